Background: an optimization exercise with open tools, aiming at small area, a short achievable clock period and few clock cycles. Do not read the settings as production practice. RTL that was checked went through simulation tests only; none was proved equivalent to the original. Order is by start time. A run may have started before the one above it ended, and the first run may already hold edits. Not every run is shown, and edits may drop behaviour that the tests do not exercise. The RTL of runs 2 to 9, 11 to 13, 15 and 17 was laid out without a check of its function.

## flow/design.v

```verilog
`default_nettype none
package dsf_pkg;
  typedef enum logic [1:0] {
    OP_FREQ     = 2'd0,
    OP_AMP      = 2'd1,
    OP_PHASE    = 2'd2,
    OP_FREQ_ALL = 2'd3
  } dsf_op_t;
  localparam logic [1:0] CFG_SELECT = 2'd0;
  localparam logic [1:0] CFG_FREQ   = 2'd1;
  localparam logic [1:0] CFG_AMP    = 2'd2;
  localparam logic [1:0] CFG_PHASE  = 2'd3;
  localparam logic [6:0] SELECT_ADDR_RESET = 7'd0;
  localparam logic [6:0] FREQ_ADDR_RESET   = 7'd4;
  localparam logic [6:0] AMP_ADDR_RESET    = 7'd6;
  localparam logic [6:0] PHASE_ADDR_RESET  = 7'd5;
  localparam logic [15:0] AMP_ENABLE  = 16'h1000;
  localparam logic [7:0]  SELECT_BASE = 8'h10;
  localparam int unsigned FTW_SHIFT = 51;
  localparam logic [75:0] FTW_RECIP_FULL =
    ((76'd1 << 75) + 76'd1953124) / 76'd1953125;
  localparam logic [54:0] FTW_RECIP    = FTW_RECIP_FULL[54:0];
  localparam logic [31:0] FTW_RECIP_LO = FTW_RECIP[31:0];
  localparam logic [22:0] FTW_RECIP_HI = FTW_RECIP[54:32];
  localparam logic [24:0] PHASE_FULL  = 25'd23592960;
  localparam logic [24:0] PHASE_ROUND = 25'd720;
  localparam int unsigned PH_SHIFT = 26;
  localparam logic [26:0] PH_RECIP_FULL = ((27'd1 << 26) + 27'd44) / 27'd45;
  localparam logic [20:0] PH_RECIP = PH_RECIP_FULL[20:0];
  typedef struct packed {
    logic [6:0] select_addr;
    logic [6:0] freq_addr;
    logic [6:0] amp_addr;
    logic [6:0] phase_addr;
  } dsf_addr_t;
  typedef struct packed {
    dsf_op_t     op;
    logic [1:0]  channel;
    logic [31:0] value;
  } dsf_cmd_t;
endpackage
`default_nettype wire
`default_nettype none
import dsf_pkg::*;
module dsf_calc
#(
  parameter int NUM_CHANNELS = 4
) (
  input  wire logic         clk,
  input  wire logic         rst,
  input  wire logic         cmd_valid,
  output logic              cmd_ready,
  input  wire logic [1:0]   cmd_op,
  input  wire logic [2:0]   cmd_channel,
  input  wire logic [28:0]  cmd_frequency_hz,
  input  wire logic [15:0]  cmd_amplitude_word,
  input  wire logic [25:0]  cmd_phase_deg_q16,
  output dsf_pkg::dsf_cmd_t res,
  output logic              res_valid,
  input  wire logic         res_ready
);
  logic rdy1, rdy2, rdy3;
  logic        v1;
  dsf_pkg::dsf_op_t     op1;
  logic [1:0]  ch1;
  logic [28:0] hz1;
  logic [15:0] amp1;
  logic [19:0] m1;
  logic        v2;
  dsf_pkg::dsf_op_t     op2;
  logic [1:0]  ch2;
  logic [15:0] amp2;
  logic [60:0] plo2;
  logic [51:0] phi2;
  logic [40:0] pm2;
  logic        v3;
  dsf_pkg::dsf_cmd_t    r3;
  dsf_pkg::dsf_op_t     in_op;
  logic        in_keep;
  logic [24:0] ph_clamp;
  logic [24:0] ph_num;
  logic [83:0] ftw_sum;
  logic [31:0] value_next;
  assign rdy3 = !v3 || res_ready;
  assign rdy2 = !v2 || rdy3;
  assign rdy1 = !v1 || rdy2;
  assign cmd_ready = rdy1;
  assign in_op   = dsf_pkg::dsf_op_t'(cmd_op);
  assign in_keep = (in_op == OP_FREQ_ALL) || (cmd_channel < 3'(NUM_CHANNELS));
  always_comb begin
    if (cmd_phase_deg_q16[25]) begin
      ph_clamp = '0;
    end else if (cmd_phase_deg_q16[24:0] > PHASE_FULL) begin
      ph_clamp = PHASE_FULL;
    end else begin
      ph_clamp = cmd_phase_deg_q16[24:0];
    end
    ph_num = PHASE_FULL - ph_clamp + PHASE_ROUND;
  end
  assign ftw_sum = {phi2, 32'b0} + {23'b0, plo2};
  always_comb begin
    case (op2)
      OP_AMP:   value_next = {16'b0, amp2};
      OP_PHASE: value_next = {17'b0, pm2[40:PH_SHIFT]};
      default:  value_next = ftw_sum[FTW_SHIFT+31:FTW_SHIFT];
    endcase
  end
  always_ff @(posedge clk) begin
    if (rst) begin
      v1 <= 1'b0;
      v2 <= 1'b0;
      v3 <= 1'b0;
    end else begin
      if (rdy1) begin
        v1 <= cmd_valid && in_keep;
      end
      if (rdy2) begin
        v2 <= v1;
      end
      if (rdy3) begin
        v3 <= v2;
      end
    end
  end
  always_ff @(posedge clk) begin
    if (rdy1) begin
      op1  <= in_op;
      ch1  <= cmd_channel[1:0];
      hz1  <= cmd_frequency_hz;
      amp1 <= cmd_amplitude_word | AMP_ENABLE;
      m1   <= ph_num[24:5];
    end
    if (rdy2) begin
      op2  <= op1;
      ch2  <= ch1;
      amp2 <= amp1;
      plo2 <= 61'(hz1) * 61'(FTW_RECIP_LO);
      phi2 <= 52'(hz1) * 52'(FTW_RECIP_HI);
      pm2  <= 41'(m1) * 41'(PH_RECIP);
    end
    if (rdy3) begin
      r3.op      <= op2;
      r3.channel <= ch2;
      r3.value   <= value_next;
    end
  end
  assign res       = r3;
  assign res_valid = v3;
endmodule
`default_nettype wire
`default_nettype none
import dsf_pkg::*;
module dsf_serializer
#(
  parameter int NUM_CHANNELS = 4
) (
  input  wire logic         clk,
  input  wire logic         rst,
  input  dsf_pkg::dsf_addr_t addr,
  input  dsf_pkg::dsf_cmd_t  req,
  input  wire logic         req_valid,
  output logic              req_ready,
  output logic              spi_valid,
  input  wire logic         spi_ready,
  output logic [7:0]        spi_byte,
  output logic              spi_frame_end,
  output logic              spi_last
);
  logic        busy;
  dsf_pkg::dsf_cmd_t    cur;
  logic [2:0]  idx;
  logic [1:0]  ch_cur;
  logic        out_valid;
  logic [7:0]  out_byte;
  logic        out_frame_end;
  logic        out_last;
  logic        adv;
  logic [2:0]  lidx;
  logic [1:0]  bsel;
  logic        pair_end;
  logic        cmd_end;
  logic [1:0]  ch_sel;
  logic [6:0]  val_addr;
  logic [7:0]  byte_next;
  assign adv      = !out_valid || spi_ready;
  assign bsel     = 2'(lidx - idx);
  assign pair_end = (idx == lidx);
  assign cmd_end  = pair_end &&
                    ((cur.op != OP_FREQ_ALL) || (ch_cur == 2'(NUM_CHANNELS - 1)));
  assign ch_sel   = (cur.op == OP_FREQ_ALL) ? ch_cur : cur.channel;
  assign req_ready = !busy || (adv && cmd_end);
  always_comb begin
    case (cur.op)
      OP_AMP:   lidx = 3'd5;
      OP_PHASE: lidx = 3'd4;
      default:  lidx = 3'd6;
    endcase
  end
  always_comb begin
    case (cur.op)
      OP_AMP:   val_addr = addr.amp_addr;
      OP_PHASE: val_addr = addr.phase_addr;
      default:  val_addr = addr.freq_addr;
    endcase
  end
  always_comb begin
    case (idx)
      3'd0:    byte_next = {1'b0, addr.select_addr};
      3'd1:    byte_next = SELECT_BASE << ch_sel;
      3'd2:    byte_next = {1'b0, val_addr};
      default: byte_next = cur.value[{bsel, 3'b000} +: 8];
    endcase
  end
  always_ff @(posedge clk) begin
    if (rst) begin
      busy      <= 1'b0;
      out_valid <= 1'b0;
      idx       <= '0;
      ch_cur    <= '0;
    end else begin
      if (adv) begin
        out_valid <= busy;
      end
      if (req_ready) begin
        busy <= req_valid;
      end
      if (req_ready && req_valid) begin
        idx    <= '0;
        ch_cur <= '0;
      end else if (busy && adv) begin
        if (pair_end) begin
          idx    <= '0;
          ch_cur <= ch_cur + 2'd1;
        end else begin
          idx <= idx + 3'd1;
        end
      end
    end
  end
  always_ff @(posedge clk) begin
    if (req_ready && req_valid) begin
      cur <= req;
    end
    if (busy && adv) begin
      out_byte      <= byte_next;
      out_frame_end <= (idx == 3'd1) || pair_end;
      out_last      <= cmd_end;
    end
  end
  assign spi_valid     = out_valid;
  assign spi_byte  = out_byte;
  assign spi_frame_end = out_frame_end;
  assign spi_last      = out_last;
endmodule
`default_nettype wire
`default_nettype none
import dsf_pkg::*;
module dds_spi_command_framer_core
#(
  parameter int NUM_CHANNELS = 4
) (
  input  wire logic        clk,
  input  wire logic        rst,
  input  wire logic        cmd_valid,
  output logic             cmd_ready,
  input  wire logic [1:0]  cmd_op,
  input  wire logic [2:0]  cmd_channel,
  input  wire logic [28:0] cmd_frequency_hz,
  input  wire logic [15:0] cmd_amplitude_word,
  input  wire logic [25:0] cmd_phase_deg_q16,
  output logic             spi_valid,
  input  wire logic        spi_ready,
  output logic [7:0]       spi_byte,
  output logic             spi_frame_end,
  output logic             spi_last,
  input  wire logic        cfg_wr_en,
  input  wire logic [1:0]  cfg_index,
  input  wire logic [6:0]  cfg_data
);
  dsf_pkg::dsf_addr_t addr;
  dsf_pkg::dsf_cmd_t  calc_res;
  logic      calc_valid;
  logic      calc_ready;
  always_ff @(posedge clk) begin
    if (rst) begin
      addr.select_addr <= SELECT_ADDR_RESET;
      addr.freq_addr   <= FREQ_ADDR_RESET;
      addr.amp_addr    <= AMP_ADDR_RESET;
      addr.phase_addr  <= PHASE_ADDR_RESET;
    end else if (cfg_wr_en) begin
      case (cfg_index)
        CFG_SELECT: addr.select_addr <= cfg_data;
        CFG_FREQ:   addr.freq_addr   <= cfg_data;
        CFG_AMP:    addr.amp_addr    <= cfg_data;
        CFG_PHASE:  addr.phase_addr  <= cfg_data;
        default:    addr.select_addr <= addr.select_addr;
      endcase
    end
  end
  dsf_calc #(
    .NUM_CHANNELS(NUM_CHANNELS)
  ) u_calc (
    .clk       (clk),
    .rst       (rst),
    .cmd_valid          (cmd_valid),
    .cmd_ready          (cmd_ready),
    .cmd_op             (cmd_op),
    .cmd_channel        (cmd_channel),
    .cmd_frequency_hz   (cmd_frequency_hz),
    .cmd_amplitude_word (cmd_amplitude_word),
    .cmd_phase_deg_q16  (cmd_phase_deg_q16),
    .res       (calc_res),
    .res_valid (calc_valid),
    .res_ready (calc_ready)
  );
  dsf_serializer #(
    .NUM_CHANNELS(NUM_CHANNELS)
  ) u_serializer (
    .clk       (clk),
    .rst       (rst),
    .addr      (addr),
    .req       (calc_res),
    .req_valid (calc_valid),
    .req_ready (calc_ready),
    .spi_valid     (spi_valid),
    .spi_ready     (spi_ready),
    .spi_byte      (spi_byte),
    .spi_frame_end (spi_frame_end),
    .spi_last      (spi_last)
  );
endmodule
`default_nettype wire
```

## flow/run.sh

```bash
#!/bin/bash
# synth_recipe.tcl (not shown) runs the flow's synth.tcl, then flattens the netlist and writes it again
# the make line also repeats each setting of config.mk as NAME=value (left out here)
make -C /OpenROAD-flow-scripts/flow DESIGN_CONFIG=/design/flow/config.mk WORK_HOME=/design/flow/orfs CLKGATE_MAP_FILE= SYNTH_SCRIPT=/design/flow/synth_recipe.tcl finish
```

## flow/config.mk

```make
export PLATFORM = sky130hd
export DESIGN_NAME = dds_spi_command_framer_core
export DESIGN_NICKNAME = dds_spi_command_framer_core
export VERILOG_FILES = /design/flow/design.v
export SDC_FILE = /design/flow/constraint.sdc
export NUM_CORES = 4
export LEC_CHECK = 0
export CAP_MARGIN = 20
export CORE_MARGIN = 2
export CORE_UTILIZATION = 40
export SLEW_MARGIN = 20
```

## flow/constraint.sdc

```tcl
create_clock -name core_clock -period 10.0 [get_ports {clk}]
set_input_delay 2.0000 -clock core_clock [delete_from_list [all_inputs] [get_ports {clk}]]
set_output_delay 2.0000 -clock core_clock [all_outputs]
set_load 0.01 [all_outputs]
```

==> flow_summary.yaml, run 1 <==
sta:
  rsz0062_at_grt: "no"
  skew_ns: 0.02854
  post-route-period-util_pct: 83.28
  maxSlewViolCount: 0
  finalCriticalPeriod_ns: 8.328
  slew_headroom_pct: 29.27
  hold_viol: 0
  tns_ns: 0
  fmax_mhz: 120.1
  worst_pin_slew_ns: 1.061
  setup_violations: 0
  whs_ns: 0.4142
route:
  ant_nets: 0
  post_drt_wl_per_cell_um: 19.50
  drt_iter0_markers: 1280
  met1Wirelength_mm: 48.70
  vias: 26900
  route.met3.wl_mm: 4.086
  drtPass1Iterations: 5
  dr_wl_met2_mm: 50.80
  drc: 0
  routed_wl_mm: 106.8
  vias_per_cell: 4.910
  routed.top_layer: "met5"
clocking:
  clock_latency_ns: 0.57
  cts_setup_buffers: 0
  h-tree-depth: 2
  clock-root-buffer: "clkbuf_16"
  ctsResizeCount: 0
  cts.sinks: 302
  tritoncts: "built"
  cts_made_buffers: 35
  postCtsHoldBufs: 0
  clk_pin_slew_ns: 0.06
  clockBufferDepth: 3
flow_run:
  drv_cap: 0
floorplanning:
  initial_core_util_pct: 40.46
  rows: 119
  io_pins: 102
  fp.coreArea_um2: 105700
  die_h_um: 331.0
  die_w_um: 331.0
  die-area_um2: 109600
setup_path:
  crit_fanout: 14
  end_kind: "register"
  critPathKind: "register to register"
  cp.required_ns: 10.31
  worstSetupStartpointType: "register"
  critPathArrivalTime_ns: 8.64
yosys:
  syn_area_um2: 42770
  avgSynthCellArea_um2: 10.95
  yosysUniqueCellTypes: 69
  yosysTopAreaCellShare_pct: 30.00
  synth-seq-cells: 302
  synth_top_area_cell: "fa_1"
  synth_flop_cell: "edfxtp_1"
  synthTopCellsByArea: "fa_1 (30%), ha_1 (25%), edfxtp_1 (19%)"
  synth_edf_count: 264
  synth_nets: 5483
  async_reset_ff_share_pct: 0
  yosysWarnings: 3
  netlist_instances: 3907
  ys_seq_area_share_pct: 20.31
global_routing:
  grt_max_degree: 86
  grt_pass1_vias: 29410
  grt_overflow_total: 0
  track_usage_pct: 20.31
  antenna_found_initial: 2
  grt_pass1_wl_mm: 168.9
layout:
  final_common_cell: "inv_1"
  final_cell_mix: "inv_1 (1078), ha_1 (845), fa_1 (641), edfxtp_1 (264), a21oi_1 (136)"
  area_growth_pct: 9.551
  drive_gt1_share_pct: 2.888
  nNetsFinal: 5636
  fillers: 9940
run_status:
  status: "complete, no violations"
placement:
  portBuffers: 100
  place_congestion: 0.9523
  dp.final_hpwl_mm: 91.95
hold_path:
  hold_class: "register to register"
synthesized netlist by cell type, types with 14 or more instances:
library cell	number
inv_1	1078
ha_1	845
fa_1	641
edfxtp_1	264
a21oi_1	136
nor2_1	107
nand2_1	94
xnor2_1	82
a21o_1	65
o21ai_0	60
xor2_1	50
dfxtp_1	38
nand3_1	36
nor3_1	33
and2_1	24
and3_1	24
clkbuf_1	23
o21a_1	22
mux2i_1	21
nor2b_1	20
a221oi_1	19
a211oi_1	18
nand4_1	18
nand2b_1	15
o21bai_1	14
per-layer routing:
metal | up-vias | GRT usage [%]
met1 | 13270 | 27.40
met2 | 490 | 34.52
met4 | 2 | 5.797
met5 | - | 0
met3 | 152 | 2.293
li1 | 12990 | -
final timing paths:
kind                                              start  cells after the start                        endpoint  slack [ns]
worst max-delay path            u_calc.hz1[6]$_DFFE_PP_                     21       u_calc.plo2[55]$_DFFE_PP_        1.67
worst min-delay path            u_calc.r3[18]$_DFFE_PP_                      0  u_serializer.cur[18]$_DFFE_PP_        0.41
worst max register to register  u_calc.hz1[6]$_DFFE_PP_                     21       u_calc.plo2[55]$_DFFE_PP_        1.67
worst min register to register  u_calc.r3[18]$_DFFE_PP_                      0  u_serializer.cur[18]$_DFFE_PP_        0.41
registers in the layout (all words and copies together) (netlist names), 2 cells and up:
name and cells:
u_calc.phi2 51, u_calc.r3 36, u_serializer.cur 36, u_calc.hz1 29, u_calc.plo2 29, addr 28
u_calc.m1 20, u_calc.amp1 15, u_calc.amp2 15, u_calc.pm2 15, u_serializer.out_byte 8, u_serializer.idx 3
u_calc.ch1 2, u_calc.ch2 2, u_calc.op1 2, u_calc.op2 2, u_serializer.ch_cur 2
cells by family (layout without fill, tap and decap cells):
family / count (synthesis) / in the layout / synth area share [%]
muxes: 30 / 30 / 0.9390
other: 0 / 1 / 0
and+or+nand+nor: 424 / 424 / 5.014
DFF: 302 / 302 / 20.31
xor gates and xnor gates: 132 / 132 / 2.703
buffers and inverters: 1104 / 1283 / 9.697
adders and majority gates: 1486 / 1486 / 54.72
AOI/OAI and AO/OA: 429 / 429 / 6.617
layout make-up:
cell class	count	area (µm²)	share of cell area [%]
diodes	1	2.502	0.005340
clock buffers	39	890.9	1.901
clock inverters	24	216.5	0.4619
inverters	1078	4046	8.635
multi-input cells	2501	29960	63.93
flip-flops and latches	302	8688	18.54
well taps	1391	1740	3.714
repair buffers	142	1316	2.809
stage by stage:
stage,util [%],instances,instance area [µm²],setup WS (ns)
after floorplan,-,3907,42770,2.912
after global placement,43.28,5414,45750,1.673
after CTS,44.32,5477,46860,1.657
after detailed placement,43.28,5414,45750,1.665
after global routing,44.33,5478,46860,1.162
final,44.33,5478,46860,1.672
critical path: stages, from the launching register on:
cell and delay, ns:
edfxtp_1 1.04, inv_1 0.38, fa_1 0.63, fa_1 0.55
fa_1 0.51, inv_1 0.06, fa_1 0.58, fa_1 0.45
fa_1 0.52, fa_1 0.43, ha_1 0.30, a21oi_1 0.27
o21ai_0 0.16, a21oi_1 0.18, o211ai_1 0.11, a21oi_1 0.53
o21ai_0 0.25, a41oi_1 0.26, buf_4 0.18, o211ai_1 0.14
a2111oi_0 0.42, nor3_1 0.11
Testbench counts, summed over its fixed seeds: cycles 10,956.
Power of run 1 is left out: the tool's default activity adds up to more than one toggle a clock period on the data nets, which glitch-free logic cannot reach.
==> run 2, diff against run 1 <==
==> flow/design.v (replaced) <==
`default_nettype none
package dsf_pkg;
  localparam logic [1:0] OP_FREQ     = 2'd0;
  localparam logic [1:0] OP_AMP      = 2'd1;
  localparam logic [1:0] OP_PHASE    = 2'd2;
  localparam logic [1:0] OP_FREQ_ALL = 2'd3;
  localparam logic [6:0] SELECT_ADDR_RESET = 7'd0;
  localparam logic [6:0] FREQ_ADDR_RESET   = 7'd4;
  localparam logic [6:0] AMP_ADDR_RESET    = 7'd6;
  localparam logic [6:0] PHASE_ADDR_RESET  = 7'd5;
  localparam logic [20:0] DIV_FREQ = 21'd1953125;
  localparam logic [20:0] DIV_PHASE = 21'd1474560;
  localparam logic [24:0] PHASE_FULL = 25'd23592960;
  localparam logic [24:0] PHASE_TOP  = 25'd23593680;
endpackage
`default_nettype wire
`default_nettype none
module dsf_calc (
  input  wire logic        phase,
  input  wire logic [20:0] a,
  input  wire logic        din,
  output logic [20:0]      a_next,
  output logic             q
);
  logic [21:0] x;
  logic [21:0] d;
  logic [21:0] diff;
  assign x      = {a, din};
  assign d      = {1'b0, phase ? dsf_pkg::DIV_PHASE : dsf_pkg::DIV_FREQ};
  assign diff   = x - d;
  assign q      = (x >= d);
  assign a_next = q ? diff[20:0] : x[20:0];
endmodule
`default_nettype wire
`default_nettype none
module dds_spi_command_framer_core (
  input  wire logic        clk,
  input  wire logic        rst,
  input  wire logic        cmd_valid,
  output logic             cmd_ready,
  input  wire logic [1:0]  cmd_op,
  input  wire logic [2:0]  cmd_channel,
  input  wire logic [28:0] cmd_frequency_hz,
  input  wire logic [15:0] cmd_amplitude_word,
  input  wire logic [25:0] cmd_phase_deg_q16,
  output logic             spi_valid,
  input  wire logic        spi_ready,
  output logic [7:0]       spi_byte,
  output logic             spi_frame_end,
  output logic             spi_last,
  input  wire logic        cfg_wr_en,
  input  wire logic [1:0]  cfg_index,
  input  wire logic [6:0]  cfg_data
);
  localparam int STEPS = 5;
  logic [6:0]  sel_addr, freq_addr, amp_addr, phase_addr;
  logic        busy;
  logic [1:0]  op;
  logic [1:0]  ch;
  logic [2:0]  idx;
  logic [20:0] a;
  logic [31:0] q;
  logic        out_valid;
  logic [7:0]  out_byte;
  logic        out_frame_end;
  logic        out_last;
  logic        adv;
  logic        dv;
  logic [2:0]  lidx;
  logic        pair_end;
  logic        cmd_end;
  logic        take;
  logic        keep;
  logic        step_en;
  logic [6:0]  val_addr;
  logic [7:0]  byte_next;
  logic [20:0] sa [STEPS+1];
  logic [31:0] sq [STEPS+1];
  logic [24:0] ph_clamp;
  logic [24:0] ph_num;
  logic [20:0] a_init;
  logic [31:0] q_init;
  always_ff @(posedge clk) begin
    if (rst) begin
      sel_addr   <= dsf_pkg::SELECT_ADDR_RESET;
      freq_addr  <= dsf_pkg::FREQ_ADDR_RESET;
      amp_addr   <= dsf_pkg::AMP_ADDR_RESET;
      phase_addr <= dsf_pkg::PHASE_ADDR_RESET;
    end else if (cfg_wr_en) begin
      case (cfg_index)
        2'd0: sel_addr   <= cfg_data;
        2'd1: freq_addr  <= cfg_data;
        2'd2: amp_addr   <= cfg_data;
        default: phase_addr <= cfg_data;
      endcase
    end
  end
  assign adv      = !out_valid || spi_ready;
  assign dv       = (op == dsf_pkg::OP_FREQ) || (op == dsf_pkg::OP_PHASE) ||
                    ((op == dsf_pkg::OP_FREQ_ALL) && (ch == 2'd0));
  assign pair_end = (idx == lidx);
  assign cmd_end  = pair_end && ((op != dsf_pkg::OP_FREQ_ALL) || (ch == 2'd3));
  assign cmd_ready = !busy || (adv && cmd_end);
  assign take     = cmd_valid && cmd_ready;
  assign keep     = (cmd_op == dsf_pkg::OP_FREQ_ALL) || !cmd_channel[2];
  assign step_en  = busy && adv && dv;
  always_comb begin
    case (op)
      dsf_pkg::OP_AMP:   lidx = 3'd5;
      dsf_pkg::OP_PHASE: lidx = 3'd4;
      default:           lidx = 3'd6;
    endcase
  end
  always_comb begin
    case (op)
      dsf_pkg::OP_AMP:   val_addr = amp_addr;
      dsf_pkg::OP_PHASE: val_addr = phase_addr;
      default:           val_addr = freq_addr;
    endcase
  end
  assign sa[0] = a;
  assign sq[0] = q;
  for (genvar i = 0; i < STEPS; i++) begin : g_step
    logic din;
    logic qb;
    if (i == STEPS - 1) begin : g_last
      assign din = sq[i][31] && (idx != 3'd6);
    end else begin : g_mid
      assign din = sq[i][31];
    end
    dsf_calc u_step (
      .phase  (op == dsf_pkg::OP_PHASE),
      .a      (sa[i]),
      .din    (din),
      .a_next (sa[i+1]),
      .q      (qb)
    );
    assign sq[i+1] = {sq[i][30:0], qb};
  end
  always_comb begin
    if (cmd_phase_deg_q16[25]) begin
      ph_clamp = '0;
    end else if (cmd_phase_deg_q16[24:0] > dsf_pkg::PHASE_FULL) begin
      ph_clamp = dsf_pkg::PHASE_FULL;
    end else begin
      ph_clamp = cmd_phase_deg_q16[24:0];
    end
    ph_num = dsf_pkg::PHASE_TOP - ph_clamp;
  end
  always_comb begin
    case (cmd_op)
      dsf_pkg::OP_PHASE: begin
        a_init = {5'd0, ph_num[24:9]};
        q_init = {ph_num[8:0], 23'd0};
      end
      dsf_pkg::OP_AMP: begin
        a_init = {3'd0, cmd_frequency_hz[28:11]};
        q_init = {8'h00, cmd_amplitude_word[15:8] | 8'h10, cmd_amplitude_word[7:0], 8'h00};
      end
      default: begin
        a_init = {3'd0, cmd_frequency_hz[28:11]};
        q_init = {cmd_frequency_hz[10:0], 21'd0};
      end
    endcase
  end
  always_comb begin
    case (idx)
      3'd0:    byte_next = {1'b0, sel_addr};
      3'd1:    byte_next = 8'h10 << ch;
      3'd2:    byte_next = {1'b0, val_addr};
      3'd3:    byte_next = dv ? q[11:4] : q[31:24];
      3'd4:    byte_next = dv ? q[8:1]  : q[23:16];
      3'd5:    byte_next = dv ? sq[2][7:0] : q[15:8];
      default: byte_next = dv ? sq[5][7:0] : q[7:0];
    endcase
  end
  always_ff @(posedge clk) begin
    if (rst) begin
      busy      <= 1'b0;
      out_valid <= 1'b0;
    end else begin
      if (adv) begin
        out_valid <= busy;
      end
      if (cmd_ready) begin
        busy <= cmd_valid && keep;
      end
    end
  end
  always_ff @(posedge clk) begin
    if (take) begin
      op  <= cmd_op;
      ch  <= (cmd_op == dsf_pkg::OP_FREQ_ALL) ? 2'd0 : cmd_channel[1:0];
      idx <= 3'd0;
      a   <= a_init;
      q   <= q_init;
    end else begin
      if (busy && adv) begin
        if (pair_end) begin
          idx <= 3'd0;
          ch  <= ch + 2'd1;
        end else begin
          idx <= idx + 3'd1;
        end
      end
      if (step_en) begin
        a <= sa[STEPS];
        q <= sq[STEPS];
      end
    end
  end
  always_ff @(posedge clk) begin
    if (busy && adv) begin
      out_byte      <= byte_next;
      out_frame_end <= (idx == 3'd1) || pair_end;
      out_last      <= cmd_end;
    end
  end
  assign spi_valid     = out_valid;
  assign spi_byte      = out_byte;
  assign spi_frame_end = out_frame_end;
  assign spi_last      = out_last;
endmodule
`default_nettype wire
==> flow_summary.yaml, run 2 <==
route:
  drt_iter0_markers: 1435
  vias: 17330
  dr_wl_met2_mm: 29.06
  drtPass1Iterations: 5
  ant_nets: 0
  routed_wl_mm: 59.85
  route.met3.wl_mm: 2.965
  vias_per_cell: 5.966
  routed.top_layer: "met4"
  post_drt_wl_per_cell_um: 20.61
  drc: 0
  met1Wirelength_mm: 25.33
sta:
  post-route-period-util_pct: 106.6
  whs_ns: 0.4563
  finalCriticalPeriod_ns: 10.66
  worst_pin_slew_ns: 1.037
  setup_violations: 23
  hold_viol: 0
  maxSlewViolCount: 0
  rsz0062_at_grt: "yes"
  skew_ns: 0.007317
  worst_slack_ns: -0.6552
  slew_headroom_pct: 30.63
  fmax_mhz: 93.85
placement:
  portBuffers: 100
  placement.cell_area_um2: 19470
  dp.final_hpwl_mm: 45.94
  dp_slack_ns: -1.179
  place_congestion: 0.9598
flow_run:
  drv_cap: 0
layout:
  nNetsFinal: 2575
  top_register: "q"
  area_growth_pct: 48.81
  drive_gt1_share_pct: 34.85
  final_area_um2: 21420
  largest_reg_flops: 32
  final_util_pct: 60.38
  top_regs: "q (32), a (21), out_byte (8)"
  fillers: 3181
  final_cell_mix: "buf_4 (543), nand2_1 (216), nor2_1 (161), a21oi_1 (131), clkdlybuf4s50_1 (100)"
  final_common_cell: "buf_4"
setup_path:
  end_kind: "register"
  worstSetupStartpointType: "register"
  critPathKind: "register to register"
  critPathArrivalTime_ns: 10.73
  critPathMostFrequentCell: "ha_4"
  crit_path_top_delay_cell: "or4_4"
  startpoint: "op[0]$_DFFE_PP_"
  critPathMaxStageDelay_ns: 0.50
  cp.required_ns: 10.08
  r2r_cells: 58
  crit_fanout: 6
  r2r_start: "op[0]$_DFFE_PP_"
clocking:
  clockBufferDepth: 2
  tritoncts: "built"
  h-tree-depth: 3
  clock_latency_ns: 0.36
  cts_made_buffers: 9
  cts.sinks: 100
  clk_pin_slew_ns: 0.07
  clock-root-buffer: "clkbuf_16"
  postCtsHoldBufs: 0
global_routing:
  grt_overflow_total: 0
  antenna_found_initial: 1
  grt_pass1_vias: 16830
  track_usage_pct: 30.59
  grt_max_degree: 62
  grt_pass1_wl_mm: 92.32
yosys:
  synthTopCellsByArea: "edfxtp_1 (14%), xnor2_1 (6.4%), nand2_1 (5.9%)"
  synth_edf_count: 67
  yosysUniqueCellTypes: 128
  yosysWarnings: 5
  synth_top_area_cell: "edfxtp_1"
  async_reset_ff_share_pct: 0
  synth-seq-cells: 100
  synth_flop_cell: "edfxtp_1"
  netlist_instances: 1871
  ys_seq_area_share_pct: 18.56
  avgSynthCellArea_um2: 7.695
  synth.top_cells.by_count: "nand2_1 (225), nor2_1 (171), a21oi_1 (154)"
  synth_most_common_cell: "nand2_1"
  synth_nets: 2009
  yosysTopAreaCellShare_pct: 13.97
  syn_area_um2: 14400
floorplanning:
  initial_core_util_pct: 40.58
  fp.coreArea_um2: 35480
  io_pins: 102
  die_w_um: 193.7
  rows: 69
  die-area_um2: 37530
  die_h_um: 193.7
hold_path:
  hp-start: "amp_addr[0]$_SDFFE_PP0P_"
  hold_class: "register to register"
  whs_path_depth: 2
run_status:
  check-failures: "negative setup slack"
  status: "failed layout checks"
==> run 2: cell type report <==
| type | instances | area (µm²) | area share, % |
|---|---|---|---|
| tap | 461 | 576.8 | 2.692 |
| timing repair buffer | 672 | 5475 | 25.56 |
| clock buffer | 10 | 229.0 | 1.069 |
| clock inverter | 6 | 75.07 | 0.3504 |
| multi-input combinational | 1604 | 12200 | 56.93 |
| antenna | 1 | 2.502 | 0.01168 |
| sequential | 100 | 2673 | 12.47 |
| inverter | 50 | 195.2 | 0.9111 |
==> run 2: cells by family after synthesis <==
family          synth area share [%]
compound gates                 32.77
flops                          18.56
simple gates                   25.30
buf+inv                        5.075
fa+ha+maj                      4.171
mux                            2.920
xor+xnor                       11.20
==> run 2: repair_timing <==
item                                    4_1_cts  5_1_grt
resized for setup                           121       68
cloned                                        2        0
setup buffers                                50       36
endpoints found under the setup margin       23       23
pin swaps                                    90       81
==> run 2: final timing paths <==
path                                    to  slack, ns
setup / recovery           a[11]$_DFFE_PP_      -0.66
hold / removal    amp_addr[0]$_SDFFE_PP0P_       0.46
setup reg to reg           a[11]$_DFFE_PP_      -0.66
hold reg to reg   amp_addr[0]$_SDFFE_PP0P_       0.46
==> run 2: through the flow <==
stage	instances	setup TNS [ns]
after CTS	2870	-9.831
after floorplan	1871	-44.34
after detailed placement	2803	-23.79
final	2904	-13.14
after global routing	2904	-23.32
after global placement	2803	-23.64
==> run 2: worst max-delay path, delay by kind of cell (launching register included) <==
| family | cells | cell delay (ns) |
|---|---|---|
| buffers and inverters | 10 | 1.25 |
| AOI/OAI and AO/OA | 14 | 2.69 |
| DFF | 1 | 0.43 |
| and+or+nand+nor | 20 | 2.83 |
| muxes | 4 | 0.81 |
| xor gates and xnor gates | 4 | 0.58 |
| adders and majority gates | 6 | 1.71 |
==> run 2: layer usage <==
metal / track usage (%) / vias to the layer above
met5: 0 / -
met4: 12.78 / 0
met3: 2.053 / 145
met2: 53.16 / 686
met1: 39.26 / 8320
li1: - / 8174
Power of run 2 is left out for the same reason.
==> run 3, diff against run 2 <==
--- a/flow/design.v
+++ b/flow/design.v
@@ -22,14 +22,70 @@
   output logic [20:0]      a_next,
   output logic             q
 );
-  logic [21:0] x;
-  logic [21:0] d;
-  logic [21:0] diff;
-  assign x      = {a, din};
-  assign d      = {1'b0, phase ? dsf_pkg::DIV_PHASE : dsf_pkg::DIV_FREQ};
-  assign diff   = x - d;
-  assign q      = (x >= d);
-  assign a_next = q ? diff[20:0] : x[20:0];
+  localparam int W = 22;
+  localparam logic [W-1:0] DF = {1'b0, dsf_pkg::DIV_FREQ};
+  localparam logic [W-1:0] DP = {1'b0, dsf_pkg::DIV_PHASE};
+  logic [W-1:0] x;
+  logic [W:0]   bf;      
+  logic [W:0]   bp;      
+  logic         gef, gep;
+  assign x = {a, din};
+  always_comb begin
+    logic [W-1:0] g, p, g2, p2;
+    for (int i = 0; i < W; i++) begin
+      g[i] = DF[i] ? !x[i] : 1'b0;
+      p[i] = DF[i] ? 1'b1 : !x[i];
+    end
+    for (int s = 1; s < W; s = s * 2) begin
+      for (int i = 0; i < W; i++) begin
+        if (i >= s) begin
+          g2[i] = g[i] | (p[i] & g[i-s]);
+          p2[i] = p[i] & p[i-s];
+        end else begin
+          g2[i] = g[i];
+          p2[i] = p[i];
+        end
+      end
+      g = g2;
+      p = p2;
+    end
+    bf[0] = 1'b0;
+    for (int i = 0; i < W; i++) bf[i+1] = g[i];
+  end
+  always_comb begin
+    logic [W-1:0] g, p, g2, p2;
+    for (int i = 0; i < W; i++) begin
+      g[i] = DP[i] ? !x[i] : 1'b0;
+      p[i] = DP[i] ? 1'b1 : !x[i];
+    end
+    for (int s = 1; s < W; s = s * 2) begin
+      for (int i = 0; i < W; i++) begin
+        if (i >= s) begin
+          g2[i] = g[i] | (p[i] & g[i-s]);
+          p2[i] = p[i] & p[i-s];
+        end else begin
+          g2[i] = g[i];
+          p2[i] = p[i];
+        end
+      end
+      g = g2;
+      p = p2;
+    end
+    bp[0] = 1'b0;
+    for (int i = 0; i < W; i++) bp[i+1] = g[i];
+  end
+  assign gef = !bf[W];
+  assign gep = !bp[W];
+  assign q   = phase ? gep : gef;
+  always_comb begin
+    for (int i = 0; i < W - 1; i++) begin
+      if (phase) begin
+        a_next[i] = x[i] ^ (gep & (DP[i] ^ bp[i]));
+      end else begin
+        a_next[i] = x[i] ^ (gef & (DF[i] ^ bf[i]));
+      end
+    end
+  end
 endmodule
 `default_nettype wire
 `default_nettype none
==> flow_summary.yaml, run 3 <==
run_status:
  status: "failed layout checks"
  check-failures: "negative setup slack"
hold_path:
  hp-start: "phase_addr[4]$_SDFFE_PP0P_"
  hold_class: "register to register"
  whs_path_depth: 2
  min_to: "phase_addr[4]$_SDFFE_PP0P_"
clocking:
  cts.sinks: 100
  clockBufferDepth: 2
  tritoncts: "built"
  clock-root-buffer: "clkbuf_16"
  clock_latency_ns: 0.36
  postCtsHoldBufs: 0
  cts_made_buffers: 9
  h-tree-depth: 3
  clk_pin_slew_ns: 0.08
route:
  drc: 0
  routed_wl_mm: 38.32
  drt_iter0_markers: 1036
  ant_nets: 0
  vias_per_cell: 5.982
  post_drt_wl_per_cell_um: 19.42
  drtPass1Iterations: 8
  vias: 11800
layout:
  antenna_cells: 0
  area_growth_pct: 34.97
  final_cells: 1973
  largest_reg_flops: 32
  final_cell_mix: "buf_4 (233), nand2_1 (165), nor2_1 (141), clkdlybuf4s50_1 (99), a21oi_1 (93)"
  drive_gt1_share_pct: 23.08
  nNetsFinal: 1747
  top_register: "q"
  top_regs: "q (32), a (21), out_byte (8)"
  final_common_cell: "buf_4"
setup_path:
  crit_fanout: 7
  critPathArrivalTime_ns: 10.13
  critPathMostFrequentCell: "buf_4"
  startpoint: "a[16]$_DFFE_PP_"
  critical_path_cell_count: 53
  critPathMaxStageDelay_ns: 0.48
  rr_endpoint: "a[5]$_DFFE_PP_"
  critPathKind: "register to register"
  r2r_start: "a[16]$_DFFE_PP_"
  r2r_cells: 53
  crit_path_top_delay_cell: "o41a_1"
  worstSetupStartpointType: "register"
  end_kind: "register"
  cp.required_ns: 10.10
  path_delay_family: "compound AO/OA/AOI/OAI gates"
  cp.buffers_inverters: 17
  reg2reg_setup_slack_ns: -0.03
sta:
  worst_slack_ns: -0.03304
  slew_headroom_pct: 34.82
  setup_violations: 2
  maxSlewViolCount: 0
  fmax_mhz: 99.67
  tns_ns: -0.03959
  skew_ns: 0.01303
  post-route-period-util_pct: 100.3
  finalCriticalPeriod_ns: 10.03
  hold_viol: 0
  rsz0062_at_grt: "yes"
  worst_pin_slew_ns: 0.9719
floorplanning:
  die-area_um2: 27670
  die_h_um: 166.3
  rows: 59
  fp.coreArea_um2: 25980
  die_w_um: 166.3
  io_pins: 102
  initial_core_util_pct: 40.57
yosys:
  synth_edf_count: 67
  synth_top_area_cell: "edfxtp_1"
  synth-seq-cells: 100
  yosysWarnings: 6
  synth_most_common_cell: "nand2_1"
  synth.top_cells.by_count: "nand2_1 (170), nor2_1 (149), a21oi_1 (100)"
  syn_area_um2: 10540
  yosysUniqueCellTypes: 106
  avgSynthCellArea_um2: 7.774
  synth_nets: 1470
  async_reset_ff_share_pct: 0
  synthTopCellsByArea: "edfxtp_1 (19%), dfxtp_1 (6.3%), nand2_1 (6.1%)"
  yosysTopAreaCellShare_pct: 19.09
  synth_flop_cell: "edfxtp_1"
  netlist_instances: 1356
  ys_seq_area_share_pct: 25.35
placement:
  place_congestion: 0.9199
  dp.final_hpwl_mm: 28.56
  dp_cells: 1882
  portBuffers: 100
global_routing:
  antenna_found_initial: 0
  grt_overflow_total: 0
  track_usage_pct: 26.18
  grt_pass1_wl_mm: 58.77
  grt_pass1_vias: 10980
  grt_max_degree: 63
flow_run:
  drv_cap: 0
run 3: changes by cell type in the layout (fill, tap and decap cells not counted), sizes merged, moves of 16 or more:
cell	delta
buf	-333
o21ai	-31
nor2	-23
xnor2	-43
a21oi	-62
nand2	-59
ha	-24
a221oi	-16
and2	-21
nand3	-16
run 3: worst register-to-register path: cells and delay by family (launching register included):
kind	cells	cell delay, ns
AO/OA/AOI/OAI	20	4.43
buffers and inverters	17	2.30
AND/OR/NAND/NOR	11	1.60
adder cells (fa/ha/maj)	3	0.53
flip-flops	1	0.45
multiplexers	1	0.39
XOR/XNOR	1	0.08
run 3: routing by layer:
metal / part of all wire, % / track usage [%] / up-vias / routed length [µm]
li1: - / - / 5641 / -
met1: 45 / 36.52 / 5684 / 17140
met2: 47 / 43.95 / 407 / 18040
met3: 5.7 / 2.169 / 70 / 2174
met4: 2.5 / 6.559 / 0 / 956
met5: 0 / 0 / - / 0
run 3: cell type report:
cell class | instances | area (µm²)
inverter | 39 | 146.4
fill | 2463 | 11760
clock inverter | 5 | 53.80
sequential | 100 | 2673
timing repair buffer | 338 | 2804
tap | 335 | 419.2
clock buffer | 11 | 254.0
multi-input combinational | 1145 | 7878
run 3: how the worst max path moves through the flow:
stage | end | slack, ns
2_1_floorplan | a[5]$_DFFE_PP_ | -0.12
3_3_place_gp | a[5]$_DFFE_PP_ | -0.29
3_5_place_dp | a[5]$_DFFE_PP_ | -0.39
4_1_cts | a[5]$_DFFE_PP_ | 0.01
5_1_grt | a[5]$_DFFE_PP_ | -0.30
6_report | a[5]$_DFFE_PP_ | -0.03
run 3: through the flow:
step                cell area, µm²  setup slack [ns]  utilization, %  hold WS [ns]
floorplan                    10650           -0.1161               -        0.4359
detailed placement           12980           -0.3901           49.94        0.4498
finish                       14230          -0.03304           54.75        0.4610
global placement             12980           -0.2895           49.94        0.4447
global route                 14230           -0.2983           54.75        0.4826
CTS                          13850          0.009845           53.29        0.4666
run 3: logic make-up after synthesis:
group           share of synthesized area (%)
compound gates                          30.71
fa+ha+maj                               2.849
xor+xnor                                8.439
flops                                   25.35
buf+inv                                 4.522
mux                                     3.691
simple gates                            24.44
run 3: repair_timing:
item | CTS | global route
cloned | 0 | 1
setup buffers | 58 | 17
gates resized for setup | 27 | 47
pin swaps | 25 | 26
setup endpoints to repair | 23 | 23
Power of run 3 is left out for the same reason.
==> run 4, diff against run 3 <==
--- a/flow/config.mk
+++ b/flow/config.mk
@@ -5,6 +5,7 @@
 export SDC_FILE = /design/flow/constraint.sdc
 export NUM_CORES = 4
 export LEC_CHECK = 0
+export ABC_AREA = 1
 export CAP_MARGIN = 20
 export CORE_MARGIN = 2
 export CORE_UTILIZATION = 40
==> flow_summary.yaml, run 4 <==
clocking:
  clock-root-buffer: "clkbuf_16"
  cts_setup_buffers: 0
  clk_pin_slew_ns: 0.08
  postCtsHoldBufs: 0
  clock_latency_ns: 0.35
  h-tree-depth: 3
  cts_made_buffers: 9
  tritoncts: "built"
  cts.sinks: 100
  ctsResizeCount: 0
  clockBufferDepth: 2
sta:
  fmax_mhz: 114.6
  maxSlewViolCount: 0
  tns_ns: 0
  skew_ns: 0.01498
  rsz0062_at_grt: "no"
  hold_viol: 0
  finalCriticalPeriod_ns: 8.729
  post-route-period-util_pct: 87.29
  whs_ns: 0.4545
  worst_pin_slew_ns: 1.007
  slew_headroom_pct: 32.60
  setup_violations: 0
global_routing:
  track_usage_pct: 24.45
  grt_pass1_vias: 10230
  grt_max_degree: 63
  grt_pass1_wl_mm: 52.24
  grt_overflow_total: 0
  antenna_found_initial: 0
yosys:
  synth_compound_area_share_pct: 15.11
  synth_edf_count: 67
  synth_top_area_cell: "nand2_1"
  synthTopCellsByArea: "nand2_1 (20%), edfxtp_1 (20%), nand3_1 (8.7%)"
  netlist_instances: 1726
  synth_flop_cell: "edfxtp_1"
  synth-xor-area-share_pct: 0.6843
  avgSynthCellArea_um2: 5.933
  syn_area_um2: 10240
  synth_comb_area_leader: "simple AND/OR/NAND/NOR gates"
  synth-seq-cells: 100
  synthSimpleGateAreaFrac_pct: 43.80
  synth_nets: 1840
  synthMuxAreaShare_pct: 0
  synth.top_cells.by_count: "nand2_1 (552), inv_1 (226), nand3_1 (177)"
  yosysWarnings: 6
  synthAdderAreaFrac_pct: 2.933
  yosysTopAreaCellShare_pct: 20.23
  ys_seq_area_share_pct: 26.10
  synth_most_common_cell: "nand2_1"
  async_reset_ff_share_pct: 0
  yosysUniqueCellTypes: 55
setup_path:
  path_delay_family: "simple AND/OR/NAND/NOR gates"
  crit_path_top_delay_cell: "ha_1"
  rr_endpoint: "a[1]$_DFFE_PP_"
  cp.required_ns: 10.09
  cp.buffers_inverters: 6
  critPathArrivalTime_ns: 8.82
  critPathMostFrequentCell: "nand2_1"
  critPathKind: "register to register"
  crit_fanout: 11
  reg2reg_setup_slack_ns: 1.27
  worstSetupStartpointType: "register"
  r2r_start: "op[0]$_DFFE_PP_"
  critPathMaxStageDelay_ns: 0.60
  r2r_cells: 52
  end_kind: "register"
placement:
  place_congestion: 0.9153
  dp.final_hpwl_mm: 25.84
  portBuffers: 100
layout:
  nNetsFinal: 1919
  top_register: "q"
  top_regs: "q (32), a (21), out_byte (8)"
  antenna_cells: 0
  largest_reg_flops: 32
  drive_gt1_share_pct: 5.801
  fillers: 2683
  final_common_cell: "nand2_1"
  final_cell_mix: "nand2_1 (551), inv_1 (226), nand3_1 (177), nor2_1 (174), o21ai_0 (108)"
  area_growth_pct: 15.57
hold_path:
  whs_path_depth: 2
  min_to: "phase_addr[3]$_SDFFE_PP0P_"
  hp-start: "phase_addr[3]$_SDFFE_PP0P_"
  hold_class: "register to register"
flow_run:
  drv_cap: 0
route:
  drt_iter0_markers: 847
  drtPass1Iterations: 5
  ant_nets: 0
  drc: 0
  post_drt_wl_per_cell_um: 15.30
  vias_per_cell: 5.309
  routed_wl_mm: 32.74
  vias: 11360
floorplanning:
  rows: 58
  fp.coreArea_um2: 25180
  die-area_um2: 26900
  die_h_um: 164
  initial_core_util_pct: 40.66
  io_pins: 102
  die_w_um: 164
run_status:
  status: "complete, no violations"
## run 4: layout make-up
type                    count  area (µm²)  share of cell area, %
multi-input cells        1332        6417                  54.23
flip-flops and latches    100        2673                  22.58
repair buffers            108        1061                  8.966
inverters                 254       953.4                  8.057
well taps                 330       412.9                  3.489
clock buffers               9       225.2                  1.903
clock inverters             7       91.34                 0.7718
## run 4: worst register-to-register path, delay by kind of cell (launching register included)
family	cells	cell delay, ns
and+or+nand+nor	35	4.94
adders and majority gates	4	1.28
buffers and inverters	6	0.72
AOI/OAI and AO/OA	4	0.69
DFF	1	0.50
xor gates and xnor gates	3	0.36
## run 4: kinds of logic (layout without fill, tap and decap cells)
kind of cell,after synthesis,after routing
xor+xnor,8,8
simple gates,1024,1024
compound gates,276,276
fa+ha+maj,24,24
flops,100,100
buf+inv,294,378
## run 4: worst max path at each step
stage | endpoint | start | depth (start not counted)
finish | a[1]$_DFFE_PP_ | op[0]$_DFFE_PP_ | 52
global placement | a[1]$_DFFE_PP_ | op[0]$_DFFE_PP_ | 53
global route | a[1]$_DFFE_PP_ | q[31]$_DFFE_PP_ | 57
detailed placement | a[1]$_DFFE_PP_ | op[0]$_DFFE_PP_ | 53
CTS | a[1]$_DFFE_PP_ | op[0]$_DFFE_PP_ | 53
floorplan | a[1]$_DFFE_PP_ | a[12]$_DFFE_PP_ | 58
## run 4: through the flow
step                worst slack (ns)  std cells  util [%]  cell area (µm²)
floorplan                      3.050       1726         -            10240
global placement               1.489       2124     45.74            11520
detailed placement             1.373       2124     45.74            11520
CTS                            1.320       2140     46.99            11830
global route                  0.2668       2140     46.99            11830
finish                         1.271       2140     46.99            11830
## run 4: layer usage
layer / GRT usage, % / routed length (µm) / up-vias
li1: - / - / 5805
met1: 33.29 / 15170 / 5187
met2: 40.97 / 15030 / 325
met3: 1.641 / 1495 / 45
met4: 8.652 / 1051 / 0
met5: 0 / 0 / -
Power of run 4 is left out for the same reason.
==> run 5, diff against run 4 <==
--- a/flow/config.mk
+++ b/flow/config.mk
@@ -9,4 +9,5 @@
 export CAP_MARGIN = 20
 export CORE_MARGIN = 2
 export CORE_UTILIZATION = 40
+export SETUP_SLACK_MARGIN = 5
 export SLEW_MARGIN = 20
==> flow_summary.yaml, run 5 <==
yosys:
  synth_flop_cell: "edfxtp_1"
  netlist_instances: 1726
  async_reset_ff_share_pct: 0
  synth_nets: 1840
  ys_seq_area_share_pct: 26.10
  synthTopCellsByArea: "nand2_1 (20%), edfxtp_1 (20%), nand3_1 (8.7%)"
  synth_top_area_cell: "nand2_1"
  yosysTopAreaCellShare_pct: 20.23
  synth_edf_count: 67
  syn_area_um2: 10240
  yosysUniqueCellTypes: 55
  synth-seq-cells: 100
  avgSynthCellArea_um2: 5.933
  synth_most_common_cell: "nand2_1"
  yosysWarnings: 6
  synth.top_cells.by_count: "nand2_1 (552), inv_1 (226), nand3_1 (177)"
setup_path:
  critPathArrivalTime_ns: 6.88
  crit_path_top_delay_cell: "edfxtp_1"
  end_kind: "register"
  cp.required_ns: 10.11
  critPathMaxStageDelay_ns: 0.49
  critPathKind: "register to register"
  worstSetupStartpointType: "register"
  crit_fanout: 7
  critPathMostFrequentCell: "nand2_4"
clocking:
  tritoncts: "built"
  cts.sinks: 100
  clockBufferDepth: 2
  h-tree-depth: 3
  clock-root-buffer: "clkbuf_16"
  clock_latency_ns: 0.36
  clk_pin_slew_ns: 0.08
  cts_made_buffers: 9
  postCtsHoldBufs: 0
route:
  drtPass1Iterations: 8
  post_drt_wl_per_cell_um: 16.05
  ant_nets: 0
  vias_per_cell: 5.324
  vias: 12040
  drc: 0
  routed_wl_mm: 36.29
  drt_iter0_markers: 1007
sta:
  setup_violations: 0
  tns_ns: 0
  finalCriticalPeriod_ns: 6.769
  rsz0062_at_grt: "yes"
  fmax_mhz: 147.7
  slew_headroom_pct: 32.14
  hold_viol: 0
  post-route-period-util_pct: 67.69
  maxSlewViolCount: 0
  worst_pin_slew_ns: 1.014
  skew_ns: 0.01477
layout:
  top_regs: "q (32), a (21), out_byte (8)"
  antenna_cells: 0
  final_common_cell: "nand2_1"
  nNetsFinal: 2040
  top_register: "q"
  final_cell_mix: "nand2_1 (501), inv_1 (213), nand3_1 (162), nor2_1 (147), buf_4 (111)"
  largest_reg_flops: 32
  drive_gt1_share_pct: 19.21
  area_growth_pct: 32.72
  fillers: 2480
floorplanning:
  die_w_um: 164
  die-area_um2: 26900
  die_h_um: 164
  rows: 58
  initial_core_util_pct: 40.66
  io_pins: 102
  fp.coreArea_um2: 25180
global_routing:
  antenna_found_initial: 0
  track_usage_pct: 26.64
  grt_pass1_wl_mm: 56.88
  grt_overflow_total: 0
  grt_pass1_vias: 11180
  grt_max_degree: 56
run_status:
  status: "complete, no violations"
placement:
  dp.final_hpwl_mm: 26.12
  portBuffers: 100
  place_congestion: 0.9376
flow_run:
  drv_cap: 0
hold_path:
  hold_class: "register to register"
[run 5: area by class of cell]
class | count | area, µm² | share of cell area [%]
Timing Repair inverter | 1 | 6.256 | 0.04603
Tap cell | 330 | 412.9 | 3.038
Multi-Input combinational cell | 1336 | 7222 | 53.14
Clock buffer | 9 | 225.2 | 1.657
Timing Repair Buffer | 224 | 1999 | 14.71
Sequential cell | 100 | 2673 | 19.66
Clock inverter | 7 | 78.83 | 0.5800
Inverter | 254 | 973.4 | 7.163
[run 5: worst max-delay path, delay by kind of cell (launching register included)]
kind | cells | cell delay, ns
xor gates and xnor gates | 2 | 0.16
adders and majority gates | 4 | 0.83
AOI/OAI and AO/OA | 3 | 0.55
buffers and inverters | 6 | 0.43
and+or+nand+nor | 41 | 4.04
DFF | 1 | 0.49
[run 5: cells by family after synthesis]
family	synth area share, %
AOI/OAI and AO/OA	15.12
buffers and inverters	11.36
and+or+nand+nor	43.81
DFF	26.10
adders and majority gates	2.933
xor gates and xnor gates	0.6842
[run 5: routing by layer]
layer | global-route usage (%) | share of wire (%) | vias up
met3 | 2.273 | 5.2 | 74
met1 | 35.64 | 44 | 5507
met2 | 44.71 | 47 | 403
met4 | 10.13 | 3.6 | 0
li1 | - | - | 6054
met5 | 0 | 0 | -
[run 5: worst paths after layout]
kind	slack, ns	from	endpoint	depth (start not counted)
max	3.23	a[8]$_DFFE_PP_	a[6]$_DFFE_PP_	56
min	0.46	phase_addr[5]$_SDFFE_PP0P_	phase_addr[5]$_SDFFE_PP0P_	2
max reg2reg	3.23	a[8]$_DFFE_PP_	a[6]$_DFFE_PP_	56
min reg2reg	0.46	phase_addr[5]$_SDFFE_PP0P_	phase_addr[5]$_SDFFE_PP0P_	2
[run 5: stage by stage]
stage / setup WS (ns) / hold slack (ns) / area [µm²] / cells / util [%]
final: 3.231 / 0.4589 / 13590 / 2261 / 53.97
after global routing: 2.923 / 0.4921 / 13590 / 2261 / 53.97
after CTS: 3.474 / 0.4609 / 13120 / 2230 / 52.09
after detailed placement: 1.881 / 0.4481 / 11610 / 2122 / 46.10
after global placement: 1.930 / 0.4366 / 11610 / 2122 / 46.10
after floorplan: 3.482 / 0.4236 / 10350 / 1726 / -
[run 5: timing repair]
action / 4_1_cts / 5_1_grt
pin swaps: 60 / 64
cloned: 3 / 2
setup endpoints to repair: 26 / 30
resized for setup: 133 / 74
setup buffers: 89 / 29
Power of run 5 is left out for the same reason.
==> run 6, diff against run 5 <==
--- a/flow/config.mk
+++ b/flow/config.mk
@@ -9,5 +9,5 @@
 export CAP_MARGIN = 20
 export CORE_MARGIN = 2
 export CORE_UTILIZATION = 40
-export SETUP_SLACK_MARGIN = 5
+export SETUP_SLACK_MARGIN = 3
 export SLEW_MARGIN = 20
==> flow_summary.yaml, run 6 <==
route:
  drtPass1Iterations: 6
  routed_wl_mm: 34.62
  ant_nets: 0
  drt_iter0_markers: 958
  vias_per_cell: 5.357
  post_drt_wl_per_cell_um: 15.62
  vias: 11870
  drc: 0
layout:
  nNetsFinal: 1995
  final_cell_mix: "nand2_1 (506), inv_1 (219), nand3_1 (167), nor2_1 (153), clkdlybuf4s50_1 (100)"
  antenna_cells: 0
  area_growth_pct: 27.49
  top_register: "q"
  largest_reg_flops: 32
  final_common_cell: "nand2_1"
  fillers: 2596
  top_regs: "q (32), a (21), out_byte (8)"
  drive_gt1_share_pct: 15.22
setup_path:
  cp.required_ns: 10.20
  crit_fanout: 7
  critPathMaxStageDelay_ns: 0.51
  critPathKind: "register to register"
  critPathMostFrequentCell: "nand2_2"
  end_kind: "register"
  crit_path_top_delay_cell: "edfxtp_1"
  worstSetupStartpointType: "register"
  critPathArrivalTime_ns: 6.92
sta:
  worst_pin_slew_ns: 1.015
  skew_ns: 0.01449
  setup_violations: 0
  hold_viol: 0
  worst_slack_ns: 3.273
  tns_ns: 0
  maxSlewViolCount: 0
  post-route-period-util_pct: 67.27
  rsz0062_at_grt: "yes"
  slew_headroom_pct: 32.11
  whs_ns: 0.4591
  fmax_mhz: 148.6
  finalCriticalPeriod_ns: 6.727
floorplanning:
  io_pins: 102
  fp.coreArea_um2: 25180
  die_h_um: 164
  die-area_um2: 26900
  die_w_um: 164
  initial_core_util_pct: 40.66
  rows: 58
yosys:
  yosysUniqueCellTypes: 55
  synth_flop_cell: "edfxtp_1"
  ys_seq_area_share_pct: 26.10
  netlist_instances: 1726
  synth_most_common_cell: "nand2_1"
  async_reset_ff_share_pct: 0
  synth-seq-cells: 100
  synth_edf_count: 67
  yosysWarnings: 6
  synthTopCellsByArea: "nand2_1 (20%), edfxtp_1 (20%), nand3_1 (8.7%)"
  yosysTopAreaCellShare_pct: 20.23
  syn_area_um2: 10240
  synth_top_area_cell: "nand2_1"
  synth_nets: 1840
  avgSynthCellArea_um2: 5.933
  synth.top_cells.by_count: "nand2_1 (552), inv_1 (226), nand3_1 (177)"
clocking:
  tritoncts: "built"
  cts_made_buffers: 9
  clk_pin_slew_ns: 0.08
  clock_latency_ns: 0.36
  clock-root-buffer: "clkbuf_16"
  clockBufferDepth: 2
  cts.sinks: 100
  h-tree-depth: 3
global_routing:
  track_usage_pct: 25.16
  grt_overflow_total: 0
  grt_pass1_wl_mm: 53.79
  grt_pass1_vias: 10620
  antenna_found_initial: 0
  grt_max_degree: 63
hold_path:
  hold_class: "register to register"
placement:
  dp_slack_ns: 1.373
  portBuffers: 100
  place_congestion: 0.9153
  dp.final_hpwl_mm: 25.84
flow_run:
  drv_cap: 0
run_status:
  status: "complete, no violations"
==> run 6: cell counts after synthesis <==
No cell type changed its count.
==> run 6: area by class of cell <==
class,count,area [µm²],area share [%]
inverters,254,973.4,7.456
repair buffers,179,1655,12.68
well taps,330,412.9,3.163
multi-input cells,1336,7018,53.76
repair inverters,1,6.256,0.04792
clock buffers,9,225.2,1.725
flip-flops and latches,100,2673,20.47
clock inverters,7,91.34,0.6996
==> run 6: routing by layer <==
layer | part of all wire (%) | GRT usage (%)
met1 | 45 | 33.76
met2 | 46 | 42.27
met3 | 4.9 | 1.793
met4 | 3.8 | 9.769
met5 | 0 | 0
==> run 6: repair_timing <==
item                                    in CTS  in global routing
endpoints found under the setup margin      23                 23
pin swaps                                   32                 64
hold buffers                                 0                  0
setup buffers                               43                 27
resized for setup                           69                103
cloned                                       1                  5
==> run 6: critical path: cells and delay by family (launching register included) <==
| family | cells | cell delay (ns) |
|---|---|---|
| AND/OR/NAND/NOR | 41 | 4.14 |
| adder cells (fa/ha/maj) | 4 | 0.81 |
| AO/OA/AOI/OAI | 4 | 0.58 |
| flip-flops | 1 | 0.51 |
| buffers and inverters | 6 | 0.38 |
| XOR/XNOR | 1 | 0.11 |
==> run 6: logic make-up after synthesis <==
| kind of cell | Yosys count | synth area share, % |
|---|---|---|
| AO/OA/AOI/OAI | 276 | 15.12 |
| XOR/XNOR | 8 | 0.6842 |
| adder cells (fa/ha/maj) | 24 | 2.933 |
| buffers and inverters | 294 | 11.36 |
| flip-flops | 100 | 26.10 |
| AND/OR/NAND/NOR | 1024 | 43.81 |
==> run 6: stage by stage <==
stage | utilization (%) | std cells | cell area, µm²
6_report | 51.84 | 2216 | 13060
5_1_grt | 51.84 | 2216 | 13060
4_1_cts | 49.36 | 2184 | 12430
3_5_place_dp | 45.74 | 2124 | 11520
3_3_place_gp | 45.74 | 2124 | 11520
2_1_floorplan | - | 1726 | 10240
==> run 6: worst paths after layout <==
path | start | end | slack [ns] | depth (start not counted)
worst min-delay path | phase_addr[3]$_SDFFE_PP0P_ | phase_addr[3]$_SDFFE_PP0P_ | 0.46 | 2
worst max register to register | a[8]$_DFFE_PP_ | a[19]$_SDFFCE_PP0P_ | 3.27 | 56
worst max-delay path | a[8]$_DFFE_PP_ | a[19]$_SDFFCE_PP0P_ | 3.27 | 56
worst min register to register | phase_addr[3]$_SDFFE_PP0P_ | phase_addr[3]$_SDFFE_PP0P_ | 0.46 | 2
Power of run 6 is left out for the same reason.
==> run 7, diff against run 6 <==
--- a/flow/design.v
+++ b/flow/design.v
@@ -8,36 +8,19 @@
   localparam logic [6:0] FREQ_ADDR_RESET   = 7'd4;
   localparam logic [6:0] AMP_ADDR_RESET    = 7'd6;
   localparam logic [6:0] PHASE_ADDR_RESET  = 7'd5;
-  localparam logic [20:0] DIV_FREQ = 21'd1953125;
-  localparam logic [20:0] DIV_PHASE = 21'd1474560;
+  localparam logic [22:0] DIV_FREQ = 23'd1953125;
+  localparam logic [22:0] DIV_PHASE = 23'd1474560;
   localparam logic [24:0] PHASE_FULL = 25'd23592960;
   localparam logic [24:0] PHASE_TOP  = 25'd23593680;
-endpackage
-`default_nettype wire
-`default_nettype none
-module dsf_calc (
-  input  wire logic        phase,
-  input  wire logic [20:0] a,
-  input  wire logic        din,
-  output logic [20:0]      a_next,
-  output logic             q
-);
-  localparam int W = 22;
-  localparam logic [W-1:0] DF = {1'b0, dsf_pkg::DIV_FREQ};
-  localparam logic [W-1:0] DP = {1'b0, dsf_pkg::DIV_PHASE};
-  logic [W-1:0] x;
-  logic [W:0]   bf;      
-  logic [W:0]   bp;      
-  logic         gef, gep;
-  assign x = {a, din};
-  always_comb begin
-    logic [W-1:0] g, p, g2, p2;
-    for (int i = 0; i < W; i++) begin
-      g[i] = DF[i] ? !x[i] : 1'b0;
-      p[i] = DF[i] ? 1'b1 : !x[i];
-    end
-    for (int s = 1; s < W; s = s * 2) begin
-      for (int i = 0; i < W; i++) begin
+  function automatic logic [23:0] borrows(input logic [22:0] x, input logic [22:0] d, input int w);
+    logic [22:0] g, p, g2, p2;
+    logic [23:0] b;
+    for (int i = 0; i < 23; i++) begin
+      g[i] = (i < w) && d[i] && !x[i];
+      p[i] = (i < w) && (d[i] || !x[i]);
+    end
+    for (int s = 1; s < 23; s = s * 2) begin
+      for (int i = 0; i < 23; i++) begin
         if (i >= s) begin
           g2[i] = g[i] | (p[i] & g[i-s]);
           p2[i] = p[i] & p[i-s];
@@ -49,17 +32,19 @@
       g = g2;
       p = p2;
     end
-    bf[0] = 1'b0;
-    for (int i = 0; i < W; i++) bf[i+1] = g[i];
-  end
-  always_comb begin
-    logic [W-1:0] g, p, g2, p2;
-    for (int i = 0; i < W; i++) begin
-      g[i] = DP[i] ? !x[i] : 1'b0;
-      p[i] = DP[i] ? 1'b1 : !x[i];
-    end
-    for (int s = 1; s < W; s = s * 2) begin
-      for (int i = 0; i < W; i++) begin
+    b[0] = 1'b0;
+    for (int i = 0; i < 23; i++) b[i+1] = g[i];
+    borrows = b;
+  endfunction
+  function automatic logic [24:0] sub25(input logic [24:0] x, input logic [24:0] d);
+    logic [24:0] g, p, g2, p2;
+    logic [25:0] b;
+    for (int i = 0; i < 25; i++) begin
+      g[i] = d[i] && !x[i];
+      p[i] = d[i] || !x[i];
+    end
+    for (int s = 1; s < 25; s = s * 2) begin
+      for (int i = 0; i < 25; i++) begin
         if (i >= s) begin
           g2[i] = g[i] | (p[i] & g[i-s]);
           p2[i] = p[i] & p[i-s];
@@ -71,21 +56,65 @@
       g = g2;
       p = p2;
     end
-    bp[0] = 1'b0;
-    for (int i = 0; i < W; i++) bp[i+1] = g[i];
-  end
-  assign gef = !bf[W];
-  assign gep = !bp[W];
-  assign q   = phase ? gep : gef;
-  always_comb begin
-    for (int i = 0; i < W - 1; i++) begin
-      if (phase) begin
-        a_next[i] = x[i] ^ (gep & (DP[i] ^ bp[i]));
-      end else begin
-        a_next[i] = x[i] ^ (gef & (DF[i] ^ bf[i]));
-      end
-    end
-  end
+    b[0] = 1'b0;
+    for (int i = 0; i < 25; i++) b[i+1] = g[i];
+    sub25 = x ^ d ^ b[24:0];
+  endfunction
+endpackage
+`default_nettype wire
+`default_nettype none
+module dsf_calc #(
+  parameter int K = 1
+) (
+  input  wire logic         phase,
+  input  wire logic [20:0]  a,
+  input  wire logic [K-1:0] din,
+  output logic [20:0]       a_next,
+  output logic [K-1:0]      q
+);
+  localparam int W = 21 + K;
+  localparam int M = (1 << K) - 1;
+  logic [W-1:0] x;
+  logic [M:1]   gef, gep;
+  logic [23:0]  bf [M+1];
+  logic [23:0]  bp [M+1];
+  logic [22:0]  df [M+1];
+  logic [22:0]  dp [M+1];
+  logic [M:0]   sel;
+  logic [W-1:0] flip;
+  assign x = {a, din};
+  always_comb begin
+    for (int j = 1; j <= M; j++) begin
+      df[j] = 23'(dsf_pkg::DIV_FREQ * j);
+      dp[j] = 23'(dsf_pkg::DIV_PHASE * j);
+      bf[j] = dsf_pkg::borrows(23'(x), df[j], W);
+      bp[j] = dsf_pkg::borrows(23'(x), dp[j], W);
+      gef[j] = !bf[j][W];
+      gep[j] = !bp[j][W];
+    end
+    df[0] = '0;
+    dp[0] = '0;
+    bf[0] = '0;
+    bp[0] = '0;
+  end
+  always_comb begin
+    logic [M+1:1] ge;
+    ge[M+1] = 1'b0;
+    for (int j = 1; j <= M; j++) ge[j] = phase ? gep[j] : gef[j];
+    sel[0] = !ge[1];
+    for (int j = 1; j <= M; j++) sel[j] = ge[j] && !ge[j+1];
+    q = '0;
+    for (int j = 1; j <= M; j++) if (sel[j]) q = K'(j);
+  end
+  always_comb begin
+    for (int i = 0; i < W; i++) begin
+      flip[i] = 1'b0;
+      for (int j = 1; j <= M; j++) begin
+        flip[i] = flip[i] | (sel[j] & (phase ? (dp[j][i] ^ bp[j][i]) : (df[j][i] ^ bf[j][i])));
+      end
+    end
+  end
+  assign a_next = x[20:0] ^ flip[20:0];
 endmodule
 `default_nettype wire
 `default_nettype none
@@ -108,7 +137,6 @@
   input  wire logic [1:0]  cfg_index,
   input  wire logic [6:0]  cfg_data
 );
-  localparam int STEPS = 5;
   logic [6:0]  sel_addr, freq_addr, amp_addr, phase_addr;
   logic        busy;
   logic [1:0]  op;
@@ -130,9 +158,10 @@
   logic        step_en;
   logic [6:0]  val_addr;
   logic [7:0]  byte_next;
-  logic [20:0] sa [STEPS+1];
-  logic [31:0] sq [STEPS+1];
-  logic [24:0] ph_clamp;
+  logic [20:0] sa [4];
+  logic [31:0] sq2, sq5;
+  logic        is_phase;
+  logic        last_byte;
   logic [24:0] ph_num;
   logic [20:0] a_init;
   logic [31:0] q_init;
@@ -152,8 +181,7 @@
     end
   end
   assign adv      = !out_valid || spi_ready;
-  assign dv       = (op == dsf_pkg::OP_FREQ) || (op == dsf_pkg::OP_PHASE) ||
-                    ((op == dsf_pkg::OP_FREQ_ALL) && (ch == 2'd0));
+  assign last_byte = (idx == 3'd6);
   assign pair_end = (idx == lidx);
   assign cmd_end  = pair_end && ((op != dsf_pkg::OP_FREQ_ALL) || (ch == 2'd3));
   assign cmd_ready = !busy || (adv && cmd_end);
@@ -174,34 +202,29 @@
       default:           val_addr = freq_addr;
     endcase
   end
-  assign sa[0] = a;
-  assign sq[0] = q;
-  for (genvar i = 0; i < STEPS; i++) begin : g_step
-    logic din;
-    logic qb;
-    if (i == STEPS - 1) begin : g_last
-      assign din = sq[i][31] && (idx != 3'd6);
-    end else begin : g_mid
-      assign din = sq[i][31];
-    end
-    dsf_calc u_step (
-      .phase  (op == dsf_pkg::OP_PHASE),
-      .a      (sa[i]),
-      .din    (din),
-      .a_next (sa[i+1]),
-      .q      (qb)
-    );
-    assign sq[i+1] = {sq[i][30:0], qb};
-  end
+  logic [1:0] qa, qb;
+  logic       qc;
+  logic       din_c;
+  dsf_calc #(.K(2)) u_step0 (
+    .phase (is_phase), .a (a), .din (q[31:30]), .a_next (sa[1]), .q (qa)
+  );
+  dsf_calc #(.K(2)) u_step1 (
+    .phase (is_phase), .a (sa[1]), .din (q[29:28]), .a_next (sa[2]), .q (qb)
+  );
+  assign din_c = q[27] && !last_byte;
+  dsf_calc #(.K(1)) u_step2 (
+    .phase (is_phase), .a (sa[2]), .din (din_c), .a_next (sa[3]), .q (qc)
+  );
+  assign sq2 = {q[29:0], qa};
+  assign sq5 = {q[26:0], qa, qb, qc};
   always_comb begin
     if (cmd_phase_deg_q16[25]) begin
-      ph_clamp = '0;
+      ph_num = dsf_pkg::PHASE_TOP;
     end else if (cmd_phase_deg_q16[24:0] > dsf_pkg::PHASE_FULL) begin
-      ph_clamp = dsf_pkg::PHASE_FULL;
+      ph_num = dsf_pkg::PHASE_TOP - dsf_pkg::PHASE_FULL;
     end else begin
-      ph_clamp = cmd_phase_deg_q16[24:0];
-    end
-    ph_num = dsf_pkg::PHASE_TOP - ph_clamp;
+      ph_num = ~dsf_pkg::sub25(cmd_phase_deg_q16[24:0], dsf_pkg::PHASE_TOP + 25'd1);
+    end
   end
   always_comb begin
     case (cmd_op)
@@ -226,8 +249,8 @@
       3'd2:    byte_next = {1'b0, val_addr};
       3'd3:    byte_next = dv ? q[11:4] : q[31:24];
       3'd4:    byte_next = dv ? q[8:1]  : q[23:16];
-      3'd5:    byte_next = dv ? sq[2][7:0] : q[15:8];
-      default: byte_next = dv ? sq[5][7:0] : q[7:0];
+      3'd5:    byte_next = dv ? sq2[7:0] : q[15:8];
+      default: byte_next = dv ? sq5[7:0] : q[7:0];
     endcase
   end
   always_ff @(posedge clk) begin
@@ -246,6 +269,8 @@
   always_ff @(posedge clk) begin
     if (take) begin
       op  <= cmd_op;
+      is_phase <= (cmd_op == dsf_pkg::OP_PHASE);
+      dv  <= (cmd_op != dsf_pkg::OP_AMP);
       ch  <= (cmd_op == dsf_pkg::OP_FREQ_ALL) ? 2'd0 : cmd_channel[1:0];
       idx <= 3'd0;
       a   <= a_init;
@@ -254,14 +279,15 @@
       if (busy && adv) begin
         if (pair_end) begin
           idx <= 3'd0;
+          dv  <= 1'b0;
           ch  <= ch + 2'd1;
         end else begin
           idx <= idx + 3'd1;
         end
       end
       if (step_en) begin
-        a <= sa[STEPS];
-        q <= sq[STEPS];
+        a <= sa[3];
+        q <= sq5;
       end
     end
   end
--- a/flow/config.mk
+++ b/flow/config.mk
@@ -9,5 +9,5 @@
 export CAP_MARGIN = 20
 export CORE_MARGIN = 2
 export CORE_UTILIZATION = 40
-export SETUP_SLACK_MARGIN = 3
+export SETUP_SLACK_MARGIN = 2
 export SLEW_MARGIN = 20
==> flow_summary.yaml, run 7 <==
yosys:
  ys_seq_area_share_pct: 25.75
  syn_area_um2: 10610
  synth-seq-cells: 102
  synth_nets: 1836
  avgSynthCellArea_um2: 6.137
  yosysTopAreaCellShare_pct: 19.53
  synth_flop_cell: "edfxtp_1"
  synth_edf_count: 69
  synth_top_area_cell: "edfxtp_1"
  yosysWarnings: 12
  synthTopCellsByArea: "edfxtp_1 (20%), nand2_1 (16%), nand3_1 (9.5%)"
  netlist_instances: 1729
  async_reset_ff_share_pct: 0
  synth.top_cells.by_count: "nand2_1 (446), nor2_1 (215), nand3_1 (202)"
  yosysUniqueCellTypes: 55
  synth_most_common_cell: "nand2_1"
sta:
  worst_pin_slew_ns: 0.8999
  post-route-period-util_pct: 60.36
  fmax_mhz: 165.7
  slew_headroom_pct: 39.78
  finalCriticalPeriod_ns: 6.036
  skew_ns: 0.01755
  rsz0062_at_grt: "no"
  setup_violations: 0
  maxSlewViolCount: 0
  tns_ns: 0
  hold_viol: 0
floorplanning:
  die_h_um: 166.9
  die-area_um2: 27850
  die_w_um: 166.9
  io_pins: 102
  initial_core_util_pct: 40.72
  fp.coreArea_um2: 26060
  rows: 59
hold_path:
  hp-start: "freq_addr[2]$_SDFFE_PP1P_"
  min_to: "freq_addr[2]$_SDFFE_PP1P_"
  hold_class: "register to register"
  whs_path_depth: 2
global_routing:
  track_usage_pct: 26.30
  grt_pass1_wl_mm: 59.11
  grt_overflow_total: 0
  grt_max_degree: 60
  antenna_found_initial: 0
  grt_pass1_vias: 10900
layout:
  nNetsFinal: 1890
  fillers: 2769
  top_register: "q"
  drive_gt1_share_pct: 8.277
  final-seq-area_um2: 2733
  final_cell_mix: "nand2_1 (445), nor2_1 (215), nand3_1 (202), inv_1 (159), o21ai_0 (115)"
  area_growth_pct: 13.42
  top_regs: "q (32), a (21), out_byte (8)"
  largest_reg_flops: 32
  final_common_cell: "nand2_1"
  multiInputGateArea_um2: 6798
  antenna_cells: 0
setup_path:
  crit_path_top_delay_cell: "a21oi_4"
  critPathMaxStageDelay_ns: 0.70
  crit_fanout: 22
  worstSetupStartpointType: "register"
  critPathKind: "register to register"
  critPathArrivalTime_ns: 6.14
  critPathMostFrequentCell: "nand2_1"
  cp.required_ns: 10.10
  end_kind: "register"
  r2r_start: "q[31]$_DFFE_PP_"
  rr_endpoint: "a[15]$_DFFE_PP_"
  reg2reg_setup_slack_ns: 3.96
  r2r_cells: 30
placement:
  portBuffers: 100
  dp.final_hpwl_mm: 29.29
  place_congestion: 0.9443
clocking:
  clock-root-buffer: "clkbuf_16"
  cts.sinks: 102
  cts_setup_buffers: 0
  tritoncts: "built"
  h-tree-depth: 3
  clockBufferDepth: 2
  ctsResizeCount: 0
  cts_made_buffers: 9
  clk_pin_slew_ns: 0.09
  postCtsHoldBufs: 0
  clock_latency_ns: 0.37
route:
  post_drt_wl_per_cell_um: 17.75
  routed_wl_mm: 37.69
  drt_iter0_markers: 1359
  vias: 12080
  vias_per_cell: 5.691
  drc: 0
  drtPass1Iterations: 8
  ant_nets: 0
run_status:
  status: "complete, no violations"
flow_run:
  drv_cap: 0
==> run 7: area by class of cell <==
| type | instances | share of cell area, % |
|---|---|---|
| repair buffers | 105 | 8.629 |
| well taps | 335 | 3.483 |
| flip-flops and latches | 102 | 22.71 |
| inverters | 194 | 6.113 |
| clock inverters | 7 | 0.7173 |
| clock buffers | 9 | 1.871 |
| multi-input cells | 1371 | 56.48 |
==> run 7: kinds of logic (layout without fill, tap and decap cells) <==
kind of cell / count (synthesis) / in the layout / synth area share (%)
fa+ha+maj: 17 / 17 / 2.004
buf+inv: 256 / 315 / 10.32
simple gates: 1061 / 1061 / 45.99
flops: 102 / 102 / 25.75
xor+xnor: 6 / 6 / 0.4952
compound gates: 287 / 287 / 15.45
==> run 7: how the worst max path moves through the flow <==
stage                     from               to  slack (ns)  cells after the start
6_report       q[31]$_DFFE_PP_  a[15]$_DFFE_PP_        3.96                     30
5_1_grt        q[31]$_DFFE_PP_  a[15]$_DFFE_PP_        3.62                     28
4_1_cts        q[31]$_DFFE_PP_  a[15]$_DFFE_PP_        4.20                     30
3_5_place_dp   q[31]$_DFFE_PP_  a[15]$_DFFE_PP_        4.22                     30
3_3_place_gp   q[31]$_DFFE_PP_  a[15]$_DFFE_PP_        4.20                     30
2_1_floorplan        spi_ready   a[0]$_DFFE_PP_        3.54                      4
==> run 7: critical path, delay by kind of cell, from the launching register on <==
kind                   cells  cell delay (ns)
flip-flops                 1             0.55
buffers and inverters      2             0.35
AND/OR/NAND/NOR           26             3.73
AO/OA/AOI/OAI              2             1.08
==> run 7: routing by layer <==
layer  track usage [%]  wire (µm)  vias up
met3             2.994       2856       63
met1             39.12      17600     5517
li1                  -          -     5963
met2             39.29      15990      539
met5                 0          0        -
met4             8.996       1235        0
==> run 7: through the flow <==
stage          hold WS [ns]  util [%]  setup WS [ns]  cell area (µm²)  instances
3_5_place_dp         0.4374     44.99          4.223            11720       2107
5_1_grt              0.5100     46.19          3.622            12040       2123
6_report             0.4581     46.19          3.964            12040       2123
3_3_place_gp         0.4348     44.99          4.202            11720       2107
4_1_cts              0.4598     46.19          4.197            12040       2123
2_1_floorplan        0.4236         -          3.535            10610       1729
Power of run 7 is not shown: the default activity estimate is doubtful for this run.
==> run 8, diff against run 7 <==
--- a/flow/config.mk
+++ b/flow/config.mk
@@ -9,5 +9,5 @@
 export CAP_MARGIN = 20
 export CORE_MARGIN = 2
 export CORE_UTILIZATION = 40
-export SETUP_SLACK_MARGIN = 2
+export SETUP_SLACK_MARGIN = 5
 export SLEW_MARGIN = 20
==> flow_summary.yaml, run 8 <==
route:
  ant_nets: 0
  drtPass1Iterations: 6
  routed_wl_mm: 41.38
  vias_per_cell: 5.773
  drt_iter0_markers: 1452
  vias: 12950
  drc: 0
  post_drt_wl_per_cell_um: 18.45
layout:
  area_growth_pct: 31.39
  final_common_cell: "nand2_1"
  final_cell_mix: "nand2_1 (399), nor2_1 (191), nand3_1 (185), inv_1 (156), o21ai_0 (108)"
  antenna_cells: 0
  top_regs: "q (32), a (21), out_byte (8)"
  top_register: "q"
  drive_gt1_share_pct: 19.55
  nNetsFinal: 2010
  final_cells: 2243
  largest_reg_flops: 32
sta:
  slew_headroom_pct: 28.69
  finalCriticalPeriod_ns: 4.855
  maxSlewViolCount: 0
  whs_ns: 0.4608
  setup_violations: 0
  fmax_mhz: 206.0
  worst_pin_slew_ns: 1.066
  hold_viol: 0
  worst_slack_ns: 5.145
  skew_ns: 0.01256
  rsz0062_at_grt: "no"
  post-route-period-util_pct: 48.55
  tns_ns: 0
clocking:
  cts_made_buffers: 9
  cts.sinks: 102
  clock-root-buffer: "clkbuf_16"
  tritoncts: "built"
  clk_pin_slew_ns: 0.09
  clock_latency_ns: 0.37
  clockBufferDepth: 2
  postCtsHoldBufs: 0
  h-tree-depth: 3
yosys:
  synth_edf_count: 69
  async_reset_ff_share_pct: 0
  synthTopCellsByArea: "edfxtp_1 (20%), nand2_1 (16%), nand3_1 (9.5%)"
  synthAdderAreaFrac_pct: 2.004
  synth-seq-cells: 102
  synthSimpleGateAreaFrac_pct: 45.99
  yosysWarnings: 12
  netlist_instances: 1729
  synth_top_area_cell: "edfxtp_1"
  yosysUniqueCellTypes: 55
  synth.top_cells.by_count: "nand2_1 (446), nor2_1 (215), nand3_1 (202)"
  synth-xor-area-share_pct: 0.4952
  synth_compound_area_share_pct: 15.45
  synth_flop_cell: "edfxtp_1"
  synth_most_common_cell: "nand2_1"
  synth_comb_area_leader: "simple AND/OR/NAND/NOR gates"
  ys_seq_area_share_pct: 25.75
  yosysTopAreaCellShare_pct: 19.53
  synth_nets: 1836
  syn_area_um2: 10610
  synthMuxAreaShare_pct: 0
  avgSynthCellArea_um2: 6.137
setup_path:
  crit_chain: "clkdlybuf4s50_1 > inv_1 > nand2_2 > nand2_1 > nand2_2 > buf_2"
  critPathMostFrequentCell: "nand2_2"
  cp.required_ns: 8.00
  cp.buffers_inverters: 3
  r2r_cells: 31
  reg2reg_setup_slack_ns: 5.18
  critPathArrivalTime_ns: 2.85
  path_delay_family: "buffers and inverters"
  rr_endpoint: "a[15]$_DFFE_PP_"
  crit_fanout: 3
  end_kind: "output port"
  critPathKind: "input port to output port"
  worstSetupStartpointType: "input port"
  r2r_start: "a[13]$_DFFE_PP_"
  critPathMaxStageDelay_ns: 0.46
  crit_path_top_delay_cell: "clkdlybuf4s50_1"
placement:
  portBuffers: 100
  dp.final_hpwl_mm: 29.45
  dp_cells: 2107
  dp_slack_ns: 4.191
  place_congestion: 0.9435
hold_path:
  min_to: "freq_addr[2]$_SDFFE_PP1P_"
  whs_path_depth: 2
  hold_class: "register to register"
  hp-start: "freq_addr[2]$_SDFFE_PP1P_"
floorplanning:
  fp.coreArea_um2: 26060
  io_pins: 102
  rows: 59
  die_h_um: 166.9
  die_w_um: 166.9
  initial_core_util_pct: 40.72
  die-area_um2: 27850
global_routing:
  grt_pass1_wl_mm: 60.89
  grt_overflow_total: 0
  grt_pass1_vias: 11130
  track_usage_pct: 27.19
  grt_max_degree: 65
  antenna_found_initial: 0
flow_run:
  drv_cap: 0
run_status:
  status: "complete, no violations"
## run 8: cell counts after synthesis
Identical to the previous run, type by type.
## run 8: cell type report
cell class,count,area [µm²]
Fill cell,2632,12120
Multi-Input combinational cell,1377,7571
Sequential cell,102,2733
Timing Repair Buffer,217,2091
Inverter,194,795.8
Tap cell,335,419.2
Clock buffer,9,225.2
Clock inverter,7,93.84
Timing Repair inverter,2,13.76
## run 8: how the worst max path moves through the flow
stage / from / end / slack, ns / cells past startpoint
floorplan: cmd_phase_deg_q16[1] / a[14]$_DFFE_PP_ / 5.49 / 20
global placement: q[31]$_DFFE_PP_ / a[15]$_DFFE_PP_ / 4.20 / 28
detailed placement: q[31]$_DFFE_PP_ / a[15]$_DFFE_PP_ / 4.19 / 28
CTS: a[15]$_DFFE_PP_ / a[15]$_DFFE_PP_ / 4.99 / 31
global route: a[13]$_DFFE_PP_ / a[15]$_DFFE_PP_ / 4.94 / 32
finish: spi_ready / cmd_ready / 5.15 / 6
## run 8: repair_timing
item / CTS / global route
setup buffers: 25 / 85
pin swaps: 3 / 47
setup endpoints to repair: 24 / 24
gates resized for setup: 37 / 181
gates cloned: 1 / 9
## run 8: cell families (layout without fill, tap and decap cells)
kind of cell,Yosys count,count (layout)
buffers and inverters,256,429
xor gates and xnor gates,6,6
and+or+nand+nor,1061,1066
AOI/OAI and AO/OA,287,288
DFF,102,102
adders and majority gates,17,17
## run 8: stage by stage
step | area (µm²) | util, %
after floorplan | 10620 | -
after global placement | 11720 | 44.99
after detailed placement | 11720 | 44.99
after CTS | 12410 | 47.62
after global routing | 13940 | 53.50
final | 13940 | 53.50
## run 8: worst min-delay path, cell delays in order (launching register included)
cell and delay [ns]:
dfxtp_1 0.33, nand2_1 0.05, nand3_1 0.05
## run 8: per-layer routing
| metal | part of all wire, % | vias up | track usage, % |
|---|---|---|---|
| met5 | 0 | - | 0 |
| met1 | 44 | 5965 | 39.96 |
| met3 | 8.5 | 88 | 3.256 |
| met4 | 2.4 | 0 | 6.897 |
| met2 | 45 | 665 | 42.24 |
| li1 | - | 6230 | - |
Power of run 8 is not shown: default switching activity piles up to over one toggle a cycle in this logic, so the estimate is an artifact.
==> run 9, diff against run 8 <==
--- a/flow/design.v
+++ b/flow/design.v
@@ -21,16 +21,19 @@
     end
     for (int s = 1; s < 23; s = s * 2) begin
       for (int i = 0; i < 23; i++) begin
-        if (i >= s) begin
-          g2[i] = g[i] | (p[i] & g[i-s]);
-          p2[i] = p[i] & p[i-s];
-        end else begin
-          g2[i] = g[i];
-          p2[i] = p[i];
+        if ((i + 1) % (2 * s) == 0) begin
+          g[i] = g[i] | (p[i] & g[i-s]);
+          p[i] = p[i] & p[i-s];
+        end
+      end
+    end
+    for (int s = 16; s >= 1; s = s / 2) begin
+      for (int i = 0; i < 23; i++) begin
+        if ((i + 1) % (2 * s) == s && i >= 2 * s) begin
+          g[i] = g[i] | (p[i] & g[i-s]);
+          p[i] = p[i] & p[i-s];
         end
       end
-      g = g2;
-      p = p2;
     end
     b[0] = 1'b0;
     for (int i = 0; i < 23; i++) b[i+1] = g[i];
==> flow_summary.yaml, run 9 <==
run_status:
  status: "complete, no violations"
layout:
  top_register: "q"
  final_common_cell: "nand2_1"
  final-seq-area_um2: 2733
  fillers: 2379
  antenna_cells: 0
  largest_reg_flops: 32
  area_growth_pct: 34.56
  final_cells: 2027
  drive_gt1_share_pct: 24.25
  top_regs: "q (32), a (21), out_byte (8)"
  final_cell_mix: "nand2_1 (315), nor2_1 (162), inv_1 (137), nand3_1 (117), clkdlybuf4s50_1 (99)"
  multiInputGateArea_um2: 7159
  nNetsFinal: 1805
sta:
  fmax_mhz: 198.1
  rsz0062_at_grt: "yes"
  tns_ns: 0
  finalCriticalPeriod_ns: 5.047
  skew_ns: 0.01645
  hold_viol: 0
  slew_headroom_pct: 32.90
  post-route-period-util_pct: 50.47
  worst_pin_slew_ns: 1.003
  maxSlewViolCount: 0
  setup_violations: 0
setup_path:
  critPathMaxStageDelay_ns: 0.49
  critPathKind: "register to register"
  worstSetupStartpointType: "register"
  path_delay_family: "simple AND/OR/NAND/NOR gates"
  crit_path_top_delay_cell: "edfxtp_1"
  end_kind: "register"
  cp.buffers_inverters: 4
  critPathMostFrequentCell: "nand2_2"
  critPathArrivalTime_ns: 5.17
  cp.required_ns: 10.13
  crit_fanout: 8
placement:
  place_congestion: 0.9578
  dp.final_hpwl_mm: 24.15
  portBuffers: 100
  dp_cells: 1895
floorplanning:
  die_w_um: 160.8
  fp.coreArea_um2: 24250
  rows: 57
  io_pins: 102
  initial_core_util_pct: 40.55
  die-area_um2: 25850
  die_h_um: 160.8
hold_path:
  hold_class: "register to register"
yosys:
  syn_area_um2: 9833
  yosysWarnings: 12
  synthTopCellsByArea: "edfxtp_1 (21%), nand2_1 (15%), nand3_1 (7.3%)"
  synth_top_area_cell: "edfxtp_1"
  synth.top_cells.by_count: "nand2_1 (392), nor2_1 (180), nand3_1 (144)"
  ys_seq_area_share_pct: 27.79
  synth_most_common_cell: "nand2_1"
  avgSynthCellArea_um2: 6.478
  synth_edf_count: 69
  yosysUniqueCellTypes: 64
  async_reset_ff_share_pct: 0
  yosysTopAreaCellShare_pct: 21.07
  synth-seq-cells: 102
  netlist_instances: 1518
  synth_flop_cell: "edfxtp_1"
  synth_nets: 1625
clocking:
  h-tree-depth: 3
  clockBufferDepth: 2
  clock_latency_ns: 0.38
  clock-root-buffer: "clkbuf_16"
  clk_pin_slew_ns: 0.08
  tritoncts: "built"
  cts_made_buffers: 9
  cts.sinks: 102
flow_run:
  drv_cap: 0
route:
  routed_wl_mm: 35.81
  drtPass1Iterations: 5
  post_drt_wl_per_cell_um: 17.67
  ant_nets: 0
  drt_iter0_markers: 1026
  vias_per_cell: 5.635
  vias: 11420
  drc: 0
global_routing:
  grt_overflow_total: 0
  track_usage_pct: 25.88
  antenna_found_initial: 0
  grt_pass1_wl_mm: 53.40
  grt_pass1_vias: 10080
  grt_max_degree: 83
[run 9: timing repair]
action                     CTS  global route
gates cloned                 8             2
hold buffers                 0             0
setup endpoints to repair   24            24
setup buffers               47            59
gates resized for setup     80           161
pin swaps                   31           110
[run 9: cells by family (layout without fill, tap and decap cells)]
group,count (synthesis),after routing,synth area share (%)
AO/OA/AOI/OAI,260,260,15.80
XOR/XNOR,16,16,1.998
adder cells (fa/ha/maj),17,17,2.163
buffers and inverters,223,398,9.696
flip-flops,102,102,27.79
AND/OR/NAND/NOR,900,910,42.55
[run 9: cell type report]
type,instances,area share [%]
tap,324,3.064
clock buffer,11,2.080
inverter,170,5.031
sequential,102,20.65
timing repair buffer,212,14.54
multi-input combinational,1203,54.11
clock inverter,5,0.5201
[run 9: metrics by stage]
step	hold slack [ns]	cell area, µm²	utilization, %	worst slack (ns)
floorplan	0.4236	9837	-	5.508
global placement	0.4498	10990	45.31	4.024
detailed placement	0.4559	10990	45.31	3.967
CTS	0.4778	12160	50.13	4.987
global route	0.4971	13230	54.57	4.666
finish	0.4757	13230	54.57	4.953
[run 9: routing by layer]
| metal | share of wire (%) | GRT usage, % | routed length (µm) |
|---|---|---|---|
| met1 | 44 | 37.50 | 15790 |
| met2 | 45 | 40.67 | 16230 |
| met3 | 8.8 | 4.055 | 3151 |
| met4 | 1.8 | 5.804 | 644 |
| met5 | 0 | 0 | 0 |
[run 9: worst register-to-register path: cells and delay by family (launching register included)]
kind | cells | cell delay [ns]
AOI/OAI and AO/OA | 4 | 0.69
DFF | 1 | 0.49
buffers and inverters | 4 | 0.51
and+or+nand+nor | 28 | 2.77
xor gates and xnor gates | 2 | 0.38
[run 9: final timing paths]
path	from	to	slack [ns]	cells past startpoint
setup / recovery	a[4]$_DFFE_PP_	a[0]$_DFFE_PP_	4.95	38
hold / removal	phase_addr[0]$_SDFFE_PP1P_	phase_addr[0]$_SDFFE_PP1P_	0.48	2
setup reg to reg	a[4]$_DFFE_PP_	a[0]$_DFFE_PP_	4.95	38
hold reg to reg	phase_addr[0]$_SDFFE_PP1P_	phase_addr[0]$_SDFFE_PP1P_	0.48	2
Power of run 9 is left out for the same reason.
==> run 10, diff against run 9 <==
--- a/flow/design.v
+++ b/flow/design.v
@@ -21,19 +21,16 @@
     end
     for (int s = 1; s < 23; s = s * 2) begin
       for (int i = 0; i < 23; i++) begin
-        if ((i + 1) % (2 * s) == 0) begin
-          g[i] = g[i] | (p[i] & g[i-s]);
-          p[i] = p[i] & p[i-s];
-        end
-      end
-    end
-    for (int s = 16; s >= 1; s = s / 2) begin
-      for (int i = 0; i < 23; i++) begin
-        if ((i + 1) % (2 * s) == s && i >= 2 * s) begin
-          g[i] = g[i] | (p[i] & g[i-s]);
-          p[i] = p[i] & p[i-s];
+        if ((i / s) % 2 == 1) begin
+          g2[i] = g[i] | (p[i] & g[(i / s) * s - 1]);
+          p2[i] = p[i] & p[(i / s) * s - 1];
+        end else begin
+          g2[i] = g[i];
+          p2[i] = p[i];
         end
       end
+      g = g2;
+      p = p2;
     end
     b[0] = 1'b0;
     for (int i = 0; i < 23; i++) b[i+1] = g[i];
==> flow_summary.yaml, run 10 <==
global_routing:
  antenna_found_initial: 0
  grt_max_degree: 61
  grt_most_used_layer: "met2"
  grt_pass1_wl_mm: 53.07
  grtUsageMet3_pct: 3.570
  track_usage_pct: 25.34
  gr-usage-met2_pct: 41.88
  grt_overflow_total: 0
  grt_pass1_vias: 10140
  grt_util_met1_pct: 34.74
floorplanning:
  fp.coreArea_um2: 24320
  die_h_um: 161.5
  die_w_um: 161.5
  io_pins: 102
  rows: 57
  initial_core_util_pct: 40.79
  die-area_um2: 26080
route:
  drc: 0
  post_drt_wl_per_cell_um: 16.97
  vias_per_cell: 5.537
  drt_iter0_markers: 1324
  drtPass1Iterations: 6
  routed_wl_mm: 35.34
  ant_nets: 0
  vias: 11530
yosys:
  synth_nets: 1693
  async_reset_ff_share_pct: 0
  synth-seq-cells: 102
  synth.top_cells.by_count: "nand2_1 (428), nor2_1 (191), inv_1 (169)"
  netlist_instances: 1586
  yosysWarnings: 12
  synth_top_area_cell: "edfxtp_1"
  ys_seq_area_share_pct: 27.54
  synth_most_common_cell: "nand2_1"
  synth_flop_cell: "edfxtp_1"
  synthTopCellsByArea: "edfxtp_1 (21%), nand2_1 (16%), nand3_1 (8.5%)"
  synth_edf_count: 69
  yosysUniqueCellTypes: 58
  avgSynthCellArea_um2: 6.255
  yosysTopAreaCellShare_pct: 20.89
  syn_area_um2: 9921
layout:
  area_growth_pct: 29.75
  top_regs: "q (32), a (21), out_byte (8)"
  antenna_cells: 0
  multiInputGateArea_um2: 6795
  drive_gt1_share_pct: 18.26
  final_common_cell: "nand2_1"
  fillers: 2441
  nNetsFinal: 1860
  final_cell_mix: "nand2_1 (372), nor2_1 (175), inv_1 (164), nand3_1 (151), o21ai_0 (110)"
  final-seq-area_um2: 2733
  largest_reg_flops: 32
  top_register: "q"
sta:
  fmax_mhz: 205.0
  skew_ns: 0.01272
  rsz0062_at_grt: "no"
  post-route-period-util_pct: 48.78
  setup_violations: 0
  tns_ns: 0
  hold_viol: 0
  maxSlewViolCount: 0
  worst_pin_slew_ns: 0.9380
  slew_headroom_pct: 36.89
  finalCriticalPeriod_ns: 4.878
clocking:
  clock-root-buffer: "clkbuf_16"
  h-tree-depth: 3
  cts_made_buffers: 9
  postCtsHoldBufs: 0
  clk_pin_slew_ns: 0.08
  cts.sinks: 102
  clock_latency_ns: 0.37
  clockBufferDepth: 2
  tritoncts: "built"
setup_path:
  cp.required_ns: 8.00
  critPathArrivalTime_ns: 2.88
  end_kind: "output port"
  crit_fanout: 3
  critPathKind: "input port to output port"
  worstSetupStartpointType: "input port"
flow_run:
  drv_cap: 0
placement:
  portBuffers: 100
  dp.final_hpwl_mm: 24.65
  place_congestion: 0.9111
run_status:
  status: "complete, no violations"
hold_path:
  hold_class: "register to register"
[run 10: cell types whose count changed after synthesis, sizes merged, moves of 5 or more]
cell	change
xor2	-7
o21ai	+9
inv	+16
a21oi	+6
nor3	-7
nor2	+5
nand3	+25
nand4	+8
o211ai	-9
nand2	+29
[run 10: layout make-up]
class                      count  area share (%)
timing repair inverter         1         0.06804
tap                          324           3.149
timing repair buffer         206           14.66
inverter                     184           5.667
clock buffer                   9           1.750
multi-input combinational   1249           52.79
sequential                   102           21.23
clock inverter                 7          0.6901
[run 10: logic make-up (layout without fill, tap and decap cells)]
kind of cell	after synthesis	after routing	synth area share, %
simple gates	959	963	43.86
compound gates	258	258	15.22
buf+inv	239	407	10.06
flops	102	102	27.54
fa+ha+maj	17	17	2.144
xor+xnor	11	11	1.160
[run 10: timing repair]
action,4_1_cts,5_1_grt
gates cloned,1,5
setup endpoints to repair,25,24
pin swaps,9,64
setup buffers,22,76
gates resized for setup,38,128
[run 10: critical path: stages]
cell and delay, ns:
clkdlybuf4s50_1 0.45, inv_1 0.03, nand2_1 0.09, nand2_1 0.06
nand2_1 0.10, clkbuf_2 0.14
[run 10: path summary, 6_finish.rpt]
kind	startpoint	endpoint	slack (ns)	cells after the start
max	spi_ready	cmd_ready	5.12	6
min	amp_addr[2]$_SDFFE_PP1P_	amp_addr[2]$_SDFFE_PP1P_	0.47	2
max reg2reg	a[16]$_DFFE_PP_	a[1]$_DFFE_PP_	5.13	32
min reg2reg	amp_addr[2]$_SDFFE_PP1P_	amp_addr[2]$_SDFFE_PP1P_	0.47	2
[run 10: metrics by stage]
stage	utilization, %	instances	setup WS, ns	area (µm²)	hold slack (ns)
final	52.93	2082	5.122	12870	0.4677
after CTS	48.36	2001	4.980	11760	0.4715
after detailed placement	45.60	1962	3.417	11090	0.4478
after floorplan	-	1586	5.733	9925	0.4236
after global placement	45.60	1962	3.413	11090	0.4327
after global routing	52.93	2082	4.860	12870	0.4929
[run 10: per-layer routing]
metal	share of wire [%]	vias up
li1	-	5679
met1	45	5347
met2	47	437
met3	5.8	64
met4	2.6	0
met5	0	-
Testbench counts for the RTL of run 10, summed over its fixed seeds: cycles 10,932.
Power of run 10 is left out for the same reason.
==> run 11, diff against run 10 <==
--- a/flow/design.v
+++ b/flow/design.v
@@ -9,7 +9,7 @@
   localparam logic [6:0] AMP_ADDR_RESET    = 7'd6;
   localparam logic [6:0] PHASE_ADDR_RESET  = 7'd5;
   localparam logic [22:0] DIV_FREQ = 23'd1953125;
-  localparam logic [22:0] DIV_PHASE = 23'd1474560;
+  localparam logic [6:0]  DIV_PHASE  = 7'd45;
   localparam logic [24:0] PHASE_FULL = 25'd23592960;
   localparam logic [24:0] PHASE_TOP  = 25'd23593680;
   function automatic logic [23:0] borrows(input logic [22:0] x, input logic [22:0] d, input int w);
@@ -45,9 +45,9 @@
     end
     for (int s = 1; s < 25; s = s * 2) begin
       for (int i = 0; i < 25; i++) begin
-        if (i >= s) begin
-          g2[i] = g[i] | (p[i] & g[i-s]);
-          p2[i] = p[i] & p[i-s];
+        if ((i / s) % 2 == 1) begin
+          g2[i] = g[i] | (p[i] & g[(i / s) * s - 1]);
+          p2[i] = p[i] & p[(i / s) * s - 1];
         end else begin
           g2[i] = g[i];
           p2[i] = p[i];
@@ -66,7 +66,6 @@
 module dsf_calc #(
   parameter int K = 1
 ) (
-  input  wire logic         phase,
   input  wire logic [20:0]  a,
   input  wire logic [K-1:0] din,
   output logic [20:0]       a_next,
@@ -75,32 +74,23 @@
   localparam int W = 21 + K;
   localparam int M = (1 << K) - 1;
   logic [W-1:0] x;
-  logic [M:1]   gef, gep;
+  logic [M+1:1] ge;
   logic [23:0]  bf [M+1];
-  logic [23:0]  bp [M+1];
   logic [22:0]  df [M+1];
-  logic [22:0]  dp [M+1];
   logic [M:0]   sel;
   logic [W-1:0] flip;
   assign x = {a, din};
   always_comb begin
     for (int j = 1; j <= M; j++) begin
       df[j] = 23'(dsf_pkg::DIV_FREQ * j);
-      dp[j] = 23'(dsf_pkg::DIV_PHASE * j);
       bf[j] = dsf_pkg::borrows(23'(x), df[j], W);
-      bp[j] = dsf_pkg::borrows(23'(x), dp[j], W);
-      gef[j] = !bf[j][W];
-      gep[j] = !bp[j][W];
+      ge[j] = !bf[j][W];
     end
+    ge[M+1] = 1'b0;
     df[0] = '0;
-    dp[0] = '0;
     bf[0] = '0;
-    bp[0] = '0;
   end
   always_comb begin
-    logic [M+1:1] ge;
-    ge[M+1] = 1'b0;
-    for (int j = 1; j <= M; j++) ge[j] = phase ? gep[j] : gef[j];
     sel[0] = !ge[1];
     for (int j = 1; j <= M; j++) sel[j] = ge[j] && !ge[j+1];
     q = '0;
@@ -109,13 +99,22 @@
   always_comb begin
     for (int i = 0; i < W; i++) begin
       flip[i] = 1'b0;
-      for (int j = 1; j <= M; j++) begin
-        flip[i] = flip[i] | (sel[j] & (phase ? (dp[j][i] ^ bp[j][i]) : (df[j][i] ^ bf[j][i])));
-      end
+      for (int j = 1; j <= M; j++) flip[i] = flip[i] | (sel[j] & (df[j][i] ^ bf[j][i]));
     end
   end
   assign a_next = x[20:0] ^ flip[20:0];
 endmodule
+module dsf_phase_step (
+  input  wire logic [5:0] r,
+  input  wire logic       din,
+  output logic [5:0]      r_next,
+  output logic            q
+);
+  logic [6:0] x;
+  assign x      = {r, din};
+  assign q      = (x >= dsf_pkg::DIV_PHASE);
+  assign r_next = q ? 6'(x - dsf_pkg::DIV_PHASE) : x[5:0];
+endmodule
 `default_nettype wire
 `default_nettype none
 module dds_spi_command_framer_core (
@@ -142,6 +141,8 @@
   logic [1:0]  op;
   logic [1:0]  ch;
   logic [2:0]  idx;
+  logic        dv;         
+  logic        is_phase;
   logic [20:0] a;
   logic [31:0] q;
   logic        out_valid;
@@ -149,7 +150,6 @@
   logic        out_frame_end;
   logic        out_last;
   logic        adv;
-  logic        dv;
   logic [2:0]  lidx;
   logic        pair_end;
   logic        cmd_end;
@@ -158,10 +158,13 @@
   logic        step_en;
   logic [6:0]  val_addr;
   logic [7:0]  byte_next;
-  logic [20:0] sa [4];
+  logic [20:0] fa1, fa2, fa3;
+  logic [1:0]  qa, qb;
+  logic        qc;
+  logic        din_c;
   logic [31:0] sq2, sq5;
-  logic        is_phase;
-  logic        last_byte;
+  logic [5:0]  pr [6];
+  logic [4:0]  pq;
   logic [24:0] ph_num;
   logic [20:0] a_init;
   logic [31:0] q_init;
@@ -180,14 +183,13 @@
       endcase
     end
   end
-  assign adv      = !out_valid || spi_ready;
-  assign last_byte = (idx == 3'd6);
-  assign pair_end = (idx == lidx);
-  assign cmd_end  = pair_end && ((op != dsf_pkg::OP_FREQ_ALL) || (ch == 2'd3));
+  assign adv       = !out_valid || spi_ready;
+  assign pair_end  = (idx == lidx);
+  assign cmd_end   = pair_end && ((op != dsf_pkg::OP_FREQ_ALL) || (ch == 2'd3));
   assign cmd_ready = !busy || (adv && cmd_end);
-  assign take     = cmd_valid && cmd_ready;
-  assign keep     = (cmd_op == dsf_pkg::OP_FREQ_ALL) || !cmd_channel[2];
-  assign step_en  = busy && adv && dv;
+  assign take      = cmd_valid && cmd_ready;
+  assign keep      = (cmd_op == dsf_pkg::OP_FREQ_ALL) || !cmd_channel[2];
+  assign step_en   = busy && adv && dv;
   always_comb begin
     case (op)
       dsf_pkg::OP_AMP:   lidx = 3'd5;
@@ -202,21 +204,16 @@
       default:           val_addr = freq_addr;
     endcase
   end
-  logic [1:0] qa, qb;
-  logic       qc;
-  logic       din_c;
-  dsf_calc #(.K(2)) u_step0 (
-    .phase (is_phase), .a (a), .din (q[31:30]), .a_next (sa[1]), .q (qa)
-  );
-  dsf_calc #(.K(2)) u_step1 (
-    .phase (is_phase), .a (sa[1]), .din (q[29:28]), .a_next (sa[2]), .q (qb)
-  );
-  assign din_c = q[27] && !last_byte;
-  dsf_calc #(.K(1)) u_step2 (
-    .phase (is_phase), .a (sa[2]), .din (din_c), .a_next (sa[3]), .q (qc)
-  );
+  dsf_calc #(.K(2)) u_step0 (.a (a),   .din (q[31:30]), .a_next (fa1), .q (qa));
+  dsf_calc #(.K(2)) u_step1 (.a (fa1), .din (q[29:28]), .a_next (fa2), .q (qb));
+  assign din_c = q[27] && (idx != 3'd6);
+  dsf_calc #(.K(1)) u_step2 (.a (fa2), .din (din_c),    .a_next (fa3), .q (qc));
+  assign pr[0] = a[5:0];
+  for (genvar i = 0; i < 5; i++) begin : g_ph
+    dsf_phase_step u_ph (.r (pr[i]), .din (q[31-i]), .r_next (pr[i+1]), .q (pq[4-i]));
+  end
   assign sq2 = {q[29:0], qa};
-  assign sq5 = {q[26:0], qa, qb, qc};
+  assign sq5 = {q[26:0], (is_phase ? pq : {qa, qb, qc})};
   always_comb begin
     if (cmd_phase_deg_q16[25]) begin
       ph_num = dsf_pkg::PHASE_TOP;
@@ -227,17 +224,16 @@
     end
   end
   always_comb begin
+    a_init = {3'd0, cmd_frequency_hz[28:11]};
     case (cmd_op)
       dsf_pkg::OP_PHASE: begin
-        a_init = {5'd0, ph_num[24:9]};
-        q_init = {ph_num[8:0], 23'd0};
+        a_init[5:0] = {5'd0, ph_num[24]};
+        q_init = {ph_num[23:5], 13'd0};
       end
       dsf_pkg::OP_AMP: begin
-        a_init = {3'd0, cmd_frequency_hz[28:11]};
         q_init = {8'h00, cmd_amplitude_word[15:8] | 8'h10, cmd_amplitude_word[7:0], 8'h00};
       end
       default: begin
-        a_init = {3'd0, cmd_frequency_hz[28:11]};
         q_init = {cmd_frequency_hz[10:0], 21'd0};
       end
     endcase
@@ -268,25 +264,25 @@
   end
   always_ff @(posedge clk) begin
     if (take) begin
-      op  <= cmd_op;
+      op       <= cmd_op;
       is_phase <= (cmd_op == dsf_pkg::OP_PHASE);
-      dv  <= (cmd_op != dsf_pkg::OP_AMP);
-      ch  <= (cmd_op == dsf_pkg::OP_FREQ_ALL) ? 2'd0 : cmd_channel[1:0];
-      idx <= 3'd0;
-      a   <= a_init;
-      q   <= q_init;
+      dv       <= (cmd_op != dsf_pkg::OP_AMP);
+      ch       <= (cmd_op == dsf_pkg::OP_FREQ_ALL) ? 2'd0 : cmd_channel[1:0];
+      idx      <= 3'd0;
+      a        <= a_init;
+      q        <= q_init;
     end else begin
       if (busy && adv) begin
         if (pair_end) begin
           idx <= 3'd0;
-          dv  <= 1'b0;
           ch  <= ch + 2'd1;
+          dv  <= 1'b0;
         end else begin
           idx <= idx + 3'd1;
         end
       end
       if (step_en) begin
-        a <= sa[3];
+        a <= {fa3[20:6], (is_phase ? pr[5] : fa3[5:0])};
         q <= sq5;
       end
     end
==> flow_summary.yaml, run 11 <==
run_status:
  status: "complete, no violations"
yosys:
  synth.top_cells.by_count: "nand2_1 (438), inv_1 (181), nand3_1 (168)"
  async_reset_ff_share_pct: 0
  ys_seq_area_share_pct: 27.09
  synth_edf_count: 66
  syn_area_um2: 9975
  synth-seq-cells: 102
  synth_nets: 1687
  synth_most_common_cell: "nand2_1"
  synthTopCellsByArea: "edfxtp_1 (20%), nand2_1 (16%), nand3_1 (8.4%)"
  synth_flop_cell: "edfxtp_1"
  yosysTopAreaCellShare_pct: 19.87
  netlist_instances: 1566
  avgSynthCellArea_um2: 6.369
  yosysUniqueCellTypes: 57
  synth_top_area_cell: "edfxtp_1"
  yosysWarnings: 9
clocking:
  cts.sinks: 102
  h-tree-depth: 3
  clk_pin_slew_ns: 0.08
  postCtsHoldBufs: 0
  clockBufferDepth: 2
  clock-root-buffer: "clkbuf_16"
  cts_made_buffers: 9
  clock_latency_ns: 0.36
  tritoncts: "built"
global_routing:
  grt_pass1_vias: 10540
  track_usage_pct: 24.76
  antenna_found_initial: 0
  grt_max_degree: 54
  grt_pass1_wl_mm: 52.21
  grt_overflow_total: 0
placement:
  place_congestion: 0.9264
  dp_slack_ns: 3.814
  portBuffers: 100
  dp.final_hpwl_mm: 23.87
  placement.cell_area_um2: 11220
layout:
  top_register: "q"
  nNetsFinal: 1881
  area_growth_pct: 34.97
  top_regs: "q (32), a (21), out_byte (8)"
  final_area_um2: 13460
  antenna_cells: 0
  drive_gt1_share_pct: 24.02
  final_common_cell: "nand2_1"
  largest_reg_flops: 32
  final_cell_mix: "nand2_1 (351), inv_1 (165), nand3_1 (147), nor2_1 (129), clkdlybuf4s50_1 (99)"
sta:
  post-route-period-util_pct: 48.75
  tns_ns: 0
  maxSlewViolCount: 0
  whs_ns: 0.4524
  fmax_mhz: 205.1
  finalCriticalPeriod_ns: 4.875
  setup_violations: 0
  skew_ns: 0.01001
  slew_headroom_pct: 44.66
  rsz0062_at_grt: "yes"
  worst_slack_ns: 5.125
  worst_pin_slew_ns: 0.8237
  hold_viol: 0
setup_path:
  crit_path_top_delay_cell: "edfxtp_1"
  critPathKind: "register to register"
  worstSetupStartpointType: "register"
  crit_fanout: 8
  critPathMostFrequentCell: "nand2_4"
  critPathArrivalTime_ns: 4.99
  end_kind: "register"
  cp.required_ns: 10.12
  critPathMaxStageDelay_ns: 0.47
floorplanning:
  die-area_um2: 26210
  rows: 57
  initial_core_util_pct: 40.89
  fp.coreArea_um2: 24390
  die_h_um: 161.9
  die_w_um: 161.9
  io_pins: 102
route:
  routed.top_layer: "met4"
  vias: 11490
  post_drt_wl_per_cell_um: 16.32
  routed_wl_mm: 34.10
  drtPass1Iterations: 8
  drt_iter0_markers: 964
  vias_per_cell: 5.500
  dr_wl_met2_mm: 16.61
  route.met3.wl_mm: 1.704
  drc: 0
  ant_nets: 0
  met1Wirelength_mm: 14.59
hold_path:
  hold_class: "register to register"
flow_run:
  drv_cap: 0
[run 11: changes by cell type after synthesis, sizes merged, moves of 6 or more]
| cell | before | now |
|---|---|---|
| clkbuf | 26 | 19 |
| nand4 | 76 | 67 |
| ha | 17 | 31 |
| buf | 29 | 15 |
| inv | 183 | 199 |
| o21ai | 124 | 115 |
| a32oi | 9 | 1 |
| xor2 | 7 | 17 |
| nor2 | 198 | 164 |
| nor3 | 18 | 12 |
| nand2 | 469 | 486 |
[run 11: layer usage]
layer	track usage, %	vias up
met5	0	-
met4	9.775	0
met1	32.24	5389
met3	2.579	84
met2	42.19	381
li1	-	5635
[run 11: worst max-delay path, delay by kind of cell, from the launching register on]
family,cells,cell delay (ns)
AOI/OAI and AO/OA,3,0.47
adders and majority gates,3,0.46
buffers and inverters,4,0.49
DFF,1,0.47
and+or+nand+nor,24,2.71
[run 11: logic make-up (layout without fill, tap and decap cells)]
logic type	Yosys count	count (layout)	share of synthesized area [%]
xor gates and xnor gates	19	19	1.894
AOI/OAI and AO/OA	243	244	14.97
and+or+nand+nor	932	934	42.44
DFF	102	102	27.09
adders and majority gates	31	31	3.889
buffers and inverters	239	435	9.721
[run 11: final timing paths]
| path | slack (ns) | from | cells past startpoint | endpoint |
|---|---|---|---|---|
| worst min register to register | 0.45 | phase_addr[5]$_SDFFE_PP0P_ | 2 | phase_addr[5]$_SDFFE_PP0P_ |
| worst min-delay path | 0.45 | phase_addr[5]$_SDFFE_PP0P_ | 2 | phase_addr[5]$_SDFFE_PP0P_ |
| worst max register to register | 5.13 | q[31]$_DFFE_PP_ | 34 | a[1]$_DFFE_PP_ |
| worst max-delay path | 5.13 | q[31]$_DFFE_PP_ | 34 | a[1]$_DFFE_PP_ |
[run 11: final cells by class]
class | count | area, µm²
repair buffers | 214 | 1973
fillers | 2425 | 10930
well taps | 324 | 405.4
flip-flops and latches | 102 | 2703
inverters | 205 | 787.0
multi-input cells | 1228 | 7296
clock buffers | 10 | 250.2
clock inverters | 6 | 48.80
[run 11: metrics by stage]
| step | instances | util, % |
|---|---|---|
| 6_report | 2089 | 55.20 |
| 5_1_grt | 2089 | 55.20 |
| 4_1_cts | 2041 | 50.93 |
| 3_5_place_dp | 1960 | 45.98 |
| 3_3_place_gp | 1960 | 45.98 |
| 2_1_floorplan | 1566 | - |
[run 11: repair_timing]
| item | in CTS | in global routing |
|---|---|---|
| gates resized for setup | 105 | 186 |
| setup endpoints to repair | 24 | 29 |
| pin swaps | 43 | 103 |
| gates cloned | 3 | 0 |
| setup buffers | 62 | 48 |
Power of run 11 is left out for the same reason.
==> run 12, diff against run 11 <==
--- a/flow/design.v
+++ b/flow/design.v
@@ -149,7 +149,13 @@
   logic [7:0]  out_byte;
   logic        out_frame_end;
   logic        out_last;
+  logic        sk_valid;
+  logic [7:0]  sk_byte;
+  logic        sk_frame_end;
+  logic        sk_last;
   logic        adv;
+  logic        out_free;
+  logic        fe_next;
   logic [2:0]  lidx;
   logic        pair_end;
   logic        cmd_end;
@@ -183,13 +189,15 @@
       endcase
     end
   end
-  assign adv       = !out_valid || spi_ready;
+  assign adv       = busy && !sk_valid;
+  assign out_free  = !out_valid || spi_ready;
   assign pair_end  = (idx == lidx);
   assign cmd_end   = pair_end && ((op != dsf_pkg::OP_FREQ_ALL) || (ch == 2'd3));
-  assign cmd_ready = !busy || (adv && cmd_end);
+  assign cmd_ready = !busy || (!sk_valid && cmd_end);
   assign take      = cmd_valid && cmd_ready;
   assign keep      = (cmd_op == dsf_pkg::OP_FREQ_ALL) || !cmd_channel[2];
-  assign step_en   = busy && adv && dv;
+  assign step_en   = adv && dv;
+  assign fe_next   = (idx == 3'd1) || pair_end;
   always_comb begin
     case (op)
       dsf_pkg::OP_AMP:   lidx = 3'd5;
@@ -253,9 +261,13 @@
     if (rst) begin
       busy      <= 1'b0;
       out_valid <= 1'b0;
+      sk_valid  <= 1'b0;
     end else begin
-      if (adv) begin
-        out_valid <= busy;
+      if (out_free) begin
+        out_valid <= sk_valid || adv;
+        sk_valid  <= 1'b0;
+      end else if (adv) begin
+        sk_valid  <= 1'b1;
       end
       if (cmd_ready) begin
         busy <= cmd_valid && keep;
@@ -272,7 +284,7 @@
       a        <= a_init;
       q        <= q_init;
     end else begin
-      if (busy && adv) begin
+      if (adv) begin
         if (pair_end) begin
           idx <= 3'd0;
           ch  <= ch + 2'd1;
@@ -288,10 +300,20 @@
     end
   end
   always_ff @(posedge clk) begin
-    if (busy && adv) begin
-      out_byte      <= byte_next;
-      out_frame_end <= (idx == 3'd1) || pair_end;
-      out_last      <= cmd_end;
+    if (out_free) begin
+      if (sk_valid) begin
+        out_byte      <= sk_byte;
+        out_frame_end <= sk_frame_end;
+        out_last      <= sk_last;
+      end else if (adv) begin
+        out_byte      <= byte_next;
+        out_frame_end <= fe_next;
+        out_last      <= cmd_end;
+      end
+    end else if (adv) begin
+      sk_byte       <= byte_next;
+      sk_frame_end  <= fe_next;
+      sk_last       <= cmd_end;
     end
   end
   assign spi_valid     = out_valid;
==> flow/flow/run.sh (new file) <==
#!/bin/bash
# The standard layout (standard synthesis included), with the port buffers
# made of sky130_fd_sc_hd__buf_1 instead of the delay cell buffer_ports picks
# by default. ORFS keeps each step's full log under orfs/logs; make's own
# output goes to make_finish.log here.
set -euo pipefail
bash standard.sh "BUFFER_PORTS_ARGS=-buffer_cell sky130_fd_sc_hd__buf_1" finish > make_finish.log 2>&1
==> flow/standard.sh (new file) <==
#!/bin/bash
# synth_recipe.tcl (not shown) runs the flow's synth.tcl, then flattens the netlist and writes it again
# the make line also repeats each setting of config.mk as NAME=value (left out here)
make -C /OpenROAD-flow-scripts/flow DESIGN_CONFIG=/design/flow/config.mk WORK_HOME=/design/flow/orfs CLKGATE_MAP_FILE= SYNTH_SCRIPT=/design/flow/synth_recipe.tcl "${@:-finish}"
removed: flow/run.sh
==> flow_summary.yaml, run 12 <==
setup_path:
  end_kind: "register"
  critPathMostFrequentCell: "nand2_2"
  crit_fanout: 8
  critPathArrivalTime_ns: 5.08
  cp.required_ns: 10.17
  r2r_cells: 41
  critPathMaxStageDelay_ns: 0.44
  crit_path_top_delay_cell: "edfxtp_1"
  worstSetupStartpointType: "register"
  critPathKind: "register to register"
sta:
  skew_ns: 0.01583
  post-route-period-util_pct: 49.04
  tns_ns: 0
  rsz0062_at_grt: "yes"
  worst_slack_ns: 5.096
  fmax_mhz: 203.9
  hold_viol: 0
  slew_headroom_pct: 42.05
  maxSlewViolCount: 0
  setup_violations: 0
  worst_pin_slew_ns: 0.8613
  finalCriticalPeriod_ns: 4.904
route:
  vias: 12020
  drt_iter0_markers: 1145
  routed_wl_mm: 36.81
  post_drt_wl_per_cell_um: 17.08
  drc: 0
  vias_per_cell: 5.577
  drtPass1Iterations: 5
  ant_nets: 0
yosys:
  synth_edf_count: 76
  ys_seq_area_share_pct: 28.51
  syn_area_um2: 10600
  avgSynthCellArea_um2: 6.534
  yosysWarnings: 9
  synth_top_area_cell: "edfxtp_1"
  netlist_instances: 1623
  synth_nets: 1745
  async_reset_ff_share_pct: 0
  yosysUniqueCellTypes: 63
  synth.top_cells.by_count: "nand2_1 (463), nand3_1 (174), inv_1 (160)"
  synth-seq-cells: 113
  synth_flop_cell: "edfxtp_1"
  synthTopCellsByArea: "edfxtp_1 (22%), nand2_1 (16%), nand3_1 (8.2%)"
  synth_most_common_cell: "nand2_1"
  yosysTopAreaCellShare_pct: 21.52
floorplanning:
  die-area_um2: 27830
  initial_core_util_pct: 40.69
  die_h_um: 166.8
  die_w_um: 166.8
  io_pins: 102
  fp.coreArea_um2: 26060
  rows: 59
global_routing:
  grt_overflow_total: 0
  grt_pass1_vias: 10980
  track_usage_pct: 24.69
  antenna_found_initial: 0
  grt_pass1_wl_mm: 55.88
  grt_max_degree: 57
layout:
  final_common_cell: "nand2_1"
  largest_reg_flops: 32
  drive_gt1_share_pct: 22.58
  area_growth_pct: 27.85
  antenna_cells: 0
  top_regs: "q (32), a (21)"
  top_register: "q"
  nNetsFinal: 1929
  final_cell_mix: "nand2_1 (379), nand3_1 (155), inv_1 (150), nor2_1 (142), buf_1 (100)"
run_status:
  status: "complete, no violations"
hold_path:
  hold_class: "register to register"
  whs_path_depth: 2
clocking:
  cts.sinks: 113
  clock-root-buffer: "clkbuf_16"
  h-tree-depth: 4
  clock_latency_ns: 0.43
  cts_made_buffers: 17
  clockBufferDepth: 2
  postCtsHoldBufs: 0
  tritoncts: "built"
  clk_pin_slew_ns: 0.06
placement:
  dp_slack_ns: 3.722
  place_congestion: 0.8996
  portBuffers: 100
  dp.final_hpwl_mm: 25.07
flow_run:
  drv_cap: 0
-- run 12: cell count changes in the layout (fill, tap and decap cells not counted), sizes merged, moves of 10 or more --
| cell | delta |
|---|---|
| buf | +92 |
| clkdlybuf4s50 | -99 |
| edfxtp | +10 |
| nand2 | +24 |
| nand4 | +11 |
-- run 12: metrics by stage --
step | cell area (µm²) | hold slack, ns | util (%) | cells
3_5_place_dp | 11140 | 0.4436 | 42.77 | 2018
2_1_floorplan | 10600 | 0.4236 | - | 1623
3_3_place_gp | 11140 | 0.4365 | 42.77 | 2018
6_report | 13560 | 0.4659 | 52.02 | 2155
4_1_cts | 12430 | 0.4631 | 47.71 | 2096
5_1_grt | 13560 | 0.4749 | 52.02 | 2155
-- run 12: layer usage --
metal	global-route usage, %	up-vias	wire, µm
met1	31.93	5559	15830
met3	4.135	105	2162
met4	7.571	0	1129
li1	-	5853	-
met5	0	-	0
met2	42.15	501	17690
-- run 12: final cells by class --
cell class	count	area, µm²
Multi-Input combinational cell	1279	7455
Fill cell	2567	12500
Clock inverter	13	121.4
Inverter	189	737.0
Sequential cell	113	3023
Timing Repair Buffer	207	1326
Clock buffer	19	475.5
Tap cell	335	419.2
-- run 12: timing repair --
action,4_1_cts,5_1_grt
setup buffers,43,57
endpoints found under the hold margin,0,0
setup endpoints to repair,26,29
pin swaps,33,92
resized for setup,80,163
cloned,3,2
-- run 12: path summary, 6_finish.rpt --
kind                                               start                        to  slack [ns]
worst max-delay path                     q[31]$_DFFE_PP_     out_byte[0]$_DFFE_PP_        5.10
worst min-delay path            amp_addr[1]$_SDFFE_PP1P_  amp_addr[1]$_SDFFE_PP1P_        0.47
worst max register to register           q[31]$_DFFE_PP_     out_byte[0]$_DFFE_PP_        5.10
worst min register to register  amp_addr[1]$_SDFFE_PP1P_  amp_addr[1]$_SDFFE_PP1P_        0.47
-- run 12: kinds of logic (layout without fill, tap and decap cells) --
logic type      Yosys count  in the layout  share of synthesized area (%)
simple gates            975            979                          42.05
buf+inv                 235            428                          9.558
compound gates          245            245                          13.96
fa+ha+maj                32             32                          3.776
flops                   113            113                          28.51
xor+xnor                 23             23                          2.148
-- run 12: worst max-delay path, delay by kind of cell, from the launching register on --
kind,cells,cell delay [ns]
buffers and inverters,7,0.81
DFF,1,0.44
and+or+nand+nor,32,3.10
adders and majority gates,2,0.29
Power of run 12 is left out for the same reason.
==> run 13, diff against run 12 <==
--- a/flow/design.v
+++ b/flow/design.v
@@ -12,15 +12,15 @@
   localparam logic [6:0]  DIV_PHASE  = 7'd45;
   localparam logic [24:0] PHASE_FULL = 25'd23592960;
   localparam logic [24:0] PHASE_TOP  = 25'd23593680;
-  function automatic logic [23:0] borrows(input logic [22:0] x, input logic [22:0] d, input int w);
-    logic [22:0] g, p, g2, p2;
-    logic [23:0] b;
-    for (int i = 0; i < 23; i++) begin
+  function automatic logic [24:0] borrows(input logic [23:0] x, input logic [23:0] d, input int w);
+    logic [23:0] g, p, g2, p2;
+    logic [24:0] b;
+    for (int i = 0; i < 24; i++) begin
       g[i] = (i < w) && d[i] && !x[i];
       p[i] = (i < w) && (d[i] || !x[i]);
     end
-    for (int s = 1; s < 23; s = s * 2) begin
-      for (int i = 0; i < 23; i++) begin
+    for (int s = 1; s < 24; s = s * 2) begin
+      for (int i = 0; i < 24; i++) begin
         if ((i / s) % 2 == 1) begin
           g2[i] = g[i] | (p[i] & g[(i / s) * s - 1]);
           p2[i] = p[i] & p[(i / s) * s - 1];
@@ -33,7 +33,7 @@
       p = p2;
     end
     b[0] = 1'b0;
-    for (int i = 0; i < 23; i++) b[i+1] = g[i];
+    for (int i = 0; i < 24; i++) b[i+1] = g[i];
     borrows = b;
   endfunction
   function automatic logic [24:0] sub25(input logic [24:0] x, input logic [24:0] d);
@@ -75,15 +75,15 @@
   localparam int M = (1 << K) - 1;
   logic [W-1:0] x;
   logic [M+1:1] ge;
-  logic [23:0]  bf [M+1];
-  logic [22:0]  df [M+1];
+  logic [24:0]  bf [M+1];
+  logic [23:0]  df [M+1];
   logic [M:0]   sel;
   logic [W-1:0] flip;
   assign x = {a, din};
   always_comb begin
     for (int j = 1; j <= M; j++) begin
-      df[j] = 23'(dsf_pkg::DIV_FREQ * j);
-      bf[j] = dsf_pkg::borrows(23'(x), df[j], W);
+      df[j] = 24'(dsf_pkg::DIV_FREQ * j);
+      bf[j] = dsf_pkg::borrows(24'(x), df[j], W);
       ge[j] = !bf[j][W];
     end
     ge[M+1] = 1'b0;
@@ -164,9 +164,9 @@
   logic        step_en;
   logic [6:0]  val_addr;
   logic [7:0]  byte_next;
-  logic [20:0] fa1, fa2, fa3;
-  logic [1:0]  qa, qb;
-  logic        qc;
+  logic [20:0] fa1, fa2;
+  logic [2:0]  qa;
+  logic [1:0]  qb;
   logic        din_c;
   logic [31:0] sq2, sq5;
   logic [5:0]  pr [6];
@@ -212,16 +212,15 @@
       default:           val_addr = freq_addr;
     endcase
   end
-  dsf_calc #(.K(2)) u_step0 (.a (a),   .din (q[31:30]), .a_next (fa1), .q (qa));
-  dsf_calc #(.K(2)) u_step1 (.a (fa1), .din (q[29:28]), .a_next (fa2), .q (qb));
+  dsf_calc #(.K(3)) u_step0 (.a (a),   .din (q[31:29]), .a_next (fa1), .q (qa));
   assign din_c = q[27] && (idx != 3'd6);
-  dsf_calc #(.K(1)) u_step2 (.a (fa2), .din (din_c),    .a_next (fa3), .q (qc));
+  dsf_calc #(.K(2)) u_step1 (.a (fa1), .din ({q[28], din_c}), .a_next (fa2), .q (qb));
   assign pr[0] = a[5:0];
   for (genvar i = 0; i < 5; i++) begin : g_ph
     dsf_phase_step u_ph (.r (pr[i]), .din (q[31-i]), .r_next (pr[i+1]), .q (pq[4-i]));
   end
-  assign sq2 = {q[29:0], qa};
-  assign sq5 = {q[26:0], (is_phase ? pq : {qa, qb, qc})};
+  assign sq2 = {q[29:0], qa[2:1]};
+  assign sq5 = {q[26:0], (is_phase ? pq : {qa, qb})};
   always_comb begin
     if (cmd_phase_deg_q16[25]) begin
       ph_num = dsf_pkg::PHASE_TOP;
@@ -294,7 +293,7 @@
         end
       end
       if (step_en) begin
-        a <= {fa3[20:6], (is_phase ? pr[5] : fa3[5:0])};
+        a <= {fa2[20:6], (is_phase ? pr[5] : fa2[5:0])};
         q <= sq5;
       end
     end
==> flow_summary.yaml, run 13 <==
run_status:
  status: "complete, no violations"
layout:
  largest_reg_flops: 32
  drive_gt1_share_pct: 14.93
  top_regs: "q (32), a (21)"
  final_cells: 2150
  area_growth_pct: 18.43
  final_common_cell: "nand2_1"
  final_area_um2: 12690
  nNetsFinal: 1922
  top_register: "q"
  final_cell_mix: "nand2_1 (450), nor2_1 (187), inv_1 (179), nand3_1 (145)"
  antenna_cells: 0
clocking:
  cts_made_buffers: 17
  h-tree-depth: 4
  clock_latency_ns: 0.42
  clockBufferDepth: 2
  clk_pin_slew_ns: 0.06
  clock-root-buffer: "clkbuf_16"
  cts.sinks: 113
  tritoncts: "built"
route:
  routed_wl_mm: 34.15
  post_drt_wl_per_cell_um: 15.88
  drt_iter0_markers: 1171
  vias: 11690
  ant_nets: 0
  drtPass1Iterations: 6
  vias_per_cell: 5.435
  drc: 0
sta:
  skew_ns: 0.01216
  finalCriticalPeriod_ns: 4.748
  rsz0062_at_grt: "yes"
  setup_violations: 0
  fmax_mhz: 210.6
  maxSlewViolCount: 0
  slew_headroom_pct: 42.78
  worst_pin_slew_ns: 0.8518
  hold_viol: 0
  post-route-period-util_pct: 47.48
  tns_ns: 0
yosys:
  yosysUniqueCellTypes: 62
  async_reset_ff_share_pct: 0
  synth-seq-cells: 113
  synth_edf_count: 76
  synthTopCellsByArea: "edfxtp_1 (21%), nand2_1 (17%), nand3_1 (7.0%)"
  syn_area_um2: 10710
  synth_flop_cell: "edfxtp_1"
  synth_nets: 1791
  yosysWarnings: 9
  yosysTopAreaCellShare_pct: 21.30
  synth_top_area_cell: "edfxtp_1"
  synth.top_cells.by_count: "nand2_1 (479), nor2_1 (197), inv_1 (183)"
  netlist_instances: 1671
  ys_seq_area_share_pct: 28.21
  synth_most_common_cell: "nand2_1"
  avgSynthCellArea_um2: 6.412
setup_path:
  crit_path_top_delay_cell: "edfxtp_1"
  end_kind: "register"
  worstSetupStartpointType: "register"
  critPathArrivalTime_ns: 4.92
  crit_fanout: 8
  critPathMostFrequentCell: "nand2_2"
  critPathMaxStageDelay_ns: 0.44
  critPathKind: "register to register"
  cp.required_ns: 10.17
flow_run:
  drv_cap: 0
floorplanning:
  io_pins: 102
  die_h_um: 167.7
  initial_core_util_pct: 40.88
  die-area_um2: 28110
  die_w_um: 167.7
  rows: 59
  fp.coreArea_um2: 26210
placement:
  dp_cells: 2065
  portBuffers: 100
  dp.final_hpwl_mm: 25.52
  placement.cell_area_um2: 11300
  place_congestion: 0.9558
global_routing:
  track_usage_pct: 23.43
  grt_max_degree: 54
  grt_pass1_wl_mm: 53.23
  antenna_found_initial: 0
  grt_overflow_total: 0
  grt_pass1_vias: 10250
hold_path:
  hold_class: "register to register"
==> run 13: cell types whose count changed after synthesis, moves of 16 or more <==
| cell | change |
|---|---|
| nor2_1 | +43 |
| o21ai_0 | +19 |
| nand2_1 | +16 |
| nand3_1 | -24 |
| nand4_1 | -37 |
| inv_1 | +23 |
==> run 13: path summary, 6_finish.rpt <==
path / from / endpoint / slack [ns] / cells past startpoint
max reg2reg: q[31]$_DFFE_PP_ / out_byte[0]$_DFFE_PP_ / 5.25 / 38
min: phase_addr[1]$_SDFFE_PP0P_ / phase_addr[1]$_SDFFE_PP0P_ / 0.45 / 2
min reg2reg: phase_addr[1]$_SDFFE_PP0P_ / phase_addr[1]$_SDFFE_PP0P_ / 0.45 / 2
max: q[31]$_DFFE_PP_ / out_byte[0]$_DFFE_PP_ / 5.25 / 38
==> run 13: layout make-up <==
cell class	count	area [µm²]
clock buffer	20	478.0
timing repair buffer	155	812.0
inverter	207	814.5
tap	335	419.2
multi-input combinational	1308	7048
fill	2701	13520
clock inverter	12	93.84
sequential	113	3023
==> run 13: worst max-delay path: cells and delay by family, from the launching register on <==
family / cells / cell delay [ns]
simple gates: 26 / 2.46
buf+inv: 6 / 0.60
compound gates: 3 / 0.50
fa+ha+maj: 3 / 0.47
flops: 1 / 0.44
==> run 13: kinds of logic after synthesis <==
logic type / after synthesis / share of synthesized area, %
flops: 113 / 28.21
xor+xnor: 18 / 1.542
fa+ha+maj: 30 / 3.503
buf+inv: 252 / 9.623
simple gates: 987 / 41.96
compound gates: 271 / 15.16
==> run 13: what timing repair did <==
item / in CTS / in global routing
pin swaps: 5 / 32
setup endpoints to repair: 26 / 29
cloned: 1 / 1
gates resized for setup: 9 / 98
hold buffers: 0 / 0
setup buffers: 12 / 39
==> run 13: metrics by stage <==
stage	worst slack [ns]	hold WS [ns]	util, %
final	5.252	0.4490	48.42
after global routing	4.940	0.4712	48.42
after global placement	4.490	0.4364	43.12
after detailed placement	4.429	0.4388	43.12
after floorplan	5.301	0.4236	-
after CTS	5.033	0.4548	45.78
==> run 13: metal layers <==
metal  GRT usage [%]  share of wire (%)
met1           34.61                 47
met2           36.21                 44
met3           2.883                6.6
met4           5.898                2.0
met5               0                  0
Power of run 13 is left out for the same reason.
==> run 14, diff against run 13 <==
==> flow/design.v: back to that of run 10 <==
==> flow_summary.yaml, run 14 <==
clocking:
  clock_latency_ns: 0.37
  clock-root-buffer: "clkbuf_16"
  postCtsHoldBufs: 0
  clockBufferDepth: 2
  cts.sinks: 102
  clk_pin_slew_ns: 0.09
  cts_made_buffers: 9
  tritoncts: "built"
  h-tree-depth: 3
yosys:
  avgSynthCellArea_um2: 6.255
  async_reset_ff_share_pct: 0
  synthAdderAreaFrac_pct: 2.144
  synth_flop_cell: "edfxtp_1"
  synth_compound_area_share_pct: 15.22
  yosysWarnings: 12
  synthMuxAreaShare_pct: 0
  syn_area_um2: 9921
  synth_comb_area_leader: "simple AND/OR/NAND/NOR gates"
  synth_top_area_cell: "edfxtp_1"
  synth_most_common_cell: "nand2_1"
  synth-xor-area-share_pct: 1.160
  netlist_instances: 1586
  synth_edf_count: 69
  yosysUniqueCellTypes: 58
  yosysTopAreaCellShare_pct: 20.89
  ys_seq_area_share_pct: 27.54
  synth_nets: 1693
  synthSimpleGateAreaFrac_pct: 43.86
  synth.top_cells.by_count: "nand2_1 (428), nor2_1 (191), inv_1 (169)"
  synthTopCellsByArea: "edfxtp_1 (21%), nand2_1 (16%), nand3_1 (8.5%)"
  synth-seq-cells: 102
global_routing:
  grt_pass1_wl_mm: 51.52
  grt_pass1_vias: 9944
  track_usage_pct: 24.62
  grt_max_degree: 66
  grt_overflow_total: 0
  antenna_found_initial: 0
sta:
  maxSlewViolCount: 0
  rsz0062_at_grt: "yes"
  hold_viol: 0
  finalCriticalPeriod_ns: 4.917
  worst_pin_slew_ns: 0.8663
  post-route-period-util_pct: 49.17
  skew_ns: 0.01630
  fmax_mhz: 203.4
  slew_headroom_pct: 41.81
  setup_violations: 0
  tns_ns: 0
setup_path:
  critPathMostFrequentCell: "nand2_2"
  r2r_cells: 33
  critPathKind: "register to register"
  r2r_start: "a[12]$_DFFE_PP_"
  crit_path_top_delay_cell: "edfxtp_1"
  critPathMaxStageDelay_ns: 0.54
  crit_fanout: 8
  rr_endpoint: "a[1]$_DFFE_PP_"
  worstSetupStartpointType: "register"
  cp.required_ns: 10.23
  end_kind: "register"
  cp.buffers_inverters: 2
  critPathArrivalTime_ns: 5.15
  path_delay_family: "simple AND/OR/NAND/NOR gates"
  reg2reg_setup_slack_ns: 5.08
layout:
  final_common_cell: "nand2_1"
  antenna_cells: 0
  top_regs: "q (32), a (21), out_byte (8)"
  area_growth_pct: 22.49
  drive_gt1_share_pct: 17.59
  fillers: 2510
  largest_reg_flops: 32
  top_register: "q"
  nNetsFinal: 1847
  final_cell_mix: "nand2_1 (368), nor2_1 (178), inv_1 (163), nand3_1 (152), o21ai_0 (109)"
route:
  drt_iter0_markers: 1301
  drtPass1Iterations: 6
  vias_per_cell: 5.579
  vias: 11540
  routed_wl_mm: 34.62
  drc: 0
  ant_nets: 0
  post_drt_wl_per_cell_um: 16.73
floorplanning:
  die_w_um: 161.5
  die_h_um: 161.5
  die-area_um2: 26080
  initial_core_util_pct: 40.79
  rows: 57
  fp.coreArea_um2: 24320
  io_pins: 102
hold_path:
  hold_class: "register to register"
  min_to: "phase_addr[0]$_SDFFE_PP1P_"
  whs_path_depth: 2
  hp-start: "phase_addr[0]$_SDFFE_PP1P_"
placement:
  dp.final_hpwl_mm: 24.37
  portBuffers: 100
  place_congestion: 0.9471
run_status:
  status: "complete, no violations"
flow_run:
  drv_cap: 0
==> run 14: cell count changes after synthesis, sizes merged, moves of 9 or more <==
| cell | change |
|---|---|
| nand4 | +35 |
| inv | -21 |
| a32oi | +9 |
| ha | -13 |
| nor2 | -18 |
| nand2 | -64 |
| a31oi | -9 |
| nand3 | +18 |
==> run 14: kinds of logic (layout without fill, tap and decap cells) <==
logic type	count (synthesis)	after routing
and+or+nand+nor	959	964
AOI/OAI and AO/OA	258	258
buffers and inverters	239	393
DFF	102	102
adders and majority gates	17	17
xor gates and xnor gates	11	11
==> run 14: how the worst max path moves through the flow <==
stage | startpoint | to | cells after the start
after floorplan | spi_ready | cmd_ready | 4
after global placement | is_phase$_DFFE_PP_ | a[11]$_DFFE_PP_ | 33
after detailed placement | is_phase$_DFFE_PP_ | a[1]$_DFFE_PP_ | 33
after CTS | q[31]$_DFFE_PP_ | a[10]$_DFFE_PP_ | 33
after global routing | a[12]$_DFFE_PP_ | a[10]$_DFFE_PP_ | 30
final | a[12]$_DFFE_PP_ | a[1]$_DFFE_PP_ | 33
==> run 14: layout make-up <==
| cell class | instances | area, µm² | share of cell area [%] |
|---|---|---|---|
| inverter | 184 | 718.2 | 5.910 |
| timing repair inverter | 1 | 8.758 | 0.07208 |
| timing repair buffer | 192 | 1179 | 9.699 |
| tap | 324 | 405.4 | 3.336 |
| multi-input combinational | 1250 | 6792 | 55.89 |
| clock inverter | 7 | 91.34 | 0.7516 |
| sequential | 102 | 2733 | 22.49 |
| clock buffer | 9 | 225.2 | 1.853 |
==> run 14: layer usage <==
layer / part of all wire, % / GRT usage [%]
met3: 6.7 / 2.260
met5: 0 / 0
met2: 47 / 40.87
met4: 2.8 / 6.899
met1: 44 / 34.20
==> run 14: worst min-delay path, stage by stage (launching register included) <==
cell and delay, ns:
dfxtp_1 0.33, nand2_1 0.05, nand3_1 0.05
==> run 14: timing repair <==
item                       in CTS  in global routing
setup buffers                  25                 57
resized for setup              27                132
pin swaps                       9                 54
cloned                          1                  7
setup endpoints to repair      23                 23
==> run 14: stage by stage <==
step	hold slack, ns	std cells	instance area [µm²]	utilization, %	setup WS, ns
2_1_floorplan	0.4236	1586	9925	-	5.733
3_3_place_gp	0.4333	1963	10470	43.06	3.707
5_1_grt	0.4985	2069	12150	49.97	4.859
4_1_cts	0.4660	2005	11160	45.90	4.977
6_report	0.4615	2069	12150	49.97	5.083
3_5_place_dp	0.4439	1963	10470	43.06	3.725
Testbench counts for the RTL of run 14, summed over its fixed seeds: cycles 10,932.
Power of run 14 is left out for the same reason.
==> run 15, diff against run 14 <==
==> flow/design.v: back to that of run 13 <==
==> flow/flow/run.sh (replaced) <==
#!/bin/bash
# The standard layout (standard synthesis included), with the port buffers
# made of sky130_fd_sc_hd__buf_1 instead of the delay cell buffer_ports picks
# by default, and timing repair aiming at 6 ns of setup slack. ORFS keeps each
# step's full log under orfs/logs; make's own output goes to make_finish.log.
set -euo pipefail
bash standard.sh "BUFFER_PORTS_ARGS=-buffer_cell sky130_fd_sc_hd__buf_1" SETUP_SLACK_MARGIN=6 finish > make_finish.log 2>&1
--- a/flow/config.mk
+++ b/flow/config.mk
@@ -9,5 +9,4 @@
 export CAP_MARGIN = 20
 export CORE_MARGIN = 2
 export CORE_UTILIZATION = 40
-export SETUP_SLACK_MARGIN = 5
 export SLEW_MARGIN = 20
==> flow_summary.yaml, run 15 <==
yosys:
  synth_flop_cell: "edfxtp_1"
  synthTopCellsByArea: "edfxtp_1 (21%), nand2_1 (17%), nand3_1 (7.0%)"
  yosysTopAreaCellShare_pct: 21.30
  synth_edf_count: 76
  synth.top_cells.by_count: "nand2_1 (479), nor2_1 (197), inv_1 (183)"
  syn_area_um2: 10710
  synth_nets: 1791
  yosysUniqueCellTypes: 62
  synth_most_common_cell: "nand2_1"
  async_reset_ff_share_pct: 0
  yosysWarnings: 9
  avgSynthCellArea_um2: 6.412
  ys_seq_area_share_pct: 28.21
  synth_top_area_cell: "edfxtp_1"
  synth-seq-cells: 113
  netlist_instances: 1671
floorplanning:
  initial_core_util_pct: 40.88
  fp.coreArea_um2: 26210
  die_h_um: 167.7
  die-area_um2: 28110
  io_pins: 102
  rows: 59
  die_w_um: 167.7
route:
  vias_per_cell: 5.586
  post_drt_wl_per_cell_um: 17.76
  vias: 13140
  drt_iter0_markers: 1306
  drc: 0
  routed_wl_mm: 41.78
  ant_nets: 0
  drtPass1Iterations: 6
setup_path:
  cp.buffers_inverters: 8
  crit_fanout: 7
  end_kind: "register"
  critPathKind: "register to register"
  path_delay_family: "simple AND/OR/NAND/NOR gates"
  critPathMaxStageDelay_ns: 0.37
  critPathArrivalTime_ns: 4.98
  worstSetupStartpointType: "register"
  crit_path_top_delay_cell: "edfxtp_1"
  cp.required_ns: 10.18
sta:
  maxSlewViolCount: 0
  setup_violations: 0
  hold_viol: 0
  slew_headroom_pct: 37.76
  fmax_mhz: 208.6
  rsz0062_at_grt: "yes"
  post-route-period-util_pct: 47.94
  skew_ns: 0.01099
  tns_ns: 0
  finalCriticalPeriod_ns: 4.794
  worst_pin_slew_ns: 0.9265
global_routing:
  grt_pass1_wl_mm: 61.50
  grt_pass1_vias: 12060
  grt_max_degree: 54
  track_usage_pct: 27.23
  grt_overflow_total: 0
  antenna_found_initial: 0
layout:
  area_growth_pct: 48.46
  largest_reg_flops: 32
  final_common_cell: "nand2_1"
  final_cell_mix: "nand2_1 (370), nor2_1 (166), buf_4 (159), inv_1 (154), nand3_1 (106)"
  top_register: "q"
  top_regs: "q (32), a (21)"
  drive_gt1_share_pct: 34.19
  antenna_cells: 0
  nNetsFinal: 2125
clocking:
  cts.sinks: 113
  h-tree-depth: 4
  tritoncts: "built"
  clock-root-buffer: "clkbuf_16"
  clockBufferDepth: 2
  clock_latency_ns: 0.43
  cts_made_buffers: 17
  clk_pin_slew_ns: 0.06
hold_path:
  hold_class: "register to register"
placement:
  portBuffers: 100
  place_congestion: 0.9428
  dp.final_hpwl_mm: 26.07
run_status:
  status: "complete, no violations"
flow_run:
  drv_cap: 0
-- run 15: cell count changes after synthesis, moves of 13 or more --
cell     delta
nand4_1    -34
nand3_1    -18
ha_1       +13
inv_1      +14
nand2_1    +51
-- run 15: worst register-to-register path, delay by kind of cell (launching register included) --
kind / cells / cell delay [ns]
adders and majority gates: 4 / 0.66
buffers and inverters: 8 / 0.73
xor gates and xnor gates: 1 / 0.26
AOI/OAI and AO/OA: 3 / 0.53
DFF: 1 / 0.37
and+or+nand+nor: 22 / 2.02
-- run 15: layout make-up --
cell class                      instances  area (µm²)
Inverter                              207       872.1
Sequential cell                       113        3023
Timing Repair Buffer                  356        2776
Tap cell                              335       419.2
Fill cell                            2255       10300
Clock inverter                         14       118.9
Clock buffer                           18       439.2
Multi-Input combinational cell       1309        8252
Timing Repair inverter                  1       6.256
-- run 15: stage by stage --
stage | util (%) | std cells | hold slack (ns) | instance area (µm²) | setup slack [ns]
6_report | 60.70 | 2353 | 0.4511 | 15910 | 5.206
5_1_grt | 60.70 | 2353 | 0.4932 | 15910 | 4.943
4_1_cts | 55.07 | 2287 | 0.4541 | 14430 | 5.326
3_5_place_dp | 43.70 | 2065 | 0.4422 | 11450 | 4.457
3_3_place_gp | 43.70 | 2065 | 0.4355 | 11450 | 4.544
2_1_floorplan | - | 1671 | 0.4236 | 10870 | 5.392
-- run 15: final timing paths --
kind / start / to / slack (ns) / cells after the start
setup / recovery: q[31]$_DFFE_PP_ / out_byte[0]$_DFFE_PP_ / 5.21 / 38
hold / removal: phase_addr[1]$_SDFFE_PP0P_ / phase_addr[1]$_SDFFE_PP0P_ / 0.45 / 2
setup reg to reg: q[31]$_DFFE_PP_ / out_byte[0]$_DFFE_PP_ / 5.21 / 38
hold reg to reg: phase_addr[1]$_SDFFE_PP0P_ / phase_addr[1]$_SDFFE_PP0P_ / 0.45 / 2
-- run 15: repair_timing --
| action | CTS | global route |
|---|---|---|
| endpoints found under the setup margin | 41 | 43 |
| setup buffers | 186 | 65 |
| cloned | 4 | 1 |
| resized for setup | 251 | 238 |
| hold buffers | 0 | 0 |
| endpoints found under the hold margin | 0 | 0 |
| pin swaps | 130 | 121 |
-- run 15: cell families after synthesis --
logic type / after synthesis / share of synthesized area (%)
buffers and inverters: 252 / 9.623
AND/OR/NAND/NOR: 987 / 41.96
XOR/XNOR: 18 / 1.542
AO/OA/AOI/OAI: 271 / 15.16
flip-flops: 113 / 28.21
adder cells (fa/ha/maj): 30 / 3.503
-- run 15: metal layers --
| layer | track usage, % | part of all wire (%) |
|---|---|---|
| met5 | 0 | 0 |
| met1 | 36.65 | 41 |
| met2 | 44.56 | 47 |
| met4 | 10.25 | 3.8 |
| met3 | 3.734 | 7.8 |
Power of run 15 is left out for the same reason.
==> run 16, diff against run 15 <==
--- a/flow/design.v
+++ b/flow/design.v
@@ -149,13 +149,7 @@
   logic [7:0]  out_byte;
   logic        out_frame_end;
   logic        out_last;
-  logic        sk_valid;
-  logic [7:0]  sk_byte;
-  logic        sk_frame_end;
-  logic        sk_last;
   logic        adv;
-  logic        out_free;
-  logic        fe_next;
   logic [2:0]  lidx;
   logic        pair_end;
   logic        cmd_end;
@@ -189,15 +183,13 @@
       endcase
     end
   end
-  assign adv       = busy && !sk_valid;
-  assign out_free  = !out_valid || spi_ready;
+  assign adv       = !out_valid || spi_ready;
   assign pair_end  = (idx == lidx);
   assign cmd_end   = pair_end && ((op != dsf_pkg::OP_FREQ_ALL) || (ch == 2'd3));
-  assign cmd_ready = !busy || (!sk_valid && cmd_end);
+  assign cmd_ready = !busy || (adv && cmd_end);
   assign take      = cmd_valid && cmd_ready;
   assign keep      = (cmd_op == dsf_pkg::OP_FREQ_ALL) || !cmd_channel[2];
-  assign step_en   = adv && dv;
-  assign fe_next   = (idx == 3'd1) || pair_end;
+  assign step_en   = busy && adv && dv;
   always_comb begin
     case (op)
       dsf_pkg::OP_AMP:   lidx = 3'd5;
@@ -260,13 +252,9 @@
     if (rst) begin
       busy      <= 1'b0;
       out_valid <= 1'b0;
-      sk_valid  <= 1'b0;
     end else begin
-      if (out_free) begin
-        out_valid <= sk_valid || adv;
-        sk_valid  <= 1'b0;
-      end else if (adv) begin
-        sk_valid  <= 1'b1;
+      if (adv) begin
+        out_valid <= busy;
       end
       if (cmd_ready) begin
         busy <= cmd_valid && keep;
@@ -283,7 +271,7 @@
       a        <= a_init;
       q        <= q_init;
     end else begin
-      if (adv) begin
+      if (busy && adv) begin
         if (pair_end) begin
           idx <= 3'd0;
           ch  <= ch + 2'd1;
@@ -299,20 +287,10 @@
     end
   end
   always_ff @(posedge clk) begin
-    if (out_free) begin
-      if (sk_valid) begin
-        out_byte      <= sk_byte;
-        out_frame_end <= sk_frame_end;
-        out_last      <= sk_last;
-      end else if (adv) begin
-        out_byte      <= byte_next;
-        out_frame_end <= fe_next;
-        out_last      <= cmd_end;
-      end
-    end else if (adv) begin
-      sk_byte       <= byte_next;
-      sk_frame_end  <= fe_next;
-      sk_last       <= cmd_end;
+    if (busy && adv) begin
+      out_byte      <= byte_next;
+      out_frame_end <= (idx == 3'd1) || pair_end;
+      out_last      <= cmd_end;
     end
   end
   assign spi_valid     = out_valid;
==> flow/flow/run.sh (replaced) <==
#!/bin/bash
# The standard layout (standard synthesis included), with the port buffers
# made of sky130_fd_sc_hd__buf_1 instead of the delay cell buffer_ports picks
# by default. ORFS keeps each step's full log under orfs/logs; make's own
# output goes to make_finish.log here.
set -euo pipefail
bash standard.sh "BUFFER_PORTS_ARGS=-buffer_cell sky130_fd_sc_hd__buf_1" finish > make_finish.log 2>&1
--- a/flow/config.mk
+++ b/flow/config.mk
@@ -9,4 +9,5 @@
 export CAP_MARGIN = 20
 export CORE_MARGIN = 2
 export CORE_UTILIZATION = 40
+export SETUP_SLACK_MARGIN = 5
 export SLEW_MARGIN = 20
==> flow_summary.yaml, run 16 <==
run_status:
  status: "complete, no violations"
yosys:
  synthAdderAreaFrac_pct: 3.132
  synth_edf_count: 66
  synth.top_cells.by_count: "nand2_1 (502), nor2_1 (205), nand3_1 (180)"
  synth-seq-cells: 102
  synth_top_area_cell: "edfxtp_1"
  avgSynthCellArea_um2: 6.142
  synth_nets: 1807
  syn_area_um2: 10390
  synth_flop_cell: "edfxtp_1"
  yosysUniqueCellTypes: 59
  synthMuxAreaShare_pct: 0
  synth-xor-area-share_pct: 1.012
  synthSimpleGateAreaFrac_pct: 45.83
  yosysWarnings: 9
  yosysTopAreaCellShare_pct: 19.08
  synthTopCellsByArea: "edfxtp_1 (19%), nand2_1 (18%), nand3_1 (8.7%)"
  ys_seq_area_share_pct: 26.02
  synth_compound_area_share_pct: 14.43
  netlist_instances: 1691
  async_reset_ff_share_pct: 0
  synth_most_common_cell: "nand2_1"
  synth_comb_area_leader: "simple AND/OR/NAND/NOR gates"
global_routing:
  grt_max_degree: 56
  antenna_found_initial: 0
  grt_pass1_vias: 10510
  grt_pass1_wl_mm: 54.85
  grt_overflow_total: 0
  track_usage_pct: 25.52
clocking:
  clk_pin_slew_ns: 0.09
  clock_latency_ns: 0.37
  cts_made_buffers: 9
  clock-root-buffer: "clkbuf_16"
  postCtsHoldBufs: 0
  cts.sinks: 102
  tritoncts: "built"
  clockBufferDepth: 2
  h-tree-depth: 3
layout:
  drive_gt1_share_pct: 11.65
  antenna_cells: 0
  area_growth_pct: 11.72
  final_common_cell: "nand2_1"
  final_cells: 2124
  largest_reg_flops: 32
  nNetsFinal: 1905
  final_cell_mix: "nand2_1 (496), nor2_1 (201), nand3_1 (176), inv_1 (164), buf_1 (100)"
  top_regs: "q (32), a (21), out_byte (8)"
  top_register: "q"
floorplanning:
  initial_core_util_pct: 41.01
  die_w_um: 165.1
  io_pins: 102
  fp.coreArea_um2: 25330
  die_h_um: 165.1
  die-area_um2: 27270
  rows: 58
route:
  ant_nets: 0
  vias_per_cell: 5.482
  vias: 11640
  routed_wl_mm: 34.81
  post_drt_wl_per_cell_um: 16.39
  drc: 0
  drtPass1Iterations: 5
  drt_iter0_markers: 959
sta:
  hold_viol: 0
  post-route-period-util_pct: 46.92
  slew_headroom_pct: 43.01
  maxSlewViolCount: 0
  fmax_mhz: 213.1
  tns_ns: 0
  setup_violations: 0
  rsz0062_at_grt: "yes"
  worst_pin_slew_ns: 0.8538
  skew_ns: 0.01235
  finalCriticalPeriod_ns: 4.692
setup_path:
  critPathArrivalTime_ns: 4.81
  critPathMaxStageDelay_ns: 0.52
  end_kind: "register"
  crit_fanout: 14
  cp.required_ns: 10.12
  r2r_start: "q[31]$_DFFE_PP_"
  startpoint: "q[31]$_DFFE_PP_"
  worstSetupStartpointType: "register"
  crit_path_top_delay_cell: "edfxtp_1"
  critPathMostFrequentCell: "nand2_1"
  critPathKind: "register to register"
placement:
  place_congestion: 0.9373
  portBuffers: 100
  dp.final_hpwl_mm: 26.85
  dp_cells: 2086
flow_run:
  drv_cap: 0
hold_path:
  hold_class: "register to register"
  hp-start: "freq_addr[2]$_SDFFE_PP1P_"
==> run 16: changes by cell type after synthesis, sizes merged, moves of 6 or more <==
cell	change
clkbuf	-6
nand3	+36
nor3	-10
nor2	+10
nand2	+20
o21ai	-12
nand4	+6
xor2	-6
edfxtp	-10
==> run 16: path summary, 6_finish.rpt <==
check                                                  to  slack, ns  cells after the start
worst max-delay path                       a[8]$_DFFE_PP_       5.31                     33
worst min-delay path            freq_addr[2]$_SDFFE_PP1P_       0.46                      2
worst max register to register             a[8]$_DFFE_PP_       5.31                     33
worst min register to register  freq_addr[2]$_SDFFE_PP1P_       0.46                      2
==> run 16: metal layers <==
| layer | routed length (µm) | up-vias | GRT usage [%] |
|---|---|---|---|
| met2 | 16470 | 453 | 43.14 |
| met4 | 922 | 0 | 7.826 |
| met5 | 0 | - | 0 |
| met1 | 15110 | 5318 | 34.12 |
| li1 | - | 5797 | - |
| met3 | 2311 | 76 | 2.972 |
==> run 16: area by class of cell <==
cell class,instances,area [µm²]
Multi-Input combinational cell,1345,6818
Fill cell,2712,13720
Clock buffer,9,225.2
Clock inverter,7,83.83
Inverter,206,785.8
Sequential cell,102,2703
Tap cell,330,412.9
Timing Repair Buffer,125,575.6
==> run 16: cells by family after synthesis <==
| kind of cell | after synthesis |
|---|---|
| compound gates | 248 |
| xor+xnor | 12 |
| fa+ha+maj | 26 |
| buf+inv | 246 |
| flops | 102 |
| simple gates | 1057 |
==> run 16: worst max-delay path: cells and delay by family (launching register included) <==
kind / cells / cell delay, ns
adder cells (fa/ha/maj): 1 / 0.25
buffers and inverters: 5 / 0.73
flip-flops: 1 / 0.52
AND/OR/NAND/NOR: 27 / 2.94
==> run 16: timing repair <==
action,4_1_cts,5_1_grt
gates cloned,1,1
pin swaps,1,8
endpoints found under the hold margin,0,0
resized for setup,4,29
setup buffers,6,14
setup endpoints to repair,24,28
==> run 16: metrics by stage <==
stage	utilization, %	hold slack, ns	instance area, µm²	worst slack [ns]
2_1_floorplan	-	0.4236	10390	5.376
3_3_place_gp	43.43	0.4367	11000	4.515
3_5_place_dp	43.43	0.4440	11000	4.493
4_1_cts	44.93	0.4668	11380	5.008
5_1_grt	45.82	0.4907	11600	4.970
6_report	45.82	0.4635	11600	5.308
Testbench counts for the RTL of run 16, summed over its fixed seeds: cycles 10,932.
Power of run 16 is left out for the same reason.
==> run 17, diff against run 16 <==
--- a/flow/design.v
+++ b/flow/design.v
@@ -35,30 +35,6 @@
     b[0] = 1'b0;
     for (int i = 0; i < 24; i++) b[i+1] = g[i];
     borrows = b;
-  endfunction
-  function automatic logic [24:0] sub25(input logic [24:0] x, input logic [24:0] d);
-    logic [24:0] g, p, g2, p2;
-    logic [25:0] b;
-    for (int i = 0; i < 25; i++) begin
-      g[i] = d[i] && !x[i];
-      p[i] = d[i] || !x[i];
-    end
-    for (int s = 1; s < 25; s = s * 2) begin
-      for (int i = 0; i < 25; i++) begin
-        if ((i / s) % 2 == 1) begin
-          g2[i] = g[i] | (p[i] & g[(i / s) * s - 1]);
-          p2[i] = p[i] & p[(i / s) * s - 1];
-        end else begin
-          g2[i] = g[i];
-          p2[i] = p[i];
-        end
-      end
-      g = g2;
-      p = p2;
-    end
-    b[0] = 1'b0;
-    for (int i = 0; i < 25; i++) b[i+1] = g[i];
-    sub25 = x ^ d ^ b[24:0];
   endfunction
 endpackage
 `default_nettype wire
@@ -219,7 +195,7 @@
     end else if (cmd_phase_deg_q16[24:0] > dsf_pkg::PHASE_FULL) begin
       ph_num = dsf_pkg::PHASE_TOP - dsf_pkg::PHASE_FULL;
     end else begin
-      ph_num = ~dsf_pkg::sub25(cmd_phase_deg_q16[24:0], dsf_pkg::PHASE_TOP + 25'd1);
+      ph_num = dsf_pkg::PHASE_TOP - cmd_phase_deg_q16[24:0];
     end
   end
   always_comb begin
--- a/flow/config.mk
+++ b/flow/config.mk
@@ -8,6 +8,6 @@
 export ABC_AREA = 1
 export CAP_MARGIN = 20
 export CORE_MARGIN = 2
-export CORE_UTILIZATION = 40
+export CORE_UTILIZATION = 65
 export SETUP_SLACK_MARGIN = 5
 export SLEW_MARGIN = 20
==> flow_summary.yaml, run 17 <==
run_status:
  status: "complete, no violations"
global_routing:
  track_usage_pct: 36.54
  antenna_found_initial: 0
  grt_overflow_total: 0
  grt_max_degree: 52
  grt_pass1_wl_mm: 49.32
  grt_pass1_vias: 10420
clocking:
  cts_made_buffers: 9
  h-tree-depth: 3
  clk_pin_slew_ns: 0.08
  cts.sinks: 102
  clock_latency_ns: 0.36
  postCtsHoldBufs: 0
  tritoncts: "built"
  clockBufferDepth: 2
  clock-root-buffer: "clkbuf_16"
layout:
  final-seq-area_um2: 2703
  final_cell_mix: "nand2_1 (452), nor2_1 (174), inv_1 (172), nand3_1 (167), buf_1 (100)"
  antenna_cells: 0
  drive_gt1_share_pct: 16.04
  nNetsFinal: 1927
  multiInputGateArea_um2: 7038
  top_register: "q"
  largest_reg_flops: 32
  final_common_cell: "nand2_1"
  fillers: 1123
  area_growth_pct: 18.03
  top_regs: "q (32), a (21), out_byte (8)"
yosys:
  yosysUniqueCellTypes: 60
  synth_flop_cell: "edfxtp_1"
  synth.top_cells.by_count: "nand2_1 (478), nor2_1 (192), nand3_1 (179)"
  ys_seq_area_share_pct: 26.34
  synth_most_common_cell: "nand2_1"
  syn_area_um2: 10260
  synth_top_area_cell: "edfxtp_1"
  async_reset_ff_share_pct: 0
  netlist_instances: 1658
  synth_nets: 1776
  synth-seq-cells: 102
  synth_edf_count: 66
  yosysWarnings: 9
  yosysTopAreaCellShare_pct: 19.31
  avgSynthCellArea_um2: 6.189
  synthTopCellsByArea: "edfxtp_1 (19%), nand2_1 (17%), nand3_1 (8.7%)"
route:
  drt_iter0_markers: 1639
  ant_nets: 0
  routed_wl_mm: 33.93
  vias_per_cell: 6.107
  drtPass1Iterations: 6
  drc: 0
  vias: 12370
  post_drt_wl_per_cell_um: 16.76
setup_path:
  cp.buffers_inverters: 6
  end_kind: "register"
  critPathKind: "register to register"
  startpoint: "q[31]$_DFFE_PP_"
  endpoint: "a[1]$_DFFE_PP_"
  r2r_cells: 40
  r2r_start: "q[31]$_DFFE_PP_"
  crit_path_top_delay_cell: "edfxtp_1"
  path_delay_family: "simple AND/OR/NAND/NOR gates"
  cp.required_ns: 10.11
  rr_endpoint: "a[1]$_DFFE_PP_"
  critPathMaxStageDelay_ns: 0.50
  critPathArrivalTime_ns: 5.08
  crit_fanout: 7
  reg2reg_setup_slack_ns: 5.02
  worstSetupStartpointType: "register"
  critical_path_cell_count: 40
floorplanning:
  die_w_um: 129.6
  fp.coreArea_um2: 15310
  initial_core_util_pct: 67.00
  die-area_um2: 16810
  die_h_um: 129.6
  rows: 45
  io_pins: 102
sta:
  hold_viol: 0
  rsz0062_at_grt: "no"
  finalCriticalPeriod_ns: 4.977
  worst_pin_slew_ns: 0.9395
  post-route-period-util_pct: 49.77
  slew_headroom_pct: 36.79
  skew_ns: 0.009918
  fmax_mhz: 200.9
  tns_ns: 0
  setup_violations: 0
  maxSlewViolCount: 0
hold_path:
  hold_class: "register to register"
placement:
  place_congestion: 1.003
  portBuffers: 100
  dp.final_hpwl_mm: 22.96
flow_run:
  drv_cap: 0
run 17: routing by layer:
| layer | global-route usage [%] | share of wire (%) | up-vias | routed length [µm] |
|---|---|---|---|---|
| met4 | 15.75 | 4.8 | 0 | 1620 |
| met1 | 47.50 | 38 | 5505 | 12870 |
| met2 | 61.81 | 47 | 863 | 15990 |
| li1 | - | - | 5817 | - |
| met5 | 0 | 0 | - | 0 |
| met3 | 4.005 | 10 | 181 | 3456 |
run 17: worst min-delay path, stage by stage (launching register included):
cell and delay, ns:
dfxtp_1 0.33, nand2_1 0.05, nand3_1 0.05
run 17: how the worst min path moves through the flow:
| stage | startpoint | end | depth (start not counted) |
|---|---|---|---|
| final | freq_addr[2]$_SDFFE_PP1P_ | freq_addr[2]$_SDFFE_PP1P_ | 2 |
| after global routing | freq_addr[2]$_SDFFE_PP1P_ | freq_addr[2]$_SDFFE_PP1P_ | 2 |
| after CTS | freq_addr[2]$_SDFFE_PP1P_ | freq_addr[2]$_SDFFE_PP1P_ | 2 |
| after detailed placement | freq_addr[2]$_SDFFE_PP1P_ | freq_addr[2]$_SDFFE_PP1P_ | 2 |
| after global placement | freq_addr[2]$_SDFFE_PP1P_ | freq_addr[2]$_SDFFE_PP1P_ | 2 |
| after floorplan | freq_addr[2]$_SDFFE_PP1P_ | freq_addr[2]$_SDFFE_PP1P_ | 2 |
run 17: kinds of logic (layout without fill, tap and decap cells):
logic type | after synthesis | count (layout) | share of synthesized area (%)
AO/OA/AOI/OAI | 263 | 263 | 15.30
XOR/XNOR | 19 | 19 | 1.768
adder cells (fa/ha/maj) | 28 | 28 | 3.414
buffers and inverters | 244 | 398 | 9.426
flip-flops | 102 | 102 | 26.34
AND/OR/NAND/NOR | 1002 | 1004 | 43.75
run 17: per-stage QoR:
stage	hold WS [ns]	setup slack [ns]	instances	cell area [µm²]	util (%)
after floorplan	0.4236	5.087	1658	10260	-
after global placement	0.4360	4.467	1930	10720	70.01
after detailed placement	0.4389	4.382	1930	10720	70.01
after CTS	0.4587	5.005	1961	11160	72.88
after global routing	0.4851	4.798	2025	12110	79.09
final	0.4655	5.023	2025	12110	79.09
run 17: area by class of cell:
cell class / count / area share (%)
clock inverter: 6 / 0.4959
clock buffer: 10 / 2.066
sequential: 102 / 22.31
tap: 211 / 2.180
multi-input combinational: 1314 / 58.11
inverter: 202 / 6.343
timing repair buffer: 180 / 8.492
run 17: what timing repair did:
item / 4_1_cts / 5_1_grt
endpoints found under the setup margin: 27 / 31
cloned: 0 / 2
pin swaps: 4 / 48
setup buffers: 15 / 62
gates resized for setup: 6 / 117
Power of run 17 is left out for the same reason.
==> run 18, diff against run 17 <==
--- a/flow/design.v
+++ b/flow/design.v
@@ -35,6 +35,30 @@
     b[0] = 1'b0;
     for (int i = 0; i < 24; i++) b[i+1] = g[i];
     borrows = b;
+  endfunction
+  function automatic logic [24:0] sub25(input logic [24:0] x, input logic [24:0] d);
+    logic [24:0] g, p, g2, p2;
+    logic [25:0] b;
+    for (int i = 0; i < 25; i++) begin
+      g[i] = d[i] && !x[i];
+      p[i] = d[i] || !x[i];
+    end
+    for (int s = 1; s < 25; s = s * 2) begin
+      for (int i = 0; i < 25; i++) begin
+        if ((i / s) % 2 == 1) begin
+          g2[i] = g[i] | (p[i] & g[(i / s) * s - 1]);
+          p2[i] = p[i] & p[(i / s) * s - 1];
+        end else begin
+          g2[i] = g[i];
+          p2[i] = p[i];
+        end
+      end
+      g = g2;
+      p = p2;
+    end
+    b[0] = 1'b0;
+    for (int i = 0; i < 25; i++) b[i+1] = g[i];
+    sub25 = x ^ d ^ b[24:0];
   endfunction
 endpackage
 `default_nettype wire
@@ -195,7 +219,7 @@
     end else if (cmd_phase_deg_q16[24:0] > dsf_pkg::PHASE_FULL) begin
       ph_num = dsf_pkg::PHASE_TOP - dsf_pkg::PHASE_FULL;
     end else begin
-      ph_num = dsf_pkg::PHASE_TOP - cmd_phase_deg_q16[24:0];
+      ph_num = ~dsf_pkg::sub25(cmd_phase_deg_q16[24:0], dsf_pkg::PHASE_TOP + 25'd1);
     end
   end
   always_comb begin
--- a/flow/config.mk
+++ b/flow/config.mk
@@ -8,6 +8,8 @@
 export ABC_AREA = 1
 export CAP_MARGIN = 20
 export CORE_MARGIN = 2
-export CORE_UTILIZATION = 65
+export CORE_UTILIZATION = 55
+export CTS_BUF_LIST = sky130_fd_sc_hd__clkbuf_4 sky130_fd_sc_hd__clkbuf_8
+export CTS_CLUSTER_SIZE = 40
 export SETUP_SLACK_MARGIN = 5
 export SLEW_MARGIN = 20
==> flow_summary.yaml, run 18 <==
run_status:
  status: "complete, no violations"
yosys:
  yosysWarnings: 9
  syn_area_um2: 10390
  yosysTopAreaCellShare_pct: 19.08
  async_reset_ff_share_pct: 0
  avgSynthCellArea_um2: 6.142
  ys_seq_area_share_pct: 26.02
  synth_most_common_cell: "nand2_1"
  synth_top_area_cell: "edfxtp_1"
  synth.top_cells.by_count: "nand2_1 (502), nor2_1 (205), nand3_1 (180)"
  yosysUniqueCellTypes: 59
  netlist_instances: 1691
  synth_flop_cell: "edfxtp_1"
  synth-seq-cells: 102
  synth_nets: 1807
  synthTopCellsByArea: "edfxtp_1 (19%), nand2_1 (18%), nand3_1 (8.7%)"
  synth_edf_count: 66
floorplanning:
  initial_core_util_pct: 55.71
  rows: 50
  fp.coreArea_um2: 18640
  io_pins: 102
  die_h_um: 141.4
  die_w_um: 141.4
  die-area_um2: 20000
layout:
  top_register: "q"
  nNetsFinal: 1911
  final_area_um2: 11390
  area_growth_pct: 9.649
  multiInputGateArea_um2: 6817
  final_cell_mix: "nand2_1 (498), nor2_1 (201), nand3_1 (177), inv_1 (165), buf_1 (100)"
  largest_reg_flops: 32
  fillers: 1894
  final-seq-area_um2: 2703
  drive_gt1_share_pct: 11.67
  top_regs: "q (32), a (21), out_byte (8)"
  final_common_cell: "nand2_1"
  antenna_cells: 0
clocking:
  clk_pin_slew_ns: 0.11
  clock-root-buffer: "clkbuf_8"
  tritoncts: "built"
  clockBufferDepth: 2
  cts.sinks: 102
  clock_latency_ns: 0.40
  cts_made_buffers: 9
  h-tree-depth: 3
setup_path:
  critPathMostFrequentCell: "nand2_1"
  cp.buffers_inverters: 5
  cp.required_ns: 10.17
  worstSetupStartpointType: "register"
  crit_fanout: 8
  r2r_start: "a[0]$_DFFE_PP_"
  path_delay_family: "simple AND/OR/NAND/NOR gates"
  crit_path_top_delay_cell: "edfxtp_1"
  critPathMaxStageDelay_ns: 0.55
  critPathArrivalTime_ns: 4.89
  startpoint: "a[0]$_DFFE_PP_"
  critPathKind: "register to register"
  end_kind: "register"
route:
  vias_per_cell: 5.722
  post_drt_wl_per_cell_um: 16.59
  drtPass1Iterations: 6
  drc: 0
  ant_nets: 0
  vias: 11640
  routed_wl_mm: 33.75
  drt_iter0_markers: 1063
global_routing:
  antenna_found_initial: 0
  grt_max_degree: 56
  grt_pass1_vias: 10440
  grt_overflow_total: 0
  grt_pass1_wl_mm: 53.01
  track_usage_pct: 33.34
sta:
  maxSlewViolCount: 0
  slew_headroom_pct: 45.39
  rsz0062_at_grt: "yes"
  finalCriticalPeriod_ns: 4.716
  tns_ns: 0
  post-route-period-util_pct: 47.16
  worst_pin_slew_ns: 0.8128
  skew_ns: 0.02595
  setup_violations: 0
  fmax_mhz: 212.0
  hold_viol: 0
flow_run:
  drv_cap: 0
hold_path:
  hold_class: "register to register"
  hp-start: "freq_addr[2]$_SDFFE_PP1P_"
placement:
  portBuffers: 100
  placement.cell_area_um2: 10880
  dp.final_hpwl_mm: 25.34
  place_congestion: 0.9375
run 18: cell types whose count changed after synthesis, sizes merged, moves of 4 or more:
cell    before  now
nor2       205  226
inv        196  203
a31oi        6   16
o22ai        9    3
xor2        14    9
nor3        19   15
nand3      190  196
clkbuf      22   18
a22oi       10    6
a21oi       89   72
o21ai      117  113
nand2      524  553
run 18: per-stage QoR:
step,setup WS (ns),std cells,util (%),hold WS (ns)
5_1_grt,4.962,2034,61.09,0.5018
3_5_place_dp,4.568,1990,58.36,0.4433
6_report,5.284,2034,61.09,0.4643
3_3_place_gp,4.619,1990,58.36,0.4343
2_1_floorplan,5.376,1691,-,0.4236
4_1_cts,5.008,2016,59.79,0.4679
run 18: what timing repair did:
item / CTS / global route
setup buffers: 9 / 18
endpoints found under the setup margin: 24 / 28
gates resized for setup: 3 / 25
cloned: 1 / 0
hold buffers: 0 / 0
pin swaps: 2 / 6
run 18: cell type report:
class                      instances  area share, %
multi-input combinational       1344          59.86
sequential                       102          23.73
inverter                         206          6.856
timing repair buffer             132          5.405
tap                              234          2.571
clock buffer                      11          1.220
clock inverter                     5         0.3626
run 18: cells by family (layout without fill, tap and decap cells):
| group | after synthesis | after routing | share of synthesized area [%] |
|---|---|---|---|
| xor+xnor | 12 | 12 | 1.012 |
| compound gates | 248 | 248 | 14.43 |
| simple gates | 1057 | 1058 | 45.83 |
| fa+ha+maj | 26 | 26 | 3.132 |
| flops | 102 | 102 | 26.02 |
| buf+inv | 246 | 354 | 9.577 |
run 18: final timing paths:
kind	to	slack [ns]	cells past startpoint
setup / recovery	a[8]$_DFFE_PP_	5.28	33
hold / removal	freq_addr[2]$_SDFFE_PP1P_	0.46	2
setup reg to reg	a[8]$_DFFE_PP_	5.28	33
hold reg to reg	freq_addr[2]$_SDFFE_PP1P_	0.46	2
run 18: worst register-to-register path, delay by kind of cell (launching register included):
| kind | cells | cell delay [ns] |
|---|---|---|
| adders and majority gates | 1 | 0.23 |
| and+or+nand+nor | 27 | 3.16 |
| buffers and inverters | 5 | 0.54 |
| DFF | 1 | 0.55 |
run 18: layer usage:
layer  vias to the layer above  share of wire [%]  track usage, %
met5                         -                  0               0
met4                         0                4.1           15.32
met3                        85                6.8           4.455
met2                       465                 46           54.62
met1                      5267                 43           43.94
li1                       5821                  -               -
Testbench counts for the RTL of run 18, summed over its fixed seeds: cycles 10,932.
Power of run 18 is left out for the same reason.

## separate check: timing with driven ports
In the flow no input, the clock included, has a driving cell. The finished layouts below were timed again as built, in two steps.
Step 1 assumes that a clkbuf_16 drives the clock port and a buf_2 every other input.
Step 2, shift: input delay + t, output delay - t, t = (earliest + latest rising clock arrival at the registers) / 2. This alone moves slack from input paths to output paths.
Three values: ideal, step 1, step 2; two values: the first two.
run | t, ns | setup slack, ns | worst setup path at the end | latest minus earliest clock arrival (ns) | worst register clock-pin slew, ns
run 1 | 0.619 | 1.672 / 1.672 / 1.672 | register to register | 0.029 / 0.029 | 0.06 / 0.06
run 2 | 0.403 | -0.655 / -0.655 / -0.655 | register to register | 0.007 / 0.008 | 0.07 / 0.07
run 3 | 0.401 | -0.033 / -0.033 / -0.033 | register to register | 0.014 / 0.014 | 0.08 / 0.08
run 4 | 0.394 | 1.271 / 1.271 / 1.271 | register to register | 0.015 / 0.016 | 0.08 / 0.08
run 5 | 0.402 | 3.231 / 3.231 / 3.231 | register to register | 0.015 / 0.015 | 0.08 / 0.08
run 6 | 0.395 | 3.273 / 3.273 / 3.273 | register to register | 0.015 / 0.015 | 0.08 / 0.08
run 7 | 0.405 | 3.964 / 3.964 / 3.964 | register to register | 0.017 / 0.017 | 0.09 / 0.09
run 8 | 0.409 | 5.145 / 5.115 / 4.872 | input to register | 0.013 / 0.013 | 0.09 / 0.09
run 9 | 0.408 | 4.953 / 4.953 / 4.755 | input to register | 0.018 / 0.018 | 0.09 / 0.09
run 10 | 0.412 | 5.122 / 5.096 / 4.847 | input to register | 0.013 / 0.013 | 0.09 / 0.09
run 11 | 0.401 | 5.125 / 5.125 / 4.919 | input to register | 0.011 / 0.011 | 0.08 / 0.08
run 12 | 0.470 | 5.096 / 5.096 / 5.092 | input to register | 0.016 / 0.016 | 0.07 / 0.07
run 13 | 0.457 | 5.252 / 5.252 / 4.928 | input to register | 0.012 / 0.012 | 0.06 / 0.06
run 14 | 0.405 | 5.083 / 5.083 / 5.083 | register to register | 0.017 / 0.017 | 0.09 / 0.09
run 15 | 0.470 | 5.206 / 5.206 / 4.953 | input to register | 0.012 / 0.012 | 0.07 / 0.07
run 16 | 0.402 | 5.308 / 5.308 / 5.056 | input to register | 0.013 / 0.013 | 0.09 / 0.09
run 17 | 0.401 | 5.023 / 5.023 / 4.768 | input to register | 0.011 / 0.011 | 0.08 / 0.08
run 18 | 0.428 | 5.284 / 5.284 / 5.001 | input to register | 0.026 / 0.026 | 0.12 / 0.12
For run 13, which loses most, drivers alone change the setup slack by 0.000 ns; drivers and shift together by -0.324 ns.
